Context: an optimization exercise on an open-source flow, tuned for small area and few clock cycles per item. The choices shown serve that exercise and are no tape-out recipe.
RTL that was checked went through simulation tests only; none was proved equivalent to the original.
Runs are listed by start time; runs that overlapped did not see each other's results, and the first one shown may already differ from the original design.
Not every run is shown, and edits may drop behaviour that the tests do not exercise.
Function not checked in runs 2 and 3: the RTL went through the layout flow alone.

==> design.v <==
package sha1_pkg;
    localparam int ROUNDS = 80;
    localparam logic [31:0] IV_H0 = 32'h67452301;
    localparam logic [31:0] IV_H1 = 32'hEFCDAB89;
    localparam logic [31:0] IV_H2 = 32'h98BADCFE;
    localparam logic [31:0] IV_H3 = 32'h10325476;
    localparam logic [31:0] IV_H4 = 32'hC3D2E1F0;
    localparam logic [159:0] SHA1_IV = {IV_H0, IV_H1, IV_H2, IV_H3, IV_H4};
    localparam logic [31:0] K_00_19 = 32'h5A827999;
    localparam logic [31:0] K_20_39 = 32'h6ED9EBA1;
    localparam logic [31:0] K_40_59 = 32'h8F1BBCDC;
    localparam logic [31:0] K_60_79 = 32'hCA62C1D6;
endpackage
import sha1_pkg::*;
module sha1_round
#(
    parameter bit HAS_X = 1'b0
)
(
    input  logic [31:0] a_in,
    input  logic [31:0] b_in,
    input  logic [31:0] c_in,
    input  logic [31:0] d_in,
    input  logic [31:0] e_in,
    input  logic [31:0] w_in,
    input  logic [1:0]  seg,
    input  logic [31:0] x_in,
    output logic [31:0] a_out,
    output logic [31:0] b_out,
    output logic [31:0] c_out,
    output logic [31:0] d_out,
    output logic [31:0] e_out
);
    logic [31:0] k;
    logic [31:0] f1, f0, f;
    logic [31:0] s1, c1, s2, c2, s3, c3, s4, c4;
    logic [31:0] ra;
    always_comb begin
        case (seg)
            2'd0:    k = K_00_19;
            2'd1:    k = K_20_39;
            2'd2:    k = K_40_59;
            default: k = K_60_79;
        endcase
    end
    assign f1 = (seg == 2'd0) ? c_in : (seg == 2'd2) ? (c_in | d_in) : ~(c_in ^ d_in);
    assign f0 = (seg == 2'd0) ? d_in : (seg == 2'd2) ? (c_in & d_in) : (c_in ^ d_in);
    assign f  = (b_in & f1) | (~b_in & f0);
    assign s1 = e_in ^ w_in ^ k;
    assign c1 = ((e_in & w_in) | (e_in & k) | (w_in & k)) << 1;
    if (HAS_X) begin : g_x
        assign s2 = s1 ^ c1 ^ x_in;
        assign c2 = ((s1 & c1) | (s1 & x_in) | (c1 & x_in)) << 1;
    end else begin : g_nox
        assign s2 = s1;
        assign c2 = c1;
    end
    assign s3 = s2 ^ c2 ^ f;
    assign c3 = ((s2 & c2) | (s2 & f) | (c2 & f)) << 1;
    assign ra = {a_in[26:0], a_in[31:27]};
    assign s4 = s3 ^ c3 ^ ra;
    assign c4 = ((s3 & c3) | (s3 & ra) | (c3 & ra)) << 1;
    assign a_out = s4 + c4;
    assign b_out = a_in;
    assign c_out = {b_in[1:0], b_in[31:2]};
    assign d_out = c_in;
    assign e_out = d_in;
endmodule
import sha1_pkg::*;
module sha1_core_mb
#(
    parameter int UNROLL = 2
)
(
    input  logic         CLK,
    input  logic         nRST,
    input  logic         START,
    input  logic         FIRST,
    input  logic [511:0] SHA1IN,
    output logic         BUSY,
    output logic         DONE,
    output logic [159:0] SHA1OUT
);
    function automatic logic [31:0] rotl(input logic [31:0] x, input int n);
        rotl = (x << n) | (x >> (32 - n));
    endfunction
    localparam int GCYC = 20 / UNROLL;
    logic          busy_q, done_q, first_q;
    logic [1:0]    seg_q;       
    logic [4:0]    sub_q;       
    logic          last;
    logic [31:0]   a_q, b_q, c_q, d_q, e_q;
    logic [15:0][31:0] w_q;
    logic [159:0]  out_q;
    logic [159:0]  chain;
    logic [159:0]  init;
    genvar gi;
    for (gi = 0; gi < 16 + UNROLL; gi++) begin : g_ext
        logic [31:0] w;
        if (gi < 16) begin : g_stored
            assign w = w_q[gi];
        end else begin : g_expand
            assign w = rotl(g_ext[gi-3].w ^ g_ext[gi-8].w ^ g_ext[gi-14].w ^ g_ext[gi-16].w, 1);
        end
    end
    logic [15:0][31:0] shift_w;
    for (gi = 0; gi < 16; gi++) begin : g_shift
        assign shift_w[gi] = g_ext[gi+UNROLL].w;
    end
    assign last  = (seg_q == 2'd3) && (sub_q == 5'(GCYC - 1));
    assign chain = first_q ? SHA1_IV : out_q;
    assign init  = FIRST ? SHA1_IV : out_q;
    for (gi = 0; gi < UNROLL; gi++) begin : g_rnd
        logic [31:0] a_i, b_i, c_i, d_i, e_i;
        logic [31:0] a_o, b_o, c_o, d_o, e_o;
        logic [31:0] x;
        if (gi == 0) begin : g_head
            assign a_i = a_q;
            assign b_i = b_q;
            assign c_i = c_q;
            assign d_i = d_q;
            assign e_i = e_q;
        end else begin : g_link
            assign a_i = g_rnd[gi-1].a_o;
            assign b_i = g_rnd[gi-1].b_o;
            assign c_i = g_rnd[gi-1].c_o;
            assign d_i = g_rnd[gi-1].d_o;
            assign e_i = g_rnd[gi-1].e_o;
        end
        assign x = (gi == UNROLL - 1 && last) ? chain[159:128] : 32'd0;
        sha1_round #(
            .HAS_X (gi == UNROLL - 1)
        ) u_round (
            .a_in  (a_i),
            .b_in  (b_i),
            .c_in  (c_i),
            .d_in  (d_i),
            .e_in  (e_i),
            .w_in  (g_ext[gi].w),
            .seg   (seg_q),
            .x_in  (x),
            .a_out (a_o),
            .b_out (b_o),
            .c_out (c_o),
            .d_out (d_o),
            .e_out (e_o)
        );
    end
    always_ff @(posedge CLK or negedge nRST) begin
        if (!nRST) begin
            busy_q  <= 1'b0;
            done_q  <= 1'b0;
            seg_q   <= '0;
            sub_q   <= '0;
            out_q   <= '0;
        end else begin
            done_q <= busy_q && last;
            if (busy_q) begin
                if (last) begin
                    busy_q <= 1'b0;
                    out_q  <= {g_rnd[UNROLL-1].a_o,
                               chain[127:96] + g_rnd[UNROLL-1].b_o,
                               chain[95:64]  + g_rnd[UNROLL-1].c_o,
                               chain[63:32]  + g_rnd[UNROLL-1].d_o,
                               chain[31:0]   + g_rnd[UNROLL-1].e_o};
                end
                if (sub_q == 5'(GCYC - 1)) begin
                    sub_q <= '0;
                    seg_q <= seg_q + 2'd1;
                end else begin
                    sub_q <= sub_q + 5'd1;
                end
            end else begin
                busy_q <= START;
                seg_q  <= '0;
                sub_q  <= '0;
            end
        end
    end
    always_ff @(posedge CLK) begin
        if (busy_q) begin
            a_q <= g_rnd[UNROLL-1].a_o;
            b_q <= g_rnd[UNROLL-1].b_o;
            c_q <= g_rnd[UNROLL-1].c_o;
            d_q <= g_rnd[UNROLL-1].d_o;
            e_q <= g_rnd[UNROLL-1].e_o;
            w_q <= shift_w;
        end else begin
            a_q <= init[159:128];
            b_q <= init[127:96];
            c_q <= init[95:64];
            d_q <= init[63:32];
            e_q <= init[31:0];
            first_q <= FIRST;
            for (int j = 0; j < 16; j++) begin
                w_q[j] <= SHA1IN[511 - 32*j -: 32];
            end
        end
    end
    assign BUSY    = busy_q;
    assign DONE    = done_q;
    assign SHA1OUT = out_q;
endmodule
==> run.sh <==
#!/bin/bash
# synth_recipe.tcl (not shown) runs the flow's synth.tcl, then flattens the netlist and writes it again
# the make line also repeats each setting of config.mk as NAME=value (left out here)
make -C /OpenROAD-flow-scripts/flow DESIGN_CONFIG=/design/flow/config.mk WORK_HOME=/design/flow/orfs CLKGATE_MAP_FILE= SYNTH_SCRIPT=/design/flow/synth_recipe.tcl finish
==> config.mk <==
export PLATFORM = sky130hd
export DESIGN_NAME = sha1_core_mb
export DESIGN_NICKNAME = sha1_core_mb
export VERILOG_FILES = /design/flow/design.v
export SDC_FILE = /design/flow/constraint.sdc
export NUM_CORES = 4
export LEC_CHECK = 0
export CAP_MARGIN = 20
export CORE_MARGIN = 2
export CORE_UTILIZATION = 40
export SLEW_MARGIN = 20
==> constraint.sdc <==
create_clock -name core_clock -period 8.5 [get_ports {CLK}]
set_input_delay 1.7000 -clock core_clock [delete_from_list [all_inputs] [get_ports {CLK}]]
set_output_delay 1.7000 -clock core_clock [all_outputs]
set_load 0.01 [all_outputs]
==> impl.org, run 1 <==
** Layout
- For this run, the post-layout net count is about 6800.
- Cells with a size suffix above 1 make up approximately a fifth of the layout.
- The finished layout holds 7423 standard cells, fillers aside.
- Compared with the post-synthesis result, the final layout area differs by 27.6%.
- The finished cells cover 63100 um2.
- In the layout the commonest cells are 675 x sky130_fd_sc_hd__clkdlybuf4s50_1, 672 x sky130_fd_sc_hd__dfxtp_1, 518 x sky130_fd_sc_hd__mux2_2, 459 x sky130_fd_sc_hd__inv_1, 423 x sky130_fd_sc_hd__nand2_1.
- Filler cell count in the final layout :: 11229
- Most common cell after layout, fill and taps aside :: sky130_fd_sc_hd__clkdlybuf4s50_1

** Worst hold path
- Class of the worst hold path :: reg -> reg

** Clock network
- The clock reaches the later pin of the worst-skew pair after 0.70 ns.
- CTS tree :: done
- Level count of the clock H-tree :: 3
- Worst-case clock buffer depth :: 3
- The tree is rooted in a sky130_fd_sc_hd__clkbuf_16.
- TritonCTS Buffers :: 96
- Clk slew on worst S/H paths :: ~0.060 ns
- Number of clock sinks :: around 840

** Synth
- The most used flip-flop cell after synthesis is sky130_fd_sc_hd__dfxtp_1.
- After synthesis the netlist holds a flip-flop and latch count of 842.
- Summing the sequential cell areas from Yosys gives 35.8% of the chip area.
- The mapped netlist covers 49400 um2.
- Syn avg cell area :: 10.1 um2
- Number of flops mapped to enable cells by yosys :: 1
- Count of distinct cell types in the synthesized netlist :: 83
- In the synthesized netlist the async set-or-reset flop fraction comes to between 20% and 30%.
- Yosys warns :: 3
- Synthesis produced a netlist whose cell count is a little under 5000.

** Detailed routing
- Number of vias in the routed layout :: 39447
- After detailed routing, the average wire length per cell comes to 27.1 um.
- Number of DRC markers in iteration 0 :: 3188
- Number of search-and-repair iterations in the first detailed-routing pass :: 5
- Dividing the detail-routed via count by the number of cells gives 5.31.
- Wires add up to 201 mm.
- Antenna-violating nets left :: 0
- After detailed routing, the number of remaining DRC violations is 0.

** Global route
- For this run, the total global-route usage over all layers was measured as 30.8%.
- The first global-routing pass estimated 279 mm of wire.
- Largest net degree at the start of global routing :: 180
- Global routing finished with a remaining overflow of 0.
- Antenna violations before repair :: 34
- Number of global-route vias before repair :: 38939

** Worst setup path
- The critical path in this run is classified as reg -> reg.
- Slowest cell on crit path :: sky130_fd_sc_hd__fa_1
- Crit-path max FO :: 11
- Arrival @ worst endpoint :: 8.76 ns
- Number of buffers and inverters on the critical path :: 8
- STA classifies the critical path startpoint as a register.
- Across all register-to-register paths, the minimum setup slack is 0.25 ns.
- Endpoint class of the critical path :: register
- Delay contributed by the slowest stage of the critical path :: 0.56 ns
- The cell family contributing the most delay on the critical path is compound AO/OA/AOI/OAI gates.
- Data on the critical path is required at its endpoint by about 9.0 ns.

** STA
- Final Critical Period :: a little over 8 ns
- For the pin with the worst max-slew slack, the measured transition is 1.08 ns.
- Highest achievable clock rate :: about 0.12 GHz
- The final count of pins violating max slew is 0.
- Headroom to the max-slew limit :: between 20% and 30%
- Setup violations remaining at the end of the flow were counted as 0.
- Setup Skew :: 0.0502 ns
- Setup tns final :: 0 ns
- The tightest hold path in the finished design has a slack of 0.430 ns.
- Of the available clock period, the critical path in the final layout requires 97.1%.
- The total count of hold-check failures in the final report came to 0.

** Die
- The die covers around 130000 um2.
- Row generation in the floorplan step produced 128 rows.
- Core area :: 122000 um2
- Horiz. Die Dim :: 356 um
- The die is about 360 um tall.
- # IOs :: 678
- For this configuration, the core starts out at a cell density of 40.5%.

** Outcome
- The run finished with no timing, DRC or antenna violations.

** Placed design
- Total instance count after detailed placement :: 7206
- Sum of net half-perimeters after detailed placement :: 163 mm
- Last weighted congestion value of the routability-driven placer :: 0.969
- Buffers placed on the I/O ports in this run total 677.
- After detailed placement, the total cell area comes to 59100 um2.

** Job
- Reported max-cap violation count :: 0
## worst register-to-register path, delay by kind of cell, from the launching register on
family | cells | cell delay (ns)
AO/OA/AOI/OAI | 12 | 2.78
adder cells (fa/ha/maj) | 6 | 2.20
flip-flops | 1 | 0.44
buffers and inverters | 8 | 0.96
AND/OR/NAND/NOR | 5 | 0.86
multiplexers | 2 | 0.82
## synth_stat cells (5+ instances only)
| library cell | count | share of area [%] |
|---|---|---|
| sky130_fd_sc_hd__xnor2_1 | 294 | 5.2 |
| sky130_fd_sc_hd__xor2_1 | 77 | 1.4 |
| sky130_fd_sc_hd__nand3_1 | 34 | 0.34 |
| sky130_fd_sc_hd__o211ai_1 | 12 | 0.18 |
| sky130_fd_sc_hd__nand2b_1 | 24 | 0.30 |
| sky130_fd_sc_hd__o22ai_1 | 47 | 0.59 |
| sky130_fd_sc_hd__clkbuf_1 | 168 | 1.3 |
| sky130_fd_sc_hd__nor2b_1 | 70 | 0.89 |
| sky130_fd_sc_hd__a31o_2 | 5 | 0.089 |
| sky130_fd_sc_hd__a211oi_1 | 22 | 0.33 |
| sky130_fd_sc_hd__mux2_2 | 518 | 12 |
| sky130_fd_sc_hd__or2_2 | 70 | 0.89 |
| sky130_fd_sc_hd__and3_1 | 22 | 0.28 |
| sky130_fd_sc_hd__a211o_1 | 6 | 0.11 |
| sky130_fd_sc_hd__dfxtp_1 | 672 | 27 |
| sky130_fd_sc_hd__nand3b_1 | 5 | 0.076 |
| sky130_fd_sc_hd__o21bai_1 | 22 | 0.33 |
| sky130_fd_sc_hd__a31oi_1 | 20 | 0.25 |
| sky130_fd_sc_hd__a221oi_1 | 5 | 0.089 |
| sky130_fd_sc_hd__nor4_1 | 7 | 0.089 |
| sky130_fd_sc_hd__and2_1 | 7 | 0.089 |
| sky130_fd_sc_hd__o21ai_0 | 255 | 2.6 |
| sky130_fd_sc_hd__a21o_1 | 76 | 1.2 |
| sky130_fd_sc_hd__a21oi_1 | 261 | 2.6 |
| sky130_fd_sc_hd__nor3_1 | 72 | 0.73 |
| sky130_fd_sc_hd__o21a_1 | 26 | 0.39 |
| sky130_fd_sc_hd__o31ai_1 | 14 | 0.21 |
| sky130_fd_sc_hd__inv_1 | 463 | 3.5 |
| sky130_fd_sc_hd__mux2i_1 | 69 | 1.4 |
| sky130_fd_sc_hd__nor2_1 | 225 | 1.7 |
| sky130_fd_sc_hd__nand4_1 | 11 | 0.14 |
| sky130_fd_sc_hd__nand2_1 | 424 | 3.2 |
| sky130_fd_sc_hd__and4_1 | 8 | 0.14 |
| sky130_fd_sc_hd__or3_1 | 5 | 0.063 |
| sky130_fd_sc_hd__ha_1 | 333 | 8.4 |
| sky130_fd_sc_hd__o31a_1 | 5 | 0.089 |
| sky130_fd_sc_hd__o21ai_1 | 5 | 0.051 |
| sky130_fd_sc_hd__mux4_2 | 63 | 2.9 |
| sky130_fd_sc_hd__buf_1 | 36 | 0.27 |
| sky130_fd_sc_hd__fa_1 | 210 | 8.5 |
| sky130_fd_sc_hd__dfrtp_1 | 169 | 8.6 |
## worst paths after layout
| path | from | to | cells past startpoint |
|---|---|---|---|
| worst max-delay path | seg_q[1]$_DFFE_PN0P_ | a_q[23]$_DFF_P_ | 33 |
| worst min-delay path | w_q[214]$_DFF_P_ | w_q[150]$_DFF_P_ | 1 |
| worst max register to register | seg_q[1]$_DFFE_PN0P_ | a_q[23]$_DFF_P_ | 33 |
| worst min register to register | w_q[214]$_DFF_P_ | w_q[150]$_DFF_P_ | 1 |
| max in group asynchronous | nRST | busy_q$_DFF_PN0_ | 2 |
| min in group asynchronous | nRST | out_q[52]$_DFFE_PN0P_ | 1 |
## logic make-up after synthesis
logic type	after synthesis	share of synthesized area, %
AND/OR/NAND/NOR	1002	9.24
flip-flops	842	35.8
AO/OA/AOI/OAI	832	10.2
buffers and inverters	671	5.10
multiplexers	651	16.1
adder cells (fa/ha/maj)	543	16.9
XOR/XNOR	371	6.57
## cell type report
class	count	area, um2	area share, %
multi-input cells	3399	29600	46.9
flip-flops and latches	842	17700	28.1
repair buffers	896	8550	13.5
clock buffers	141	2920	4.63
well taps	1625	2030	3.22
inverters	463	1740	2.76
clock inverters	37	470	0.746
diodes	20	50.0	0.0793
## per-stage QoR
step	util (%)	worst slack [ns]
finish	51.6	0.245
global route	51.6	-0.0493
CTS	51.2	0.0176
detailed placement	48.4	-0.0534
global placement	48.4	0.0527
floorplan	-	0.0223
## metal layers
metal  GRT usage [%]  vias up  part of all wire, %
li1                -    18218                    -
met1            40.4    19413                   42
met2            48.9     1430                   46
met3            5.46      368                  7.0
met4            15.5       18                  5.5
met5               0        -                0.062
## repair_timing
action                                  in CTS  in global routing
pin swaps                                    1                 43
endpoints found under the setup margin       6                 32
hold buffers                                 0                  0
setup buffers                                1                 17
gates cloned                                 0                  1
resized for setup                            5                 69
## sequential cells by signal, indices dropped and copies added, names as in the netlist, 5 cells and up
signal	cells
out_q	160
c_q	32
b_q	32
w_q	512
a_q	32
sub_q	5
d_q	32
e_q	32
Testbench counts, summed over its fixed seeds: cycles 20,992, blocks 512.
Power of run 1 is left out: the tool's default activity adds up to more than one toggle a clock period on the data nets, which glitch-free logic cannot reach.
==> run 2: changes to the inputs <==
==> design.v (replaced) <==
package sha1_pkg;
    localparam int ROUNDS = 80;
    localparam logic [31:0] IV_H0 = 32'h67452301;
    localparam logic [31:0] IV_H1 = 32'hEFCDAB89;
    localparam logic [31:0] IV_H2 = 32'h98BADCFE;
    localparam logic [31:0] IV_H3 = 32'h10325476;
    localparam logic [31:0] IV_H4 = 32'hC3D2E1F0;
    localparam logic [159:0] SHA1_IV = {IV_H0, IV_H1, IV_H2, IV_H3, IV_H4};
    localparam logic [31:0] K_00_19 = 32'h5A827999;
    localparam logic [31:0] K_20_39 = 32'h6ED9EBA1;
    localparam logic [31:0] K_40_59 = 32'h8F1BBCDC;
    localparam logic [31:0] K_60_79 = 32'hCA62C1D6;
endpackage
import sha1_pkg::*;
module sha1_round
#(
    parameter bit HAS_X = 1'b0,
    parameter bit PRE   = 1'b0      
)
(
    input  logic [31:0] a_in,
    input  logic [31:0] b_in,
    input  logic [31:0] c_in,
    input  logic [31:0] d_in,
    input  logic [31:0] e_in,
    input  logic [31:0] w_in,
    input  logic [3:0]  sel,         
    input  logic [31:0] x_in,
    output logic [31:0] a_out,
    output logic [31:0] b_out,
    output logic [31:0] c_out,
    output logic [31:0] d_out,
    output logic [31:0] e_out
);
    logic [31:0] k;
    logic [31:0] f1, f0, f;
    logic [31:0] s1, c1, s2, c2, s3, c3;
    logic [31:0] ra;
    assign k = ({32{sel[0]}} & K_00_19) | ({32{sel[1]}} & K_20_39) |
               ({32{sel[2]}} & K_40_59) | ({32{sel[3]}} & K_60_79);
    assign f1 = sel[0] ? c_in : sel[2] ? (c_in | d_in) : ~(c_in ^ d_in);
    assign f0 = sel[0] ? d_in : sel[2] ? (c_in & d_in) : (c_in ^ d_in);
    assign f  = (b_in & f1) | (~b_in & f0);
    if (PRE) begin : g_pre
        assign s1 = e_in;
        assign c1 = 32'd0;
    end else begin : g_ewk
        assign s1 = e_in ^ w_in ^ k;
        assign c1 = ((e_in & w_in) | (e_in & k) | (w_in & k)) << 1;
    end
    if (HAS_X) begin : g_x
        assign s2 = s1 ^ c1 ^ x_in;
        assign c2 = ((s1 & c1) | (s1 & x_in) | (c1 & x_in)) << 1;
    end else begin : g_nox
        assign s2 = s1;
        assign c2 = c1;
    end
    if (PRE && !HAS_X) begin : g_f1
        assign s3 = s2;
        assign c3 = f;
    end else begin : g_f3
        assign s3 = s2 ^ c2 ^ f;
        assign c3 = ((s2 & c2) | (s2 & f) | (c2 & f)) << 1;
    end
    logic [31:0] hx, hy, ho;
    logic [31:0] hs, hc;
    logic [5:0][31:0] pg, pp;
    assign ra = {a_in[26:0], a_in[31:27]};
    assign hx = s3 ^ c3;
    assign hy = s3 & c3;
    assign ho = s3 | c3;
    assign hs = hx ^ ra;
    assign hc = {(ra[30:0] & ho[30:0]) | (~ra[30:0] & hy[30:0]), 1'b0};
    assign pg[0] = hs & hc;
    assign pp[0] = hs ^ hc;
    for (genvar l = 0; l < 5; l++) begin : g_lvl
        for (genvar i = 0; i < 32; i++) begin : g_bit
            if (((i >> l) & 1) == 1) begin : g_op
                localparam int BLK = ((i >> l) << l) - 1;
                assign pg[l+1][i] = pg[l][i] | (pp[l][i] & pg[l][BLK]);
                assign pp[l+1][i] = pp[l][i] & pp[l][BLK];
            end else begin : g_pass
                assign pg[l+1][i] = pg[l][i];
                assign pp[l+1][i] = pp[l][i];
            end
        end
    end
    assign a_out = pp[0] ^ {pg[5][30:0], 1'b0};
    assign b_out = a_in;
    assign c_out = {b_in[1:0], b_in[31:2]};
    assign d_out = c_in;
    assign e_out = d_in;
endmodule
import sha1_pkg::*;
module sha1_core_mb
#(
    parameter int UNROLL = 3
)
(
    input  logic         CLK,
    input  logic         nRST,
    input  logic         START,
    input  logic         FIRST,
    input  logic [511:0] SHA1IN,
    output logic         BUSY,
    output logic         DONE,
    output logic [159:0] SHA1OUT
);
    function automatic logic [31:0] rotl(input logic [31:0] x, input int n);
        rotl = (x << n) | (x >> (32 - n));
    endfunction
    localparam int LASTN = ROUNDS - UNROLL * ((ROUNDS - 1) / UNROLL);
    localparam int LASTT = ROUNDS - LASTN;
    logic          busy_q, done_q, first_q, last_q;
    logic [6:0]    t_q, t_d;    
    logic [UNROLL-1:0][3:0] sel_q, sel_d;
    logic [31:0]   a_q, b_q, c_q, d_q;
    logic [31:0]   x_q, x_e, x_w, x_k;   
    logic [15:0][31:0] w_q;
    logic [15:0][31:0] shift_w;
    logic [159:0]  out_q;
    logic [159:0]  chain;
    logic [159:0]  init;
    genvar gi;
    for (gi = 0; gi < 16 + UNROLL; gi++) begin : g_ext
        logic [31:0] w;
        if (gi < 16) begin : g_stored
            assign w = w_q[gi];
        end else begin : g_expand
            assign w = rotl(g_ext[gi-3].w ^ g_ext[gi-8].w ^ g_ext[gi-14].w ^ g_ext[gi-16].w, 1);
        end
    end
    for (gi = 0; gi < 16; gi++) begin : g_shift
        assign shift_w[gi] = g_ext[gi+UNROLL].w;
    end
    assign t_d = busy_q ? t_q + 7'(UNROLL) : 7'd0;
    for (gi = 0; gi < UNROLL; gi++) begin : g_sel
        logic [6:0] tt;
        assign tt = t_d + 7'(gi);
        assign sel_d[gi] = {tt >= 7'd60, tt >= 7'd40 && tt < 7'd60,
                            tt >= 7'd20 && tt < 7'd40, tt < 7'd20};
    end
    assign chain = first_q ? SHA1_IV : out_q;
    assign init  = FIRST ? SHA1_IV : out_q;
    for (gi = 0; gi < UNROLL; gi++) begin : g_rnd
        logic [31:0] a_i, b_i, c_i, d_i, e_i;
        logic [31:0] a_o, b_o, c_o, d_o, e_o;
        logic [31:0] x;
        if (gi == 0) begin : g_head
            assign a_i = a_q;
            assign b_i = b_q;
            assign c_i = c_q;
            assign d_i = d_q;
            assign e_i = x_q;
        end else begin : g_link
            assign a_i = g_rnd[gi-1].a_o;
            assign b_i = g_rnd[gi-1].b_o;
            assign c_i = g_rnd[gi-1].c_o;
            assign d_i = g_rnd[gi-1].d_o;
            assign e_i = g_rnd[gi-1].e_o;
        end
        assign x = (gi == LASTN - 1 && last_q) ? chain[159:128] : 32'd0;
        sha1_round #(
            .HAS_X (gi == LASTN - 1),
            .PRE   (gi == 0)
        ) u_round (
            .a_in  (a_i),
            .b_in  (b_i),
            .c_in  (c_i),
            .d_in  (d_i),
            .e_in  (e_i),
            .w_in  (g_ext[gi].w),
            .sel   (sel_q[gi]),
            .x_in  (x),
            .a_out (a_o),
            .b_out (b_o),
            .c_out (c_o),
            .d_out (d_o),
            .e_out (e_o)
        );
    end
    assign x_e = busy_q ? g_rnd[UNROLL-1].e_o : init[31:0];
    assign x_w = busy_q ? g_ext[UNROLL].w : SHA1IN[511:480];
    assign x_k = ({32{sel_d[0][0]}} & K_00_19) | ({32{sel_d[0][1]}} & K_20_39) |
                 ({32{sel_d[0][2]}} & K_40_59) | ({32{sel_d[0][3]}} & K_60_79);
    always_ff @(posedge CLK or negedge nRST) begin
        if (!nRST) begin
            busy_q  <= 1'b0;
            done_q  <= 1'b0;
            last_q  <= 1'b0;
            t_q     <= '0;
            sel_q   <= '0;
            out_q   <= '0;
        end else begin
            done_q <= busy_q && last_q;
            busy_q <= busy_q ? !last_q : START;
            last_q <= busy_q && (t_d == 7'(LASTT));
            t_q    <= t_d;
            sel_q  <= sel_d;
            if (busy_q && last_q) begin
                out_q <= {g_rnd[LASTN-1].a_o,
                          chain[127:96] + g_rnd[LASTN-1].b_o,
                          chain[95:64]  + g_rnd[LASTN-1].c_o,
                          chain[63:32]  + g_rnd[LASTN-1].d_o,
                          chain[31:0]   + g_rnd[LASTN-1].e_o};
            end
        end
    end
    always_ff @(posedge CLK) begin
        if (busy_q) begin
            a_q <= g_rnd[UNROLL-1].a_o;
            b_q <= g_rnd[UNROLL-1].b_o;
            c_q <= g_rnd[UNROLL-1].c_o;
            d_q <= g_rnd[UNROLL-1].d_o;
            x_q <= x_e + x_w + x_k;
            w_q <= shift_w;
        end else begin
            a_q <= init[159:128];
            b_q <= init[127:96];
            c_q <= init[95:64];
            d_q <= init[63:32];
            x_q <= x_e + x_w + x_k;
            first_q <= FIRST;
            for (int j = 0; j < 16; j++) begin
                w_q[j] <= SHA1IN[511 - 32*j -: 32];
            end
        end
    end
    assign BUSY    = busy_q;
    assign DONE    = done_q;
    assign SHA1OUT = out_q;
endmodule
==> impl.org, run 2 <==
** Job
- The max-cap check violation count is 0 (unchanged).

** Detailed routing
- Number of DRC violations after detailed routing :: 0 (unchanged)
- The number of DRC markers in iteration 0 is 4077 (was 3188).
- The post-route antenna net violation count was 0 (unchanged).
- The total number of vias was 50481 (was 39447).
- The average wire per standard cell was 26.0 um (was 27.1 um).
- The number of iterations in the first detailed-routing pass came to 8 (was 5).
- The wire length reported by the detailed router was 247 mm (was 201 mm).
- The mean number of vias per cell was 5.31 (about the same).

** Worst setup path
- The end point of the critical path was a_q[26]$_DFF_P_ (was a_q[23]$_DFF_P_).
- The endpoint type of the worst setup path is a register (unchanged).
- Path depth of the worst reg2reg path :: 47 (was 33)
- The type of origin of the critical path is a register (unchanged).
- Crit-path max FO :: 4 (was 11)
- The capture instance of the worst register-to-register path is a_q[26]$_DFF_P_ (was a_q[23]$_DFF_P_).
- Slowest cell on crit path :: sky130_fd_sc_hd__a211o_4 (was sky130_fd_sc_hd__fa_1)
- The arrival time of the worst setup path was 9.86 ns (was 8.76 ns).
- The reg2reg setup slack is -0.76 ns (was 0.25 ns).
- The launch instance of the worst register-to-register path is c_q[3]$_DFF_P_ (was seg_q[1]$_DFFE_PN0P_).
- The category of the most critical setup path is reg -> reg (unchanged).
- Delay contributed by the slowest stage of the critical path :: 0.39 ns (was 0.56 ns)
- The worst setup path startpoint was c_q[3]$_DFF_P_ (was seg_q[1]$_DFFE_PN0P_).
- Required time worst endpoint :: 9.10 ns (was 9.01 ns)

** Global route
- The overflow left after global routing came to 0 (unchanged).
- The number of global-route vias before repair is 50268 (was 38939).
- The wire length of the first global-routing pass came to 348 mm (was 279 mm).
- The number of antenna violations at the first check in global routing came to 32 (was 34).
- The pin count of the biggest net entering global routing was 182 (was 180).
- Total global routing track utilization :: 32.0% (was 30.8%)

** Clock network
- The clock latency on the worst-skew pair is 0.77 ns (was 0.70 ns).
- Level count of the clock H-tree :: 3 (unchanged)
- The hold buffer count at CTS is 0 (unchanged).
- Number of clock sinks :: 853 (was 842)
- Cell at the root of the clock tree :: sky130_fd_sc_hd__clkbuf_16 (unchanged)
- Worst-case clock buffer depth :: 3 (unchanged)
- TritonCTS Buffers :: 100 (was 96)
- CTS tree :: done (unchanged)
- The clock transition at the registers of the reported paths is 0.07 ns (was 0.06 ns).

** Placed design
- The final HPWL from detailed placement came to 203 mm (was 163 mm).
- Last weighted congestion value of the routability-driven placer :: 1.01 (was 0.969)
- The number of instances in the placed design was 9267 (was 7206).
- The count of buffers from port buffering is 677 (unchanged).
- The cell area after placement came to 72200 um2 (was 59100 um2).

** Layout
- Final Instance Area :: 76700 um2 (was 63100 um2)
- Multi-input logic area :: 38200 um2 (was 29600 um2)
- The register ranked first by flip-flop count is w_q (unchanged).
- Filler cell count in the final layout :: 13501 (was 11229)
- The post-layout instance count excluding filler cells is 9504 (was 7423).
- Commonest cells after routing, fill and taps aside: 675 x sky130_fd_sc_hd__clkdlybuf4s50_1, 661 x sky130_fd_sc_hd__dfxtp_1, 647 x sky130_fd_sc_hd__buf_4, 619 x sky130_fd_sc_hd__ha_1, 600 x sky130_fd_sc_hd__inv_1 (was 675 x sky130_fd_sc_hd__clkdlybuf4s50_1, 672 x sky130_fd_sc_hd__dfxtp_1, 518 x sky130_fd_sc_hd__mux2_2, 459 x sky130_fd_sc_hd__inv_1, 423 x sky130_fd_sc_hd__nand2_1).
- The total number of nets in the final design was 8834 (was 6757).
- Most common cell after layout, fill and taps aside :: sky130_fd_sc_hd__clkdlybuf4s50_1 (unchanged)
- The growth of design area from synthesis to finish is 30.6% (was 27.6%).
- Sequential cell area :: 18000 um2 (was 17700 um2)
- The share of layout cells above drive strength 1 was 20.3% (was 19.4%).
- Leading registers by flop count: w_q (512), out_q (160) (unchanged).
- Max reg flops :: 512 (unchanged)
- The utilization of the core after routing was 52.7% (was 51.6%).

** STA
- Final hold violations :: 0 (unchanged)
- Headroom to the max-slew limit :: 24.2% (was 27.8%)
- Transition time of the tightest slew-check pin :: 1.13 ns (was 1.08 ns)
- Final Critical Period :: 9.26 ns (was 8.25 ns)
- Setup Skew :: 0.0652 ns (was 0.0502 ns)
- The minimum setup slack in the final design was -0.759 ns (was 0.245 ns).
- Setup repair after global routing could not meet its margin everywhere.
- The final count of pins violating max slew is 0 (unchanged).
- Number of endpoints failing setup at the final stage :: 17 (was 0)
- The achievable clock frequency came to 0.108 GHz (was 0.121 GHz).
- Portion of the clock cycle consumed by the worst path in the final layout :: 109% (was 97.1%)

** Die
- Die span in y :: 387 um (was 356 um)
- The area of the core region is 146000 um2 (was 122000 um2).
- Initial core utilization :: 40.3% (was 40.5%)
- Horiz. Die Dim :: 387 um (was 356 um)
- Die Outline Area :: 150000 um2 (was 126000 um2)
- The number of placement rows is 140 (was 128).
- The boundary pin count came to 678 (unchanged).

** Synth
- The total standard cell area after synthesis is 58800 um2 (was 49400 um2).
- Async set-or-reset flop fraction in the synthesized netlist :: 21.1% (was 20.1%)
- The most instantiated library cell after synthesis is sky130_fd_sc_hd__dfxtp_1 (unchanged).
- The top flip-flop cell by instance count after synthesis was sky130_fd_sc_hd__dfxtp_1 (unchanged).
- The total of flip-flops plus latches after synthesis is 853 (was 842).
- The post-synthesis cell type count came to 80 (was 83).
- The number of warnings printed during yosys synthesis came to 1 (was 3).
- The share of synthesized area occupied by flip-flops and latches was 30.6% (was 35.8%).
- The area fraction of the dominant cell type after synthesis came to 22.9% (was 27.2%).
- Cells taking the most area after synthesis :: sky130_fd_sc_hd__dfxtp_1 23%, sky130_fd_sc_hd__ha_1 13%, sky130_fd_sc_hd__mux2_2 8.5% (was sky130_fd_sc_hd__dfxtp_1 27%, sky130_fd_sc_hd__mux2_2 12%, sky130_fd_sc_hd__dfrtp_1 8.6%)
- Number of flops mapped to enable cells by yosys :: 1 (unchanged)
- Most frequent cells after synthesis :: 672 x sky130_fd_sc_hd__dfxtp_1, 631 x sky130_fd_sc_hd__ha_1, 607 x sky130_fd_sc_hd__inv_1 (was 672 x sky130_fd_sc_hd__dfxtp_1, 518 x sky130_fd_sc_hd__mux2_2, 463 x sky130_fd_sc_hd__inv_1)
- Cell type contributing the most total cell area after synthesis :: sky130_fd_sc_hd__dfxtp_1 (unchanged)
- Post-Synthesis Cells :: 6252 (was 4912)
- The mean post-synth cell area was 9.40 um2 (was 10.1 um2).

** Outcome
- In this run the layout check failures are setup timing.
- Result of the run: finished with violations (was timing/DRC/antenna clean).

** Worst hold path
- The path type of the worst min-delay path is reg -> reg (unchanged).
run 2: changes by cell type in the layout (fill, tap and decap cells not counted), sizes merged, moves of 51 or more:
cell,before,now
inv,467,614
o21ai,260,394
nor2,226,318
mux2i,69,120
mux2,518,446
ha,333,631
xnor2,294,488
xor2,77,175
nand2,425,524
a21oi,262,411
buf,219,673
run 2: repair_timing:
action,CTS,global route
setup buffers,27,14
resized for setup,49,64
setup endpoints to repair,23,24
pin swaps,30,43
run 2: per-stage QoR:
stage	setup slack, ns	hold slack (ns)	TNS (ns)
2_1_floorplan	-0.185	0.433	-0.238
3_3_place_gp	-0.986	0.435	-9.87
3_5_place_dp	-1.07	0.438	-11.89
4_1_cts	-0.502	0.436	-3.00
5_1_grt	-1.05	0.450	-12.76
6_report	-0.759	0.437	-7.83
run 2: worst max-delay path, delay by kind of cell (launching register included):
family	cells	cell delay (ns)
buf+inv	4	0.41
xor+xnor	5	1.03
compound gates	25	4.79
fa+ha+maj	5	1.33
flops	1	0.35
simple gates	7	0.90
mux	1	0.25
run 2: cell type report:
class,count,area share [%]
Multi-Input combinational cell,4574,49.8
Timing Repair Buffer,1349,15.7
Tap cell,1917,3.13
Inverter,612,3.00
Clock buffer,132,3.68
Sequential cell,853,23.5
Antenna cell,12,0.0391
Clock inverter,55,1.10
run 2: logic make-up (layout without fill, tap and decap cells):
| group | Yosys count | after routing | synth area share (%) |
|---|---|---|---|
| xor+xnor | 666 | 666 | 10.0 |
| mux | 604 | 604 | 12.0 |
| compound gates | 1187 | 1187 | 11.9 |
| fa+ha+maj | 828 | 828 | 20.1 |
| simple gates | 1286 | 1286 | 9.99 |
| buf+inv | 827 | 2148 | 5.28 |
| other cells | 1 | 15 | 0.00638 |
| flops | 853 | 853 | 30.6 |
run 2: how the worst min path moves through the flow:
stage / startpoint / endpoint / slack (ns) / depth (start not counted)
detailed placement: w_q[212]$_DFF_P_ / w_q[116]$_DFF_P_ / 0.44 / 1
finish: w_q[225]$_DFF_P_ / w_q[129]$_DFF_P_ / 0.44 / 1
global route: w_q[225]$_DFF_P_ / w_q[129]$_DFF_P_ / 0.45 / 1
floorplan: w_q[223]$_DFF_P_ / w_q[127]$_DFF_P_ / 0.43 / 1
global placement: w_q[382]$_DFF_P_ / w_q[286]$_DFF_P_ / 0.43 / 1
CTS: w_q[225]$_DFF_P_ / w_q[129]$_DFF_P_ / 0.44 / 1
run 2: per-layer routing:
layer  global-route usage [%]  vias to the layer above  part of all wire (%)
met1                     40.9                    24546                    42
met5                        0                        -                  0.10
met4                     12.1                       38                   4.2
met2                     52.1                     1938                    46
met3                     8.01                      424                   8.6
li1                         -                    23535                     -
Power of run 2 is left out for the same reason.
==> run 3: changes to the inputs <==
--- a/design.v
+++ b/design.v
@@ -27,19 +27,19 @@
     input  logic [3:0]  sel,         
     input  logic [31:0] x_in,
-    output logic [31:0] a_out,
-    output logic [31:0] b_out,
-    output logic [31:0] c_out,
-    output logic [31:0] d_out,
-    output logic [31:0] e_out
+    input  logic [31:0] f_in,
+    output logic [31:0] a_out
 );
     logic [31:0] k;
     logic [31:0] f1, f0, f;
     logic [31:0] s1, c1, s2, c2, s3, c3;
-    logic [31:0] ra;
     assign k = ({32{sel[0]}} & K_00_19) | ({32{sel[1]}} & K_20_39) |
                ({32{sel[2]}} & K_40_59) | ({32{sel[3]}} & K_60_79);
     assign f1 = sel[0] ? c_in : sel[2] ? (c_in | d_in) : ~(c_in ^ d_in);
     assign f0 = sel[0] ? d_in : sel[2] ? (c_in & d_in) : (c_in ^ d_in);
-    assign f  = (b_in & f1) | (~b_in & f0);
+    if (PRE) begin : g_fpre
+        assign f = f_in;
+    end else begin : g_fsel
+        assign f = (b_in & f1) | (~b_in & f0);
+    end
     if (PRE) begin : g_pre
         assign s1 = e_in;
@@ -63,37 +63,323 @@
         assign c3 = ((s2 & c2) | (s2 & f) | (c2 & f)) << 1;
     end
-    logic [31:0] hx, hy, ho;
-    logic [31:0] hs, hc;
-    logic [5:0][31:0] pg, pp;
-    assign ra = {a_in[26:0], a_in[31:27]};
-    assign hx = s3 ^ c3;
-    assign hy = s3 & c3;
-    assign ho = s3 | c3;
-    assign hs = hx ^ ra;
-    assign hc = {(ra[30:0] & ho[30:0]) | (~ra[30:0] & hy[30:0]), 1'b0};
-    assign pg[0] = hs & hc;
-    assign pp[0] = hs ^ hc;
-    for (genvar l = 0; l < 5; l++) begin : g_lvl
-        for (genvar i = 0; i < 32; i++) begin : g_bit
-            if (((i >> l) & 1) == 1) begin : g_op
-                localparam int BLK = ((i >> l) << l) - 1;
-                assign pg[l+1][i] = pg[l][i] | (pp[l][i] & pg[l][BLK]);
-                assign pp[l+1][i] = pp[l][i] & pp[l][BLK];
-            end else begin : g_pass
-                assign pg[l+1][i] = pg[l][i];
-                assign pp[l+1][i] = pp[l][i];
-            end
+    sha1_add3 u_add (
+        .a  (a_in),
+        .hx (s3 ^ c3),
+        .hy (s3 & c3),
+        .ho (s3 | c3),
+        .y  (a_out)
+    );
+endmodule
+module sha1_add3
+(
+    input  logic [31:0] a,
+    input  logic [31:0] hx,    
+    input  logic [31:0] hy,    
+    input  logic [31:0] ho,    
+    output logic [31:0] y
+);
+    logic [31:0] ra, hs, hc, gn0, pn0;
+    assign ra = {a[26:0], a[31:27]};
+    assign hc[0] = 1'b0;
+    for (genvar i = 0; i < 32; i++) begin : g_in
+        sha1_xor2 u_hs (.a(hx[i]), .b(ra[i]), .y(hs[i]));
+        if (i > 0) begin : g_c
+            sha1_mux2 u_hc (.s(ra[i-1]), .d1(ho[i-1]), .d0(hy[i-1]), .y(hc[i]));
+            sha1_nand2 u_g (.a(hs[i]), .b(hc[i]), .y(gn0[i]));
+            sha1_xnor2 u_pn (.a(hs[i]), .b(hc[i]), .y(pn0[i]));
         end
     end
-    assign a_out = pp[0] ^ {pg[5][30:0], 1'b0};
-    assign b_out = a_in;
-    assign c_out = {b_in[1:0], b_in[31:2]};
-    assign d_out = c_in;
-    assign e_out = d_in;
+    assign pn0[0] = ~hs[0];
+    logic g1_1, g1_2, p1_2, g1_3, p1_3, g1_4, p1_4, g1_5, p1_5, g1_6, p1_6, g1_7, p1_7, g1_8, p1_8, g1_9, p1_9, g1_10, p1_10, g1_11, p1_11, g1_12, p1_12, g1_13, p1_13, g1_14, p1_14, g1_15, p1_15, g1_16, p1_16, g1_17, p1_17, g1_18, p1_18, g1_19, p1_19, g1_20, p1_20, g1_21, p1_21, g1_22, p1_22, g1_23, p1_23, g1_24, p1_24, g1_25, p1_25, g1_26, p1_26, g1_27, p1_27, g1_28, p1_28, g1_29, p1_29, g1_30, p1_30, g1_31, p1_31, g2_1, g2_2, g2_3, g2_4, p2_4, g2_5, p2_5, g2_6, p2_6, g2_7, p2_7, g2_8, p2_8, g2_9, p2_9, g2_10, p2_10, g2_11, p2_11, g2_12, p2_12, g2_13, p2_13, g2_14, p2_14, g2_15, p2_15, g2_16, p2_16, g2_17, p2_17, g2_18, p2_18, g2_19, p2_19, g2_20, p2_20, g2_21, p2_21, g2_22, p2_22, g2_23, p2_23, g2_24, p2_24, g2_25, p2_25, g2_26, p2_26, g2_27, p2_27, g2_28, p2_28, g2_29, p2_29, g2_30, p2_30, g2_31, p2_31, g3_1, g3_2, g3_3, g3_4, g3_5, g3_6, g3_7, g3_8, p3_8, g3_9, p3_9, g3_10, p3_10, g3_11, p3_11, g3_12, p3_12, g3_13, p3_13, g3_14, p3_14, g3_15, p3_15, g3_16, p3_16, g3_17, p3_17, g3_18, p3_18, g3_19, p3_19, g3_20, p3_20, g3_21, p3_21, g3_22, p3_22, g3_23, p3_23, g3_24, p3_24, g3_25, p3_25, g3_26, p3_26, g3_27, p3_27, g3_28, p3_28, g3_29, p3_29, g3_30, p3_30, g3_31, p3_31, g4_1, g4_2, g4_3, g4_4, g4_5, g4_6, g4_7, g4_8, g4_9, g4_10, g4_11, g4_12, g4_13, g4_14, g4_15, g4_16, p4_16, g4_17, p4_17, g4_18, p4_18, g4_19, p4_19, g4_20, p4_20, g4_21, p4_21, g4_22, p4_22, g4_23, p4_23, g4_24, p4_24, g4_25, p4_25, g4_26, p4_26, g4_27, p4_27, g4_28, p4_28, g4_29, p4_29, g4_30, p4_30, g4_31, p4_31, g5_1, g5_2, g5_3, g5_4, g5_5, g5_6, g5_7, g5_8, g5_9, g5_10, g5_11, g5_12, g5_13, g5_14, g5_15, g5_16, g5_17, g5_18, g5_19, g5_20, g5_21, g5_22, g5_23, g5_24, g5_25, g5_26, g5_27, g5_28, g5_29, g5_30, g5_31;
+    sha1_inv u_pg1_1 (.a(gn0[1]), .y(g1_1));
+    sha1_oai21 u_g1_2 (.a1(pn0[2]), .a2(gn0[1]), .b(gn0[2]), .y(g1_2));
+    sha1_nor2 u_p1_2 (.a(pn0[2]), .b(pn0[1]), .y(p1_2));
+    sha1_oai21 u_g1_3 (.a1(pn0[3]), .a2(gn0[2]), .b(gn0[3]), .y(g1_3));
+    sha1_nor2 u_p1_3 (.a(pn0[3]), .b(pn0[2]), .y(p1_3));
+    sha1_oai21 u_g1_4 (.a1(pn0[4]), .a2(gn0[3]), .b(gn0[4]), .y(g1_4));
+    sha1_nor2 u_p1_4 (.a(pn0[4]), .b(pn0[3]), .y(p1_4));
+    sha1_oai21 u_g1_5 (.a1(pn0[5]), .a2(gn0[4]), .b(gn0[5]), .y(g1_5));
+    sha1_nor2 u_p1_5 (.a(pn0[5]), .b(pn0[4]), .y(p1_5));
+    sha1_oai21 u_g1_6 (.a1(pn0[6]), .a2(gn0[5]), .b(gn0[6]), .y(g1_6));
+    sha1_nor2 u_p1_6 (.a(pn0[6]), .b(pn0[5]), .y(p1_6));
+    sha1_oai21 u_g1_7 (.a1(pn0[7]), .a2(gn0[6]), .b(gn0[7]), .y(g1_7));
+    sha1_nor2 u_p1_7 (.a(pn0[7]), .b(pn0[6]), .y(p1_7));
+    sha1_oai21 u_g1_8 (.a1(pn0[8]), .a2(gn0[7]), .b(gn0[8]), .y(g1_8));
+    sha1_nor2 u_p1_8 (.a(pn0[8]), .b(pn0[7]), .y(p1_8));
+    sha1_oai21 u_g1_9 (.a1(pn0[9]), .a2(gn0[8]), .b(gn0[9]), .y(g1_9));
+    sha1_nor2 u_p1_9 (.a(pn0[9]), .b(pn0[8]), .y(p1_9));
+    sha1_oai21 u_g1_10 (.a1(pn0[10]), .a2(gn0[9]), .b(gn0[10]), .y(g1_10));
+    sha1_nor2 u_p1_10 (.a(pn0[10]), .b(pn0[9]), .y(p1_10));
+    sha1_oai21 u_g1_11 (.a1(pn0[11]), .a2(gn0[10]), .b(gn0[11]), .y(g1_11));
+    sha1_nor2 u_p1_11 (.a(pn0[11]), .b(pn0[10]), .y(p1_11));
+    sha1_oai21 u_g1_12 (.a1(pn0[12]), .a2(gn0[11]), .b(gn0[12]), .y(g1_12));
+    sha1_nor2 u_p1_12 (.a(pn0[12]), .b(pn0[11]), .y(p1_12));
+    sha1_oai21 u_g1_13 (.a1(pn0[13]), .a2(gn0[12]), .b(gn0[13]), .y(g1_13));
+    sha1_nor2 u_p1_13 (.a(pn0[13]), .b(pn0[12]), .y(p1_13));
+    sha1_oai21 u_g1_14 (.a1(pn0[14]), .a2(gn0[13]), .b(gn0[14]), .y(g1_14));
+    sha1_nor2 u_p1_14 (.a(pn0[14]), .b(pn0[13]), .y(p1_14));
+    sha1_oai21 u_g1_15 (.a1(pn0[15]), .a2(gn0[14]), .b(gn0[15]), .y(g1_15));
+    sha1_nor2 u_p1_15 (.a(pn0[15]), .b(pn0[14]), .y(p1_15));
+    sha1_oai21 u_g1_16 (.a1(pn0[16]), .a2(gn0[15]), .b(gn0[16]), .y(g1_16));
+    sha1_nor2 u_p1_16 (.a(pn0[16]), .b(pn0[15]), .y(p1_16));
+    sha1_oai21 u_g1_17 (.a1(pn0[17]), .a2(gn0[16]), .b(gn0[17]), .y(g1_17));
+    sha1_nor2 u_p1_17 (.a(pn0[17]), .b(pn0[16]), .y(p1_17));
+    sha1_oai21 u_g1_18 (.a1(pn0[18]), .a2(gn0[17]), .b(gn0[18]), .y(g1_18));
+    sha1_nor2 u_p1_18 (.a(pn0[18]), .b(pn0[17]), .y(p1_18));
+    sha1_oai21 u_g1_19 (.a1(pn0[19]), .a2(gn0[18]), .b(gn0[19]), .y(g1_19));
+    sha1_nor2 u_p1_19 (.a(pn0[19]), .b(pn0[18]), .y(p1_19));
+    sha1_oai21 u_g1_20 (.a1(pn0[20]), .a2(gn0[19]), .b(gn0[20]), .y(g1_20));
+    sha1_nor2 u_p1_20 (.a(pn0[20]), .b(pn0[19]), .y(p1_20));
+    sha1_oai21 u_g1_21 (.a1(pn0[21]), .a2(gn0[20]), .b(gn0[21]), .y(g1_21));
+    sha1_nor2 u_p1_21 (.a(pn0[21]), .b(pn0[20]), .y(p1_21));
+    sha1_oai21 u_g1_22 (.a1(pn0[22]), .a2(gn0[21]), .b(gn0[22]), .y(g1_22));
+    sha1_nor2 u_p1_22 (.a(pn0[22]), .b(pn0[21]), .y(p1_22));
+    sha1_oai21 u_g1_23 (.a1(pn0[23]), .a2(gn0[22]), .b(gn0[23]), .y(g1_23));
+    sha1_nor2 u_p1_23 (.a(pn0[23]), .b(pn0[22]), .y(p1_23));
+    sha1_oai21 u_g1_24 (.a1(pn0[24]), .a2(gn0[23]), .b(gn0[24]), .y(g1_24));
+    sha1_nor2 u_p1_24 (.a(pn0[24]), .b(pn0[23]), .y(p1_24));
+    sha1_oai21 u_g1_25 (.a1(pn0[25]), .a2(gn0[24]), .b(gn0[25]), .y(g1_25));
+    sha1_nor2 u_p1_25 (.a(pn0[25]), .b(pn0[24]), .y(p1_25));
+    sha1_oai21 u_g1_26 (.a1(pn0[26]), .a2(gn0[25]), .b(gn0[26]), .y(g1_26));
+    sha1_nor2 u_p1_26 (.a(pn0[26]), .b(pn0[25]), .y(p1_26));
+    sha1_oai21 u_g1_27 (.a1(pn0[27]), .a2(gn0[26]), .b(gn0[27]), .y(g1_27));
+    sha1_nor2 u_p1_27 (.a(pn0[27]), .b(pn0[26]), .y(p1_27));
+    sha1_oai21 u_g1_28 (.a1(pn0[28]), .a2(gn0[27]), .b(gn0[28]), .y(g1_28));
+    sha1_nor2 u_p1_28 (.a(pn0[28]), .b(pn0[27]), .y(p1_28));
+    sha1_oai21 u_g1_29 (.a1(pn0[29]), .a2(gn0[28]), .b(gn0[29]), .y(g1_29));
+    sha1_nor2 u_p1_29 (.a(pn0[29]), .b(pn0[28]), .y(p1_29));
+    sha1_oai21 u_g1_30 (.a1(pn0[30]), .a2(gn0[29]), .b(gn0[30]), .y(g1_30));
+    sha1_nor2 u_p1_30 (.a(pn0[30]), .b(pn0[29]), .y(p1_30));
+    sha1_oai21 u_g1_31 (.a1(pn0[31]), .a2(gn0[30]), .b(gn0[31]), .y(g1_31));
+    sha1_nor2 u_p1_31 (.a(pn0[31]), .b(pn0[30]), .y(p1_31));
+    sha1_inv u_pg2_1 (.a(g1_1), .y(g2_1));
+    sha1_inv u_pg2_2 (.a(g1_2), .y(g2_2));
+    sha1_aoi21 u_g2_3 (.a1(p1_3), .a2(g1_1), .b(g1_3), .y(g2_3));
+    sha1_aoi21 u_g2_4 (.a1(p1_4), .a2(g1_2), .b(g1_4), .y(g2_4));
+    sha1_nand2 u_p2_4 (.a(p1_4), .b(p1_2), .y(p2_4));
+    sha1_aoi21 u_g2_5 (.a1(p1_5), .a2(g1_3), .b(g1_5), .y(g2_5));
+    sha1_nand2 u_p2_5 (.a(p1_5), .b(p1_3), .y(p2_5));
+    sha1_aoi21 u_g2_6 (.a1(p1_6), .a2(g1_4), .b(g1_6), .y(g2_6));
+    sha1_nand2 u_p2_6 (.a(p1_6), .b(p1_4), .y(p2_6));
+    sha1_aoi21 u_g2_7 (.a1(p1_7), .a2(g1_5), .b(g1_7), .y(g2_7));
+    sha1_nand2 u_p2_7 (.a(p1_7), .b(p1_5), .y(p2_7));
+    sha1_aoi21 u_g2_8 (.a1(p1_8), .a2(g1_6), .b(g1_8), .y(g2_8));
+    sha1_nand2 u_p2_8 (.a(p1_8), .b(p1_6), .y(p2_8));
+    sha1_aoi21 u_g2_9 (.a1(p1_9), .a2(g1_7), .b(g1_9), .y(g2_9));
+    sha1_nand2 u_p2_9 (.a(p1_9), .b(p1_7), .y(p2_9));
+    sha1_aoi21 u_g2_10 (.a1(p1_10), .a2(g1_8), .b(g1_10), .y(g2_10));
+    sha1_nand2 u_p2_10 (.a(p1_10), .b(p1_8), .y(p2_10));
+    sha1_aoi21 u_g2_11 (.a1(p1_11), .a2(g1_9), .b(g1_11), .y(g2_11));
+    sha1_nand2 u_p2_11 (.a(p1_11), .b(p1_9), .y(p2_11));
+    sha1_aoi21 u_g2_12 (.a1(p1_12), .a2(g1_10), .b(g1_12), .y(g2_12));
+    sha1_nand2 u_p2_12 (.a(p1_12), .b(p1_10), .y(p2_12));
+    sha1_aoi21 u_g2_13 (.a1(p1_13), .a2(g1_11), .b(g1_13), .y(g2_13));
+    sha1_nand2 u_p2_13 (.a(p1_13), .b(p1_11), .y(p2_13));
+    sha1_aoi21 u_g2_14 (.a1(p1_14), .a2(g1_12), .b(g1_14), .y(g2_14));
+    sha1_nand2 u_p2_14 (.a(p1_14), .b(p1_12), .y(p2_14));
+    sha1_aoi21 u_g2_15 (.a1(p1_15), .a2(g1_13), .b(g1_15), .y(g2_15));
+    sha1_nand2 u_p2_15 (.a(p1_15), .b(p1_13), .y(p2_15));
+    sha1_aoi21 u_g2_16 (.a1(p1_16), .a2(g1_14), .b(g1_16), .y(g2_16));
+    sha1_nand2 u_p2_16 (.a(p1_16), .b(p1_14), .y(p2_16));
+    sha1_aoi21 u_g2_17 (.a1(p1_17), .a2(g1_15), .b(g1_17), .y(g2_17));
+    sha1_nand2 u_p2_17 (.a(p1_17), .b(p1_15), .y(p2_17));
+    sha1_aoi21 u_g2_18 (.a1(p1_18), .a2(g1_16), .b(g1_18), .y(g2_18));
+    sha1_nand2 u_p2_18 (.a(p1_18), .b(p1_16), .y(p2_18));
+    sha1_aoi21 u_g2_19 (.a1(p1_19), .a2(g1_17), .b(g1_19), .y(g2_19));
+    sha1_nand2 u_p2_19 (.a(p1_19), .b(p1_17), .y(p2_19));
+    sha1_aoi21 u_g2_20 (.a1(p1_20), .a2(g1_18), .b(g1_20), .y(g2_20));
+    sha1_nand2 u_p2_20 (.a(p1_20), .b(p1_18), .y(p2_20));
+    sha1_aoi21 u_g2_21 (.a1(p1_21), .a2(g1_19), .b(g1_21), .y(g2_21));
+    sha1_nand2 u_p2_21 (.a(p1_21), .b(p1_19), .y(p2_21));
+    sha1_aoi21 u_g2_22 (.a1(p1_22), .a2(g1_20), .b(g1_22), .y(g2_22));
+    sha1_nand2 u_p2_22 (.a(p1_22), .b(p1_20), .y(p2_22));
+    sha1_aoi21 u_g2_23 (.a1(p1_23), .a2(g1_21), .b(g1_23), .y(g2_23));
+    sha1_nand2 u_p2_23 (.a(p1_23), .b(p1_21), .y(p2_23));
+    sha1_aoi21 u_g2_24 (.a1(p1_24), .a2(g1_22), .b(g1_24), .y(g2_24));
+    sha1_nand2 u_p2_24 (.a(p1_24), .b(p1_22), .y(p2_24));
+    sha1_aoi21 u_g2_25 (.a1(p1_25), .a2(g1_23), .b(g1_25), .y(g2_25));
+    sha1_nand2 u_p2_25 (.a(p1_25), .b(p1_23), .y(p2_25));
+    sha1_aoi21 u_g2_26 (.a1(p1_26), .a2(g1_24), .b(g1_26), .y(g2_26));
+    sha1_nand2 u_p2_26 (.a(p1_26), .b(p1_24), .y(p2_26));
+    sha1_aoi21 u_g2_27 (.a1(p1_27), .a2(g1_25), .b(g1_27), .y(g2_27));
+    sha1_nand2 u_p2_27 (.a(p1_27), .b(p1_25), .y(p2_27));
+    sha1_aoi21 u_g2_28 (.a1(p1_28), .a2(g1_26), .b(g1_28), .y(g2_28));
+    sha1_nand2 u_p2_28 (.a(p1_28), .b(p1_26), .y(p2_28));
+    sha1_aoi21 u_g2_29 (.a1(p1_29), .a2(g1_27), .b(g1_29), .y(g2_29));
+    sha1_nand2 u_p2_29 (.a(p1_29), .b(p1_27), .y(p2_29));
+    sha1_aoi21 u_g2_30 (.a1(p1_30), .a2(g1_28), .b(g1_30), .y(g2_30));
+    sha1_nand2 u_p2_30 (.a(p1_30), .b(p1_28), .y(p2_30));
+    sha1_aoi21 u_g2_31 (.a1(p1_31), .a2(g1_29), .b(g1_31), .y(g2_31));
+    sha1_nand2 u_p2_31 (.a(p1_31), .b(p1_29), .y(p2_31));
+    sha1_inv u_pg3_1 (.a(g2_1), .y(g3_1));
+    sha1_inv u_pg3_2 (.a(g2_2), .y(g3_2));
+    sha1_inv u_pg3_3 (.a(g2_3), .y(g3_3));
+    sha1_inv u_pg3_4 (.a(g2_4), .y(g3_4));
+    sha1_oai21 u_g3_5 (.a1(p2_5), .a2(g2_1), .b(g2_5), .y(g3_5));
+    sha1_oai21 u_g3_6 (.a1(p2_6), .a2(g2_2), .b(g2_6), .y(g3_6));
+    sha1_oai21 u_g3_7 (.a1(p2_7), .a2(g2_3), .b(g2_7), .y(g3_7));
+    sha1_oai21 u_g3_8 (.a1(p2_8), .a2(g2_4), .b(g2_8), .y(g3_8));
+    sha1_nor2 u_p3_8 (.a(p2_8), .b(p2_4), .y(p3_8));
+    sha1_oai21 u_g3_9 (.a1(p2_9), .a2(g2_5), .b(g2_9), .y(g3_9));
+    sha1_nor2 u_p3_9 (.a(p2_9), .b(p2_5), .y(p3_9));
+    sha1_oai21 u_g3_10 (.a1(p2_10), .a2(g2_6), .b(g2_10), .y(g3_10));
+    sha1_nor2 u_p3_10 (.a(p2_10), .b(p2_6), .y(p3_10));
+    sha1_oai21 u_g3_11 (.a1(p2_11), .a2(g2_7), .b(g2_11), .y(g3_11));
+    sha1_nor2 u_p3_11 (.a(p2_11), .b(p2_7), .y(p3_11));
+    sha1_oai21 u_g3_12 (.a1(p2_12), .a2(g2_8), .b(g2_12), .y(g3_12));
+    sha1_nor2 u_p3_12 (.a(p2_12), .b(p2_8), .y(p3_12));
+    sha1_oai21 u_g3_13 (.a1(p2_13), .a2(g2_9), .b(g2_13), .y(g3_13));
+    sha1_nor2 u_p3_13 (.a(p2_13), .b(p2_9), .y(p3_13));
+    sha1_oai21 u_g3_14 (.a1(p2_14), .a2(g2_10), .b(g2_14), .y(g3_14));
+    sha1_nor2 u_p3_14 (.a(p2_14), .b(p2_10), .y(p3_14));
+    sha1_oai21 u_g3_15 (.a1(p2_15), .a2(g2_11), .b(g2_15), .y(g3_15));
+    sha1_nor2 u_p3_15 (.a(p2_15), .b(p2_11), .y(p3_15));
+    sha1_oai21 u_g3_16 (.a1(p2_16), .a2(g2_12), .b(g2_16), .y(g3_16));
+    sha1_nor2 u_p3_16 (.a(p2_16), .b(p2_12), .y(p3_16));
+    sha1_oai21 u_g3_17 (.a1(p2_17), .a2(g2_13), .b(g2_17), .y(g3_17));
+    sha1_nor2 u_p3_17 (.a(p2_17), .b(p2_13), .y(p3_17));
+    sha1_oai21 u_g3_18 (.a1(p2_18), .a2(g2_14), .b(g2_18), .y(g3_18));
+    sha1_nor2 u_p3_18 (.a(p2_18), .b(p2_14), .y(p3_18));
+    sha1_oai21 u_g3_19 (.a1(p2_19), .a2(g2_15), .b(g2_19), .y(g3_19));
+    sha1_nor2 u_p3_19 (.a(p2_19), .b(p2_15), .y(p3_19));
+    sha1_oai21 u_g3_20 (.a1(p2_20), .a2(g2_16), .b(g2_20), .y(g3_20));
+    sha1_nor2 u_p3_20 (.a(p2_20), .b(p2_16), .y(p3_20));
+    sha1_oai21 u_g3_21 (.a1(p2_21), .a2(g2_17), .b(g2_21), .y(g3_21));
+    sha1_nor2 u_p3_21 (.a(p2_21), .b(p2_17), .y(p3_21));
+    sha1_oai21 u_g3_22 (.a1(p2_22), .a2(g2_18), .b(g2_22), .y(g3_22));
+    sha1_nor2 u_p3_22 (.a(p2_22), .b(p2_18), .y(p3_22));
+    sha1_oai21 u_g3_23 (.a1(p2_23), .a2(g2_19), .b(g2_23), .y(g3_23));
+    sha1_nor2 u_p3_23 (.a(p2_23), .b(p2_19), .y(p3_23));
+    sha1_oai21 u_g3_24 (.a1(p2_24), .a2(g2_20), .b(g2_24), .y(g3_24));
+    sha1_nor2 u_p3_24 (.a(p2_24), .b(p2_20), .y(p3_24));
+    sha1_oai21 u_g3_25 (.a1(p2_25), .a2(g2_21), .b(g2_25), .y(g3_25));
+    sha1_nor2 u_p3_25 (.a(p2_25), .b(p2_21), .y(p3_25));
+    sha1_oai21 u_g3_26 (.a1(p2_26), .a2(g2_22), .b(g2_26), .y(g3_26));
+    sha1_nor2 u_p3_26 (.a(p2_26), .b(p2_22), .y(p3_26));
+    sha1_oai21 u_g3_27 (.a1(p2_27), .a2(g2_23), .b(g2_27), .y(g3_27));
+    sha1_nor2 u_p3_27 (.a(p2_27), .b(p2_23), .y(p3_27));
+    sha1_oai21 u_g3_28 (.a1(p2_28), .a2(g2_24), .b(g2_28), .y(g3_28));
+    sha1_nor2 u_p3_28 (.a(p2_28), .b(p2_24), .y(p3_28));
+    sha1_oai21 u_g3_29 (.a1(p2_29), .a2(g2_25), .b(g2_29), .y(g3_29));
+    sha1_nor2 u_p3_29 (.a(p2_29), .b(p2_25), .y(p3_29));
+    sha1_oai21 u_g3_30 (.a1(p2_30), .a2(g2_26), .b(g2_30), .y(g3_30));
+    sha1_nor2 u_p3_30 (.a(p2_30), .b(p2_26), .y(p3_30));
+    sha1_oai21 u_g3_31 (.a1(p2_31), .a2(g2_27), .b(g2_31), .y(g3_31));
+    sha1_nor2 u_p3_31 (.a(p2_31), .b(p2_27), .y(p3_31));
+    sha1_inv u_pg4_1 (.a(g3_1), .y(g4_1));
+    sha1_inv u_pg4_2 (.a(g3_2), .y(g4_2));
+    sha1_inv u_pg4_3 (.a(g3_3), .y(g4_3));
+    sha1_inv u_pg4_4 (.a(g3_4), .y(g4_4));
+    sha1_inv u_pg4_5 (.a(g3_5), .y(g4_5));
+    sha1_inv u_pg4_6 (.a(g3_6), .y(g4_6));
+    sha1_inv u_pg4_7 (.a(g3_7), .y(g4_7));
+    sha1_inv u_pg4_8 (.a(g3_8), .y(g4_8));
+    sha1_aoi21 u_g4_9 (.a1(p3_9), .a2(g3_1), .b(g3_9), .y(g4_9));
+    sha1_aoi21 u_g4_10 (.a1(p3_10), .a2(g3_2), .b(g3_10), .y(g4_10));
+    sha1_aoi21 u_g4_11 (.a1(p3_11), .a2(g3_3), .b(g3_11), .y(g4_11));
+    sha1_aoi21 u_g4_12 (.a1(p3_12), .a2(g3_4), .b(g3_12), .y(g4_12));
+    sha1_aoi21 u_g4_13 (.a1(p3_13), .a2(g3_5), .b(g3_13), .y(g4_13));
+    sha1_aoi21 u_g4_14 (.a1(p3_14), .a2(g3_6), .b(g3_14), .y(g4_14));
+    sha1_aoi21 u_g4_15 (.a1(p3_15), .a2(g3_7), .b(g3_15), .y(g4_15));
+    sha1_aoi21 u_g4_16 (.a1(p3_16), .a2(g3_8), .b(g3_16), .y(g4_16));
+    sha1_nand2 u_p4_16 (.a(p3_16), .b(p3_8), .y(p4_16));
+    sha1_aoi21 u_g4_17 (.a1(p3_17), .a2(g3_9), .b(g3_17), .y(g4_17));
+    sha1_nand2 u_p4_17 (.a(p3_17), .b(p3_9), .y(p4_17));
+    sha1_aoi21 u_g4_18 (.a1(p3_18), .a2(g3_10), .b(g3_18), .y(g4_18));
+    sha1_nand2 u_p4_18 (.a(p3_18), .b(p3_10), .y(p4_18));
+    sha1_aoi21 u_g4_19 (.a1(p3_19), .a2(g3_11), .b(g3_19), .y(g4_19));
+    sha1_nand2 u_p4_19 (.a(p3_19), .b(p3_11), .y(p4_19));
+    sha1_aoi21 u_g4_20 (.a1(p3_20), .a2(g3_12), .b(g3_20), .y(g4_20));
+    sha1_nand2 u_p4_20 (.a(p3_20), .b(p3_12), .y(p4_20));
+    sha1_aoi21 u_g4_21 (.a1(p3_21), .a2(g3_13), .b(g3_21), .y(g4_21));
+    sha1_nand2 u_p4_21 (.a(p3_21), .b(p3_13), .y(p4_21));
+    sha1_aoi21 u_g4_22 (.a1(p3_22), .a2(g3_14), .b(g3_22), .y(g4_22));
+    sha1_nand2 u_p4_22 (.a(p3_22), .b(p3_14), .y(p4_22));
+    sha1_aoi21 u_g4_23 (.a1(p3_23), .a2(g3_15), .b(g3_23), .y(g4_23));
+    sha1_nand2 u_p4_23 (.a(p3_23), .b(p3_15), .y(p4_23));
+    sha1_aoi21 u_g4_24 (.a1(p3_24), .a2(g3_16), .b(g3_24), .y(g4_24));
+    sha1_nand2 u_p4_24 (.a(p3_24), .b(p3_16), .y(p4_24));
+    sha1_aoi21 u_g4_25 (.a1(p3_25), .a2(g3_17), .b(g3_25), .y(g4_25));
+    sha1_nand2 u_p4_25 (.a(p3_25), .b(p3_17), .y(p4_25));
+    sha1_aoi21 u_g4_26 (.a1(p3_26), .a2(g3_18), .b(g3_26), .y(g4_26));
+    sha1_nand2 u_p4_26 (.a(p3_26), .b(p3_18), .y(p4_26));
+    sha1_aoi21 u_g4_27 (.a1(p3_27), .a2(g3_19), .b(g3_27), .y(g4_27));
+    sha1_nand2 u_p4_27 (.a(p3_27), .b(p3_19), .y(p4_27));
+    sha1_aoi21 u_g4_28 (.a1(p3_28), .a2(g3_20), .b(g3_28), .y(g4_28));
+    sha1_nand2 u_p4_28 (.a(p3_28), .b(p3_20), .y(p4_28));
+    sha1_aoi21 u_g4_29 (.a1(p3_29), .a2(g3_21), .b(g3_29), .y(g4_29));
+    sha1_nand2 u_p4_29 (.a(p3_29), .b(p3_21), .y(p4_29));
+    sha1_aoi21 u_g4_30 (.a1(p3_30), .a2(g3_22), .b(g3_30), .y(g4_30));
+    sha1_nand2 u_p4_30 (.a(p3_30), .b(p3_22), .y(p4_30));
+    sha1_aoi21 u_g4_31 (.a1(p3_31), .a2(g3_23), .b(g3_31), .y(g4_31));
+    sha1_nand2 u_p4_31 (.a(p3_31), .b(p3_23), .y(p4_31));
+    sha1_inv u_pg5_1 (.a(g4_1), .y(g5_1));
+    sha1_inv u_pg5_2 (.a(g4_2), .y(g5_2));
+    sha1_inv u_pg5_3 (.a(g4_3), .y(g5_3));
+    sha1_inv u_pg5_4 (.a(g4_4), .y(g5_4));
+    sha1_inv u_pg5_5 (.a(g4_5), .y(g5_5));
+    sha1_inv u_pg5_6 (.a(g4_6), .y(g5_6));
+    sha1_inv u_pg5_7 (.a(g4_7), .y(g5_7));
+    sha1_inv u_pg5_8 (.a(g4_8), .y(g5_8));
+    sha1_inv u_pg5_9 (.a(g4_9), .y(g5_9));
+    sha1_inv u_pg5_10 (.a(g4_10), .y(g5_10));
+    sha1_inv u_pg5_11 (.a(g4_11), .y(g5_11));
+    sha1_inv u_pg5_12 (.a(g4_12), .y(g5_12));
+    sha1_inv u_pg5_13 (.a(g4_13), .y(g5_13));
+    sha1_inv u_pg5_14 (.a(g4_14), .y(g5_14));
+    sha1_inv u_pg5_15 (.a(g4_15), .y(g5_15));
+    sha1_inv u_pg5_16 (.a(g4_16), .y(g5_16));
+    sha1_oai21 u_g5_17 (.a1(p4_17), .a2(g4_1), .b(g4_17), .y(g5_17));
+    sha1_oai21 u_g5_18 (.a1(p4_18), .a2(g4_2), .b(g4_18), .y(g5_18));
+    sha1_oai21 u_g5_19 (.a1(p4_19), .a2(g4_3), .b(g4_19), .y(g5_19));
+    sha1_oai21 u_g5_20 (.a1(p4_20), .a2(g4_4), .b(g4_20), .y(g5_20));
+    sha1_oai21 u_g5_21 (.a1(p4_21), .a2(g4_5), .b(g4_21), .y(g5_21));
+    sha1_oai21 u_g5_22 (.a1(p4_22), .a2(g4_6), .b(g4_22), .y(g5_22));
+    sha1_oai21 u_g5_23 (.a1(p4_23), .a2(g4_7), .b(g4_23), .y(g5_23));
+    sha1_oai21 u_g5_24 (.a1(p4_24), .a2(g4_8), .b(g4_24), .y(g5_24));
+    sha1_oai21 u_g5_25 (.a1(p4_25), .a2(g4_9), .b(g4_25), .y(g5_25));
+    sha1_oai21 u_g5_26 (.a1(p4_26), .a2(g4_10), .b(g4_26), .y(g5_26));
+    sha1_oai21 u_g5_27 (.a1(p4_27), .a2(g4_11), .b(g4_27), .y(g5_27));
+    sha1_oai21 u_g5_28 (.a1(p4_28), .a2(g4_12), .b(g4_28), .y(g5_28));
+    sha1_oai21 u_g5_29 (.a1(p4_29), .a2(g4_13), .b(g4_29), .y(g5_29));
+    sha1_oai21 u_g5_30 (.a1(p4_30), .a2(g4_14), .b(g4_30), .y(g5_30));
+    sha1_oai21 u_g5_31 (.a1(p4_31), .a2(g4_15), .b(g4_31), .y(g5_31));
+    logic [31:0] gfin;
+    assign gfin = {g5_31, g5_30, g5_29, g5_28, g5_27, g5_26, g5_25, g5_24, g5_23, g5_22, g5_21, g5_20, g5_19, g5_18, g5_17, g5_16, g5_15, g5_14, g5_13, g5_12, g5_11, g5_10, g5_9, g5_8, g5_7, g5_6, g5_5, g5_4, g5_3, g5_2, g5_1, 1'b0};
+    assign y[0] = hs[0];
+    for (genvar i = 1; i < 32; i++) begin : g_sum
+        logic gc;
+        assign gc = gfin[i-1];
+        sha1_xnor2 u_s (.a(pn0[i]), .b(gc), .y(y[i]));
+    end
+endmodule
+module sha1_xor2 (input  logic a, b, output logic y);
+    assign y = a ^ b;
+endmodule
+module sha1_xnor2 (input  logic a, b, output logic y);
+    assign y = ~(a ^ b);
+endmodule
+module sha1_nand2 (input  logic a, b, output logic y);
+    assign y = ~(a & b);
+endmodule
+module sha1_nor2 (input  logic a, b, output logic y);
+    assign y = ~(a | b);
+endmodule
+module sha1_inv (input  logic a, output logic y);
+    assign y = ~a;
+endmodule
+module sha1_mux2 (input  logic s, d1, d0, output logic y);
+    assign y = s ? d1 : d0;
+endmodule
+module sha1_aoi21 (input  logic a1, a2, b, output logic y);
+    assign y = ~((a1 & a2) | b);
+endmodule
+module sha1_oai21 (input  logic a1, a2, b, output logic y);
+    assign y = ~((a1 | a2) & b);
 endmodule
 import sha1_pkg::*;
 module sha1_core_mb
 #(
-    parameter int UNROLL = 3
+    parameter int UNROLL = 4
 )
 (
@@ -117,4 +403,6 @@
     logic [31:0]   a_q, b_q, c_q, d_q;
     logic [31:0]   x_q, x_e, x_w, x_k;   
+    logic [31:0]   f_q, f_d;             
+    logic [31:0]   f_b, f_c, f_dd;
     logic [15:0][31:0] w_q;
     logic [15:0][31:0] shift_w;
@@ -173,10 +461,11 @@
             .sel   (sel_q[gi]),
             .x_in  (x),
-            .a_out (a_o),
-            .b_out (b_o),
-            .c_out (c_o),
-            .d_out (d_o),
-            .e_out (e_o)
+            .f_in  (f_q),
+            .a_out (a_o)
         );
+        assign b_o = a_i;
+        assign c_o = rotl(b_i, 30);
+        assign d_o = c_i;
+        assign e_o = d_i;
     end
     assign x_e = busy_q ? g_rnd[UNROLL-1].e_o : init[31:0];
@@ -184,4 +473,16 @@
     assign x_k = ({32{sel_d[0][0]}} & K_00_19) | ({32{sel_d[0][1]}} & K_20_39) |
                  ({32{sel_d[0][2]}} & K_40_59) | ({32{sel_d[0][3]}} & K_60_79);
+    assign f_b  = busy_q ? g_rnd[UNROLL-1].b_o : init[127:96];
+    assign f_c  = busy_q ? g_rnd[UNROLL-1].c_o : init[95:64];
+    assign f_dd = busy_q ? g_rnd[UNROLL-1].d_o : init[63:32];
+    always_comb begin
+        if (sel_d[0][0]) begin
+            f_d = (f_b & f_c) | (~f_b & f_dd);
+        end else if (sel_d[0][2]) begin
+            f_d = (f_b & f_c) | (f_b & f_dd) | (f_c & f_dd);
+        end else begin
+            f_d = f_b ^ f_c ^ f_dd;
+        end
+    end
     always_ff @(posedge CLK or negedge nRST) begin
         if (!nRST) begin
@@ -214,4 +515,5 @@
             d_q <= g_rnd[UNROLL-1].d_o;
             x_q <= x_e + x_w + x_k;
+            f_q <= f_d;
             w_q <= shift_w;
         end else begin
@@ -221,4 +523,5 @@
             d_q <= init[63:32];
             x_q <= x_e + x_w + x_k;
+            f_q <= f_d;
             first_q <= FIRST;
             for (int j = 0; j < 16; j++) begin
--- a/config.mk
+++ b/config.mk
@@ -10,2 +10,3 @@
 export CORE_UTILIZATION = 40
 export SLEW_MARGIN = 20
+export SYNTH_HIERARCHICAL = 1
==> impl.org, run 3 <==
** Outcome
- Result of the run :: timing/DRC/antenna clean (was finished with violations)

** STA
- The minimum setup slack in the final design came to 0.188 ns (was -0.759 ns).
- Headroom to the max-slew limit :: 15.6% (was 24.2%)
- The achievable clock frequency came to 0.120 GHz (was 0.108 GHz).
- Final hold violations :: 0 (unchanged)
- Transition time of the tightest slew-check pin :: 1.27 ns (was 1.13 ns)
- RSZ-0062 raised after global routing :: yes (unchanged)
- The final critical path time including I/O delays and setup is 8.31 ns (was 9.26 ns).
- The minimum hold slack came to 0.443 ns (was 0.437 ns).
- The final count of pins violating max slew came to 0 (unchanged).
- The largest clock skew in the final design came to 0.0903 ns (was 0.0652 ns).
- Number of endpoints failing setup at the final stage :: 0 (was 17)
- The ratio of final minimum period to clock period is 97.8% (was 109%).

** Die
- The area enclosed by the die boundary was 182000 um2 (was 150000 um2).
- The horizontal die dimension came to 427 um (was 387 um).
- Die span in y :: 427 um (was 387 um)
- Initial core utilization :: 40.2% (was 40.3%)
- Core area :: 178000 um2 (was 146000 um2)
- The boundary pin count is 678 (unchanged).
- Placement Rows :: 155 (was 140)

** Clock network
- The clock latency on the worst-skew pair is 0.82 ns (was 0.77 ns).
- The cell at the root of the clock tree is sky130_fd_sc_hd__clkbuf_16 (unchanged).
- Number of clock sinks :: 887 (was 853)
- Clk slew on worst S/H paths :: 0.07 ns (about the same)
- Number of buffers added to fix hold violations after cts :: 0 (unchanged)
- The total clock buffers created by CTS came to 108 (was 100).
- The worst-case clock buffer depth was 3 (unchanged).
- The CTS tree is done (unchanged).
- Level count of the clock H-tree :: 3 (unchanged)

** Layout
- The growth of design area from synthesis to finish was 35.0% (was 30.6%).
- Commonest cells after routing, fill and taps aside: 1100 x sky130_fd_sc_hd__inv_1, 1083 x sky130_fd_sc_hd__buf_4, 783 x sky130_fd_sc_hd__nand2_1, 689 x sky130_fd_sc_hd__xnor2_1, 678 x sky130_fd_sc_hd__dfxtp_1 (was 675 x sky130_fd_sc_hd__clkdlybuf4s50_1, 661 x sky130_fd_sc_hd__dfxtp_1, 647 x sky130_fd_sc_hd__buf_4, 619 x sky130_fd_sc_hd__ha_1, 600 x sky130_fd_sc_hd__inv_1).
- The total number of nets in the final design was 11245 (was 8834).
- The share of layout cells above drive strength 1 is 26.4% (was 20.3%).
- Register with the most flip-flops :: w_q (unchanged)
- Max reg flops :: 512 (unchanged)
- The post-layout instance count excluding filler cells was 12322 (was 9504).
- Filler cell count in the final layout :: 16480 (was 13501)
- The most common cell after layout, fill and taps aside is sky130_fd_sc_hd__inv_1 (was sky130_fd_sc_hd__clkdlybuf4s50_1).
- Leading registers by flop count: w_q (512), out_q (160) (unchanged).

** Placed design
- I/O Buffers :: 677 (unchanged)
- The final HPWL from detailed placement is 311 mm (was 203 mm).
- The global placement routability congestion was 1.04 (was 1.01).
- Worst slack, placed :: -1.13 ns (was -1.07 ns)
- The number of instances in the placed design came to 12043 (was 9267).

** Worst hold path
- Hold Path Origin :: w_q[219]$_DFF_P_ (was w_q[225]$_DFF_P_)
- Capture endpoint of the worst hold path :: w_q[91]$_DFF_P_ (was w_q[129]$_DFF_P_)
- The number of cells on the worst hold path came to 1 (unchanged).
- Class of the worst hold path :: reg -> reg (unchanged)

** Global route
- Number of global-route vias before repair :: 63423 (was 50268)
- The global-route usage over all layers was 39.0% (was 32.0%).
- Global-route wire length before repair :: 494 mm (was 348 mm)
- The pin count of the biggest net entering global routing is 181 (was 182).
- The overflow left after global routing came to 0 (unchanged).
- Antenna violations before repair :: 59 (was 32)

** Worst setup path
- Endpoint class of the critical path :: register (unchanged)
- Worst setup path startpoint :: a_q[31]$_DFF_P_ (was c_q[3]$_DFF_P_)
- Critical path type :: reg -> reg (unchanged)
- The reg2reg setup slack was 0.19 ns (was -0.76 ns).
- The arrival time of the worst setup path was 9.01 ns (was 9.86 ns).
- Start of the worst register-to-register path :: a_q[31]$_DFF_P_ (was c_q[3]$_DFF_P_)
- The capture instance of the worst register-to-register path is a_q[28]$_DFF_P_ (was a_q[26]$_DFF_P_).
- The type of origin of the critical path is a register (unchanged).
- Crit-path max FO :: 9 (was 4)
- The most numerous cell type found on the critical path is sky130_fd_sc_hd__buf_4.
- The stage delay of the slowest cell on the critical path is 0.57 ns (was 0.39 ns).
- Slowest cell on crit path :: sky130_fd_sc_hd__a21oi_1 (was sky130_fd_sc_hd__a211o_4)
- The required time of the critical path was 9.20 ns (was 9.10 ns).
- The depth of the worst register-to-register path was 40 (was 47).

** Synth
- The total standard cell area after synthesis was 71600 um2 (was 58800 um2).
- The number of warnings printed during yosys synthesis came to 7 (was 1).
- Post-Synthesis Cells :: 8129 (was 6252)
- The mean post-synth cell area came to 8.80 um2 (was 9.40 um2).

** Detailed routing
- Via density per instance :: 5.38 (was 5.31)
- WL per Instance :: 29.8 um (was 26.0 um)
- The post-route antenna net violation count was 0 (unchanged).
- The number of iterations in the first detailed-routing pass is 6 (was 8).
- Number of DRC markers in iteration 0 :: 5997 (was 4077)
- The residual DRC count was 0 (unchanged).
- The total number of vias was 66285 (was 50481).
- Final Routed Wirelength :: 367 mm (was 247 mm)

** Job
- The max-cap check violation count is 0 (unchanged).
-- run 3: final cells by class --
cell class	count	area (um2)	area share, %
diodes	33	82.6	0.0855
clock buffers	162	3200	3.31
clock inverters	36	489	0.507
inverters	1114	4180	4.33
multi-input cells	5891	50400	52.2
flip-flops and latches	887	18800	19.4
well taps	2355	2950	3.05
repair buffers	1844	16500	17.1
-- run 3: worst max path at each step --
| stage | slack [ns] | end | depth (start not counted) |
|---|---|---|---|
| 3_3_place_gp | -1.04 | out_q[127]$_DFFE_PN0P_ | 45 |
| 4_1_cts | 0.01 | out_q[121]$_DFFE_PN0P_ | 44 |
| 3_5_place_dp | -1.13 | out_q[121]$_DFFE_PN0P_ | 39 |
| 2_1_floorplan | 0.43 | out_q[121]$_DFFE_PN0P_ | 34 |
| 5_1_grt | -0.07 | a_q[30]$_DFF_P_ | 42 |
| 6_report | 0.19 | a_q[28]$_DFF_P_ | 40 |
-- run 3: repair_timing --
action / 4_1_cts / 5_1_grt
endpoints found under the setup margin: 111 / 81
hold endpoints to repair: 0 / 0
gates resized for setup: 139 / 400
setup buffers: 3 / 45
pin swaps: 5 / 85
-- run 3: metal layers --
| layer | GRT usage (%) | share of wire, % | routed length [um] |
|---|---|---|---|
| met1 | 50.9 | 42 | 153000 |
| met2 | 59.1 | 44 | 160000 |
| met3 | 8.34 | 8.0 | 29500 |
| met4 | 22.8 | 6.6 | 24100 |
| met5 | 0 | 0.040 | 148 |
-- run 3: worst max-delay path: cells and delay by family, from the launching register on --
family	cells	cell delay, ns
and+or+nand+nor	3	0.37
buffers and inverters	9	1.48
DFF	1	0.50
adders and majority gates	2	0.81
AOI/OAI and AO/OA	19	3.44
xor gates and xnor gates	7	1.52
-- run 3: metrics by stage --
step	instance area [um2]	utilization, %	setup TNS (ns)
after floorplan	71600	-	0
after global placement	89700	50.4	-61.70
after detailed placement	89700	50.4	-60.72
after CTS	94000	52.8	0
after global routing	96500	54.2	-0.309
final	96600	54.3	0
Power of run 3 is left out for the same reason.
==> run 4: changes to the inputs <==
--- a/design.v
+++ b/design.v
@@ -16,5 +16,7 @@
 #(
     parameter bit HAS_X = 1'b0,
-    parameter bit PRE   = 1'b0      
+    parameter bit PREX  = 1'b0,     
+    parameter bit PREF  = 1'b0,     
+    parameter bit PREH  = 1'b0      
 )
 (
@@ -28,5 +30,6 @@
     input  logic [31:0] x_in,
     input  logic [31:0] f_in,
-    output logic [31:0] a_out
+    output logic [31:0] a_out,       
+    output logic [31:0] a_out2       
 );
     logic [31:0] k;
@@ -37,10 +40,10 @@
     assign f1 = sel[0] ? c_in : sel[2] ? (c_in | d_in) : ~(c_in ^ d_in);
     assign f0 = sel[0] ? d_in : sel[2] ? (c_in & d_in) : (c_in ^ d_in);
-    if (PRE) begin : g_fpre
+    if (PREF) begin : g_fpre
         assign f = f_in;
     end else begin : g_fsel
         assign f = (b_in & f1) | (~b_in & f0);
     end
-    if (PRE) begin : g_pre
+    if (PREX) begin : g_pre
         assign s1 = e_in;
         assign c1 = 32'd0;
@@ -56,5 +59,5 @@
         assign c2 = c1;
     end
-    if (PRE && !HAS_X) begin : g_f1
+    if (PREX && !HAS_X) begin : g_f1
         assign s3 = s2;
         assign c3 = f;
@@ -63,10 +66,19 @@
         assign c3 = ((s2 & c2) | (s2 & f) | (c2 & f)) << 1;
     end
+    logic [31:0] hx, hy;
+    if (PREH) begin : g_hpre
+        assign hx = e_in;
+        assign hy = f_in;
+    end else begin : g_h
+        assign hx = s3 ^ c3;
+        assign hy = s3 & c3;
+    end
     sha1_add3 u_add (
         .a  (a_in),
-        .hx (s3 ^ c3),
-        .hy (s3 & c3),
-        .ho (s3 | c3),
-        .y  (a_out)
+        .hx (hx),
+        .hy (hy),
+        .ho (hx | hy),
+        .y  (a_out),
+        .y2 (a_out2)
     );
 endmodule
@@ -77,20 +89,21 @@
     input  logic [31:0] hy,    
     input  logic [31:0] ho,    
-    output logic [31:0] y
+    output logic [31:0] y,     
+    output logic [31:0] y2     
 );
-    logic [31:0] ra, hs, hc, gn0, pn0;
+    logic [31:0] ra, hs, hcn, gn0, pn0;
     assign ra = {a[26:0], a[31:27]};
-    assign hc[0] = 1'b0;
+    assign hcn[0] = 1'b1;
+    assign gn0[0] = 1'b1;
+    assign pn0[0] = 1'b1;
     for (genvar i = 0; i < 32; i++) begin : g_in
         sha1_xor2 u_hs (.a(hx[i]), .b(ra[i]), .y(hs[i]));
         if (i > 0) begin : g_c
-            sha1_mux2 u_hc (.s(ra[i-1]), .d1(ho[i-1]), .d0(hy[i-1]), .y(hc[i]));
-            sha1_nand2 u_g (.a(hs[i]), .b(hc[i]), .y(gn0[i]));
-            sha1_xnor2 u_pn (.a(hs[i]), .b(hc[i]), .y(pn0[i]));
+            sha1_aoi21 u_hc (.a1(ra[i-1]), .a2(ho[i-1]), .b(hy[i-1]), .y(hcn[i]));
+            sha1_nand2b u_g (.a(hs[i]), .bn(hcn[i]), .y(gn0[i]));
+            sha1_xor2 u_pn (.a(hs[i]), .b(hcn[i]), .y(pn0[i]));
         end
     end
-    assign pn0[0] = ~hs[0];
-    logic g1_1, g1_2, p1_2, g1_3, p1_3, g1_4, p1_4, g1_5, p1_5, g1_6, p1_6, g1_7, p1_7, g1_8, p1_8, g1_9, p1_9, g1_10, p1_10, g1_11, p1_11, g1_12, p1_12, g1_13, p1_13, g1_14, p1_14, g1_15, p1_15, g1_16, p1_16, g1_17, p1_17, g1_18, p1_18, g1_19, p1_19, g1_20, p1_20, g1_21, p1_21, g1_22, p1_22, g1_23, p1_23, g1_24, p1_24, g1_25, p1_25, g1_26, p1_26, g1_27, p1_27, g1_28, p1_28, g1_29, p1_29, g1_30, p1_30, g1_31, p1_31, g2_1, g2_2, g2_3, g2_4, p2_4, g2_5, p2_5, g2_6, p2_6, g2_7, p2_7, g2_8, p2_8, g2_9, p2_9, g2_10, p2_10, g2_11, p2_11, g2_12, p2_12, g2_13, p2_13, g2_14, p2_14, g2_15, p2_15, g2_16, p2_16, g2_17, p2_17, g2_18, p2_18, g2_19, p2_19, g2_20, p2_20, g2_21, p2_21, g2_22, p2_22, g2_23, p2_23, g2_24, p2_24, g2_25, p2_25, g2_26, p2_26, g2_27, p2_27, g2_28, p2_28, g2_29, p2_29, g2_30, p2_30, g2_31, p2_31, g3_1, g3_2, g3_3, g3_4, g3_5, g3_6, g3_7, g3_8, p3_8, g3_9, p3_9, g3_10, p3_10, g3_11, p3_11, g3_12, p3_12, g3_13, p3_13, g3_14, p3_14, g3_15, p3_15, g3_16, p3_16, g3_17, p3_17, g3_18, p3_18, g3_19, p3_19, g3_20, p3_20, g3_21, p3_21, g3_22, p3_22, g3_23, p3_23, g3_24, p3_24, g3_25, p3_25, g3_26, p3_26, g3_27, p3_27, g3_28, p3_28, g3_29, p3_29, g3_30, p3_30, g3_31, p3_31, g4_1, g4_2, g4_3, g4_4, g4_5, g4_6, g4_7, g4_8, g4_9, g4_10, g4_11, g4_12, g4_13, g4_14, g4_15, g4_16, p4_16, g4_17, p4_17, g4_18, p4_18, g4_19, p4_19, g4_20, p4_20, g4_21, p4_21, g4_22, p4_22, g4_23, p4_23, g4_24, p4_24, g4_25, p4_25, g4_26, p4_26, g4_27, p4_27, g4_28, p4_28, g4_29, p4_29, g4_30, p4_30, g4_31, p4_31, g5_1, g5_2, g5_3, g5_4, g5_5, g5_6, g5_7, g5_8, g5_9, g5_10, g5_11, g5_12, g5_13, g5_14, g5_15, g5_16, g5_17, g5_18, g5_19, g5_20, g5_21, g5_22, g5_23, g5_24, g5_25, g5_26, g5_27, g5_28, g5_29, g5_30, g5_31;
-    sha1_inv u_pg1_1 (.a(gn0[1]), .y(g1_1));
+    logic g1_2, p1_2, g1_3, p1_3, g1_4, p1_4, g1_5, p1_5, g1_6, p1_6, g1_7, p1_7, g1_8, p1_8, g1_9, p1_9, g1_10, p1_10, g1_11, p1_11, g1_12, p1_12, g1_13, p1_13, g1_14, p1_14, g1_15, p1_15, g1_16, p1_16, g1_17, p1_17, g1_18, p1_18, g1_19, p1_19, g1_20, p1_20, g1_21, p1_21, g1_22, p1_22, g1_23, p1_23, g1_24, p1_24, g1_25, p1_25, g1_26, p1_26, g1_27, p1_27, g1_28, p1_28, g1_29, p1_29, g1_30, p1_30, g1_31, p1_31, v1, g2_3, g2_4, p2_4, g2_5, p2_5, g2_6, p2_6, g2_7, p2_7, g2_8, p2_8, g2_9, p2_9, g2_10, p2_10, g2_11, p2_11, g2_12, p2_12, g2_13, p2_13, g2_14, p2_14, g2_15, p2_15, g2_16, p2_16, g2_17, p2_17, g2_18, p2_18, g2_19, p2_19, g2_20, p2_20, g2_21, p2_21, g2_22, p2_22, g2_23, p2_23, g2_24, p2_24, g2_25, p2_25, g2_26, p2_26, g2_27, p2_27, g2_28, p2_28, g2_29, p2_29, g2_30, p2_30, g2_31, p2_31, v2, v3, g3_5, v4, g3_6, g3_7, g3_8, p3_8, g3_9, p3_9, g3_10, p3_10, g3_11, p3_11, g3_12, p3_12, g3_13, p3_13, g3_14, p3_14, g3_15, p3_15, g3_16, p3_16, g3_17, p3_17, g3_18, p3_18, g3_19, p3_19, g3_20, p3_20, g3_21, p3_21, g3_22, p3_22, g3_23, p3_23, g3_24, p3_24, g3_25, p3_25, g3_26, p3_26, g3_27, p3_27, g3_28, p3_28, g3_29, p3_29, g3_30, p3_30, g3_31, p3_31, v5, v6, v7, v8, g4_9, v9, g4_10, g4_11, v10, g4_12, g4_13, g4_14, g4_15, g4_16, p4_16, g4_17, p4_17, g4_18, p4_18, g4_19, p4_19, g4_20, p4_20, g4_21, p4_21, g4_22, p4_22, g4_23, p4_23, g4_24, p4_24, g4_25, p4_25, g4_26, p4_26, g4_27, p4_27, g4_28, p4_28, g4_29, p4_29, g4_30, p4_30, g4_31, p4_31, v11, v12, v13, v14, v15, v16, v17, v18, g5_17, v19, g5_18, g5_19, v20, g5_20, g5_21, g5_22, g5_23, v21, g5_24, g5_25, g5_26, g5_27, g5_28, g5_29, g5_30, g5_31, v22, v23, v24, v25, v26, v27, v28, v29, v30, v31, v32, v33, v34, v35, v36;
     sha1_oai21 u_g1_2 (.a1(pn0[2]), .a2(gn0[1]), .b(gn0[2]), .y(g1_2));
     sha1_nor2 u_p1_2 (.a(pn0[2]), .b(pn0[1]), .y(p1_2));
@@ -153,7 +166,6 @@
     sha1_oai21 u_g1_31 (.a1(pn0[31]), .a2(gn0[30]), .b(gn0[31]), .y(g1_31));
     sha1_nor2 u_p1_31 (.a(pn0[31]), .b(pn0[30]), .y(p1_31));
-    sha1_inv u_pg2_1 (.a(g1_1), .y(g2_1));
-    sha1_inv u_pg2_2 (.a(g1_2), .y(g2_2));
-    sha1_aoi21 u_g2_3 (.a1(p1_3), .a2(g1_1), .b(g1_3), .y(g2_3));
+    sha1_inv u_v1 (.a(gn0[1]), .y(v1));
+    sha1_aoi21 u_g2_3 (.a1(p1_3), .a2(v1), .b(g1_3), .y(g2_3));
     sha1_aoi21 u_g2_4 (.a1(p1_4), .a2(g1_2), .b(g1_4), .y(g2_4));
     sha1_nand2 u_p2_4 (.a(p1_4), .b(p1_2), .y(p2_4));
@@ -212,10 +224,9 @@
     sha1_aoi21 u_g2_31 (.a1(p1_31), .a2(g1_29), .b(g1_31), .y(g2_31));
     sha1_nand2 u_p2_31 (.a(p1_31), .b(p1_29), .y(p2_31));
-    sha1_inv u_pg3_1 (.a(g2_1), .y(g3_1));
-    sha1_inv u_pg3_2 (.a(g2_2), .y(g3_2));
-    sha1_inv u_pg3_3 (.a(g2_3), .y(g3_3));
-    sha1_inv u_pg3_4 (.a(g2_4), .y(g3_4));
-    sha1_oai21 u_g3_5 (.a1(p2_5), .a2(g2_1), .b(g2_5), .y(g3_5));
-    sha1_oai21 u_g3_6 (.a1(p2_6), .a2(g2_2), .b(g2_6), .y(g3_6));
+    sha1_inv u_v2 (.a(gn0[1]), .y(v2));
+    sha1_inv u_v3 (.a(v2), .y(v3));
+    sha1_oai21 u_g3_5 (.a1(p2_5), .a2(v3), .b(g2_5), .y(g3_5));
+    sha1_inv u_v4 (.a(g1_2), .y(v4));
+    sha1_oai21 u_g3_6 (.a1(p2_6), .a2(v4), .b(g2_6), .y(g3_6));
     sha1_oai21 u_g3_7 (.a1(p2_7), .a2(g2_3), .b(g2_7), .y(g3_7));
     sha1_oai21 u_g3_8 (.a1(p2_8), .a2(g2_4), .b(g2_8), .y(g3_8));
@@ -267,16 +278,14 @@
     sha1_oai21 u_g3_31 (.a1(p2_31), .a2(g2_27), .b(g2_31), .y(g3_31));
     sha1_nor2 u_p3_31 (.a(p2_31), .b(p2_27), .y(p3_31));
-    sha1_inv u_pg4_1 (.a(g3_1), .y(g4_1));
-    sha1_inv u_pg4_2 (.a(g3_2), .y(g4_2));
-    sha1_inv u_pg4_3 (.a(g3_3), .y(g4_3));
-    sha1_inv u_pg4_4 (.a(g3_4), .y(g4_4));
-    sha1_inv u_pg4_5 (.a(g3_5), .y(g4_5));
-    sha1_inv u_pg4_6 (.a(g3_6), .y(g4_6));
-    sha1_inv u_pg4_7 (.a(g3_7), .y(g4_7));
-    sha1_inv u_pg4_8 (.a(g3_8), .y(g4_8));
-    sha1_aoi21 u_g4_9 (.a1(p3_9), .a2(g3_1), .b(g3_9), .y(g4_9));
-    sha1_aoi21 u_g4_10 (.a1(p3_10), .a2(g3_2), .b(g3_10), .y(g4_10));
-    sha1_aoi21 u_g4_11 (.a1(p3_11), .a2(g3_3), .b(g3_11), .y(g4_11));
-    sha1_aoi21 u_g4_12 (.a1(p3_12), .a2(g3_4), .b(g3_12), .y(g4_12));
+    sha1_inv u_v5 (.a(v2), .y(v5));
+    sha1_inv u_v6 (.a(g1_2), .y(v6));
+    sha1_inv u_v7 (.a(g2_3), .y(v7));
+    sha1_inv u_v8 (.a(v5), .y(v8));
+    sha1_aoi21 u_g4_9 (.a1(p3_9), .a2(v8), .b(g3_9), .y(g4_9));
+    sha1_inv u_v9 (.a(v6), .y(v9));
+    sha1_aoi21 u_g4_10 (.a1(p3_10), .a2(v9), .b(g3_10), .y(g4_10));
+    sha1_aoi21 u_g4_11 (.a1(p3_11), .a2(v7), .b(g3_11), .y(g4_11));
+    sha1_inv u_v10 (.a(g2_4), .y(v10));
+    sha1_aoi21 u_g4_12 (.a1(p3_12), .a2(v10), .b(g3_12), .y(g4_12));
     sha1_aoi21 u_g4_13 (.a1(p3_13), .a2(g3_5), .b(g3_13), .y(g4_13));
     sha1_aoi21 u_g4_14 (.a1(p3_14), .a2(g3_6), .b(g3_14), .y(g4_14));
@@ -314,28 +323,23 @@
     sha1_aoi21 u_g4_31 (.a1(p3_31), .a2(g3_23), .b(g3_31), .y(g4_31));
     sha1_nand2 u_p4_31 (.a(p3_31), .b(p3_23), .y(p4_31));
-    sha1_inv u_pg5_1 (.a(g4_1), .y(g5_1));
-    sha1_inv u_pg5_2 (.a(g4_2), .y(g5_2));
-    sha1_inv u_pg5_3 (.a(g4_3), .y(g5_3));
-    sha1_inv u_pg5_4 (.a(g4_4), .y(g5_4));
-    sha1_inv u_pg5_5 (.a(g4_5), .y(g5_5));
-    sha1_inv u_pg5_6 (.a(g4_6), .y(g5_6));
-    sha1_inv u_pg5_7 (.a(g4_7), .y(g5_7));
-    sha1_inv u_pg5_8 (.a(g4_8), .y(g5_8));
-    sha1_inv u_pg5_9 (.a(g4_9), .y(g5_9));
-    sha1_inv u_pg5_10 (.a(g4_10), .y(g5_10));
-    sha1_inv u_pg5_11 (.a(g4_11), .y(g5_11));
-    sha1_inv u_pg5_12 (.a(g4_12), .y(g5_12));
-    sha1_inv u_pg5_13 (.a(g4_13), .y(g5_13));
-    sha1_inv u_pg5_14 (.a(g4_14), .y(g5_14));
-    sha1_inv u_pg5_15 (.a(g4_15), .y(g5_15));
-    sha1_inv u_pg5_16 (.a(g4_16), .y(g5_16));
-    sha1_oai21 u_g5_17 (.a1(p4_17), .a2(g4_1), .b(g4_17), .y(g5_17));
-    sha1_oai21 u_g5_18 (.a1(p4_18), .a2(g4_2), .b(g4_18), .y(g5_18));
-    sha1_oai21 u_g5_19 (.a1(p4_19), .a2(g4_3), .b(g4_19), .y(g5_19));
-    sha1_oai21 u_g5_20 (.a1(p4_20), .a2(g4_4), .b(g4_20), .y(g5_20));
-    sha1_oai21 u_g5_21 (.a1(p4_21), .a2(g4_5), .b(g4_21), .y(g5_21));
-    sha1_oai21 u_g5_22 (.a1(p4_22), .a2(g4_6), .b(g4_22), .y(g5_22));
-    sha1_oai21 u_g5_23 (.a1(p4_23), .a2(g4_7), .b(g4_23), .y(g5_23));
-    sha1_oai21 u_g5_24 (.a1(p4_24), .a2(g4_8), .b(g4_24), .y(g5_24));
+    sha1_inv u_v11 (.a(v5), .y(v11));
+    sha1_inv u_v12 (.a(v6), .y(v12));
+    sha1_inv u_v13 (.a(v7), .y(v13));
+    sha1_inv u_v14 (.a(g2_4), .y(v14));
+    sha1_inv u_v15 (.a(g3_5), .y(v15));
+    sha1_inv u_v16 (.a(g3_6), .y(v16));
+    sha1_inv u_v17 (.a(g3_7), .y(v17));
+    sha1_inv u_v18 (.a(v11), .y(v18));
+    sha1_oai21 u_g5_17 (.a1(p4_17), .a2(v18), .b(g4_17), .y(g5_17));
+    sha1_inv u_v19 (.a(v12), .y(v19));
+    sha1_oai21 u_g5_18 (.a1(p4_18), .a2(v19), .b(g4_18), .y(g5_18));
+    sha1_oai21 u_g5_19 (.a1(p4_19), .a2(v13), .b(g4_19), .y(g5_19));
+    sha1_inv u_v20 (.a(v14), .y(v20));
+    sha1_oai21 u_g5_20 (.a1(p4_20), .a2(v20), .b(g4_20), .y(g5_20));
+    sha1_oai21 u_g5_21 (.a1(p4_21), .a2(v15), .b(g4_21), .y(g5_21));
+    sha1_oai21 u_g5_22 (.a1(p4_22), .a2(v16), .b(g4_22), .y(g5_22));
+    sha1_oai21 u_g5_23 (.a1(p4_23), .a2(v17), .b(g4_23), .y(g5_23));
+    sha1_inv u_v21 (.a(g3_8), .y(v21));
+    sha1_oai21 u_g5_24 (.a1(p4_24), .a2(v21), .b(g4_24), .y(g5_24));
     sha1_oai21 u_g5_25 (.a1(p4_25), .a2(g4_9), .b(g4_25), .y(g5_25));
     sha1_oai21 u_g5_26 (.a1(p4_26), .a2(g4_10), .b(g4_26), .y(g5_26));
@@ -345,12 +349,268 @@
     sha1_oai21 u_g5_30 (.a1(p4_30), .a2(g4_14), .b(g4_30), .y(g5_30));
     sha1_oai21 u_g5_31 (.a1(p4_31), .a2(g4_15), .b(g4_31), .y(g5_31));
-    logic [31:0] gfin;
-    assign gfin = {g5_31, g5_30, g5_29, g5_28, g5_27, g5_26, g5_25, g5_24, g5_23, g5_22, g5_21, g5_20, g5_19, g5_18, g5_17, g5_16, g5_15, g5_14, g5_13, g5_12, g5_11, g5_10, g5_9, g5_8, g5_7, g5_6, g5_5, g5_4, g5_3, g5_2, g5_1, 1'b0};
-    assign y[0] = hs[0];
-    for (genvar i = 1; i < 32; i++) begin : g_sum
-        logic gc;
-        assign gc = gfin[i-1];
-        sha1_xnor2 u_s (.a(pn0[i]), .b(gc), .y(y[i]));
+    sha1_inv u_v22 (.a(v11), .y(v22));
+    sha1_inv u_v23 (.a(v12), .y(v23));
+    sha1_inv u_v24 (.a(v13), .y(v24));
+    sha1_inv u_v25 (.a(v14), .y(v25));
+    sha1_inv u_v26 (.a(v15), .y(v26));
+    sha1_inv u_v27 (.a(v16), .y(v27));
+    sha1_inv u_v28 (.a(v17), .y(v28));
+    sha1_inv u_v29 (.a(g3_8), .y(v29));
+    sha1_inv u_v30 (.a(g4_9), .y(v30));
+    sha1_inv u_v31 (.a(g4_10), .y(v31));
+    sha1_inv u_v32 (.a(g4_11), .y(v32));
+    sha1_inv u_v33 (.a(g4_12), .y(v33));
+    sha1_inv u_v34 (.a(g4_13), .y(v34));
+    sha1_inv u_v35 (.a(g4_14), .y(v35));
+    sha1_inv u_v36 (.a(g4_15), .y(v36));
+    sha1_buf u_y0 (.a(hs[0]), .y(y[0]));
+    assign y[1] = ~pn0[1];
+    sha1_xor2 u_ys2 (.a(pn0[2]), .b(v22), .y(y[2]));
+    sha1_xor2 u_ys3 (.a(pn0[3]), .b(v23), .y(y[3]));
+    sha1_xnor2 u_ys4 (.a(pn0[4]), .b(v24), .y(y[4]));
+    sha1_xor2 u_ys5 (.a(pn0[5]), .b(v25), .y(y[5]));
+    sha1_xnor2 u_ys6 (.a(pn0[6]), .b(v26), .y(y[6]));
+    sha1_xnor2 u_ys7 (.a(pn0[7]), .b(v27), .y(y[7]));
+    sha1_xnor2 u_ys8 (.a(pn0[8]), .b(v28), .y(y[8]));
+    sha1_xor2 u_ys9 (.a(pn0[9]), .b(v29), .y(y[9]));
+    sha1_xnor2 u_ys10 (.a(pn0[10]), .b(v30), .y(y[10]));
+    sha1_xnor2 u_ys11 (.a(pn0[11]), .b(v31), .y(y[11]));
+    sha1_xnor2 u_ys12 (.a(pn0[12]), .b(v32), .y(y[12]));
+    sha1_xnor2 u_ys13 (.a(pn0[13]), .b(v33), .y(y[13]));
+    sha1_xnor2 u_ys14 (.a(pn0[14]), .b(v34), .y(y[14]));
+    sha1_xnor2 u_ys15 (.a(pn0[15]), .b(v35), .y(y[15]));
+    sha1_xnor2 u_ys16 (.a(pn0[16]), .b(v36), .y(y[16]));
+    sha1_xor2 u_ys17 (.a(pn0[17]), .b(g4_16), .y(y[17]));
+    sha1_xnor2 u_ys18 (.a(pn0[18]), .b(g5_17), .y(y[18]));
+    sha1_xnor2 u_ys19 (.a(pn0[19]), .b(g5_18), .y(y[19]));
+    sha1_xnor2 u_ys20 (.a(pn0[20]), .b(g5_19), .y(y[20]));
+    sha1_xnor2 u_ys21 (.a(pn0[21]), .b(g5_20), .y(y[21]));
+    sha1_xnor2 u_ys22 (.a(pn0[22]), .b(g5_21), .y(y[22]));
+    sha1_xnor2 u_ys23 (.a(pn0[23]), .b(g5_22), .y(y[23]));
+    sha1_xnor2 u_ys24 (.a(pn0[24]), .b(g5_23), .y(y[24]));
+    sha1_xnor2 u_ys25 (.a(pn0[25]), .b(g5_24), .y(y[25]));
+    sha1_xnor2 u_ys26 (.a(pn0[26]), .b(g5_25), .y(y[26]));
+    sha1_xnor2 u_ys27 (.a(pn0[27]), .b(g5_26), .y(y[27]));
+    sha1_xnor2 u_ys28 (.a(pn0[28]), .b(g5_27), .y(y[28]));
+    sha1_xnor2 u_ys29 (.a(pn0[29]), .b(g5_28), .y(y[29]));
+    sha1_xnor2 u_ys30 (.a(pn0[30]), .b(g5_29), .y(y[30]));
+    sha1_xnor2 u_ys31 (.a(pn0[31]), .b(g5_30), .y(y[31]));
+    sha1_bufd u_y20 (.a(hs[0]), .y(y2[0]));
+    assign y2[1] = ~pn0[1];
+    sha1_xor2d u_y2s2 (.a(pn0[2]), .b(v22), .y(y2[2]));
+    sha1_xor2d u_y2s3 (.a(pn0[3]), .b(v23), .y(y2[3]));
+    sha1_xnor2d u_y2s4 (.a(pn0[4]), .b(v24), .y(y2[4]));
+    sha1_xor2d u_y2s5 (.a(pn0[5]), .b(v25), .y(y2[5]));
+    sha1_xnor2d u_y2s6 (.a(pn0[6]), .b(v26), .y(y2[6]));
+    sha1_xnor2d u_y2s7 (.a(pn0[7]), .b(v27), .y(y2[7]));
+    sha1_xnor2d u_y2s8 (.a(pn0[8]), .b(v28), .y(y2[8]));
+    sha1_xor2d u_y2s9 (.a(pn0[9]), .b(v29), .y(y2[9]));
+    sha1_xnor2d u_y2s10 (.a(pn0[10]), .b(v30), .y(y2[10]));
+    sha1_xnor2d u_y2s11 (.a(pn0[11]), .b(v31), .y(y2[11]));
+    sha1_xnor2d u_y2s12 (.a(pn0[12]), .b(v32), .y(y2[12]));
+    sha1_xnor2d u_y2s13 (.a(pn0[13]), .b(v33), .y(y2[13]));
+    sha1_xnor2d u_y2s14 (.a(pn0[14]), .b(v34), .y(y2[14]));
+    sha1_xnor2d u_y2s15 (.a(pn0[15]), .b(v35), .y(y2[15]));
+    sha1_xnor2d u_y2s16 (.a(pn0[16]), .b(v36), .y(y2[16]));
+    sha1_xor2d u_y2s17 (.a(pn0[17]), .b(g4_16), .y(y2[17]));
+    sha1_xnor2d u_y2s18 (.a(pn0[18]), .b(g5_17), .y(y2[18]));
+    sha1_xnor2d u_y2s19 (.a(pn0[19]), .b(g5_18), .y(y2[19]));
+    sha1_xnor2d u_y2s20 (.a(pn0[20]), .b(g5_19), .y(y2[20]));
+    sha1_xnor2d u_y2s21 (.a(pn0[21]), .b(g5_20), .y(y2[21]));
+    sha1_xnor2d u_y2s22 (.a(pn0[22]), .b(g5_21), .y(y2[22]));
+    sha1_xnor2d u_y2s23 (.a(pn0[23]), .b(g5_22), .y(y2[23]));
+    sha1_xnor2d u_y2s24 (.a(pn0[24]), .b(g5_23), .y(y2[24]));
+    sha1_xnor2d u_y2s25 (.a(pn0[25]), .b(g5_24), .y(y2[25]));
+    sha1_xnor2d u_y2s26 (.a(pn0[26]), .b(g5_25), .y(y2[26]));
+    sha1_xnor2d u_y2s27 (.a(pn0[27]), .b(g5_26), .y(y2[27]));
+    sha1_xnor2d u_y2s28 (.a(pn0[28]), .b(g5_27), .y(y2[28]));
+    sha1_xnor2d u_y2s29 (.a(pn0[29]), .b(g5_28), .y(y2[29]));
+    sha1_xnor2d u_y2s30 (.a(pn0[30]), .b(g5_29), .y(y2[30]));
+    sha1_xnor2d u_y2s31 (.a(pn0[31]), .b(g5_30), .y(y2[31]));
+endmodule
+module sha1_add2
+(
+    input  logic [31:0] a,
+    input  logic [31:0] b,
+    output logic [31:0] y
+);
+    logic [31:0] gn0, pn0;
+    for (genvar i = 0; i < 32; i++) begin : g_in
+        sha1_nand2 u_g (.a(a[i]), .b(b[i]), .y(gn0[i]));
+        sha1_xnor2 u_pn (.a(a[i]), .b(b[i]), .y(pn0[i]));
     end
+    logic g1_1, g1_3, p1_3, g1_5, p1_5, g1_7, p1_7, g1_9, p1_9, g1_11, p1_11, g1_13, p1_13, g1_15, p1_15, g1_17, p1_17, g1_19, p1_19, g1_21, p1_21, g1_23, p1_23, g1_25, p1_25, g1_27, p1_27, g1_29, p1_29, g1_31, p1_31, g2_3, g2_5, p2_5, g2_7, p2_7, g2_9, p2_9, g2_11, p2_11, g2_13, p2_13, g2_15, p2_15, g2_17, p2_17, g2_19, p2_19, g2_21, p2_21, g2_23, p2_23, g2_25, p2_25, g2_27, p2_27, g2_29, p2_29, g2_31, p2_31, v1, g3_5, g3_7, g3_9, p3_9, g3_11, p3_11, g3_13, p3_13, g3_15, p3_15, g3_17, p3_17, g3_19, p3_19, g3_21, p3_21, g3_23, p3_23, g3_25, p3_25, g3_27, p3_27, g3_29, p3_29, g3_31, p3_31, g4_9, v2, g4_11, g4_13, g4_15, g4_17, p4_17, g4_19, p4_19, g4_21, p4_21, g4_23, p4_23, g4_25, p4_25, g4_27, p4_27, g4_29, p4_29, g4_31, p4_31, g5_17, g5_19, v3, g5_21, v4, g5_23, g5_25, g5_27, g5_29, g5_31, g6_2, g6_4, g6_6, g6_8, g6_10, g6_12, g6_14, g6_16, v5, g6_18, v6, g6_20, v7, g6_22, v8, g6_24, v9, g6_26, v10, g6_28, v11, g6_30;
+    sha1_oai21 u_g1_1 (.a1(pn0[1]), .a2(gn0[0]), .b(gn0[1]), .y(g1_1));
+    sha1_oai21 u_g1_3 (.a1(pn0[3]), .a2(gn0[2]), .b(gn0[3]), .y(g1_3));
+    sha1_nor2 u_p1_3 (.a(pn0[3]), .b(pn0[2]), .y(p1_3));
+    sha1_oai21 u_g1_5 (.a1(pn0[5]), .a2(gn0[4]), .b(gn0[5]), .y(g1_5));
+    sha1_nor2 u_p1_5 (.a(pn0[5]), .b(pn0[4]), .y(p1_5));
+    sha1_oai21 u_g1_7 (.a1(pn0[7]), .a2(gn0[6]), .b(gn0[7]), .y(g1_7));
+    sha1_nor2 u_p1_7 (.a(pn0[7]), .b(pn0[6]), .y(p1_7));
+    sha1_oai21 u_g1_9 (.a1(pn0[9]), .a2(gn0[8]), .b(gn0[9]), .y(g1_9));
+    sha1_nor2 u_p1_9 (.a(pn0[9]), .b(pn0[8]), .y(p1_9));
+    sha1_oai21 u_g1_11 (.a1(pn0[11]), .a2(gn0[10]), .b(gn0[11]), .y(g1_11));
+    sha1_nor2 u_p1_11 (.a(pn0[11]), .b(pn0[10]), .y(p1_11));
+    sha1_oai21 u_g1_13 (.a1(pn0[13]), .a2(gn0[12]), .b(gn0[13]), .y(g1_13));
+    sha1_nor2 u_p1_13 (.a(pn0[13]), .b(pn0[12]), .y(p1_13));
+    sha1_oai21 u_g1_15 (.a1(pn0[15]), .a2(gn0[14]), .b(gn0[15]), .y(g1_15));
+    sha1_nor2 u_p1_15 (.a(pn0[15]), .b(pn0[14]), .y(p1_15));
+    sha1_oai21 u_g1_17 (.a1(pn0[17]), .a2(gn0[16]), .b(gn0[17]), .y(g1_17));
+    sha1_nor2 u_p1_17 (.a(pn0[17]), .b(pn0[16]), .y(p1_17));
+    sha1_oai21 u_g1_19 (.a1(pn0[19]), .a2(gn0[18]), .b(gn0[19]), .y(g1_19));
+    sha1_nor2 u_p1_19 (.a(pn0[19]), .b(pn0[18]), .y(p1_19));
+    sha1_oai21 u_g1_21 (.a1(pn0[21]), .a2(gn0[20]), .b(gn0[21]), .y(g1_21));
+    sha1_nor2 u_p1_21 (.a(pn0[21]), .b(pn0[20]), .y(p1_21));
+    sha1_oai21 u_g1_23 (.a1(pn0[23]), .a2(gn0[22]), .b(gn0[23]), .y(g1_23));
+    sha1_nor2 u_p1_23 (.a(pn0[23]), .b(pn0[22]), .y(p1_23));
+    sha1_oai21 u_g1_25 (.a1(pn0[25]), .a2(gn0[24]), .b(gn0[25]), .y(g1_25));
+    sha1_nor2 u_p1_25 (.a(pn0[25]), .b(pn0[24]), .y(p1_25));
+    sha1_oai21 u_g1_27 (.a1(pn0[27]), .a2(gn0[26]), .b(gn0[27]), .y(g1_27));
+    sha1_nor2 u_p1_27 (.a(pn0[27]), .b(pn0[26]), .y(p1_27));
+    sha1_oai21 u_g1_29 (.a1(pn0[29]), .a2(gn0[28]), .b(gn0[29]), .y(g1_29));
+    sha1_nor2 u_p1_29 (.a(pn0[29]), .b(pn0[28]), .y(p1_29));
+    sha1_oai21 u_g1_31 (.a1(pn0[31]), .a2(gn0[30]), .b(gn0[31]), .y(g1_31));
+    sha1_nor2 u_p1_31 (.a(pn0[31]), .b(pn0[30]), .y(p1_31));
+    sha1_aoi21 u_g2_3 (.a1(p1_3), .a2(g1_1), .b(g1_3), .y(g2_3));
+    sha1_aoi21 u_g2_5 (.a1(p1_5), .a2(g1_3), .b(g1_5), .y(g2_5));
+    sha1_nand2 u_p2_5 (.a(p1_5), .b(p1_3), .y(p2_5));
+    sha1_aoi21 u_g2_7 (.a1(p1_7), .a2(g1_5), .b(g1_7), .y(g2_7));
+    sha1_nand2 u_p2_7 (.a(p1_7), .b(p1_5), .y(p2_7));
+    sha1_aoi21 u_g2_9 (.a1(p1_9), .a2(g1_7), .b(g1_9), .y(g2_9));
+    sha1_nand2 u_p2_9 (.a(p1_9), .b(p1_7), .y(p2_9));
+    sha1_aoi21 u_g2_11 (.a1(p1_11), .a2(g1_9), .b(g1_11), .y(g2_11));
+    sha1_nand2 u_p2_11 (.a(p1_11), .b(p1_9), .y(p2_11));
+    sha1_aoi21 u_g2_13 (.a1(p1_13), .a2(g1_11), .b(g1_13), .y(g2_13));
+    sha1_nand2 u_p2_13 (.a(p1_13), .b(p1_11), .y(p2_13));
+    sha1_aoi21 u_g2_15 (.a1(p1_15), .a2(g1_13), .b(g1_15), .y(g2_15));
+    sha1_nand2 u_p2_15 (.a(p1_15), .b(p1_13), .y(p2_15));
+    sha1_aoi21 u_g2_17 (.a1(p1_17), .a2(g1_15), .b(g1_17), .y(g2_17));
+    sha1_nand2 u_p2_17 (.a(p1_17), .b(p1_15), .y(p2_17));
+    sha1_aoi21 u_g2_19 (.a1(p1_19), .a2(g1_17), .b(g1_19), .y(g2_19));
+    sha1_nand2 u_p2_19 (.a(p1_19), .b(p1_17), .y(p2_19));
+    sha1_aoi21 u_g2_21 (.a1(p1_21), .a2(g1_19), .b(g1_21), .y(g2_21));
+    sha1_nand2 u_p2_21 (.a(p1_21), .b(p1_19), .y(p2_21));
+    sha1_aoi21 u_g2_23 (.a1(p1_23), .a2(g1_21), .b(g1_23), .y(g2_23));
+    sha1_nand2 u_p2_23 (.a(p1_23), .b(p1_21), .y(p2_23));
+    sha1_aoi21 u_g2_25 (.a1(p1_25), .a2(g1_23), .b(g1_25), .y(g2_25));
+    sha1_nand2 u_p2_25 (.a(p1_25), .b(p1_23), .y(p2_25));
+    sha1_aoi21 u_g2_27 (.a1(p1_27), .a2(g1_25), .b(g1_27), .y(g2_27));
+    sha1_nand2 u_p2_27 (.a(p1_27), .b(p1_25), .y(p2_27));
+    sha1_aoi21 u_g2_29 (.a1(p1_29), .a2(g1_27), .b(g1_29), .y(g2_29));
+    sha1_nand2 u_p2_29 (.a(p1_29), .b(p1_27), .y(p2_29));
+    sha1_aoi21 u_g2_31 (.a1(p1_31), .a2(g1_29), .b(g1_31), .y(g2_31));
+    sha1_nand2 u_p2_31 (.a(p1_31), .b(p1_29), .y(p2_31));
+    sha1_inv u_v1 (.a(g1_1), .y(v1));
+    sha1_oai21 u_g3_5 (.a1(p2_5), .a2(v1), .b(g2_5), .y(g3_5));
+    sha1_oai21 u_g3_7 (.a1(p2_7), .a2(g2_3), .b(g2_7), .y(g3_7));
+    sha1_oai21 u_g3_9 (.a1(p2_9), .a2(g2_5), .b(g2_9), .y(g3_9));
+    sha1_nor2 u_p3_9 (.a(p2_9), .b(p2_5), .y(p3_9));
+    sha1_oai21 u_g3_11 (.a1(p2_11), .a2(g2_7), .b(g2_11), .y(g3_11));
+    sha1_nor2 u_p3_11 (.a(p2_11), .b(p2_7), .y(p3_11));
+    sha1_oai21 u_g3_13 (.a1(p2_13), .a2(g2_9), .b(g2_13), .y(g3_13));
+    sha1_nor2 u_p3_13 (.a(p2_13), .b(p2_9), .y(p3_13));
+    sha1_oai21 u_g3_15 (.a1(p2_15), .a2(g2_11), .b(g2_15), .y(g3_15));
+    sha1_nor2 u_p3_15 (.a(p2_15), .b(p2_11), .y(p3_15));
+    sha1_oai21 u_g3_17 (.a1(p2_17), .a2(g2_13), .b(g2_17), .y(g3_17));
+    sha1_nor2 u_p3_17 (.a(p2_17), .b(p2_13), .y(p3_17));
+    sha1_oai21 u_g3_19 (.a1(p2_19), .a2(g2_15), .b(g2_19), .y(g3_19));
+    sha1_nor2 u_p3_19 (.a(p2_19), .b(p2_15), .y(p3_19));
+    sha1_oai21 u_g3_21 (.a1(p2_21), .a2(g2_17), .b(g2_21), .y(g3_21));
+    sha1_nor2 u_p3_21 (.a(p2_21), .b(p2_17), .y(p3_21));
+    sha1_oai21 u_g3_23 (.a1(p2_23), .a2(g2_19), .b(g2_23), .y(g3_23));
+    sha1_nor2 u_p3_23 (.a(p2_23), .b(p2_19), .y(p3_23));
+    sha1_oai21 u_g3_25 (.a1(p2_25), .a2(g2_21), .b(g2_25), .y(g3_25));
+    sha1_nor2 u_p3_25 (.a(p2_25), .b(p2_21), .y(p3_25));
+    sha1_oai21 u_g3_27 (.a1(p2_27), .a2(g2_23), .b(g2_27), .y(g3_27));
+    sha1_nor2 u_p3_27 (.a(p2_27), .b(p2_23), .y(p3_27));
+    sha1_oai21 u_g3_29 (.a1(p2_29), .a2(g2_25), .b(g2_29), .y(g3_29));
+    sha1_nor2 u_p3_29 (.a(p2_29), .b(p2_25), .y(p3_29));
+    sha1_oai21 u_g3_31 (.a1(p2_31), .a2(g2_27), .b(g2_31), .y(g3_31));
+    sha1_nor2 u_p3_31 (.a(p2_31), .b(p2_27), .y(p3_31));
+    sha1_aoi21 u_g4_9 (.a1(p3_9), .a2(g1_1), .b(g3_9), .y(g4_9));
+    sha1_inv u_v2 (.a(g2_3), .y(v2));
+    sha1_aoi21 u_g4_11 (.a1(p3_11), .a2(v2), .b(g3_11), .y(g4_11));
+    sha1_aoi21 u_g4_13 (.a1(p3_13), .a2(g3_5), .b(g3_13), .y(g4_13));
+    sha1_aoi21 u_g4_15 (.a1(p3_15), .a2(g3_7), .b(g3_15), .y(g4_15));
+    sha1_aoi21 u_g4_17 (.a1(p3_17), .a2(g3_9), .b(g3_17), .y(g4_17));
+    sha1_nand2 u_p4_17 (.a(p3_17), .b(p3_9), .y(p4_17));
+    sha1_aoi21 u_g4_19 (.a1(p3_19), .a2(g3_11), .b(g3_19), .y(g4_19));
+    sha1_nand2 u_p4_19 (.a(p3_19), .b(p3_11), .y(p4_19));
+    sha1_aoi21 u_g4_21 (.a1(p3_21), .a2(g3_13), .b(g3_21), .y(g4_21));
+    sha1_nand2 u_p4_21 (.a(p3_21), .b(p3_13), .y(p4_21));
+    sha1_aoi21 u_g4_23 (.a1(p3_23), .a2(g3_15), .b(g3_23), .y(g4_23));
+    sha1_nand2 u_p4_23 (.a(p3_23), .b(p3_15), .y(p4_23));
+    sha1_aoi21 u_g4_25 (.a1(p3_25), .a2(g3_17), .b(g3_25), .y(g4_25));
+    sha1_nand2 u_p4_25 (.a(p3_25), .b(p3_17), .y(p4_25));
+    sha1_aoi21 u_g4_27 (.a1(p3_27), .a2(g3_19), .b(g3_27), .y(g4_27));
+    sha1_nand2 u_p4_27 (.a(p3_27), .b(p3_19), .y(p4_27));
+    sha1_aoi21 u_g4_29 (.a1(p3_29), .a2(g3_21), .b(g3_29), .y(g4_29));
+    sha1_nand2 u_p4_29 (.a(p3_29), .b(p3_21), .y(p4_29));
+    sha1_aoi21 u_g4_31 (.a1(p3_31), .a2(g3_23), .b(g3_31), .y(g4_31));
+    sha1_nand2 u_p4_31 (.a(p3_31), .b(p3_23), .y(p4_31));
+    sha1_oai21 u_g5_17 (.a1(p4_17), .a2(v1), .b(g4_17), .y(g5_17));
+    sha1_oai21 u_g5_19 (.a1(p4_19), .a2(g2_3), .b(g4_19), .y(g5_19));
+    sha1_inv u_v3 (.a(g3_5), .y(v3));
+    sha1_oai21 u_g5_21 (.a1(p4_21), .a2(v3), .b(g4_21), .y(g5_21));
+    sha1_inv u_v4 (.a(g3_7), .y(v4));
+    sha1_oai21 u_g5_23 (.a1(p4_23), .a2(v4), .b(g4_23), .y(g5_23));
+    sha1_oai21 u_g5_25 (.a1(p4_25), .a2(g4_9), .b(g4_25), .y(g5_25));
+    sha1_oai21 u_g5_27 (.a1(p4_27), .a2(g4_11), .b(g4_27), .y(g5_27));
+    sha1_oai21 u_g5_29 (.a1(p4_29), .a2(g4_13), .b(g4_29), .y(g5_29));
+    sha1_oai21 u_g5_31 (.a1(p4_31), .a2(g4_15), .b(g4_31), .y(g5_31));
+    sha1_oai21 u_g6_2 (.a1(pn0[2]), .a2(v1), .b(gn0[2]), .y(g6_2));
+    sha1_oai21 u_g6_4 (.a1(pn0[4]), .a2(g2_3), .b(gn0[4]), .y(g6_4));
+    sha1_oai21 u_g6_6 (.a1(pn0[6]), .a2(v3), .b(gn0[6]), .y(g6_6));
+    sha1_oai21 u_g6_8 (.a1(pn0[8]), .a2(v4), .b(gn0[8]), .y(g6_8));
+    sha1_oai21 u_g6_10 (.a1(pn0[10]), .a2(g4_9), .b(gn0[10]), .y(g6_10));
+    sha1_oai21 u_g6_12 (.a1(pn0[12]), .a2(g4_11), .b(gn0[12]), .y(g6_12));
+    sha1_oai21 u_g6_14 (.a1(pn0[14]), .a2(g4_13), .b(gn0[14]), .y(g6_14));
+    sha1_oai21 u_g6_16 (.a1(pn0[16]), .a2(g4_15), .b(gn0[16]), .y(g6_16));
+    sha1_inv u_v5 (.a(g5_17), .y(v5));
+    sha1_oai21 u_g6_18 (.a1(pn0[18]), .a2(v5), .b(gn0[18]), .y(g6_18));
+    sha1_inv u_v6 (.a(g5_19), .y(v6));
+    sha1_oai21 u_g6_20 (.a1(pn0[20]), .a2(v6), .b(gn0[20]), .y(g6_20));
+    sha1_inv u_v7 (.a(g5_21), .y(v7));
+    sha1_oai21 u_g6_22 (.a1(pn0[22]), .a2(v7), .b(gn0[22]), .y(g6_22));
+    sha1_inv u_v8 (.a(g5_23), .y(v8));
+    sha1_oai21 u_g6_24 (.a1(pn0[24]), .a2(v8), .b(gn0[24]), .y(g6_24));
+    sha1_inv u_v9 (.a(g5_25), .y(v9));
+    sha1_oai21 u_g6_26 (.a1(pn0[26]), .a2(v9), .b(gn0[26]), .y(g6_26));
+    sha1_inv u_v10 (.a(g5_27), .y(v10));
+    sha1_oai21 u_g6_28 (.a1(pn0[28]), .a2(v10), .b(gn0[28]), .y(g6_28));
+    sha1_inv u_v11 (.a(g5_29), .y(v11));
+    sha1_oai21 u_g6_30 (.a1(pn0[30]), .a2(v11), .b(gn0[30]), .y(g6_30));
+    assign y[0] = ~pn0[0];
+    sha1_xor2 u_ys1 (.a(pn0[1]), .b(gn0[0]), .y(y[1]));
+    sha1_xnor2 u_ys2 (.a(pn0[2]), .b(g1_1), .y(y[2]));
+    sha1_xnor2 u_ys3 (.a(pn0[3]), .b(g6_2), .y(y[3]));
+    sha1_xor2 u_ys4 (.a(pn0[4]), .b(g2_3), .y(y[4]));
+    sha1_xnor2 u_ys5 (.a(pn0[5]), .b(g6_4), .y(y[5]));
+    sha1_xnor2 u_ys6 (.a(pn0[6]), .b(g3_5), .y(y[6]));
+    sha1_xnor2 u_ys7 (.a(pn0[7]), .b(g6_6), .y(y[7]));
+    sha1_xnor2 u_ys8 (.a(pn0[8]), .b(g3_7), .y(y[8]));
+    sha1_xnor2 u_ys9 (.a(pn0[9]), .b(g6_8), .y(y[9]));
+    sha1_xor2 u_ys10 (.a(pn0[10]), .b(g4_9), .y(y[10]));
+    sha1_xnor2 u_ys11 (.a(pn0[11]), .b(g6_10), .y(y[11]));
+    sha1_xor2 u_ys12 (.a(pn0[12]), .b(g4_11), .y(y[12]));
+    sha1_xnor2 u_ys13 (.a(pn0[13]), .b(g6_12), .y(y[13]));
+    sha1_xor2 u_ys14 (.a(pn0[14]), .b(g4_13), .y(y[14]));
+    sha1_xnor2 u_ys15 (.a(pn0[15]), .b(g6_14), .y(y[15]));
+    sha1_xor2 u_ys16 (.a(pn0[16]), .b(g4_15), .y(y[16]));
+    sha1_xnor2 u_ys17 (.a(pn0[17]), .b(g6_16), .y(y[17]));
+    sha1_xnor2 u_ys18 (.a(pn0[18]), .b(g5_17), .y(y[18]));
+    sha1_xnor2 u_ys19 (.a(pn0[19]), .b(g6_18), .y(y[19]));
+    sha1_xnor2 u_ys20 (.a(pn0[20]), .b(g5_19), .y(y[20]));
+    sha1_xnor2 u_ys21 (.a(pn0[21]), .b(g6_20), .y(y[21]));
+    sha1_xnor2 u_ys22 (.a(pn0[22]), .b(g5_21), .y(y[22]));
+    sha1_xnor2 u_ys23 (.a(pn0[23]), .b(g6_22), .y(y[23]));
+    sha1_xnor2 u_ys24 (.a(pn0[24]), .b(g5_23), .y(y[24]));
+    sha1_xnor2 u_ys25 (.a(pn0[25]), .b(g6_24), .y(y[25]));
+    sha1_xnor2 u_ys26 (.a(pn0[26]), .b(g5_25), .y(y[26]));
+    sha1_xnor2 u_ys27 (.a(pn0[27]), .b(g6_26), .y(y[27]));
+    sha1_xnor2 u_ys28 (.a(pn0[28]), .b(g5_27), .y(y[28]));
+    sha1_xnor2 u_ys29 (.a(pn0[29]), .b(g6_28), .y(y[29]));
+    sha1_xnor2 u_ys30 (.a(pn0[30]), .b(g5_29), .y(y[30]));
+    sha1_xnor2 u_ys31 (.a(pn0[31]), .b(g6_30), .y(y[31]));
 endmodule
 module sha1_xor2 (input  logic a, b, output logic y);
@@ -369,6 +629,18 @@
     assign y = ~a;
 endmodule
-module sha1_mux2 (input  logic s, d1, d0, output logic y);
-    assign y = s ? d1 : d0;
+module sha1_buf (input  logic a, output logic y);
+    assign y = a;
+endmodule
+module sha1_bufd (input  logic a, output logic y);
+    assign y = a;
+endmodule
+module sha1_xor2d (input  logic a, b, output logic y);
+    assign y = a ^ b;
+endmodule
+module sha1_xnor2d (input  logic a, b, output logic y);
+    assign y = ~(a ^ b);
+endmodule
+module sha1_nand2b (input  logic a, bn, output logic y);
+    assign y = ~(a & ~bn);
 endmodule
 module sha1_aoi21 (input  logic a1, a2, b, output logic y);
@@ -401,7 +673,9 @@
     logic [6:0]    t_q, t_d;    
     logic [UNROLL-1:0][3:0] sel_q, sel_d;
-    logic [31:0]   a_q, b_q, c_q, d_q;
-    logic [31:0]   x_q, x_e, x_w, x_k;   
-    logic [31:0]   f_q, f_d;             
+    logic [31:0]   a_q, b_q, c_q;       
+    logic [31:0]   x_d, x_e, x_w, x_k;   
+    logic [31:0]   x1_q, x1_e, x1_w, x1_k;   
+    logic [31:0]   f_d;                  
+    logic [31:0]   h0x_q, h0y_q;         
     logic [31:0]   f_b, f_c, f_dd;
     logic [15:0][31:0] w_q;
@@ -432,24 +706,32 @@
     assign init  = FIRST ? SHA1_IV : out_q;
     for (gi = 0; gi < UNROLL; gi++) begin : g_rnd
-        logic [31:0] a_i, b_i, c_i, d_i, e_i;
-        logic [31:0] a_o, b_o, c_o, d_o, e_o;
+        logic [31:0] a_i, a_i2, b_i, c_i, d_i, e_i;
+        logic [31:0] a_o, a_o2, b_o, c_o, d_o, e_o;
         logic [31:0] x;
         if (gi == 0) begin : g_head
             assign a_i = a_q;
+            assign a_i2 = a_q;
             assign b_i = b_q;
             assign c_i = c_q;
-            assign d_i = d_q;
-            assign e_i = x_q;
+            assign d_i = 32'd0;   
+            assign e_i = h0x_q;
         end else begin : g_link
             assign a_i = g_rnd[gi-1].a_o;
+            assign a_i2 = g_rnd[gi-1].a_o2;
             assign b_i = g_rnd[gi-1].b_o;
             assign c_i = g_rnd[gi-1].c_o;
             assign d_i = g_rnd[gi-1].d_o;
-            assign e_i = g_rnd[gi-1].e_o;
+            if (gi == 1) begin : g_x1
+                assign e_i = x1_q;
+            end else begin : g_e
+                assign e_i = g_rnd[gi-1].e_o;
+            end
         end
         assign x = (gi == LASTN - 1 && last_q) ? chain[159:128] : 32'd0;
         sha1_round #(
             .HAS_X (gi == LASTN - 1),
-            .PRE   (gi == 0)
+            .PREX  (gi <= 1),
+            .PREF  (gi == 0),
+            .PREH  (gi == 0)
         ) u_round (
             .a_in  (a_i),
@@ -461,8 +743,9 @@
             .sel   (sel_q[gi]),
             .x_in  (x),
-            .f_in  (f_q),
-            .a_out (a_o)
+            .f_in  (h0y_q),
+            .a_out (a_o),
+            .a_out2 (a_o2)
         );
-        assign b_o = a_i;
+        assign b_o = a_i2;
         assign c_o = rotl(b_i, 30);
         assign d_o = c_i;
@@ -471,4 +754,9 @@
     assign x_e = busy_q ? g_rnd[UNROLL-1].e_o : init[31:0];
     assign x_w = busy_q ? g_ext[UNROLL].w : SHA1IN[511:480];
+    assign x_d = x_e + x_w + x_k;
+    assign x1_e = busy_q ? g_rnd[UNROLL-1].d_o : init[63:32];
+    assign x1_w = busy_q ? g_ext[UNROLL+1].w : SHA1IN[479:448];
+    assign x1_k = ({32{sel_d[1][0]}} & K_00_19) | ({32{sel_d[1][1]}} & K_20_39) |
+                  ({32{sel_d[1][2]}} & K_40_59) | ({32{sel_d[1][3]}} & K_60_79);
     assign x_k = ({32{sel_d[0][0]}} & K_00_19) | ({32{sel_d[0][1]}} & K_20_39) |
                  ({32{sel_d[0][2]}} & K_40_59) | ({32{sel_d[0][3]}} & K_60_79);
@@ -485,4 +773,7 @@
         end
     end
+    logic [31:0] h1_sum, h2_sum;
+    sha1_add2 u_h1 (.a(chain[127:96]), .b(g_rnd[LASTN-1].b_o), .y(h1_sum));
+    sha1_add2 u_h2 (.a(chain[95:64]),  .b(g_rnd[LASTN-1].c_o), .y(h2_sum));
     always_ff @(posedge CLK or negedge nRST) begin
         if (!nRST) begin
@@ -500,7 +791,5 @@
             sel_q  <= sel_d;
             if (busy_q && last_q) begin
-                out_q <= {g_rnd[LASTN-1].a_o,
-                          chain[127:96] + g_rnd[LASTN-1].b_o,
-                          chain[95:64]  + g_rnd[LASTN-1].c_o,
+                out_q <= {g_rnd[LASTN-1].a_o2, h1_sum, h2_sum,
                           chain[63:32]  + g_rnd[LASTN-1].d_o,
                           chain[31:0]   + g_rnd[LASTN-1].e_o};
@@ -510,10 +799,10 @@
     always_ff @(posedge CLK) begin
         if (busy_q) begin
-            a_q <= g_rnd[UNROLL-1].a_o;
+            a_q <= g_rnd[UNROLL-1].a_o2;
             b_q <= g_rnd[UNROLL-1].b_o;
             c_q <= g_rnd[UNROLL-1].c_o;
-            d_q <= g_rnd[UNROLL-1].d_o;
-            x_q <= x_e + x_w + x_k;
-            f_q <= f_d;
+            h0x_q <= x_d ^ f_d;
+            h0y_q <= x_d & f_d;
+            x1_q <= x1_e + x1_w + x1_k;
             w_q <= shift_w;
         end else begin
@@ -521,7 +810,7 @@
             b_q <= init[127:96];
             c_q <= init[95:64];
-            d_q <= init[63:32];
-            x_q <= x_e + x_w + x_k;
-            f_q <= f_d;
+            h0x_q <= x_d ^ f_d;
+            h0y_q <= x_d & f_d;
+            x1_q <= x1_e + x1_w + x1_k;
             first_q <= FIRST;
             for (int j = 0; j < 16; j++) begin
==> flow/run.sh (new file) <==
#!/bin/bash
# The standard layout (standard.sh), with the port buffers made of the
# smallest buffer instead of the resizer's default pick; the resizer may
# still upsize them. Each step's log stays under orfs/logs/; make's own
# output goes to make.log here.
set -euo pipefail
export BUFFER_PORTS_ARGS="-buffer_cell sky130_fd_sc_hd__buf_1"
bash standard.sh > make.log 2>&1
==> standard.sh (new file) <==
#!/bin/bash
# synth_recipe.tcl (not shown) runs the flow's synth.tcl, then flattens the netlist and writes it again
# the make line also repeats each setting of config.mk as NAME=value (left out here)
make -C /OpenROAD-flow-scripts/flow DESIGN_CONFIG=/design/flow/config.mk WORK_HOME=/design/flow/orfs CLKGATE_MAP_FILE= SYNTH_SCRIPT=/design/flow/synth_recipe.tcl "${@:-finish}"
--- a/config.mk
+++ b/config.mk
@@ -8,5 +8,7 @@
 export CAP_MARGIN = 20
 export CORE_MARGIN = 2
-export CORE_UTILIZATION = 40
+export CORE_UTILIZATION = 55
+export CTS_BUF_LIST = sky130_fd_sc_hd__clkbuf_4 sky130_fd_sc_hd__clkbuf_8
+export GPL_TIMING_DRIVEN = 0
 export SLEW_MARGIN = 20
 export SYNTH_HIERARCHICAL = 1
removed: run.sh
==> impl.org, run 4 <==
** Worst setup path
- The endpoint type of the worst setup path was a register (unchanged).
- The capture instance of the worst register-to-register path is h0x_q[13]$_DFF_P_ (was a_q[28]$_DFF_P_).
- The reg2reg setup slack was -0.03 ns (was 0.19 ns).
- Start of the worst register-to-register path :: a_q[5]$_DFF_P_ (was a_q[31]$_DFF_P_)
- Arrival @ worst endpoint :: 9.39 ns (was 9.01 ns)
- Required time worst endpoint :: 9.35 ns (was 9.20 ns)
- The type of origin of the critical path is a register (unchanged).
- The end point of the critical path is h0x_q[13]$_DFF_P_ (was a_q[28]$_DFF_P_).
- The highest fanout seen on the critical path is 7 (was 9).
- Path depth of the worst reg2reg path :: 30 (was 40)
- The critical-path cell with the highest stage delay is sky130_fd_sc_hd__o22ai_1 (was sky130_fd_sc_hd__a21oi_1).
- Most used cell, CP :: sky130_fd_sc_hd__a21oi_2 (was sky130_fd_sc_hd__buf_4)
- The worst setup path startpoint was a_q[5]$_DFF_P_ (was a_q[31]$_DFF_P_).
- The stage delay of the slowest cell on the critical path is 0.78 ns (was 0.57 ns).
- The category of the most critical setup path was reg -> reg (unchanged).

** STA
- The slew at the pin closest to its max-slew limit came to 1.31 ns (was 1.27 ns).
- The final critical path time including I/O delays and setup was 8.53 ns (was 8.31 ns).
- The post-route setup TNS is -0.0749 ns (was 0 ns).
- The ratio of final minimum period to clock period was 100% (was 97.8%).
- Setup Skew :: 0.0872 ns (was 0.0903 ns)
- The final count of pins violating max slew came to 0 (unchanged).
- The achievable clock frequency came to 0.117 GHz (was 0.120 GHz).
- The tightest slew margin relative to the limit was 12.6% (was 15.6%).
- Final setup margin :: -0.0341 ns (was 0.188 ns)
- The final setup violation count came to 3 (was 0).
- Final hold violations :: 0 (unchanged)
- RSZ-0062 raised after global routing: yes (unchanged).

** Clock network
- The worst-case clock buffer depth is 3 (unchanged).
- CTS tree :: done (unchanged)
- The maximum level of the CTS H-tree came to 4 (was 3).
- The hold buffer count at CTS came to 0 (unchanged).
- The clock transition at the registers of the reported paths came to 0.07 ns (about the same).
- Clk Latency, worst-skew pair :: 1.00 ns (was 0.82 ns)
- The number of clock sinks seen by CTS was 884 (was 887).
- TritonCTS Buffers :: 157 (was 108)
- The cell at the root of the clock tree is sky130_fd_sc_hd__clkbuf_8 (was sky130_fd_sc_hd__clkbuf_16).

** Synth
- The number of warnings printed during yosys synthesis was 7 (unchanged).
- The cell count after synthesis was 8183 (was 8129).
- Syn avg cell area :: 8.74 um2 (was 8.80 um2)
- Cell area after synthesis :: 71500 um2 (was 71600 um2)

** Layout
- Register with the most flip-flops :: w_q (unchanged)
- The most common cell after layout, fill and taps aside is sky130_fd_sc_hd__inv_1 (unchanged).
- Layout cell share with drive strength beyond 1 :: 20.1% (was 26.4%)
- The utilization of the core after routing was 66.1% (was 54.3%).
- Final Instance Area :: 85500 um2 (was 96600 um2)
- Sequential cell area :: 18700 um2 (was 18800 um2)
- The total number of nets in the final design was 10548 (was 11245).
- Area growth, synth to finish :: 19.6% (was 35.0%)
- The number of flip-flops in the largest register is 512 (unchanged).
- Commonest cells after routing, fill and taps aside: 1010 x sky130_fd_sc_hd__inv_1, 798 x sky130_fd_sc_hd__nand2_1, 697 x sky130_fd_sc_hd__xnor2_1, 689 x sky130_fd_sc_hd__buf_1, 671 x sky130_fd_sc_hd__dfxtp_1 (was 1100 x sky130_fd_sc_hd__inv_1, 1083 x sky130_fd_sc_hd__buf_4, 783 x sky130_fd_sc_hd__nand2_1, 689 x sky130_fd_sc_hd__xnor2_1, 678 x sky130_fd_sc_hd__dfxtp_1).
- Leading registers by flop count: w_q (512), out_q (160) (unchanged).
- The area of the multi-input gates is 51400 um2 (was 50400 um2).
- Filler cell count in the final layout :: 10907 (was 16480)

** Global route
- M3 GR Usage :: 20.7% (was 8.34%)
- The global-route usage over all layers is 53.2% (was 39.0%).
- Most Used Layer, Global Route :: met2 (unchanged)
- The number of antenna violations at the first check in global routing is 61 (was 59).
- Total congestion overflow after global routing :: 0 (unchanged)
- The met2 global-route usage was 75.7% (was 59.1%).
- The met1 track demand over resource is 60.4% (was 50.9%).
- The wire length of the first global-routing pass is 487 mm (was 494 mm).
- The pin count of the biggest net entering global routing came to 33 (was 181).
- The number of global-route vias before repair is 64743 (was 63423).

** Die
- The number of placement rows is 132 (was 155).
- Die span in y :: 365 um (was 427 um)
- The horizontal die dimension came to 365 um (was 427 um).
- Core area :: 129000 um2 (was 178000 um2)
- # IOs :: 678 (unchanged)
- The starting density of the core was 55.3% (was 40.2%).
- The area enclosed by the die boundary is 133000 um2 (was 182000 um2).

** Detailed routing
- The number of DRC markers in iteration 0 came to 8487 (was 5997).
- The residual DRC count came to 0 (unchanged).
- The wire length reported by the detailed router is 367 mm (about the same).
- WL per Instance :: 32.9 um (was 29.8 um)
- The mean number of vias per cell came to 6.18 (was 5.38).
- The number of iterations in the first detailed-routing pass is 9 (was 6).
- Number of vias in the routed layout :: 68957 (was 66285)
- The post-route antenna net violation count is 0 (unchanged).

** Outcome
- Layout violations :: setup timing
- Result of the run :: finished with violations (was timing/DRC/antenna clean)

** Placed design
- Sum of net half-perimeters after detailed placement :: 305 mm (was 311 mm)
- Worst slack, placed :: -2.13 ns (was -1.13 ns)
- The global placement routability congestion came to 1.17 (was 1.04).
- The count of buffers from port buffering is 677 (unchanged).
- The cell area after placement was 77500 um2 (was 89700 um2).

** Job
- The max-cap check violation count came to 0 (unchanged).

** Worst hold path
- The path type of the worst min-delay path was reg -> reg (unchanged).
-- run 4: final cells by class --
cell class	count	share of cell area, %
multi-input cells	6064	60.1
flip-flops and latches	884	21.9
repair buffers	883	5.19
inverters	1014	4.45
clock buffers	240	3.48
well taps	1742	2.55
plain buffers	225	1.21
clock inverters	50	0.928
diodes	54	0.158
-- run 4: layer usage --
layer	vias to the layer above	share of wire (%)
met5	-	0.052
met4	32	12
met3	1605	14
met2	5120	40
met1	33190	34
li1	29010	-
-- run 4: how the worst min path moves through the flow --
| stage | startpoint | to | slack [ns] | depth (start not counted) |
|---|---|---|---|---|
| 6_report | w_q[255]$_DFF_P_ | w_q[127]$_DFF_P_ | 0.43 | 1 |
| 5_1_grt | w_q[224]$_DFF_P_ | w_q[96]$_DFF_P_ | 0.46 | 1 |
| 4_1_cts | w_q[255]$_DFF_P_ | w_q[127]$_DFF_P_ | 0.43 | 1 |
| 3_5_place_dp | w_q[202]$_DFF_P_ | w_q[74]$_DFF_P_ | 0.44 | 1 |
| 3_3_place_gp | w_q[221]$_DFF_P_ | w_q[93]$_DFF_P_ | 0.43 | 1 |
| 2_1_floorplan | w_q[255]$_DFF_P_ | w_q[127]$_DFF_P_ | 0.43 | 1 |
-- run 4: what timing repair did --
| item | in CTS | in global routing |
|---|---|---|
| setup endpoints to repair | 179 | 135 |
| gates resized for setup | 242 | 191 |
| hold endpoints to repair | 0 | 0 |
| setup buffers | 42 | 100 |
| pin swaps | 29 | 33 |
-- run 4: worst max-delay path, delay by kind of cell (launching register included) --
| kind | cells | cell delay, ns |
|---|---|---|
| AO/OA/AOI/OAI | 12 | 3.21 |
| XOR/XNOR | 8 | 2.28 |
| adder cells (fa/ha/maj) | 2 | 0.92 |
| buffers and inverters | 5 | 0.91 |
| flip-flops | 1 | 0.60 |
| AND/OR/NAND/NOR | 3 | 0.55 |
-- run 4: per-stage QoR --
step | instances | hold WS, ns
after floorplan | 8187 | 0.433
after global placement | 10606 | 0.434
after detailed placement | 10668 | 0.440
after CTS | 11000 | 0.433
after global routing | 11126 | 0.456
final | 11156 | 0.432
Power of run 4 is left out for the same reason.
==> run 5: changes to the inputs <==
--- a/design.v
+++ b/design.v
@@ -676,5 +676,4 @@
     logic [31:0]   x_d, x_e, x_w, x_k;   
     logic [31:0]   x1_q, x1_e, x1_w, x1_k;   
-    logic [31:0]   f_d;                  
     logic [31:0]   h0x_q, h0y_q;         
     logic [31:0]   f_b, f_c, f_dd;
@@ -764,13 +763,11 @@
     assign f_c  = busy_q ? g_rnd[UNROLL-1].c_o : init[95:64];
     assign f_dd = busy_q ? g_rnd[UNROLL-1].d_o : init[63:32];
-    always_comb begin
-        if (sel_d[0][0]) begin
-            f_d = (f_b & f_c) | (~f_b & f_dd);
-        end else if (sel_d[0][2]) begin
-            f_d = (f_b & f_c) | (f_b & f_dd) | (f_c & f_dd);
-        end else begin
-            f_d = f_b ^ f_c ^ f_dd;
-        end
-    end
+    logic [31:0] f_1, f_0, hx_1, hx_0, hy_1, hy_0;
+    assign f_1  = sel_d[0][0] ? f_c : sel_d[0][2] ? (f_c | f_dd) : ~(f_c ^ f_dd);
+    assign f_0  = sel_d[0][0] ? f_dd : sel_d[0][2] ? (f_c & f_dd) : (f_c ^ f_dd);
+    assign hx_1 = x_d ^ f_1;
+    assign hx_0 = x_d ^ f_0;
+    assign hy_1 = x_d & f_1;
+    assign hy_0 = x_d & f_0;
     logic [31:0] h1_sum, h2_sum;
     sha1_add2 u_h1 (.a(chain[127:96]), .b(g_rnd[LASTN-1].b_o), .y(h1_sum));
@@ -802,6 +799,6 @@
             b_q <= g_rnd[UNROLL-1].b_o;
             c_q <= g_rnd[UNROLL-1].c_o;
-            h0x_q <= x_d ^ f_d;
-            h0y_q <= x_d & f_d;
+            h0x_q <= (f_b & hx_1) | (~f_b & hx_0);
+            h0y_q <= (f_b & hy_1) | (~f_b & hy_0);
             x1_q <= x1_e + x1_w + x1_k;
             w_q <= shift_w;
@@ -810,6 +807,6 @@
             b_q <= init[127:96];
             c_q <= init[95:64];
-            h0x_q <= x_d ^ f_d;
-            h0y_q <= x_d & f_d;
+            h0x_q <= (f_b & hx_1) | (~f_b & hx_0);
+            h0y_q <= (f_b & hy_1) | (~f_b & hy_0);
             x1_q <= x1_e + x1_w + x1_k;
             first_q <= FIRST;
--- a/config.mk
+++ b/config.mk
@@ -8,7 +8,7 @@
 export CAP_MARGIN = 20
 export CORE_MARGIN = 2
-export CORE_UTILIZATION = 55
-export CTS_BUF_LIST = sky130_fd_sc_hd__clkbuf_4 sky130_fd_sc_hd__clkbuf_8
+export CORE_UTILIZATION = 40
 export GPL_TIMING_DRIVEN = 0
+export SETUP_SLACK_MARGIN = 0.2
 export SLEW_MARGIN = 20
 export SYNTH_HIERARCHICAL = 1
==> impl.org, run 5 <==
** Placed design
- The count of buffers from port buffering is 677 (unchanged).
- Cell Area, Placed :: 80200 um2 (was 77500 um2)
- Worst slack, placed :: -2.67 ns (was -2.13 ns)
- The final HPWL from detailed placement was 338 mm (was 305 mm).
- The global placement routability congestion came to 1.09 (was 1.17).

** Detailed routing
- Via density per instance :: 5.67 (was 6.18)
- Number of DRC violations after detailed routing :: 0 (unchanged)
- The number of DRC markers in iteration 0 is 7111 (was 8487).
- Number of vias in the routed layout :: 67054 (was 68957)
- Antenna-violating nets left :: 0 (unchanged)
- The wire length reported by the detailed router came to 397 mm (was 367 mm).
- WL per Instance :: 33.5 um (was 32.9 um)
- The number of iterations in the first detailed-routing pass is 6 (was 9).

** Worst setup path
- Kind of cell adding the most delay to the critical path :: XOR/XNOR gates (was compound AO/OA/AOI/OAI gates)
- Slowest cell on crit path :: sky130_fd_sc_hd__fa_1 (was sky130_fd_sc_hd__o22ai_1)
- Critical R2R Capture :: out_q[157]$_DFFE_PN0P_ (was h0x_q[13]$_DFF_P_)
- Path depth of the worst reg2reg path :: 34 (was 30)
- Crit-path max FO :: 11 (was 7)
- Required time worst endpoint :: 9.18 ns (was 9.35 ns)
- Endpoint class of the critical path :: register (unchanged)
- The stage delay of the slowest cell on the critical path is 0.53 ns (was 0.78 ns).
- The arrival time of the worst setup path was 8.94 ns (was 9.39 ns).
- Register-to-Register Setup Slack :: 0.24 ns (was -0.03 ns)
- Start of the worst register-to-register path :: a_q[31]$_DFF_P_ (was a_q[5]$_DFF_P_)
- The type of origin of the critical path is a register (unchanged).
- Number of buffers and inverters on the critical path :: 8 (was 5)
- Critical path type :: reg -> reg (unchanged)
- The cell occurring most often along the worst timing path was sky130_fd_sc_hd__xor2_2 (was sky130_fd_sc_hd__a21oi_2).

** Clock network
- CTS tree :: done (unchanged)
- TritonCTS Buffers :: 107 (was 157)
- The clock latency on the worst-skew pair came to 0.83 ns (was 1.00 ns).
- Worst-case clock buffer depth :: 3 (unchanged)
- Number of buffers added to fix hold violations after cts :: 0 (unchanged)
- Cell at the root of the clock tree :: sky130_fd_sc_hd__clkbuf_16 (was sky130_fd_sc_hd__clkbuf_8)
- Clk slew on worst S/H paths :: 0.06 ns (was 0.07 ns)
- The number of clock sinks seen by CTS came to 884 (unchanged).
- Level count of the clock H-tree :: 3 (was 4)

** STA
- Setup Skew :: 0.0883 ns (was 0.0872 ns)
- The final count of pins violating max slew came to 0 (unchanged).
- The ratio of final minimum period to clock period came to 97.2% (was 100%).
- Final Critical Period :: 8.26 ns (was 8.53 ns)
- The tightest slew margin relative to the limit was 4.98% (was 12.6%).
- Transition time of the tightest slew-check pin :: 1.43 ns (was 1.31 ns)
- Final hold violations :: 0 (unchanged)
- RSZ-0062 raised after global routing: yes (unchanged).
- The final setup violation count was 0 (was 3).
- Highest achievable clock rate :: 0.121 GHz (was 0.117 GHz)
- Worst hold-check slack :: 0.432 ns (about the same)
- Final setup margin :: 0.236 ns (was -0.0341 ns)
- The post-route setup TNS came to 0 ns (was -0.0749 ns).

** Layout
- Area growth, synth to finish :: 25.3% (was 19.6%)
- The share of layout cells above drive strength 1 is 23.3% (was 20.1%).
- The total number of nets in the final design is 10710 (was 10548).
- The number of flip-flops in the largest register was 512 (unchanged).
- Leading registers by flop count :: w_q (512), out_q (160) (unchanged)
- The most common cell after layout, fill and taps aside is sky130_fd_sc_hd__inv_1 (unchanged).
- Final Instance Area :: 91200 um2 (was 85500 um2)
- Register with the most flip-flops :: w_q (unchanged)
- Commonest cells after routing, fill and taps aside :: 1063 x sky130_fd_sc_hd__inv_1, 690 x sky130_fd_sc_hd__buf_1, 677 x sky130_fd_sc_hd__xnor2_1, 671 x sky130_fd_sc_hd__dfxtp_1, 643 x sky130_fd_sc_hd__ha_1 (was 1010 x sky130_fd_sc_hd__inv_1, 798 x sky130_fd_sc_hd__nand2_1, 697 x sky130_fd_sc_hd__xnor2_1, 689 x sky130_fd_sc_hd__buf_1, 671 x sky130_fd_sc_hd__dfxtp_1)

** Die
- Initial core utilization :: 40.3% (was 55.3%)
- Core area :: 181000 um2 (was 129000 um2)
- Die Outline Area :: 185000 um2 (was 133000 um2)
- Horiz. Die Dim :: 431 um (was 365 um)
- # IOs :: 678 (unchanged)
- The number of placement rows was 156 (was 132).
- The height of the die is 431 um (was 365 um).

** Worst hold path
- The number of cells on the worst hold path is 1 (unchanged).
- The start point of the worst hold path was w_q[228]$_DFF_P_ (was w_q[255]$_DFF_P_).
- Class of the worst hold path :: reg -> reg (unchanged)
- Capture endpoint of the worst hold path :: w_q[100]$_DFF_P_ (was w_q[127]$_DFF_P_)

** Global route
- The number of global-route vias before repair is 62960 (was 64743).
- Total global routing track utilization :: 41.2% (was 53.2%)
- Global-route wire length before repair :: 523 mm (was 487 mm)
- Antenna violations before repair :: 54 (was 61)
- The pin count of the biggest net entering global routing is 30 (was 33).
- The overflow left after global routing came to 0 (unchanged).

** Outcome
- Result of the run: timing/DRC/antenna clean (was finished with violations).

** Synth
- Yosys warns :: 7 (unchanged)
- Cell area after synthesis :: 72800 um2 (was 71500 um2)
- The cell count after synthesis came to 8243 (was 8183).
- Syn avg cell area :: 8.83 um2 (was 8.74 um2)

** Job
- Reported max-cap violation count :: 0 (unchanged)
run 5: area by class of cell:
class	instances	area [um2]
antenna	30	75.1
clock inverter	52	666
tap	2370	2970
timing repair buffer	984	5790
multi-input combinational	6056	54700
clock buffer	148	3160
buffer	228	1040
inverter	1078	4050
sequential	884	18700
fill	17250	89500
run 5: how the worst max path moves through the flow:
stage	from	to	slack, ns	cells past startpoint
after detailed placement	a_q[4]$_DFF_P_	out_q[157]$_DFFE_PN0P_	-2.67	32
final	a_q[31]$_DFF_P_	out_q[157]$_DFFE_PN0P_	0.24	34
after CTS	a_q[31]$_DFF_P_	out_q[159]$_DFFE_PN0P_	0.14	34
after floorplan	a_q[2]$_DFF_P_	out_q[154]$_DFFE_PN0P_	1.80	32
after global placement	nRST	t_q[1]$_DFF_PN0_	-4.56	1
after global routing	a_q[23]$_DFF_P_	out_q[158]$_DFFE_PN0P_	0.08	36
run 5: stage by stage:
stage / util [%] / std cells
floorplan: - / 8247
global placement: 43.3 / 11294
detailed placement: 44.4 / 11395
CTS: 48.9 / 11684
global route: 50.4 / 11812
finish: 50.5 / 11830
run 5: timing repair:
| item | in CTS | in global routing |
|---|---|---|
| resized for setup | 487 | 255 |
| endpoints found under the setup margin | 204 | 84 |
| setup buffers | 90 | 112 |
| pin swaps | 82 | 76 |
run 5: layer usage:
metal / global-route usage (%) / wire length [um]
met5: 0 / 247
met4: 27.5 / 32700
met3: 9.31 / 35600
met2: 62.4 / 170000
met1: 52.5 / 158000
run 5: worst reg2reg max path: cells and delay by family (launching register included):
family | cells | cell delay (ns)
compound gates | 10 | 1.82
xor+xnor | 9 | 2.65
fa+ha+maj | 2 | 0.86
buf+inv | 8 | 1.55
flops | 1 | 0.45
mux | 1 | 0.26
simple gates | 4 | 0.58
Testbench counts for the RTL of run 5, summed over its fixed seeds: cycles 10,752, blocks 512.
Power of run 5 is left out for the same reason.
==> run 6: changes to the inputs <==
--- a/config.mk
+++ b/config.mk
@@ -10,5 +10,5 @@
 export CORE_UTILIZATION = 40
 export GPL_TIMING_DRIVEN = 0
-export SETUP_SLACK_MARGIN = 0.2
+export SETUP_SLACK_MARGIN = 0.15
 export SLEW_MARGIN = 20
 export SYNTH_HIERARCHICAL = 1
==> impl.org, run 6 <==
** Global route
- Global-route wire length before repair :: 523 mm (about the same)
- Total global routing track utilization :: 41.2% (about the same)
- Largest net degree at the start of global routing :: 30 (unchanged)
- The overflow left after global routing is 0 (unchanged).
- The number of global-route vias before repair was 62967 (was 62960).
- Antenna violations before repair :: 43 (was 54)

** Die
- The number of placement rows is 156 (unchanged).
- Horiz. Die Dim :: 431 um (unchanged)
- The boundary pin count came to 678 (unchanged).
- Die Outline Area :: 185000 um2 (unchanged)
- Die span in y :: 431 um (unchanged)
- Core area :: 181000 um2 (unchanged)
- Initial core utilization :: 40.3% (unchanged)

** Worst setup path
- Traced cell by cell, the critical path runs through buf_1 > or2_2 > clkbuf_1 > clkbuf_2 > buf_1 > o22ai_1 > fa_1 > inv_1 > ha_1 > a21o_1 > a21o_1 > a21oi_1 > nand2_1 > o21ai_0 > a21oi_1 > a221oi_1 > a21oi_1 > a311o_1 > a21oi_1 > xnor2_1 > ha_1 > mux2_2.
- The endpoint type of the worst setup path is a register (unchanged).
- Slowest cell on crit path :: sky130_fd_sc_hd__clkbuf_2 (was sky130_fd_sc_hd__fa_1)
- Arrival @ worst endpoint :: 8.95 ns (was 8.94 ns)
- Required time worst endpoint :: 9.16 ns (was 9.18 ns)
- Critical path type :: in -> reg (was reg -> reg)
- Path depth of the worst reg2reg path :: 34 (unchanged)
- Type of element launching the critical path :: input pin (was register)
- Crit-path max FO :: 10 (was 11)
- The stage delay of the slowest cell on the critical path was 0.72 ns (was 0.53 ns).
- Most used cell, CP :: sky130_fd_sc_hd__a21oi_1 (was sky130_fd_sc_hd__xor2_2)

** STA
- Final Slew Violations :: 0 (unchanged)
- The tightest slew margin relative to the limit was 6.25% (was 4.98%).
- Final hold violations :: 0 (unchanged)
- The ratio of final minimum period to clock period was 97.6% (was 97.2%).
- Transition time of the tightest slew-check pin :: 1.41 ns (was 1.43 ns)
- RSZ-0062 raised after global routing: yes (unchanged).
- The final critical path time including I/O delays and setup was 8.29 ns (was 8.26 ns).
- The final setup violation count is 0 (unchanged).
- The minimum hold slack came to 0.433 ns (was 0.432 ns).
- The largest clock skew in the final design is 0.0869 ns (was 0.0883 ns).
- The achievable clock frequency came to 0.121 GHz (about the same).
- The post-route setup TNS is 0 ns (unchanged).

** Placed design
- The count of buffers from port buffering came to 677 (unchanged).
- Last weighted congestion value of the routability-driven placer :: 1.09 (unchanged)
- The final HPWL from detailed placement came to 338 mm (unchanged).
- Cell Area, Placed :: 80200 um2 (unchanged)

** Clock network
- The hold buffer count at CTS came to 0 (unchanged).
- Worst-case clock buffer depth :: 3 (unchanged)
- Clk Latency, worst-skew pair :: 0.83 ns (about the same)
- The CTS tree is done (unchanged).
- Clk slew on worst S/H paths :: 0.06 ns (about the same)
- Number of clock sinks :: 884 (unchanged)
- The total clock buffers created by CTS is 107 (unchanged).
- The cell at the root of the clock tree is sky130_fd_sc_hd__clkbuf_16 (unchanged).
- The maximum level of the CTS H-tree is 3 (unchanged).

** Layout
- Most common cell after layout, fill and taps aside :: sky130_fd_sc_hd__inv_1 (unchanged)
- Fin nets :: 10701 (was 10710)
- The share of layout cells above drive strength 1 is 23.0% (was 23.3%).
- Max reg flops :: 512 (unchanged)
- Commonest cells after routing, fill and taps aside: 1066 x sky130_fd_sc_hd__inv_1, 690 x sky130_fd_sc_hd__buf_1, 679 x sky130_fd_sc_hd__xnor2_1, 671 x sky130_fd_sc_hd__dfxtp_1, 643 x sky130_fd_sc_hd__ha_1 (was 1063 x sky130_fd_sc_hd__inv_1, 690 x sky130_fd_sc_hd__buf_1, 677 x sky130_fd_sc_hd__xnor2_1, 671 x sky130_fd_sc_hd__dfxtp_1, 643 x sky130_fd_sc_hd__ha_1).
- Area growth, synth to finish :: 25.0% (was 25.3%)
- Final Instance Area :: 91000 um2 (was 91200 um2)
- Leading registers by flop count :: w_q (512), out_q (160) (unchanged)
- Register with the most flip-flops :: w_q (unchanged)
- Core occupancy in the finished layout :: 50.3% (was 50.5%)

** Detailed routing
- The post-route antenna net violation count was 0 (unchanged).
- Number of vias in the routed layout :: 66909 (was 67054)
- Number of DRC markers in iteration 0 :: 7121 (was 7111)
- The residual DRC count came to 0 (unchanged).
- The wire length reported by the detailed router was 397 mm (about the same).
- The average wire per standard cell came to 33.6 um (was 33.5 um).
- Number of search-and-repair iterations in the first detailed-routing pass :: 6 (unchanged)
- Via density per instance :: 5.66 (was 5.67)

** Synth
- Cell area after synthesis :: 72800 um2 (unchanged)
- The number of warnings printed during yosys synthesis is 7 (unchanged).
- The cell count after synthesis was 8243 (unchanged).
- Syn avg cell area :: 8.83 um2 (unchanged)

** Worst hold path
- The number of cells on the worst hold path was 1 (unchanged).
- The path type of the worst min-delay path was reg -> reg (unchanged).

** Job
- Reported max-cap violation count :: 0 (unchanged)

** Outcome
- Result of the run :: timing/DRC/antenna clean (unchanged)
==> run 6: per-stage QoR <==
stage,std cells,setup WS (ns)
3_5_place_dp,11395,-2.67
4_1_cts,11683,0.111
5_1_grt,11802,0.0902
3_3_place_gp,11294,-4.56
2_1_floorplan,8247,1.80
6_report,11816,0.208
==> run 6: final cells by class <==
| class | instances | area (um2) |
|---|---|---|
| antenna | 25 | 62.6 |
| multi-input combinational | 6056 | 54600 |
| clock inverter | 52 | 666 |
| buffer | 228 | 1030 |
| sequential | 884 | 18700 |
| clock buffer | 148 | 3160 |
| fill | 17224 | 89800 |
| tap | 2370 | 2970 |
| timing repair buffer | 975 | 5750 |
| inverter | 1078 | 4050 |
==> run 6: worst paths after layout <==
check	slack, ns	endpoint	from
setup / recovery	0.21	h0x_q[30]$_DFF_P_	FIRST
hold / removal	0.43	w_q[100]$_DFF_P_	w_q[228]$_DFF_P_
setup reg to reg	0.31	out_q[148]$_DFFE_PN0P_	a_q[14]$_DFF_P_
hold reg to reg	0.43	w_q[100]$_DFF_P_	w_q[228]$_DFF_P_
max in group asynchronous	6.48	out_q[21]$_DFFE_PN0P_	nRST
min in group asynchronous	0.89	out_q[108]$_DFFE_PN0P_	nRST
==> run 6: layer usage <==
layer	up-vias	routed length, um	global-route usage, %
met3	834	35700	9.46
li1	29355	-	-
met4	22	32900	27.9
met2	3422	170000	62.2
met5	-	146	0
met1	33276	158000	52.4
==> run 6: timing repair <==
item                                   CTS  global route
resized for setup                      462           249
setup buffers                           89           104
setup endpoints to repair              201            86
pin swaps                               75            81
endpoints found under the hold margin    0             0
==> run 6: worst max-delay path: cells and delay by family <==
family          cells  cell delay, ns
buf+inv             5            2.46
compound gates     10            2.43
fa+ha+maj           3            1.19
simple gates        2            0.60
mux                 1            0.27
xor+xnor            1            0.25
Power of run 6 is left out for the same reason.
==> run 7: changes to the inputs <==
--- a/config.mk
+++ b/config.mk
@@ -8,7 +8,7 @@
 export CAP_MARGIN = 20
 export CORE_MARGIN = 2
-export CORE_UTILIZATION = 40
+export CORE_UTILIZATION = 50
 export GPL_TIMING_DRIVEN = 0
-export SETUP_SLACK_MARGIN = 0.15
+export SETUP_SLACK_MARGIN = 0.2
 export SLEW_MARGIN = 20
 export SYNTH_HIERARCHICAL = 1
==> impl.org, run 7 <==
** Die
- Initial core utilization :: 50.5% (was 40.3%)
- Horiz. Die Dim :: 386 um (was 431 um)
- Core area :: 144000 um2 (was 181000 um2)
- The boundary pin count came to 678 (unchanged).
- The number of placement rows came to 139 (was 156).
- The height of the die was 386 um (was 431 um).
- Die Outline Area :: 149000 um2 (was 185000 um2)

** STA
- Number of endpoints failing setup at the final stage :: 0 (unchanged)
- Final Slew Violations :: 0 (unchanged)
- The slew at the pin closest to its max-slew limit was 1.34 ns (was 1.41 ns).
- Setup tns final :: 0 ns (unchanged)
- Setup Skew :: 0.0912 ns (was 0.0869 ns)
- Headroom to the max-slew limit :: 10.9% (was 6.25%)
- The ratio of final minimum period to clock period was 97.1% (was 97.6%).
- RSZ-0062 raised after global routing :: yes (unchanged)
- The achievable clock frequency was 0.121 GHz (about the same).
- Final hold violations :: 0 (unchanged)
- Final Critical Period :: 8.25 ns (was 8.29 ns)

** Clock network
- CTS tree :: done (unchanged)
- Level count of the clock H-tree :: 3 (unchanged)
- The number of clock sinks seen by CTS is 884 (unchanged).
- Cell at the root of the clock tree :: sky130_fd_sc_hd__clkbuf_16 (unchanged)
- The worst-case clock buffer depth is 3 (unchanged).
- The hold buffer count at CTS was 0 (unchanged).
- The clock latency on the worst-skew pair was 0.79 ns (was 0.83 ns).
- TritonCTS Buffers :: 101 (was 107)
- Clk slew on worst S/H paths :: 0.06 ns (about the same)

** Detailed routing
- The total number of vias came to 68604 (was 66909).
- Via density per instance :: 6.07 (was 5.66)
- WL per Instance :: 33.7 um (was 33.6 um)
- Number of DRC markers in iteration 0 :: 8234 (was 7121)
- Number of DRC violations after detailed routing :: 0 (unchanged)
- The wire length reported by the detailed router came to 381 mm (was 397 mm).
- The number of iterations in the first detailed-routing pass was 7 (was 6).
- The post-route antenna net violation count is 0 (unchanged).

** Worst setup path
- The category of the most critical setup path is reg -> reg (was in -> reg).
- The critical-path cell with the highest stage delay is sky130_fd_sc_hd__xnor2_2 (was sky130_fd_sc_hd__clkbuf_2).
- Type of element launching the critical path :: register (was input pin)
- The cell occurring most often along the worst timing path is sky130_fd_sc_hd__a21oi_2 (was sky130_fd_sc_hd__a21oi_1).
- Arrival @ worst endpoint :: 8.88 ns (was 8.95 ns)
- The required time of the critical path is 9.12 ns (was 9.16 ns).
- The endpoint type of the worst setup path is a register (unchanged).
- The stage delay of the slowest cell on the critical path was 0.45 ns (was 0.72 ns).
- The highest fanout seen on the critical path is 13 (was 10).

** Placed design
- The global placement routability congestion came to 1.12 (was 1.09).
- I/O Buffers :: 677 (unchanged)
- The final HPWL from detailed placement was 317 mm (was 338 mm).

** Global route
- M3 GR Usage :: 14.8% (was 9.46%)
- The overflow left after global routing was 0 (unchanged).
- The met2 global-route usage came to 70.3% (was 62.2%).
- The global-route usage over all layers was 49.3% (was 41.2%).
- Number of global-route vias before repair :: 64203 (was 62967)
- The layer with the highest usage after global routing was met2 (unchanged).
- The number of antenna violations at the first check in global routing came to 47 (was 43).
- Largest net degree at the start of global routing :: 33 (was 30)
- The wire length of the first global-routing pass is 502 mm (was 523 mm).
- The met1 track demand over resource came to 61.6% (was 52.4%).

** Layout
- The register ranked first by flip-flop count is w_q (unchanged).
- The number of flip-flops in the largest register was 512 (unchanged).
- Fin nets :: 10663 (was 10701)
- Layout cell share with drive strength beyond 1 :: 22.6% (was 23.0%)
- Leading registers by flop count :: w_q (512), out_q (160) (unchanged)
- Filler cell count in the final layout :: 12594 (was 17224)
- The most common cell after layout, fill and taps aside is sky130_fd_sc_hd__inv_1 (unchanged).
- Area growth, synth to finish :: 22.7% (was 25.0%)
- Commonest cells after routing, fill and taps aside :: 1064 x sky130_fd_sc_hd__inv_1, 691 x sky130_fd_sc_hd__buf_1, 689 x sky130_fd_sc_hd__xnor2_1, 671 x sky130_fd_sc_hd__dfxtp_1, 643 x sky130_fd_sc_hd__ha_1 (was 1066 x sky130_fd_sc_hd__inv_1, 690 x sky130_fd_sc_hd__buf_1, 679 x sky130_fd_sc_hd__xnor2_1, 671 x sky130_fd_sc_hd__dfxtp_1, 643 x sky130_fd_sc_hd__ha_1)

** Synth
- Yosys warns :: 7 (unchanged)
- Post-Synthesis Cells :: 8243 (unchanged)
- Cell area after synthesis :: 72800 um2 (unchanged)
- The mean post-synth cell area came to 8.83 um2 (unchanged).

** Job
- Reported max-cap violation count :: 0 (unchanged)

** Worst hold path
- Class of the worst hold path :: reg -> reg (unchanged)

** Outcome
- Result of the run :: timing/DRC/antenna clean (unchanged)
-- run 7: changes by cell type in the layout (fill, tap and decap cells not counted), sizes merged, moves of 4 or more --
| cell | change |
|---|---|
| diode | +5 |
| inv | -4 |
| buf | -35 |
| clkinv | -11 |
-- run 7: what timing repair did --
| action | in CTS | in global routing |
|---|---|---|
| setup endpoints to repair | 191 | 88 |
| pin swaps | 49 | 82 |
| setup buffers | 84 | 110 |
| gates resized for setup | 403 | 290 |
-- run 7: path summary, 6_finish.rpt --
kind | start | slack, ns | end | depth (start not counted)
min in group asynchronous | nRST | 1.00 | out_q[109]$_DFFE_PN0P_ | 1
worst min register to register | w_q[197]$_DFF_P_ | 0.45 | w_q[69]$_DFF_P_ | 1
worst max register to register | a_q[1]$_DFF_P_ | 0.25 | out_q[155]$_DFFE_PN0P_ | 35
max in group asynchronous | nRST | 6.29 | out_q[26]$_DFFE_PN0P_ | 5
worst max-delay path | a_q[1]$_DFF_P_ | 0.25 | out_q[155]$_DFFE_PN0P_ | 35
worst min-delay path | w_q[197]$_DFF_P_ | 0.45 | w_q[69]$_DFF_P_ | 1
-- run 7: layout make-up --
| type | count | area (um2) | area share (%) |
|---|---|---|---|
| clock buffers | 150 | 2990 | 3.35 |
| diodes | 30 | 75.1 | 0.0841 |
| inverters | 1078 | 4050 | 4.53 |
| flip-flops and latches | 884 | 18700 | 20.9 |
| plain buffers | 226 | 1040 | 1.16 |
| multi-input cells | 6056 | 54200 | 60.7 |
| clock inverters | 37 | 631 | 0.706 |
| repair buffers | 945 | 5250 | 5.88 |
| well taps | 1903 | 2380 | 2.67 |
-- run 7: layer usage --
layer,part of all wire [%],up-vias
met2,41,4524
met5,0.044,-
li1,-,29318
met1,37,33468
met4,10,24
met3,12,1270
-- run 7: critical path: cells and delay by family, from the launching register on --
family	cells	cell delay [ns]
simple gates	2	0.28
compound gates	17	2.97
flops	1	0.34
buf+inv	4	0.81
mux	1	0.26
xor+xnor	11	3.38
-- run 7: per-stage QoR --
stage	cell area (um2)	hold WS (ns)	utilization, %	cells	setup WS (ns)
after floorplan	72800	0.433	-	8247	1.80
after global placement	77700	0.435	54.0	10827	-3.81
after detailed placement	79200	0.441	55.0	10896	-2.25
after CTS	86200	0.454	59.9	11165	0.155
after global routing	89300	0.467	62.0	11294	0.0481
final	89300	0.452	62.0	11309	0.247
Power of run 7 is left out for the same reason.

## static timing again, ports no longer ideal
The flow's constraints put no driver on any port. The routed layouts listed below were extracted and timed again, unchanged, in two steps. Step 1 assumes that a clkbuf_16 drives the clock port and a buf_2 every other input. Step 2, shift: input delay + t, output delay - t, t = (earliest + latest rising clock arrival at the registers) / 2. This alone moves slack from input paths to output paths. Three values: ideal, step 1, step 2; two values: the first two.
| run | t (ns) | slack for setup (ns) | latest minus earliest clock arrival (ns) | worst data-port slew with drivers (ns) |
|---|---|---|---|---|
| run 1 | 0.753 | 0.245 / 0.245 / 0.245 | 0.052 / 0.052 | 0.21 |
| run 2 | 0.824 | -0.759 / -0.759 / -0.759 | 0.066 / 0.067 | 0.12 |
| run 3 | 0.861 | 0.188 / 0.188 / 0.188 | 0.095 / 0.095 | 0.20 |
| run 4 | 1.027 | -0.034 / -0.034 / -0.499 | 0.087 / 0.087 | 0.14 |
| run 5 | 0.869 | 0.236 / 0.236 / -0.532 | 0.091 / 0.091 | 0.20 |
| run 6 | 0.865 | 0.208 / 0.262 / -0.603 | 0.087 / 0.087 | 0.19 |
| run 7 | 0.819 | 0.247 / 0.247 / -0.289 | 0.091 / 0.091 | 0.15 |
With both steps, setup timing fails in run 5, run 6 and run 7, where it was met with ideal ports. For run 6, which loses most, drivers alone change the setup slack by +0.054 ns; drivers and shift together by -0.811 ns.
